From an optimization exercise on the open Yosys and OpenROAD flow, aimed at a short achievable clock period and few clock cycles; shortcuts taken in it are not production practice. In this exercise RTL edits were held to simulation tests only and were not proved equivalent to the original. Order is by start time. A run may have started before the one above it ended, and the first run may already hold edits. Some runs may be left out. An edit can pass the tests and still lose a function that they never use. Power is estimated from default activity; no workload was simulated.

<file path="flow/run.sh">
#!/bin/bash
# synth_recipe.tcl (not shown) runs the flow's synth.tcl, then flattens the netlist and writes it again
# the make line also repeats each setting of config.mk as NAME=value (left out here)
make -C /OpenROAD-flow-scripts/flow DESIGN_CONFIG=/design/flow/config.mk WORK_HOME=/design/flow/orfs CLKGATE_MAP_FILE= SYNTH_SCRIPT=/design/flow/synth_recipe.tcl finish
</file>
<file path="flow/config.mk">
export PLATFORM = sky130hd
export DESIGN_NAME = ack_retry_pending_table
export DESIGN_NICKNAME = ack_retry_pending_table
export VERILOG_FILES = /design/flow/design.v
export SDC_FILE = /design/flow/constraint.sdc
export NUM_CORES = 4
export LEC_CHECK = 0
export CAP_MARGIN = 20
export CORE_MARGIN = 2
export CORE_UTILIZATION = 40
export SLEW_MARGIN = 20
</file>
<file path="flow/constraint.sdc">
create_clock -name core_clock -period 6.5 [get_ports {clk}]
set_input_delay 1.3000 -clock core_clock [delete_from_list [all_inputs] [get_ports {clk}]]
set_output_delay 1.3000 -clock core_clock [all_outputs]
set_load 0.01 [all_outputs]
</file>
<file path="flow/design.v">
package artp_pkg;
  localparam int SLOTS_DEF  = 8;
  localparam int MAX_RES    = 8;
  localparam int RES_CNT_W  = $clog2(MAX_RES + 1);
  localparam int SLOT_W     = 3;
  localparam int REQ_W      = 2;
  localparam int EV_W       = 3;
  localparam int CFG_IDX_W  = 3;
  localparam int CFG_DATA_W = 16;
  localparam int TIME_W     = 32;
  localparam int ADDR_W     = 8;
  localparam int KIND_W     = 8;
  localparam int SEQ_W      = 8;
  localparam int TMO_W      = 16;
  localparam int RETRY_W    = 4;
  localparam int LOST_W     = 32;
  localparam logic [ADDR_W-1:0]  BCAST_RST   = 8'd255;
  localparam logic [TMO_W-1:0]   TIMEOUT_RST = 16'd2000;
  localparam logic [RETRY_W-1:0] RETRY_RST   = 4'd3;
  typedef enum logic [EV_W-1:0] {
    EV_QUEUED      = 3'd0,
    EV_FULL        = 3'd1,
    EV_ACK_MATCHED = 3'd2,
    EV_ACK_IGNORED = 3'd3,
    EV_SEND_OK     = 3'd4,
    EV_RETRANSMIT  = 3'd5,
    EV_FAILED      = 3'd6,
    EV_IDLE        = 3'd7
  } event_t;
  typedef enum logic [REQ_W-1:0] {
    REQ_ADD  = 2'd0,
    REQ_ACK  = 2'd1,
    REQ_TICK = 2'd2,
    REQ_NOP  = 2'd3
  } req_t;
  typedef enum logic [CFG_IDX_W-1:0] {
    CFG_IS_GATEWAY  = 3'd0,
    CFG_OWN_ADDR    = 3'd1,
    CFG_BCAST_ADDR  = 3'd2,
    CFG_DATA_KIND   = 3'd3,
    CFG_ACK_TIMEOUT = 3'd4,
    CFG_RETRY_LIMIT = 3'd5
  } cfg_idx_t;
  typedef enum logic [2:0] {
    ST_IDLE,
    ST_ADD,
    ST_PRIME,
    ST_SCAN,
    ST_FLUSH
  } state_t;
  typedef struct packed {
    logic                is_gateway;
    logic [ADDR_W-1:0]   own_address;
    logic [ADDR_W-1:0]   broadcast_address;
    logic [KIND_W-1:0]   data_kind_code;
    logic [TMO_W-1:0]    ack_timeout_ms;
    logic [RETRY_W-1:0]  retry_limit;
  } cfg_t;
  typedef struct packed {
    logic [ADDR_W-1:0]  dest;
    logic [KIND_W-1:0]  kind;
    logic [SEQ_W-1:0]   seq;
    logic [TIME_W-1:0]  stamp;
    logic [RETRY_W-1:0] retries;
  } entry_t;
  typedef struct packed {
    event_t             ev;
    logic [SLOT_W-1:0]  slot;
    logic [SEQ_W-1:0]   seq;
    logic [ADDR_W-1:0]  peer;
    logic [KIND_W-1:0]  kind;
    logic [RETRY_W-1:0] retries;
    logic               ack_needed;
    logic [LOST_W-1:0]  lost;
  } result_t;
  typedef struct packed {
    logic latch_in;
    logic idx_inc;
    logic rd_en;
    logic add_step;
    logic scan_step;
    logic flush;
  } ctrl_cmd_t;
  typedef struct packed {
    logic can_push;
    logic out_free;
    logic add_stop;
    logic scan_stop;
  } dp_status_t;
endpackage
import artp_pkg::*;
module artp_regs (
  input  logic                               clk,
  input  logic                               rst_n,
  input  logic                               cfg_we,
  input  logic [artp_pkg::CFG_IDX_W-1:0]     cfg_idx,
  input  logic [artp_pkg::CFG_DATA_W-1:0]    cfg_wdata,
  output artp_pkg::cfg_t                     cfg
);
  artp_pkg::cfg_t cfg_r, cfg_nxt;
  always_comb begin
    cfg_nxt = cfg_r;
    if (cfg_we) begin
      unique case (cfg_idx)
        CFG_IS_GATEWAY:  cfg_nxt.is_gateway        = cfg_wdata[0];
        CFG_OWN_ADDR:    cfg_nxt.own_address       = cfg_wdata[ADDR_W-1:0];
        CFG_BCAST_ADDR:  cfg_nxt.broadcast_address = cfg_wdata[ADDR_W-1:0];
        CFG_DATA_KIND:   cfg_nxt.data_kind_code    = cfg_wdata[KIND_W-1:0];
        CFG_ACK_TIMEOUT: cfg_nxt.ack_timeout_ms    = cfg_wdata[TMO_W-1:0];
        CFG_RETRY_LIMIT: cfg_nxt.retry_limit       = cfg_wdata[RETRY_W-1:0];
        default:         cfg_nxt = cfg_r;
      endcase
    end
  end
  always_ff @(posedge clk) begin
    if (!rst_n) begin
      cfg_r.is_gateway        <= 1'b0;
      cfg_r.own_address       <= '0;
      cfg_r.broadcast_address <= BCAST_RST;
      cfg_r.data_kind_code    <= '0;
      cfg_r.ack_timeout_ms    <= TIMEOUT_RST;
      cfg_r.retry_limit       <= RETRY_RST;
    end else begin
      cfg_r <= cfg_nxt;
    end
  end
  assign cfg = cfg_r;
endmodule
import artp_pkg::*;
module artp_dp #(
  parameter int SLOTS = artp_pkg::SLOTS_DEF
) (
  input  logic                               clk,
  input  logic                               rst_n,
  input  artp_pkg::cfg_t                     cfg,
  input  artp_pkg::ctrl_cmd_t                cmd,
  output artp_pkg::dp_status_t               status,
  input  logic [artp_pkg::REQ_W-1:0]         in_req_type,
  input  logic [artp_pkg::TIME_W-1:0]        in_now_ms,
  input  logic [artp_pkg::ADDR_W-1:0]        in_dest_addr,
  input  logic [artp_pkg::KIND_W-1:0]        in_packet_kind,
  input  logic [artp_pkg::SEQ_W-1:0]         in_ack_seq,
  input  logic [artp_pkg::ADDR_W-1:0]        in_ack_source,
  input  logic                               out_ready,
  output logic                               out_valid,
  output artp_pkg::result_t                  out_res,
  output logic                               out_last
);
  localparam int IW = (SLOTS > 1) ? $clog2(SLOTS) : 1;
  localparam logic [IW-1:0] IDX_LAST = IW'(SLOTS - 1);
  logic [REQ_W-1:0]   req_r;
  logic [TIME_W-1:0]  now_r;
  logic [ADDR_W-1:0]  dest_r;
  logic [KIND_W-1:0]  kind_r;
  logic [SEQ_W-1:0]   aseq_r;
  logic [ADDR_W-1:0]  asrc_r;
  logic [IW-1:0]        idx_r, idx_nxt;
  logic [SLOTS-1:0]     valid_r, valid_nxt;
  logic [SEQ_W-1:0]     seq_r, seq_nxt;
  logic [LOST_W-1:0]    loss_r, loss_nxt;
  logic [RES_CNT_W-1:0] n_r, n_nxt;
  localparam int ENT_W = ADDR_W + KIND_W + SEQ_W + TIME_W + RETRY_W;
  logic [ENT_W-1:0] mem [0:SLOTS-1];
  artp_pkg::entry_t rd_q;
  logic   mem_we;
  artp_pkg::entry_t mem_wd;
  logic [IW-1:0] rd_addr;
  logic    hold_valid_r, hold_valid_nxt;
  artp_pkg::result_t hold_r, hold_nxt;
  logic    out_valid_r, out_valid_nxt;
  artp_pkg::result_t out_r, out_nxt;
  logic    out_last_r, out_last_nxt;
  logic          idx_last, slot_free, cur_valid, out_free, can_push;
  logic          ack_for_us, timed_out;
  logic [TIME_W-1:0] age;
  logic          push;
  artp_pkg::result_t       new_res, dflt_res;
  logic [SLOT_W-1:0] slot_id;
  assign idx_last  = (idx_r == IDX_LAST);
  assign cur_valid = valid_r[idx_r];
  assign slot_free = !cur_valid;
  assign out_free  = !out_valid_r || out_ready;
  assign can_push  = !hold_valid_r || out_free;
  assign slot_id   = SLOT_W'(idx_r);
  assign ack_for_us = (dest_r == cfg.own_address) || (dest_r == cfg.broadcast_address);
  assign age       = now_r - rd_q.stamp;
  assign timed_out = age > {{(TIME_W-TMO_W){1'b0}}, cfg.ack_timeout_ms};
  assign rd_addr   = cmd.idx_inc ? idx_r + 1'b1 : idx_r;
  always_comb begin
    valid_nxt = valid_r;
    seq_nxt   = seq_r;
    loss_nxt  = loss_r;
    mem_we    = 1'b0;
    mem_wd    = rd_q;
    push      = 1'b0;
    new_res   = '0;
    new_res.ev = EV_IDLE;
    status.can_push  = can_push;
    status.out_free  = out_free;
    status.add_stop  = slot_free || idx_last;
    status.scan_stop = idx_last;
    if (cmd.add_step) begin
      if (slot_free) begin
        valid_nxt[idx_r] = 1'b1;
        mem_we         = 1'b1;
        mem_wd.dest    = dest_r;
        mem_wd.kind    = kind_r;
        mem_wd.seq     = seq_r;
        mem_wd.stamp   = now_r;
        mem_wd.retries = '0;
        seq_nxt        = seq_r + 1'b1;
        push           = 1'b1;
        new_res.ev     = EV_QUEUED;
        new_res.slot   = slot_id;
        new_res.seq    = seq_r;
        new_res.peer   = dest_r;
        new_res.kind   = kind_r;
        new_res.ack_needed = !cfg.is_gateway && (dest_r != cfg.broadcast_address);
      end else if (idx_last) begin
        push         = 1'b1;
        new_res.ev   = EV_FULL;
        new_res.peer = dest_r;
      end
    end
    if (cmd.scan_step && cur_valid) begin
      if (req_r == REQ_ACK) begin
        if (ack_for_us && rd_q.seq == aseq_r) begin
          valid_nxt[idx_r] = 1'b0;
          push            = (n_r < RES_CNT_W'(MAX_RES));
          new_res.ev      = EV_ACK_MATCHED;
          new_res.slot    = slot_id;
          new_res.seq     = aseq_r;
          new_res.peer    = asrc_r;
          new_res.kind    = rd_q.kind;
          new_res.retries = rd_q.retries;
        end
      end else begin
        new_res.slot    = slot_id;
        new_res.seq     = rd_q.seq;
        new_res.peer    = rd_q.dest;
        new_res.kind    = rd_q.kind;
        new_res.retries = rd_q.retries;
        if (cfg.is_gateway && rd_q.kind == cfg.data_kind_code) begin
          valid_nxt[idx_r] = 1'b0;
          push       = 1'b1;
          new_res.ev = EV_SEND_OK;
        end else if (rd_q.dest == cfg.broadcast_address) begin
          valid_nxt[idx_r] = 1'b0;
        end else if (timed_out) begin
          push = 1'b1;
          if (rd_q.retries < cfg.retry_limit) begin
            mem_we          = 1'b1;
            mem_wd.stamp    = now_r;
            mem_wd.retries  = rd_q.retries + 1'b1;
            new_res.ev      = EV_RETRANSMIT;
            new_res.retries = rd_q.retries + 1'b1;
          end else begin
            valid_nxt[idx_r] = 1'b0;
            loss_nxt   = loss_r + 1'b1;
            new_res.ev = EV_FAILED;
          end
        end
        if (push && n_r == RES_CNT_W'(MAX_RES - 1)) status.scan_stop = 1'b1;
      end
    end
    new_res.lost = loss_nxt;
  end
  always_comb begin
    dflt_res      = '0;
    dflt_res.lost = loss_r;
    if (req_r == REQ_ACK) begin
      dflt_res.ev   = EV_ACK_IGNORED;
      dflt_res.seq  = aseq_r;
      dflt_res.peer = asrc_r;
    end else begin
      dflt_res.ev = EV_IDLE;
    end
  end
  always_comb begin
    hold_valid_nxt = hold_valid_r;
    hold_nxt       = hold_r;
    out_valid_nxt  = out_valid_r && !out_ready;
    out_nxt        = out_r;
    out_last_nxt   = out_last_r;
    n_nxt          = n_r;
    if (cmd.latch_in) n_nxt = '0;
    if (push) begin
      if (hold_valid_r) begin
        out_valid_nxt = 1'b1;
        out_nxt       = hold_r;
        out_last_nxt  = 1'b0;
      end
      hold_valid_nxt = 1'b1;
      hold_nxt       = new_res;
      n_nxt          = n_r + 1'b1;
    end
    if (cmd.flush) begin
      out_valid_nxt  = 1'b1;
      out_nxt        = hold_valid_r ? hold_r : dflt_res;
      out_last_nxt   = 1'b1;
      hold_valid_nxt = 1'b0;
    end
  end
  always_comb begin
    idx_nxt = idx_r;
    if (cmd.latch_in)     idx_nxt = '0;
    else if (cmd.idx_inc) idx_nxt = idx_r + 1'b1;
  end
  always_ff @(posedge clk) begin
    if (!rst_n) begin
      idx_r        <= '0;
      valid_r      <= '0;
      seq_r        <= '0;
      loss_r       <= '0;
      n_r          <= '0;
      hold_valid_r <= 1'b0;
      out_valid_r  <= 1'b0;
    end else begin
      idx_r        <= idx_nxt;
      valid_r      <= valid_nxt;
      seq_r        <= seq_nxt;
      loss_r       <= loss_nxt;
      n_r          <= n_nxt;
      hold_valid_r <= hold_valid_nxt;
      out_valid_r  <= out_valid_nxt;
    end
  end
  always_ff @(posedge clk) begin
    hold_r     <= hold_nxt;
    out_r      <= out_nxt;
    out_last_r <= out_last_nxt;
    if (cmd.latch_in) begin
      req_r  <= in_req_type;
      now_r  <= in_now_ms;
      dest_r <= in_dest_addr;
      kind_r <= in_packet_kind;
      aseq_r <= in_ack_seq;
      asrc_r <= in_ack_source;
    end
  end
  always_ff @(posedge clk) begin
    if (mem_we) mem[idx_r] <= mem_wd;
    if (cmd.rd_en) rd_q <= mem[rd_addr];
  end
  assign out_valid = out_valid_r;
  assign out_res   = out_r;
  assign out_last  = out_last_r;
endmodule
import artp_pkg::*;
module artp_ctrl (
  input  logic                         clk,
  input  logic                         rst_n,
  input  logic                         in_valid,
  input  logic [artp_pkg::REQ_W-1:0]   in_req_type,
  output logic                         in_ready,
  input  artp_pkg::dp_status_t         status,
  output artp_pkg::ctrl_cmd_t          cmd
);
  artp_pkg::state_t state_r, state_nxt;
  always_comb begin
    state_nxt = state_r;
    unique case (state_r)
      ST_IDLE: begin
        if (in_valid) begin
          unique case (in_req_type)
            REQ_ADD:           state_nxt = ST_ADD;
            REQ_ACK, REQ_TICK: state_nxt = ST_PRIME;
            REQ_NOP:           state_nxt = ST_FLUSH;
            default:           state_nxt = ST_FLUSH;
          endcase
        end
      end
      ST_ADD: begin
        if (status.can_push && status.add_stop) state_nxt = ST_FLUSH;
      end
      ST_PRIME: state_nxt = ST_SCAN;
      ST_SCAN: begin
        if (status.can_push && status.scan_stop) state_nxt = ST_FLUSH;
      end
      ST_FLUSH: begin
        if (status.out_free) state_nxt = ST_IDLE;
      end
      default: state_nxt = ST_IDLE;
    endcase
  end
  always_comb begin
    cmd      = '0;
    in_ready = 1'b0;
    unique case (state_r)
      ST_IDLE: begin
        in_ready     = 1'b1;
        cmd.latch_in = in_valid;
      end
      ST_ADD: begin
        if (status.can_push) begin
          cmd.add_step = 1'b1;
          cmd.idx_inc  = !status.add_stop;
        end
      end
      ST_PRIME: cmd.rd_en = 1'b1;
      ST_SCAN: begin
        if (status.can_push) begin
          cmd.scan_step = 1'b1;
          cmd.idx_inc   = !status.scan_stop;
          cmd.rd_en     = !status.scan_stop;
        end
      end
      ST_FLUSH: cmd.flush = status.out_free;
      default: cmd = '0;
    endcase
  end
  always_ff @(posedge clk) begin
    if (!rst_n) state_r <= ST_IDLE;
    else        state_r <= state_nxt;
  end
endmodule
import artp_pkg::*;
module ack_retry_pending_table (
  input  logic                               clk,
  input  logic                               rst_n,
  input  logic                               in_valid,
  output logic                               in_ready,
  input  logic [artp_pkg::REQ_W-1:0]         in_req_type,
  input  logic [artp_pkg::TIME_W-1:0]        in_now_ms,
  input  logic [artp_pkg::ADDR_W-1:0]        in_dest_addr,
  input  logic [artp_pkg::KIND_W-1:0]        in_packet_kind,
  input  logic [artp_pkg::SEQ_W-1:0]         in_ack_seq,
  input  logic [artp_pkg::ADDR_W-1:0]        in_ack_source,
  output logic                               out_valid,
  input  logic                               out_ready,
  output logic [artp_pkg::EV_W-1:0]          out_event,
  output logic [artp_pkg::SLOT_W-1:0]        out_slot,
  output logic [artp_pkg::SEQ_W-1:0]         out_seq,
  output logic [artp_pkg::ADDR_W-1:0]        out_peer_addr,
  output logic [artp_pkg::KIND_W-1:0]        out_kind,
  output logic [artp_pkg::RETRY_W-1:0]       out_retry_count,
  output logic                               out_ack_needed,
  output logic [artp_pkg::LOST_W-1:0]        out_lost_total,
  output logic                               out_last,
  input  logic                               cfg_we,
  input  logic [artp_pkg::CFG_IDX_W-1:0]     cfg_idx,
  input  logic [artp_pkg::CFG_DATA_W-1:0]    cfg_wdata
);
  localparam int SLOTS = SLOTS_DEF;
  artp_pkg::cfg_t       cfg;
  artp_pkg::ctrl_cmd_t  cmd;
  artp_pkg::dp_status_t status;
  artp_pkg::result_t    out_res;
  artp_regs u_regs (
    .clk       (clk),
    .rst_n     (rst_n),
    .cfg_we    (cfg_we),
    .cfg_idx   (cfg_idx),
    .cfg_wdata (cfg_wdata),
    .cfg       (cfg)
  );
  artp_ctrl u_ctrl (
    .clk         (clk),
    .rst_n       (rst_n),
    .in_valid    (in_valid),
    .in_req_type (in_req_type),
    .in_ready    (in_ready),
    .status      (status),
    .cmd         (cmd)
  );
  artp_dp #(.SLOTS(SLOTS)) u_dp (
    .clk            (clk),
    .rst_n          (rst_n),
    .cfg            (cfg),
    .cmd            (cmd),
    .status         (status),
    .in_req_type    (in_req_type),
    .in_now_ms      (in_now_ms),
    .in_dest_addr   (in_dest_addr),
    .in_packet_kind (in_packet_kind),
    .in_ack_seq     (in_ack_seq),
    .in_ack_source  (in_ack_source),
    .out_ready      (out_ready),
    .out_valid      (out_valid),
    .out_res        (out_res),
    .out_last       (out_last)
  );
  assign out_event       = out_res.ev;
  assign out_slot        = out_res.slot;
  assign out_seq         = out_res.seq;
  assign out_peer_addr   = out_res.peer;
  assign out_kind        = out_res.kind;
  assign out_retry_count = out_res.retries;
  assign out_ack_needed  = out_res.ack_needed;
  assign out_lost_total  = out_res.lost;
endmodule
</file>
==> flow_summary.json, run 1 <==
{
  "outcome": "complete, no violations",
  "initial_utilization_pct": 40.2,
  "hold_path.class": "flop to flop",
  "fin_nets": 4495,
  "setup-violations-final": 0,
  "grt_remaining_overflow": 0,
  "die_w_um": 340,
  "cts_sinks": 846,
  "port-buffer-count": 159,
  "power.ir.vdd_worst_v": 0.000195,
  "cts_max_path_buffers": 3,
  "global_route.usage.total_pct": 23.9,
  "cts.root.buffer_cell": "sky130_fd_sc_hd__clkbuf_16",
  "seq_total_area_yosys_pct": 53.9,
  "ff_to_ff_start": "u_dp.rd_q[4]",
  "finClkSkew_ps": 37.1,
  "drive_gt1_share_pct": 7.37,
  "grt_start_max_net_pins": 178,
  "tritoncts": "done",
  "yosys.area.top_type": "sky130_fd_sc_hd__edfxtp_1",
  "routabilityCongestion": 0.885,
  "most_frequent_cell_after_synthesis": "sky130_fd_sc_hd__edfxtp_1",
  "dpl.cell_count": 5740,
  "area_delta_synth_final_pct": 15.2,
  "number_of_max_cap_violations": 0,
  "whs_path_depth": 2,
  "power_per_cell_area_nw_per_um2": 309,
  "num_antenna_cells": 0,
  "synth_nets": 4463,
  "rsz0062_at_grt": "false",
  "timing.reg2reg.setup_slack_ps": 300,
  "cp_data_arrival_time_ps": 6540,
  "boundaryPins": 160,
  "timing.critical_path.to_type": "flop",
  "layoutNonFillerInstCount": 5922,
  "ant_nets": 0,
  "post-synth-top-area-fraction_pct": 49.2,
  "fillers": 10200,
  "synth.area.top_cells": "sky130_fd_sc_hd__edfxtp_1, sky130_fd_sc_hd__nand2_1, sky130_fd_sc_hd__dfxtp_1, sky130_fd_sc_hd__mux2i_1, sky130_fd_sc_hd__a21oi_1",
  "vias_in_the_first_global_route": 34800,
  "dr.pass1.iters": 7,
  "postCtsHoldBufs": 0,
  "multiInputGateArea_um2": 19100,
  "fp-row-count": 123,
  "fmax_ghz": 0.161,
  "number_of_distinct_library_cell_variants_in_the_gate_level_netlist_after_synthesis": 85,
  "maxSlewViolCount": 0,
  "finalHoldWorstSlack_ps": 454,
  "synth_warnings": 3,
  "synth_area_per_cell_um2": 10.5,
  "synth.top_cells.by_count": "sky130_fd_sc_hd__edfxtp_1, sky130_fd_sc_hd__nand2_1, sky130_fd_sc_hd__a21oi_1",
  "max_slew.worst_pin.slew_ps": 1180,
  "clk_pin_slew_worst_paths_ps": 60,
  "avgViaCountPerCell": 6.11,
  "routed_wirelength_mm": 142,
  "synth_edf_count": 740,
  "mappedNetlistArea_um2": 45200,
  "dp_hpwl_mm": 82.0,
  "slew-limit-headroom_pct": 20.8,
  "timing.final.crit_period_ps": 6200,
  "synth_ff_type": "sky130_fd_sc_hd__edfxtp_1",
  "asyncSetResetFlopFracSynth_pct": 0,
  "grt_first_pass_wirelength_mm": 215,
  "start_kind": "flop",
  "clock_insertion_delay_worst_skew_ps": 700,
  "post_drt_wl_per_cell_um": 24.1,
  "route.vias.total": 36200,
  "design.die.area_um2": 116000,
  "route.detailed.drc": 0,
  "antenna_found_initial": 0,
  "worstPathRequired_ps": 6840,
  "crit_start": "u_dp.rd_q[4]",
  "final.period_utilization_pct": 95.4,
  "drtIter0Drc": 3699,
  "worstReg2RegEnd": "u_dp.mem[1][54]",
  "path_max_fanout": 44,
  "floorplan.core_area_um2": 112000,
  "cts.htree.levels": 3,
  "finalHoldViolations": 0,
  "die_y_extent_um": 340,
  "worstSetupEndpoint": "u_dp.mem[1][54]",
  "r2r_cells": 23,
  "post_synth_inst_count": 4310,
  "power_leakage_nw": 17.6,
  "number_of_buffers_created_by_cts": 95,
  "seqCellArea_um2": 24300,
  "flop_and_latch_count_out_of_synthesis": 846,
  "critical_path_class": "flop to flop"
}
through the flow:
| stage | setup TNS (ps) | setup WS, ps | power (mW) | instance area (µm²) | utilization, % |
|---|---|---|---|---|---|
| 2_1_floorplan | -9720 | -145 | 9.39 | 45400 | - |
| 3_3_place_gp | 0 | 190 | 10.7 | 48900 | 43.5 |
| 3_5_place_dp | 0 | 209 | 10.7 | 48900 | 43.5 |
| 4_1_cts | 0 | 189 | 16.1 | 52000 | 46.3 |
| 5_1_grt | 0 | 10.7 | 16.8 | 52100 | 46.4 |
| 6_report | 0 | 300 | 16.1 | 52100 | 46.4 |
critical path: stages, from the launching register on:
cell                        delay [ps]
sky130_fd_sc_hd__edfxtp_1          410
sky130_fd_sc_hd__ha_1              260
sky130_fd_sc_hd__fa_1              420
sky130_fd_sc_hd__nor2b_2           180
sky130_fd_sc_hd__o2111a_1          280
sky130_fd_sc_hd__nor4_4             70
sky130_fd_sc_hd__o21ai_0           290
sky130_fd_sc_hd__xor2_1            130
sky130_fd_sc_hd__ha_1              300
sky130_fd_sc_hd__nand4_1           180
sky130_fd_sc_hd__a2111oi_2         410
sky130_fd_sc_hd__nor4_2            110
sky130_fd_sc_hd__buf_4             150
sky130_fd_sc_hd__nor2_1            120
sky130_fd_sc_hd__nor3_1             70
sky130_fd_sc_hd__nand4_1           260
sky130_fd_sc_hd__nor4_2            110
sky130_fd_sc_hd__or4b_2            700
sky130_fd_sc_hd__o21ai_4           190
sky130_fd_sc_hd__buf_12            260
sky130_fd_sc_hd__nand2_2           190
sky130_fd_sc_hd__nor3_4            250
sky130_fd_sc_hd__buf_4             180
sky130_fd_sc_hd__buf_4             320
kinds of logic after synthesis:
group | synth area share, %
buffers and inverters | 4.57
and+or+nand+nor | 12.2
AOI/OAI and AO/OA | 21.2
muxes | 4.58
DFF | 53.9
adders and majority gates | 1.76
xor gates and xnor gates | 1.86
layer usage:
metal,vias up,track usage [%],wire length [µm]
li1,16500,-,-
met1,17800,32.0,60400
met2,1622,39.1,66400
met3,247,3.78,11300
met4,0,8.77,4390
met5,-,0,0
layout by cell type (no fill, tap or decap), types with 25 or more instances in the layout:
| cell type | count |
|---|---|
| sky130_fd_sc_hd__a21oi_1 | 383 |
| sky130_fd_sc_hd__clkinv_2 | 25 |
| sky130_fd_sc_hd__nand3_1 | 64 |
| sky130_fd_sc_hd__ha_1 | 58 |
| sky130_fd_sc_hd__o31ai_1 | 61 |
| sky130_fd_sc_hd__xor2_1 | 33 |
| sky130_fd_sc_hd__a22o_1 | 60 |
| sky130_fd_sc_hd__nor3b_1 | 65 |
| sky130_fd_sc_hd__nor3_1 | 26 |
| sky130_fd_sc_hd__a31oi_1 | 71 |
| sky130_fd_sc_hd__o21ai_0 | 299 |
| sky130_fd_sc_hd__o2111ai_1 | 60 |
| sky130_fd_sc_hd__and2_1 | 63 |
| sky130_fd_sc_hd__a2111oi_0 | 58 |
| sky130_fd_sc_hd__edfxtp_1 | 740 |
| sky130_fd_sc_hd__a221o_1 | 61 |
| sky130_fd_sc_hd__clkdlybuf4s50_1 | 158 |
| sky130_fd_sc_hd__xnor2_1 | 63 |
| sky130_fd_sc_hd__nor2_1 | 74 |
| sky130_fd_sc_hd__buf_4 | 62 |
| sky130_fd_sc_hd__clkbuf_16 | 96 |
| sky130_fd_sc_hd__dfxtp_1 | 105 |
| sky130_fd_sc_hd__nand2_1 | 569 |
| sky130_fd_sc_hd__nand4_1 | 37 |
| sky130_fd_sc_hd__inv_1 | 201 |
| sky130_fd_sc_hd__buf_12 | 38 |
| sky130_fd_sc_hd__mux2i_1 | 196 |
| sky130_fd_sc_hd__nor2b_1 | 125 |
| sky130_fd_sc_hd__a221oi_1 | 121 |
| sky130_fd_sc_hd__o211ai_1 | 134 |
how the worst min path moves through the flow:
stage / startpoint / end / slack [ps]
floorplan: u_regs.cfg_r[15] / u_regs.cfg_r[15] / 440
global route: u_regs.cfg_r[7] / u_regs.cfg_r[7] / 480
finish: u_regs.cfg_r[18] / u_regs.cfg_r[18] / 450
detailed placement: u_regs.cfg_r[18] / u_regs.cfg_r[18] / 450
CTS: u_regs.cfg_r[18] / u_regs.cfg_r[18] / 460
global placement: u_regs.cfg_r[15] / u_regs.cfg_r[15] / 440
area by class of cell:
cell class | instances | area share, %
tap | 1500 | 3.60
timing repair buffer | 262 | 5.49
inverter | 204 | 1.49
clock inverter | 55 | 1.10
clock buffer | 122 | 4.87
sequential | 846 | 46.7
multi-input combinational | 2933 | 36.7
power breakdown:
part           internal, mW  switching [mW]
combinational          1.29            2.44
clock                  3.13            2.27
sequential             6.71           0.250
sequential cells by signal, indices dropped and copies added, names as in the netlist, 3 cells and up:
signal and cells:
u_dp.dest_r 8, u_dp.rd_q 60, u_dp.kind_r 8, u_dp.aseq_r 8, u_dp.mem 480, u_dp.now_r 32
u_dp.n_r 4, u_dp.seq_r 8, u_dp.loss_r 32, u_dp.hold_r 67, u_dp.out_r 67, u_dp.idx_r 3
u_regs.cfg_r 45, u_dp.asrc_r 8, u_ctrl.state_r 3, u_dp.valid_r 8
timing repair:
item                                    in CTS  in global routing
resized for setup                            0                 10
endpoints found under the setup margin       0                290
setup buffers                                0                  3
Testbench counts, summed over its fixed seeds: cycles 42,267.
==> inputs of run 2 (changes only) <==
==> flow/design.v (replaced) <==
package artp_pkg;
  localparam int SLOTS_DEF  = 8;
  localparam int SLOT_W     = 3;
  localparam int REQ_W      = 2;
  localparam int EV_W       = 3;
  localparam int CFG_IDX_W  = 3;
  localparam int CFG_DATA_W = 16;
  localparam int TIME_W     = 32;
  localparam int ADDR_W     = 8;
  localparam int KIND_W     = 8;
  localparam int SEQ_W      = 8;
  localparam int TMO_W      = 16;
  localparam int RETRY_W    = 4;
  localparam int LOST_W     = 32;
  localparam logic [ADDR_W-1:0]  BCAST_RST   = 8'd255;
  localparam logic [TMO_W-1:0]   TIMEOUT_RST = 16'd2000;
  localparam logic [RETRY_W-1:0] RETRY_RST   = 4'd3;
  typedef enum logic [EV_W-1:0] {
    EV_QUEUED      = 3'd0,
    EV_FULL        = 3'd1,
    EV_ACK_MATCHED = 3'd2,
    EV_ACK_IGNORED = 3'd3,
    EV_SEND_OK     = 3'd4,
    EV_RETRANSMIT  = 3'd5,
    EV_FAILED      = 3'd6,
    EV_IDLE        = 3'd7
  } event_t;
  typedef enum logic [REQ_W-1:0] {
    REQ_ADD  = 2'd0,
    REQ_ACK  = 2'd1,
    REQ_TICK = 2'd2,
    REQ_NOP  = 2'd3
  } req_t;
  typedef enum logic [CFG_IDX_W-1:0] {
    CFG_IS_GATEWAY  = 3'd0,
    CFG_OWN_ADDR    = 3'd1,
    CFG_BCAST_ADDR  = 3'd2,
    CFG_DATA_KIND   = 3'd3,
    CFG_ACK_TIMEOUT = 3'd4,
    CFG_RETRY_LIMIT = 3'd5
  } cfg_idx_t;
  typedef struct packed {
    logic                is_gateway;
    logic [ADDR_W-1:0]   own_address;
    logic [ADDR_W-1:0]   broadcast_address;
    logic [KIND_W-1:0]   data_kind_code;
    logic [TMO_W-1:0]    ack_timeout_ms;
    logic [RETRY_W-1:0]  retry_limit;
  } cfg_t;
  typedef struct packed {
    logic [REQ_W-1:0]   typ;
    logic [TIME_W-1:0]  now;
    logic [ADDR_W-1:0]  dest;
    logic [KIND_W-1:0]  kind;
    logic [SEQ_W-1:0]   aseq;
    logic [ADDR_W-1:0]  asrc;
  } req_rec_t;
  typedef struct packed {
    logic [EV_W-1:0]    ev;
    logic [SLOT_W-1:0]  slot;
    logic [SEQ_W-1:0]   seq;
    logic [ADDR_W-1:0]  peer;
    logic [KIND_W-1:0]  kind;
    logic [RETRY_W-1:0] retries;
    logic               ack_needed;
    logic [LOST_W-1:0]  lost;
  } result_t;
endpackage
import artp_pkg::*;
module artp_regs (
  input  logic                               clk,
  input  logic                               rst_n,
  input  logic                               cfg_we,
  input  logic [artp_pkg::CFG_IDX_W-1:0]     cfg_idx,
  input  logic [artp_pkg::CFG_DATA_W-1:0]    cfg_wdata,
  output artp_pkg::cfg_t                     cfg
);
  artp_pkg::cfg_t cfg_r, cfg_nxt;
  always_comb begin
    cfg_nxt = cfg_r;
    if (cfg_we) begin
      unique case (cfg_idx)
        CFG_IS_GATEWAY:  cfg_nxt.is_gateway        = cfg_wdata[0];
        CFG_OWN_ADDR:    cfg_nxt.own_address       = cfg_wdata[ADDR_W-1:0];
        CFG_BCAST_ADDR:  cfg_nxt.broadcast_address = cfg_wdata[ADDR_W-1:0];
        CFG_DATA_KIND:   cfg_nxt.data_kind_code    = cfg_wdata[KIND_W-1:0];
        CFG_ACK_TIMEOUT: cfg_nxt.ack_timeout_ms    = cfg_wdata[TMO_W-1:0];
        CFG_RETRY_LIMIT: cfg_nxt.retry_limit       = cfg_wdata[RETRY_W-1:0];
        default:         cfg_nxt = cfg_r;
      endcase
    end
  end
  always_ff @(posedge clk) begin
    if (!rst_n) begin
      cfg_r.is_gateway        <= 1'b0;
      cfg_r.own_address       <= '0;
      cfg_r.broadcast_address <= BCAST_RST;
      cfg_r.data_kind_code    <= '0;
      cfg_r.ack_timeout_ms    <= TIMEOUT_RST;
      cfg_r.retry_limit       <= RETRY_RST;
    end else begin
      cfg_r <= cfg_nxt;
    end
  end
  assign cfg = cfg_r;
endmodule
import artp_pkg::*;
module artp_dp #(
  parameter int SLOTS = artp_pkg::SLOTS_DEF
) (
  input  logic                clk,
  input  logic                rst_n,
  input  artp_pkg::cfg_t      cfg,
  input  logic                q_valid,
  input  artp_pkg::req_rec_t  q_req,
  output logic                q_pop,
  input  logic                out_ready,
  output logic                out_valid,
  output artp_pkg::result_t   out_res,
  output logic                out_last
);
  logic [SLOTS-1:0]                valid_r;
  logic [SLOTS-1:0][ADDR_W-1:0]    dest_r;
  logic [SLOTS-1:0][KIND_W-1:0]    kind_r;
  logic [SLOTS-1:0][SEQ_W-1:0]     eseq_r;
  logic [SLOTS-1:0][TIME_W-1:0]    stamp_r;
  logic [SLOTS-1:0][RETRY_W-1:0]   retr_r;
  logic [SLOTS-1:0]                so_r;    
  logic [SLOTS-1:0]                bc_r;    
  logic [SLOTS-1:0]                lim_r;   
  logic [SEQ_W-1:0]                seq_r;
  logic                m_valid;
  artp_pkg::req_rec_t  m_req;
  logic                m_for_us, m_kd, m_isbc;
  logic [SLOTS-1:0]    m_seqm;    
  logic [SLOTS-1:0]    m_to;      
  logic                b_valid, b_one, b_single;
  logic [1:0]          b_typ;
  logic [SLOTS-1:0]    b_mask;
  logic [SLOTS-1:0]    b_so, b_rt;    
  logic                b_an;
  logic [SEQ_W-1:0]    b_aseq;
  logic [ADDR_W-1:0]   b_asrc;
  logic [EV_W-1:0]     b_sev;
  logic [LOST_W-1:0]   loss_r, loss_p1_r;
  logic                o_valid, s_valid;
  artp_pkg::result_t   o_res, s_res;
  logic                o_last, s_last;
  logic x_fire, is_add, is_ack, is_tick;
  logic [SLOTS-1:0] free, f1, match, tbeat, tfree, retx;
  logic [SLOTS-1:0] add_w, retx_w, valid_nxt;
  logic any_free;
  assign x_fire  = m_valid && (!b_valid || (b_one && !s_valid));
  assign is_add  = (m_req.typ == REQ_ADD);
  assign is_ack  = (m_req.typ == REQ_ACK);
  assign is_tick = (m_req.typ == REQ_TICK);
  assign free     = ~valid_r;
  assign f1       = free & (~free + 1'b1);
  assign any_free = |free;
  assign match    = valid_r & m_seqm & {SLOTS{m_for_us}};
  assign tbeat    = valid_r & (so_r | (~bc_r & m_to));
  assign tfree    = valid_r & (so_r | bc_r | (m_to & ~lim_r));
  assign retx     = valid_r & ~so_r & ~bc_r & m_to & lim_r;
  assign add_w  = (x_fire && is_add)  ? f1   : '0;
  assign retx_w = (x_fire && is_tick) ? retx : '0;
  always_comb begin
    valid_nxt = valid_r;
    if (x_fire) begin
      unique case (m_req.typ)
        REQ_ADD:  valid_nxt = valid_r | f1;
        REQ_ACK:  valid_nxt = valid_r & ~match;
        REQ_TICK: valid_nxt = valid_r & ~tfree;
        default:  valid_nxt = valid_r;
      endcase
    end
  end
  always_ff @(posedge clk) begin
    if (!rst_n) begin
      valid_r <= '0;
      seq_r   <= '0;
    end else begin
      valid_r <= valid_nxt;
      if (x_fire && is_add && any_free) seq_r <= seq_r + 1'b1;
    end
  end
  always_ff @(posedge clk) begin
    for (int i = 0; i < SLOTS; i++) begin
      if (add_w[i]) begin
        dest_r[i] <= m_req.dest;
        kind_r[i] <= m_req.kind;
        eseq_r[i] <= seq_r;
      end
      if (add_w[i] || retx_w[i]) stamp_r[i] <= m_req.now;
      if (add_w[i])       retr_r[i] <= '0;
      else if (retx_w[i]) retr_r[i] <= retr_r[i] + 1'b1;
      so_r[i]  <= add_w[i] ? (cfg.is_gateway && m_kd)
                           : (cfg.is_gateway && (kind_r[i] == cfg.data_kind_code));
      bc_r[i]  <= add_w[i] ? m_isbc : (dest_r[i] == cfg.broadcast_address);
      lim_r[i] <= add_w[i]  ? (cfg.retry_limit != '0) :
                  retx_w[i] ? ((retr_r[i] + 1'b1) < cfg.retry_limit) :
                              (retr_r[i] < cfg.retry_limit);
    end
  end
  logic m_load;
  logic to_fwd;
  logic [SLOTS-1:0] to_cur, seqm_cur;
  logic [TIME_W-1:0] age_fwd;
  logic [SLOTS-1:0][TIME_W-1:0] age_cur;
  assign m_load = x_fire || !m_valid;
  assign q_pop  = m_load && q_valid;
  assign age_fwd = q_req.now - m_req.now;
  assign to_fwd  = age_fwd > {{(TIME_W-TMO_W){1'b0}}, cfg.ack_timeout_ms};
  always_comb begin
    for (int i = 0; i < SLOTS; i++) begin
      age_cur[i]  = q_req.now - stamp_r[i];
      to_cur[i]   = age_cur[i] > {{(TIME_W-TMO_W){1'b0}}, cfg.ack_timeout_ms};
      seqm_cur[i] = (eseq_r[i] == q_req.aseq);
    end
  end
  always_ff @(posedge clk) begin
    if (!rst_n) m_valid <= 1'b0;
    else if (m_load) m_valid <= q_valid;
  end
  always_ff @(posedge clk) begin
    if (m_load) begin
      m_req    <= q_req;
      m_for_us <= (q_req.dest == cfg.own_address) || (q_req.dest == cfg.broadcast_address);
      m_kd     <= (q_req.kind == cfg.data_kind_code);
      m_isbc   <= (q_req.dest == cfg.broadcast_address);
      for (int i = 0; i < SLOTS; i++) begin
        m_seqm[i] <= add_w[i] ? (seq_r == q_req.aseq) : seqm_cur[i];
        m_to[i]   <= (add_w[i] || retx_w[i]) ? to_fwd : to_cur[i];
      end
    end
  end
  logic b_emit, b_last;
  logic [SLOTS-1:0] pick;
  logic [SLOT_W-1:0] pick_slot;
  logic [ADDR_W-1:0] p_dest;
  logic [KIND_W-1:0] p_kind;
  logic [SEQ_W-1:0]  p_seq;
  logic [RETRY_W-1:0] p_retr;
  logic p_so, p_rt, p_failed;
  artp_pkg::result_t beat;
  logic [SLOTS-1:0] rest;
  assign b_emit = b_valid && !s_valid;
  assign pick   = b_mask & (~b_mask + 1'b1);
  assign rest   = b_mask & ~pick;
  always_comb begin
    pick_slot = '0;
    p_dest = '0; p_kind = '0; p_seq = '0; p_retr = '0; p_so = 1'b0; p_rt = 1'b0;
    for (int i = 0; i < SLOTS; i++) begin
      if (pick[i]) pick_slot = pick_slot | SLOT_W'(i);
      p_dest = p_dest | (dest_r[i] & {ADDR_W{pick[i]}});
      p_kind = p_kind | (kind_r[i] & {KIND_W{pick[i]}});
      p_seq  = p_seq  | (eseq_r[i] & {SEQ_W{pick[i]}});
      p_retr = p_retr | (retr_r[i] & {RETRY_W{pick[i]}});
      p_so   = p_so   | (b_so[i] & pick[i]);
      p_rt   = p_rt   | (b_rt[i] & pick[i]);
    end
  end
  always_comb begin
    beat = '0;
    p_failed = 1'b0;
    if (b_single) begin
      beat.ev   = b_sev;
      beat.seq  = (b_sev == EV_ACK_IGNORED) ? b_aseq : '0;
      beat.peer = (b_sev == EV_ACK_IGNORED) ? b_asrc :
                  (b_sev == EV_FULL)        ? b_asrc : '0;
    end else begin
      beat.slot    = pick_slot;
      beat.seq     = p_seq;
      beat.kind    = p_kind;
      beat.retries = p_retr;
      beat.peer    = (b_typ == REQ_ACK) ? b_asrc : p_dest;
      unique case (b_typ)
        REQ_ADD: begin
          beat.ev         = EV_QUEUED;
          beat.ack_needed = b_an;
        end
        REQ_ACK: beat.ev = EV_ACK_MATCHED;
        default: begin
          if (p_so)      beat.ev = EV_SEND_OK;
          else if (p_rt) beat.ev = EV_RETRANSMIT;
          else begin
            beat.ev  = EV_FAILED;
            p_failed = 1'b1;
          end
        end
      endcase
    end
    beat.lost = p_failed ? loss_p1_r : loss_r;
  end
  assign b_last = b_one;
  logic [SLOTS-1:0] n_mask;
  logic n_single, n_one;
  logic [EV_W-1:0] n_sev;
  function automatic logic onehot8(input logic [SLOTS-1:0] v);
    onehot8 = ~|(v & (v - 1'b1));
  endfunction
  always_comb begin
    n_mask   = '0;
    n_single = 1'b1;
    n_sev    = EV_IDLE;
    unique case (m_req.typ)
      REQ_ADD: begin
        n_mask   = f1;
        n_single = !any_free;
        n_sev    = EV_FULL;
      end
      REQ_ACK: begin
        n_mask   = match;
        n_single = (match == '0);
        n_sev    = EV_ACK_IGNORED;
      end
      REQ_TICK: begin
        n_mask   = tbeat;
        n_single = (tbeat == '0);
        n_sev    = EV_IDLE;
      end
      default: ;
    endcase
    n_one = n_single || onehot8(n_mask);
  end
  always_ff @(posedge clk) begin
    if (!rst_n) begin
      b_valid   <= 1'b0;
      b_one     <= 1'b0;
      loss_r    <= '0;
      loss_p1_r <= LOST_W'(1);
    end else begin
      if (b_emit && p_failed) begin
        loss_r    <= loss_p1_r;
        loss_p1_r <= loss_p1_r + 1'b1;
      end
      if (x_fire) begin
        b_valid <= 1'b1;
        b_one   <= n_one;
      end else if (b_emit) begin
        if (b_last) b_valid <= 1'b0;
        b_one <= onehot8(rest);
      end
    end
  end
  always_ff @(posedge clk) begin
    if (x_fire) begin
      b_mask   <= n_mask;
      b_single <= n_single;
      b_typ    <= m_req.typ;
      b_sev    <= n_sev;
      b_so     <= so_r;
      b_rt     <= retx;
      b_an     <= !cfg.is_gateway && !m_isbc;
      b_aseq   <= m_req.aseq;
      b_asrc   <= is_add ? m_req.dest : m_req.asrc;
    end else if (b_emit) begin
      b_mask   <= rest;
    end
  end
  logic o_free;
  assign o_free = !o_valid || out_ready;
  always_ff @(posedge clk) begin
    if (!rst_n) begin
      o_valid <= 1'b0;
      s_valid <= 1'b0;
    end else begin
      if (o_free) begin
        o_valid <= s_valid || b_emit;
        s_valid <= 1'b0;
      end else if (b_emit) begin
        s_valid <= 1'b1;
      end
    end
  end
  always_ff @(posedge clk) begin
    if (o_free) begin
      o_res  <= s_valid ? s_res  : beat;
      o_last <= s_valid ? s_last : b_last;
    end
    if (!o_free && b_emit) begin
      s_res  <= beat;
      s_last <= b_last;
    end
  end
  assign out_valid = o_valid;
  assign out_res   = o_res;
  assign out_last  = o_last;
endmodule
import artp_pkg::*;
module artp_ctrl (
  input  logic                clk,
  input  logic                rst_n,
  input  logic                in_valid,
  output logic                in_ready,
  input  artp_pkg::req_rec_t  in_req,
  output logic                q_valid,
  output artp_pkg::req_rec_t  q_req,
  input  logic                q_pop
);
  artp_pkg::req_rec_t q0_r, q1_r;
  logic q0_v, q1_v, rdy_r;
  logic acc;
  logic q0_v_nxt, q1_v_nxt;
  assign acc = in_valid && rdy_r;
  always_comb begin
    q0_v_nxt = q0_v;
    q1_v_nxt = q1_v;
    if (q_pop) begin
      q0_v_nxt = q1_v || acc;
      q1_v_nxt = q1_v && acc;
    end else if (!q0_v) begin
      q0_v_nxt = acc;
    end else if (!q1_v) begin
      q1_v_nxt = acc;
    end
  end
  always_ff @(posedge clk) begin
    if (!rst_n) begin
      q0_v  <= 1'b0;
      q1_v  <= 1'b0;
      rdy_r <= 1'b1;
    end else begin
      q0_v  <= q0_v_nxt;
      q1_v  <= q1_v_nxt;
      rdy_r <= !(q0_v_nxt && q1_v_nxt);
    end
  end
  always_ff @(posedge clk) begin
    if (q_pop) begin
      q0_r <= q1_v ? q1_r : in_req;
      q1_r <= in_req;
    end else if (!q0_v) begin
      q0_r <= in_req;
    end else if (!q1_v) begin
      q1_r <= in_req;
    end
  end
  assign in_ready = rdy_r;
  assign q_valid  = q0_v;
  assign q_req    = q0_r;
endmodule
import artp_pkg::*;
module ack_retry_pending_table (
  input  logic                               clk,
  input  logic                               rst_n,
  input  logic                               in_valid,
  output logic                               in_ready,
  input  logic [artp_pkg::REQ_W-1:0]         in_req_type,
  input  logic [artp_pkg::TIME_W-1:0]        in_now_ms,
  input  logic [artp_pkg::ADDR_W-1:0]        in_dest_addr,
  input  logic [artp_pkg::KIND_W-1:0]        in_packet_kind,
  input  logic [artp_pkg::SEQ_W-1:0]         in_ack_seq,
  input  logic [artp_pkg::ADDR_W-1:0]        in_ack_source,
  output logic                               out_valid,
  input  logic                               out_ready,
  output logic [artp_pkg::EV_W-1:0]          out_event,
  output logic [artp_pkg::SLOT_W-1:0]        out_slot,
  output logic [artp_pkg::SEQ_W-1:0]         out_seq,
  output logic [artp_pkg::ADDR_W-1:0]        out_peer_addr,
  output logic [artp_pkg::KIND_W-1:0]        out_kind,
  output logic [artp_pkg::RETRY_W-1:0]       out_retry_count,
  output logic                               out_ack_needed,
  output logic [artp_pkg::LOST_W-1:0]        out_lost_total,
  output logic                               out_last,
  input  logic                               cfg_we,
  input  logic [artp_pkg::CFG_IDX_W-1:0]     cfg_idx,
  input  logic [artp_pkg::CFG_DATA_W-1:0]    cfg_wdata
);
  localparam int SLOTS = SLOTS_DEF;
  artp_pkg::cfg_t       cfg;
  artp_pkg::req_rec_t   in_req, q_req;
  artp_pkg::result_t    out_res;
  logic                 q_valid, q_pop;
  assign in_req.typ  = in_req_type;
  assign in_req.now  = in_now_ms;
  assign in_req.dest = in_dest_addr;
  assign in_req.kind = in_packet_kind;
  assign in_req.aseq = in_ack_seq;
  assign in_req.asrc = in_ack_source;
  artp_regs u_regs (
    .clk       (clk),
    .rst_n     (rst_n),
    .cfg_we    (cfg_we),
    .cfg_idx   (cfg_idx),
    .cfg_wdata (cfg_wdata),
    .cfg       (cfg)
  );
  artp_ctrl u_ctrl (
    .clk      (clk),
    .rst_n    (rst_n),
    .in_valid (in_valid),
    .in_ready (in_ready),
    .in_req   (in_req),
    .q_valid  (q_valid),
    .q_req    (q_req),
    .q_pop    (q_pop)
  );
  artp_dp #(.SLOTS(SLOTS)) u_dp (
    .clk       (clk),
    .rst_n     (rst_n),
    .cfg       (cfg),
    .q_valid   (q_valid),
    .q_req     (q_req),
    .q_pop     (q_pop),
    .out_ready (out_ready),
    .out_valid (out_valid),
    .out_res   (out_res),
    .out_last  (out_last)
  );
  assign out_event       = out_res.ev;
  assign out_slot        = out_res.slot;
  assign out_seq         = out_res.seq;
  assign out_peer_addr   = out_res.peer;
  assign out_kind        = out_res.kind;
  assign out_retry_count = out_res.retries;
  assign out_ack_needed  = out_res.ack_needed;
  assign out_lost_total  = out_res.lost;
endmodule
--- a/flow/config.mk
+++ b/flow/config.mk
@@ -6,6 +6,8 @@
 export NUM_CORES = 4
 export LEC_CHECK = 0
+export ABC_CLOCK_PERIOD_IN_PS = 2000
 export CAP_MARGIN = 20
 export CORE_MARGIN = 2
 export CORE_UTILIZATION = 40
+export SETUP_SLACK_MARGIN = 4.0
 export SLEW_MARGIN = 20
==> run 2 against run 1 <==
Sequential cell count grew 190; highest routed layer is now met5; still clean on timing, DRC and antenna; first-iteration DRC count is 17% higher; maximum frequency up 26%.
==> flow_summary.json, run 2 <==
{
  "worstPathRequired_ps": 7000,
  "drive_gt1_share_pct": 19.4,
  "synth_ff_type": "sky130_fd_sc_hd__edfxtp_1",
  "cts.root.buffer_cell": "sky130_fd_sc_hd__clkbuf_16",
  "global_route.usage.total_pct": 24.8,
  "area_delta_synth_final_pct": 21.6,
  "dp_hpwl_mm": 134,
  "start_kind": "flop",
  "maxSlewViolCount": 0,
  "finalHoldWorstSlack_ps": 424,
  "rsz0062_at_grt": "true",
  "yosys.area.top_type": "sky130_fd_sc_hd__edfxtp_1",
  "floorplan.core_area_um2": 152000,
  "dr.pass1.iters": 8,
  "cpMaxStageDelayCell": "sky130_fd_sc_hd__a311o_1",
  "avgViaCountPerCell": 5.78,
  "fin_nets": 6730,
  "tritoncts": "done",
  "clk_pin_slew_worst_paths_ps": 70,
  "post_synth_inst_count": 5708,
  "grt_remaining_overflow": 0,
  "cts_max_path_buffers": 3,
  "max_slew.worst_pin.slew_ps": 1070,
  "ant_nets": 0,
  "die_y_extent_um": 396,
  "fin_setup_tns_ps": 0,
  "timing.critical_path.to_type": "flop",
  "cp_data_arrival_time_ps": 5440,
  "final.period_utilization_pct": 75.9,
  "design.die.area_um2": 157000,
  "drtIter0Drc": 4340,
  "cts_sinks": 1036,
  "routed_wirelength_mm": 201,
  "power_per_cell_area_nw_per_um2": 222,
  "clock_insertion_delay_worst_skew_ps": 810,
  "slew-limit-headroom_pct": 27.6,
  "timing.reg2reg.setup_slack_ps": 1560,
  "grt_start_max_net_pins": 92,
  "die_w_um": 396,
  "number_of_buffers_created_by_cts": 114,
  "finish.instance_area_um2": 74700,
  "setup-violations-final": 0,
  "routabilityCongestion": 0.928,
  "outcome": "complete, no violations",
  "asyncSetResetFlopFracSynth_pct": 0,
  "mostFrequentLayoutCells": "sky130_fd_sc_hd__edfxtp_1, sky130_fd_sc_hd__ha_1, sky130_fd_sc_hd__inv_1",
  "flop_and_latch_count_out_of_synthesis": 1036,
  "largest-register": "u_dp.stamp_r",
  "synth_area_per_cell_um2": 10.8,
  "finalHoldViolations": 0,
  "synth_nets": 6292,
  "timing.final.crit_period_ps": 4940,
  "fillers": 13500,
  "power_leakage_nw": 29.4,
  "post-synth-top-area-fraction_pct": 41.4,
  "fmax_ghz": 0.203,
  "path_max_fanout": 5,
  "vias_in_the_first_global_route": 46700,
  "grt_first_pass_wirelength_mm": 294,
  "antenna_found_initial": 15,
  "number_of_max_cap_violations": 0,
  "mappedNetlistArea_um2": 61400,
  "synth.area.top_cells": "sky130_fd_sc_hd__edfxtp_1, sky130_fd_sc_hd__ha_1, sky130_fd_sc_hd__dfxtp_1, sky130_fd_sc_hd__mux2_2, sky130_fd_sc_hd__xnor2_1",
  "route.vias.total": 47800,
  "fp-row-count": 143,
  "route.detailed.drc": 0,
  "port-buffer-count": 159,
  "synth_edf_count": 847,
  "largest_register_ffs": 256,
  "post_drt_wl_per_cell_um": 24.2,
  "synth_warnings": 3,
  "power.ir.vdd_worst_v": 0.000254,
  "final_common_cell": "sky130_fd_sc_hd__edfxtp_1",
  "boundaryPins": 160,
  "hold_path.class": "flop to flop",
  "critical_path_class": "flop to flop",
  "dpl_cell_area_um2": 65900,
  "cts.htree.levels": 3,
  "most_frequent_cell_after_synthesis": "sky130_fd_sc_hd__edfxtp_1",
  "synth.top_cells.by_count": "sky130_fd_sc_hd__edfxtp_1, sky130_fd_sc_hd__ha_1, sky130_fd_sc_hd__nand2_1",
  "seq_total_area_yosys_pct": 47.6,
  "initial_utilization_pct": 40.3,
  "finClkSkew_ps": 112,
  "power_mw": 16.6,
  "reg_top3": "u_dp.stamp_r: 256 flops, u_dp.o_res: 67 flops, u_dp.s_res: 67 flops",
  "number_of_distinct_library_cell_variants_in_the_gate_level_netlist_after_synthesis": 98,
  "worst_path_largest_cell_delay_ps": 390
}
## run 2: changes by cell type after synthesis, moves of 104 or more
cell	delta
sky130_fd_sc_hd__mux2i_1	-160
sky130_fd_sc_hd__o211ai_1	-104
sky130_fd_sc_hd__xnor2_1	+226
sky130_fd_sc_hd__a21o_1	+146
sky130_fd_sc_hd__nand2_1	-152
sky130_fd_sc_hd__nor2_1	+196
sky130_fd_sc_hd__edfxtp_1	+107
sky130_fd_sc_hd__inv_1	+199
sky130_fd_sc_hd__mux2_2	+237
sky130_fd_sc_hd__ha_1	+423
sky130_fd_sc_hd__xor2_1	+147
## run 2: final timing paths
kind,endpoint,cells after the start,start
max reg2reg,u_dp.m_to[6],25,u_ctrl.q0_r[33]
min,u_dp.b_aseq[1],0,u_dp.m_req[9]
max,u_dp.m_to[6],25,u_ctrl.q0_r[33]
min reg2reg,u_dp.b_aseq[1],0,u_dp.m_req[9]
## run 2: area by class of cell
cell class / instances / area [µm²] / area share, %
Clock buffer: 148 / 3010 / 4.03
Timing Repair Buffer: 511 / 5230 / 7.00
Timing Repair inverter: 4 / 30.0 / 0.0402
Antenna cell: 4 / 10.0 / 0.0134
Multi-Input combinational cell: 4076 / 32100 / 43.0
Sequential cell: 1036 / 29200 / 39.1
Clock inverter: 69 / 940 / 1.26
Inverter: 403 / 1550 / 2.07
Tap cell: 2030 / 2540 / 3.40
## run 2: what timing repair did
item / 4_1_cts / 5_1_grt
pin swaps: 167 / 99
cloned: 31 / 3
hold buffers: 0 / 0
endpoints found under the setup margin: 984 / 484
hold endpoints to repair: 0 / 0
setup buffers: 167 / 63
resized for setup: 734 / 161
## run 2: cell families after synthesis
logic type,count (synthesis),synth area share (%)
AOI/OAI and AO/OA,1387,15.0
xor gates and xnor gates,469,6.69
adders and majority gates,498,10.2
buffers and inverters,605,3.76
DFF,1036,47.6
muxes,281,5.08
and+or+nand+nor,1432,11.6
## run 2: power by group
| part | internal [mW] | leakage, nW | switching [mW] | total (mW) |
|---|---|---|---|---|
| registers | 7.30 | 9.56 | 0.153 | 7.45 |
| logic | 0.951 | 17.9 | 1.28 | 2.23 |
| clock network | 3.98 | 1.90 | 2.90 | 6.88 |
## run 2: through the flow
step,worst slack [ps],instances,util [%]
floorplan,1980,5708,-
global placement,942,7796,43.3
detailed placement,876,7796,43.3
CTS,1600,8211,48.2
global route,1290,8278,49.0
finish,1560,8281,49.0
## run 2: worst max-delay path: cells and delay by family (launching register included)
kind	cells	cell delay (ps)
AO/OA/AOI/OAI	14	2330
XOR/XNOR	1	130
buffers and inverters	3	440
flip-flops	1	380
adder cells (fa/ha/maj)	2	690
AND/OR/NAND/NOR	5	740
## run 2: metal layers
layer	track usage [%]	vias to the layer above	part of all wire, %
li1	-	22100	-
met1	32.1	23600	42
met2	41.7	1697	48
met3	3.00	439	6.1
met4	10.4	6	4.7
met5	0	-	0.017
Testbench counts for the RTL of run 2, summed over its fixed seeds: cycles 5,959.
==> inputs of run 3 (changes only) <==
--- a/flow/design.v
+++ b/flow/design.v
@@ -125,4 +125,5 @@
   logic [SLOTS-1:0][SEQ_W-1:0]     eseq_r;
   logic [SLOTS-1:0][TIME_W-1:0]    stamp_r;
+  logic [SLOTS-1:0][TIME_W:0]      tc_r;    
   logic [SLOTS-1:0][RETRY_W-1:0]   retr_r;
   logic [SLOTS-1:0]                so_r;    
@@ -133,4 +134,5 @@
   artp_pkg::req_rec_t  m_req;
   logic                m_for_us, m_kd, m_isbc;
+  logic [TIME_W:0]     m_tc;      
   logic [SLOTS-1:0]    m_seqm;    
   logic [SLOTS-1:0]    m_to;      
@@ -192,4 +194,5 @@
       end
       if (add_w[i] || retx_w[i]) stamp_r[i] <= m_req.now;
+      tc_r[i] <= (add_w[i] || retx_w[i]) ? m_tc : tc_of(stamp_r[i], cfg.ack_timeout_ms);
       if (add_w[i])       retr_r[i] <= '0;
       else if (retx_w[i]) retr_r[i] <= retr_r[i] + 1'b1;
@@ -205,14 +208,38 @@
   logic to_fwd;
   logic [SLOTS-1:0] to_cur, seqm_cur;
-  logic [TIME_W-1:0] age_fwd;
-  logic [SLOTS-1:0][TIME_W-1:0] age_cur;
+  function automatic logic [TIME_W:0] tc_of(input logic [TIME_W-1:0] t,
+                                           input logic [TMO_W-1:0] tmo);
+    tc_of = {1'b0, ~t} + {1'b0, {(TIME_W-TMO_W){1'b1}}, ~tmo} + 1'b1;
+  endfunction
+  function automatic logic cout32(input logic [TIME_W-1:0] a, input logic [TIME_W-1:0] b);
+    logic [TIME_W-1:0] g, p, g2, p2;
+    g = a & b;
+    p = a | b;
+    for (int d = 1; d < TIME_W; d = d * 2) begin
+      g2 = g;
+      p2 = p;
+      for (int k = d; k < TIME_W; k++) begin
+        g2[k] = g[k] | (p[k] & g[k-d]);
+        p2[k] = p[k] & p[k-d];
+      end
+      g = g2;
+      p = p2;
+    end
+    cout32 = g[TIME_W-1];
+  endfunction
+  function automatic logic timed_out(input logic [TIME_W-1:0] now,
+                                     input logic [TIME_W-1:0] stamp,
+                                     input logic [TIME_W:0]   tc);
+    logic c, ge;
+    c  = cout32(now, tc[TIME_W-1:0]);
+    ge = cout32(now, ~stamp) | (now == stamp);
+    timed_out = ge ? (tc[TIME_W] & c) : (tc[TIME_W] | c);
+  endfunction
   assign m_load = x_fire || !m_valid;
   assign q_pop  = m_load && q_valid;
-  assign age_fwd = q_req.now - m_req.now;
-  assign to_fwd  = age_fwd > {{(TIME_W-TMO_W){1'b0}}, cfg.ack_timeout_ms};
+  assign to_fwd = timed_out(q_req.now, m_req.now, m_tc);
   always_comb begin
     for (int i = 0; i < SLOTS; i++) begin
-      age_cur[i]  = q_req.now - stamp_r[i];
-      to_cur[i]   = age_cur[i] > {{(TIME_W-TMO_W){1'b0}}, cfg.ack_timeout_ms};
+      to_cur[i]   = timed_out(q_req.now, stamp_r[i], tc_r[i]);
       seqm_cur[i] = (eseq_r[i] == q_req.aseq);
     end
@@ -225,4 +252,5 @@
     if (m_load) begin
       m_req    <= q_req;
+      m_tc     <= tc_of(q_req.now, cfg.ack_timeout_ms);
       m_for_us <= (q_req.dest == cfg.own_address) || (q_req.dest == cfg.broadcast_address);
       m_kd     <= (q_req.kind == cfg.data_kind_code);
==> run 3 against run 2 <==
Count of clock-buffer cells in the layout is 72 higher; final cell count is 28% higher; synthesized area is 23% higher; global-route usage is 3.5 points higher; sequential share of layout area is 2.9 points lower; worst setup slack better by 1400 ps; still clean; largest cell class unchanged; routed wire length is 41% higher; power is 29% higher; via count is 29% higher; hold slack worse by 5.5 ps; core utilization is 3.1 points higher; combinational power is 2% higher.
==> flow_summary.json, run 3 <==
{
  "post_drt_wl_per_cell_um": 26.7,
  "cts_max_path_buffers": 3,
  "vias_in_the_first_global_route": 59700,
  "post-synth-top-area-fraction_pct": 35.1,
  "boundaryPins": 160,
  "drtIter0Drc": 6212,
  "detailedPlace.worstSlack_ps": 1980,
  "synth_edf_count": 880,
  "routabilityCongestion": 0.933,
  "cp_data_arrival_time_ps": 4050,
  "fin_ws_ps": 3010,
  "yosys.area.top_type": "sky130_fd_sc_hd__edfxtp_1",
  "reg_top3": "u_dp.tc_r: 264 flops, u_dp.stamp_r: 256 flops",
  "avgViaCountPerCell": 5.81,
  "route.detailed.drc": 0,
  "seq_total_area_yosys_pct": 47.1,
  "power_leakage_nw": 38.6,
  "timing.final.crit_period_ps": 3490,
  "postCtsHoldBufs": 0,
  "grt_remaining_overflow": 0,
  "setup-violations-final": 0,
  "number_of_distinct_library_cell_variants_in_the_gate_level_netlist_after_synthesis": 99,
  "most_frequent_cell_after_synthesis": "sky130_fd_sc_hd__edfxtp_1",
  "synth_ff_type": "sky130_fd_sc_hd__edfxtp_1",
  "antenna_found_initial": 9,
  "floorplan.core_area_um2": 188000,
  "largest_register_ffs": 264,
  "timing.critical_path.to_type": "flop",
  "rsz0062_at_grt": "true",
  "tritoncts": "done",
  "slew-limit-headroom_pct": 14.2,
  "cts.htree.levels": 4,
  "power_per_cell_area_nw_per_um2": 218,
  "drive_gt1_share_pct": 26.6,
  "worstPathRequired_ps": 7060,
  "fin_setup_tns_ps": 0,
  "outcome": "complete, no violations",
  "die_w_um": 438,
  "clock_insertion_delay_worst_skew_ps": 820,
  "asyncSetResetFlopFracSynth_pct": 0,
  "flop_and_latch_count_out_of_synthesis": 1333,
  "synth.area.top_cells": "sky130_fd_sc_hd__edfxtp_1, sky130_fd_sc_hd__ha_1, sky130_fd_sc_hd__dfxtp_1, sky130_fd_sc_hd__xnor2_1, sky130_fd_sc_hd__mux2_2",
  "port-buffer-count": 159,
  "layoutNonFillerInstCount": 10600,
  "start_kind": "flop",
  "max_slew.worst_pin.slew_ps": 1290,
  "synth_area_per_cell_um2": 10.4,
  "mappedNetlistArea_um2": 75400,
  "maxSlewViolCount": 0,
  "ant_nets": 0,
  "fp-row-count": 159,
  "mostFrequentLayoutCells": "sky130_fd_sc_hd__edfxtp_1, sky130_fd_sc_hd__ha_1, sky130_fd_sc_hd__nand2_1",
  "area_delta_synth_final_pct": 29.9,
  "design.die.area_um2": 192000,
  "dr.pass1.iters": 6,
  "route.vias.total": 61700,
  "number_of_max_cap_violations": 0,
  "final_common_cell": "sky130_fd_sc_hd__edfxtp_1",
  "die_y_extent_um": 438,
  "number_of_buffers_created_by_cts": 153,
  "routed_wirelength_mm": 283,
  "clk_pin_slew_worst_paths_ps": 60,
  "dpl.cell_count": 9687,
  "path_max_fanout": 3,
  "post_synth_inst_count": 7219,
  "fmax_ghz": 0.286,
  "finalHoldViolations": 0,
  "synth_warnings": 3,
  "grt_start_max_net_pins": 78,
  "grt_first_pass_wirelength_mm": 399,
  "critical_path_class": "flop to flop",
  "synth.top_cells.by_count": "sky130_fd_sc_hd__edfxtp_1, sky130_fd_sc_hd__ha_1, sky130_fd_sc_hd__nand2_1",
  "dp_hpwl_mm": 176,
  "fin_nets": 8847,
  "initial_utilization_pct": 40.2,
  "power.ir.vdd_worst_v": 0.000180,
  "synth_nets": 8091,
  "finClkSkew_ps": 48.4,
  "hold_path.class": "flop to flop",
  "cts_sinks": 1333,
  "cts.root.buffer_cell": "sky130_fd_sc_hd__clkbuf_16",
  "global_route.usage.total_pct": 28.3,
  "final.period_utilization_pct": 53.8,
  "largest-register": "u_dp.tc_r"
}
-- run 3: cells by family (layout without fill, tap and decap cells) --
group | Yosys count | count (layout) | synth area share (%)
xor+xnor | 535 | 535 | 6.22
compound gates | 1556 | 1556 | 13.0
other cells | 0 | 9 | 0
buf+inv | 844 | 1716 | 4.26
fa+ha+maj | 836 | 836 | 13.8
flops | 1333 | 1333 | 47.1
simple gates | 1843 | 1858 | 11.6
mux | 272 | 272 | 4.01
-- run 3: power by group --
group	internal (mW)	leakage, nW	switching, mW
Sequential	9.24	12.2	0.330
Clock	5.66	2.71	3.81
Combinational	0.955	23.7	1.32
-- run 3: critical path, cell delays in order (launching register included) --
cell and delay [ps]:
sky130_fd_sc_hd__edfxtp_1 470, sky130_fd_sc_hd__buf_6 160, sky130_fd_sc_hd__ha_4 140, sky130_fd_sc_hd__inv_2 40, sky130_fd_sc_hd__fa_2 350, sky130_fd_sc_hd__a21o_1 190, sky130_fd_sc_hd__a21oi_2 150, sky130_fd_sc_hd__o21bai_1 100
sky130_fd_sc_hd__a21oi_2 180, sky130_fd_sc_hd__o21a_1 200, sky130_fd_sc_hd__o2111ai_2 140, sky130_fd_sc_hd__a31oi_2 290, sky130_fd_sc_hd__nor2b_2 90, sky130_fd_sc_hd__o21ai_4 210, sky130_fd_sc_hd__or3b_4 400, sky130_fd_sc_hd__xnor2_1 130
-- run 3: final timing paths --
check	start	endpoint	slack, ps	cells past startpoint
hold / removal	u_ctrl.q0_r[5]	u_dp.m_req[5]	420	0
hold reg to reg	u_ctrl.q0_r[5]	u_dp.m_req[5]	420	0
setup / recovery	u_ctrl.q0_r[32]	u_dp.m_tc[18]	3010	15
setup reg to reg	u_ctrl.q0_r[32]	u_dp.m_tc[18]	3010	15
-- run 3: area by class of cell --
| class | count | area (µm²) |
|---|---|---|
| Antenna cell | 9 | 22.5 |
| Clock buffer | 220 | 4490 |
| Clock inverter | 66 | 1070 |
| Fill cell | 16000 | 89700 |
| Inverter | 541 | 2200 |
| Multi-Input combinational cell | 5057 | 42100 |
| Sequential cell | 1333 | 35500 |
| Tap cell | 2495 | 3120 |
| Timing Repair Buffer | 883 | 9330 |
| Timing Repair inverter | 6 | 40.0 |
-- run 3: metrics by stage --
step	utilization [%]	hold WS [ps]	power (mW)	cell area (µm²)
after floorplan	-	400	10.6	76400
after global placement	42.8	401	11.4	80300
after detailed placement	42.8	405	11.4	80300
after CTS	50.5	415	21.2	94700
after global routing	52.2	425	21.9	97900
final	52.2	418	21.3	97900
-- run 3: routing by layer --
layer | part of all wire (%) | wire, µm | vias up | GRT usage, %
li1 | - | - | 27600 | -
met1 | 39 | 111000 | 30400 | 35.8
met2 | 47 | 132000 | 2909 | 47.1
met3 | 8.2 | 23300 | 718 | 4.15
met4 | 5.9 | 16800 | 4 | 14.1
met5 | 0.0067 | 19 | - | 0
-- run 3: what timing repair did --
item                                     CTS  global route
setup buffers                            435           136
pin swaps                                516           316
hold endpoints to repair                   0             0
cloned                                    52             5
gates resized for setup                 1456           448
endpoints found under the setup margin  1313           708
Testbench counts for the RTL of run 3, summed over its fixed seeds: cycles 5,959.
==> inputs of run 4 (changes only) <==
--- a/flow/design.v
+++ b/flow/design.v
@@ -57,4 +57,9 @@
   } req_rec_t;
   typedef struct packed {
+    req_rec_t           req;
+    logic [TIME_W-1:0]  lo;
+    logic               wrap;
+  } qent_t;
+  typedef struct packed {
     logic [EV_W-1:0]    ev;
     logic [SLOT_W-1:0]  slot;
@@ -113,5 +118,5 @@
   input  artp_pkg::cfg_t      cfg,
   input  logic                q_valid,
-  input  artp_pkg::req_rec_t  q_req,
+  input  artp_pkg::qent_t     q_ent,
   output logic                q_pop,
   input  logic                out_ready,
@@ -125,5 +130,4 @@
   logic [SLOTS-1:0][SEQ_W-1:0]     eseq_r;
   logic [SLOTS-1:0][TIME_W-1:0]    stamp_r;
-  logic [SLOTS-1:0][TIME_W:0]      tc_r;    
   logic [SLOTS-1:0][RETRY_W-1:0]   retr_r;
   logic [SLOTS-1:0]                so_r;    
@@ -133,11 +137,12 @@
   logic                m_valid;
   artp_pkg::req_rec_t  m_req;
+  logic                m_add, m_ack, m_tick;
   logic                m_for_us, m_kd, m_isbc;
-  logic [TIME_W:0]     m_tc;      
   logic [SLOTS-1:0]    m_seqm;    
   logic [SLOTS-1:0]    m_to;      
   logic                b_valid, b_one, b_single;
   logic [1:0]          b_typ;
-  logic [SLOTS-1:0]    b_mask;
+  logic [SLOTS-1:0]    b_pick;        
+  logic [SLOTS-1:0]    b_rest;        
   logic [SLOTS-1:0]    b_so, b_rt;    
   logic                b_an;
@@ -149,30 +154,55 @@
   artp_pkg::result_t   o_res, s_res;
   logic                o_last, s_last;
-  logic x_fire, is_add, is_ack, is_tick;
-  logic [SLOTS-1:0] free, f1, match, tbeat, tfree, retx;
+  function automatic logic ge32(input logic [TIME_W-1:0] a, input logic [TIME_W-1:0] b);
+    logic [TIME_W-1:0] g, p, g2, p2;
+    g = a & ~b;
+    p = a | ~b;
+    for (int d = 1; d < TIME_W; d = d * 2) begin
+      g2 = g;
+      p2 = p;
+      for (int k = d; k < TIME_W; k++) begin
+        g2[k] = g[k] | (p[k] & g[k-d]);
+        p2[k] = p[k] & p[k-d];
+      end
+      g = g2;
+      p = p2;
+    end
+    ge32 = g[TIME_W-1] | p[TIME_W-1];
+  endfunction
+  function automatic logic [LOST_W-1:0] inc32(input logic [LOST_W-1:0] x);
+    logic [LOST_W-1:0] a, a2;
+    a = x;
+    for (int d = 1; d < LOST_W; d = d * 2) begin
+      a2 = a;
+      for (int k = d; k < LOST_W; k++) a2[k] = a[k] & a[k-d];
+      a = a2;
+    end
+    inc32 = x ^ {a[LOST_W-2:0], 1'b1};
+  endfunction
+  function automatic logic [SLOTS-1:0] lowest(input logic [SLOTS-1:0] v);
+    logic [SLOTS-1:0] seen;
+    seen = '0;
+    for (int i = 1; i < SLOTS; i++) seen[i] = seen[i-1] | v[i-1];
+    lowest = v & ~seen;
+  endfunction
+  logic x_fire;
+  logic [SLOTS-1:0] f1, match, tbeat, tfree, retx;
   logic [SLOTS-1:0] add_w, retx_w, valid_nxt;
   logic any_free;
-  assign x_fire  = m_valid && (!b_valid || (b_one && !s_valid));
-  assign is_add  = (m_req.typ == REQ_ADD);
-  assign is_ack  = (m_req.typ == REQ_ACK);
-  assign is_tick = (m_req.typ == REQ_TICK);
-  assign free     = ~valid_r;
-  assign f1       = free & (~free + 1'b1);
-  assign any_free = |free;
+  assign x_fire   = m_valid && (!b_valid || (b_one && !s_valid));
+  assign f1       = lowest(~valid_r);
+  assign any_free = !(&valid_r);
   assign match    = valid_r & m_seqm & {SLOTS{m_for_us}};
   assign tbeat    = valid_r & (so_r | (~bc_r & m_to));
   assign tfree    = valid_r & (so_r | bc_r | (m_to & ~lim_r));
   assign retx     = valid_r & ~so_r & ~bc_r & m_to & lim_r;
-  assign add_w  = (x_fire && is_add)  ? f1   : '0;
-  assign retx_w = (x_fire && is_tick) ? retx : '0;
+  assign add_w  = (x_fire && m_add)  ? f1   : '0;
+  assign retx_w = (x_fire && m_tick) ? retx : '0;
   always_comb begin
     valid_nxt = valid_r;
     if (x_fire) begin
-      unique case (m_req.typ)
-        REQ_ADD:  valid_nxt = valid_r | f1;
-        REQ_ACK:  valid_nxt = valid_r & ~match;
-        REQ_TICK: valid_nxt = valid_r & ~tfree;
-        default:  valid_nxt = valid_r;
-      endcase
+      if (m_add)  valid_nxt = valid_r | f1;
+      if (m_ack)  valid_nxt = valid_r & ~match;
+      if (m_tick) valid_nxt = valid_r & ~tfree;
     end
   end
@@ -183,5 +213,5 @@
     end else begin
       valid_r <= valid_nxt;
-      if (x_fire && is_add && any_free) seq_r <= seq_r + 1'b1;
+      if (x_fire && m_add && any_free) seq_r <= seq_r + 1'b1;
     end
   end
@@ -194,5 +224,4 @@
       end
       if (add_w[i] || retx_w[i]) stamp_r[i] <= m_req.now;
-      tc_r[i] <= (add_w[i] || retx_w[i]) ? m_tc : tc_of(stamp_r[i], cfg.ack_timeout_ms);
       if (add_w[i])       retr_r[i] <= '0;
       else if (retx_w[i]) retr_r[i] <= retr_r[i] + 1'b1;
@@ -205,42 +234,18 @@
     end
   end
-  logic m_load;
-  logic to_fwd;
-  logic [SLOTS-1:0] to_cur, seqm_cur;
-  function automatic logic [TIME_W:0] tc_of(input logic [TIME_W-1:0] t,
-                                           input logic [TMO_W-1:0] tmo);
-    tc_of = {1'b0, ~t} + {1'b0, {(TIME_W-TMO_W){1'b1}}, ~tmo} + 1'b1;
-  endfunction
-  function automatic logic cout32(input logic [TIME_W-1:0] a, input logic [TIME_W-1:0] b);
-    logic [TIME_W-1:0] g, p, g2, p2;
-    g = a & b;
-    p = a | b;
-    for (int d = 1; d < TIME_W; d = d * 2) begin
-      g2 = g;
-      p2 = p;
-      for (int k = d; k < TIME_W; k++) begin
-        g2[k] = g[k] | (p[k] & g[k-d]);
-        p2[k] = p[k] & p[k-d];
-      end
-      g = g2;
-      p = p2;
-    end
-    cout32 = g[TIME_W-1];
-  endfunction
-  function automatic logic timed_out(input logic [TIME_W-1:0] now,
-                                     input logic [TIME_W-1:0] stamp,
-                                     input logic [TIME_W:0]   tc);
-    logic c, ge;
-    c  = cout32(now, tc[TIME_W-1:0]);
-    ge = cout32(now, ~stamp) | (now == stamp);
-    timed_out = ge ? (tc[TIME_W] & c) : (tc[TIME_W] | c);
-  endfunction
+  logic m_load, to_fwd;
+  logic [SLOTS-1:0] to_cur, seqm_cur, ge_lo, le_now;
+  logic fge_lo, fle_now;
   assign m_load = x_fire || !m_valid;
   assign q_pop  = m_load && q_valid;
-  assign to_fwd = timed_out(q_req.now, m_req.now, m_tc);
+  assign fge_lo  = ge32(m_req.now, q_ent.lo);
+  assign fle_now = ge32(q_ent.req.now, m_req.now);
+  assign to_fwd  = q_ent.wrap ? !(fge_lo || fle_now) : !(fge_lo && fle_now);
   always_comb begin
     for (int i = 0; i < SLOTS; i++) begin
-      to_cur[i]   = timed_out(q_req.now, stamp_r[i], tc_r[i]);
-      seqm_cur[i] = (eseq_r[i] == q_req.aseq);
+      ge_lo[i]    = ge32(stamp_r[i], q_ent.lo);
+      le_now[i]   = ge32(q_ent.req.now, stamp_r[i]);
+      to_cur[i]   = q_ent.wrap ? !(ge_lo[i] || le_now[i]) : !(ge_lo[i] && le_now[i]);
+      seqm_cur[i] = (eseq_r[i] == q_ent.req.aseq);
     end
   end
@@ -251,17 +256,19 @@
   always_ff @(posedge clk) begin
     if (m_load) begin
-      m_req    <= q_req;
-      m_tc     <= tc_of(q_req.now, cfg.ack_timeout_ms);
-      m_for_us <= (q_req.dest == cfg.own_address) || (q_req.dest == cfg.broadcast_address);
-      m_kd     <= (q_req.kind == cfg.data_kind_code);
-      m_isbc   <= (q_req.dest == cfg.broadcast_address);
+      m_req    <= q_ent.req;
+      m_add    <= (q_ent.req.typ == REQ_ADD);
+      m_ack    <= (q_ent.req.typ == REQ_ACK);
+      m_tick   <= (q_ent.req.typ == REQ_TICK);
+      m_for_us <= (q_ent.req.dest == cfg.own_address) ||
+                  (q_ent.req.dest == cfg.broadcast_address);
+      m_kd     <= (q_ent.req.kind == cfg.data_kind_code);
+      m_isbc   <= (q_ent.req.dest == cfg.broadcast_address);
       for (int i = 0; i < SLOTS; i++) begin
-        m_seqm[i] <= add_w[i] ? (seq_r == q_req.aseq) : seqm_cur[i];
+        m_seqm[i] <= add_w[i] ? (seq_r == q_ent.req.aseq) : seqm_cur[i];
         m_to[i]   <= (add_w[i] || retx_w[i]) ? to_fwd : to_cur[i];
       end
     end
   end
-  logic b_emit, b_last;
-  logic [SLOTS-1:0] pick;
+  logic b_emit;
   logic [SLOT_W-1:0] pick_slot;
   logic [ADDR_W-1:0] p_dest;
@@ -271,19 +278,19 @@
   logic p_so, p_rt, p_failed;
   artp_pkg::result_t beat;
-  logic [SLOTS-1:0] rest;
+  logic [SLOTS-1:0] r_pick, r_rest;
   assign b_emit = b_valid && !s_valid;
-  assign pick   = b_mask & (~b_mask + 1'b1);
-  assign rest   = b_mask & ~pick;
+  assign r_pick = lowest(b_rest);
+  assign r_rest = b_rest & ~r_pick;
   always_comb begin
     pick_slot = '0;
     p_dest = '0; p_kind = '0; p_seq = '0; p_retr = '0; p_so = 1'b0; p_rt = 1'b0;
     for (int i = 0; i < SLOTS; i++) begin
-      if (pick[i]) pick_slot = pick_slot | SLOT_W'(i);
-      p_dest = p_dest | (dest_r[i] & {ADDR_W{pick[i]}});
-      p_kind = p_kind | (kind_r[i] & {KIND_W{pick[i]}});
-      p_seq  = p_seq  | (eseq_r[i] & {SEQ_W{pick[i]}});
-      p_retr = p_retr | (retr_r[i] & {RETRY_W{pick[i]}});
-      p_so   = p_so   | (b_so[i] & pick[i]);
-      p_rt   = p_rt   | (b_rt[i] & pick[i]);
+      if (b_pick[i]) pick_slot = pick_slot | SLOT_W'(i);
+      p_dest = p_dest | (dest_r[i] & {ADDR_W{b_pick[i]}});
+      p_kind = p_kind | (kind_r[i] & {KIND_W{b_pick[i]}});
+      p_seq  = p_seq  | (eseq_r[i] & {SEQ_W{b_pick[i]}});
+      p_retr = p_retr | (retr_r[i] & {RETRY_W{b_pick[i]}});
+      p_so   = p_so   | (b_so[i] & b_pick[i]);
+      p_rt   = p_rt   | (b_rt[i] & b_pick[i]);
     end
   end
@@ -293,7 +300,6 @@
     if (b_single) begin
       beat.ev   = b_sev;
-      beat.seq  = (b_sev == EV_ACK_IGNORED) ? b_aseq : '0;
-      beat.peer = (b_sev == EV_ACK_IGNORED) ? b_asrc :
-                  (b_sev == EV_FULL)        ? b_asrc : '0;
+      beat.seq  = b_aseq;
+      beat.peer = b_asrc;
     end else begin
       beat.slot    = pick_slot;
@@ -320,35 +326,28 @@
     beat.lost = p_failed ? loss_p1_r : loss_r;
   end
-  assign b_last = b_one;
-  logic [SLOTS-1:0] n_mask;
-  logic n_single, n_one;
+  logic [SLOTS-1:0] n_mask, n_pick;
+  logic n_single;
   logic [EV_W-1:0] n_sev;
-  function automatic logic onehot8(input logic [SLOTS-1:0] v);
-    onehot8 = ~|(v & (v - 1'b1));
-  endfunction
   always_comb begin
     n_mask   = '0;
     n_single = 1'b1;
     n_sev    = EV_IDLE;
-    unique case (m_req.typ)
-      REQ_ADD: begin
-        n_mask   = f1;
-        n_single = !any_free;
-        n_sev    = EV_FULL;
-      end
-      REQ_ACK: begin
-        n_mask   = match;
-        n_single = (match == '0);
-        n_sev    = EV_ACK_IGNORED;
-      end
-      REQ_TICK: begin
-        n_mask   = tbeat;
-        n_single = (tbeat == '0);
-        n_sev    = EV_IDLE;
-      end
-      default: ;
-    endcase
-    n_one = n_single || onehot8(n_mask);
+    if (m_add) begin
+      n_mask   = f1;
+      n_single = !any_free;
+      n_sev    = EV_FULL;
+    end
+    if (m_ack) begin
+      n_mask   = match;
+      n_single = (match == '0);
+      n_sev    = EV_ACK_IGNORED;
+    end
+    if (m_tick) begin
+      n_mask   = tbeat;
+      n_single = (tbeat == '0);
+      n_sev    = EV_IDLE;
+    end
   end
+  assign n_pick = lowest(n_mask);
   always_ff @(posedge clk) begin
     if (!rst_n) begin
@@ -360,12 +359,12 @@
       if (b_emit && p_failed) begin
         loss_r    <= loss_p1_r;
-        loss_p1_r <= loss_p1_r + 1'b1;
+        loss_p1_r <= inc32(loss_p1_r);
       end
       if (x_fire) begin
         b_valid <= 1'b1;
-        b_one   <= n_one;
+        b_one   <= (n_mask & ~n_pick) == '0;
       end else if (b_emit) begin
-        if (b_last) b_valid <= 1'b0;
-        b_one <= onehot8(rest);
+        if (b_one) b_valid <= 1'b0;
+        b_one <= (r_rest == '0);
       end
     end
@@ -373,5 +372,6 @@
   always_ff @(posedge clk) begin
     if (x_fire) begin
-      b_mask   <= n_mask;
+      b_pick   <= n_pick;
+      b_rest   <= n_mask & ~n_pick;
       b_single <= n_single;
       b_typ    <= m_req.typ;
@@ -380,8 +380,9 @@
       b_rt     <= retx;
       b_an     <= !cfg.is_gateway && !m_isbc;
-      b_aseq   <= m_req.aseq;
-      b_asrc   <= is_add ? m_req.dest : m_req.asrc;
+      b_aseq   <= m_ack ? m_req.aseq : '0;
+      b_asrc   <= m_ack ? m_req.asrc : (m_add ? m_req.dest : '0);
     end else if (b_emit) begin
-      b_mask   <= rest;
+      b_pick   <= r_pick;
+      b_rest   <= r_rest;
     end
   end
@@ -404,9 +405,9 @@
     if (o_free) begin
       o_res  <= s_valid ? s_res  : beat;
-      o_last <= s_valid ? s_last : b_last;
+      o_last <= s_valid ? s_last : b_one;
     end
     if (!o_free && b_emit) begin
       s_res  <= beat;
-      s_last <= b_last;
+      s_last <= b_one;
     end
   end
@@ -419,15 +420,43 @@
   input  logic                clk,
   input  logic                rst_n,
+  input  artp_pkg::cfg_t      cfg,
   input  logic                in_valid,
   output logic                in_ready,
   input  artp_pkg::req_rec_t  in_req,
   output logic                q_valid,
-  output artp_pkg::req_rec_t  q_req,
+  output artp_pkg::qent_t     q_ent,
   input  logic                q_pop
 );
-  artp_pkg::req_rec_t q0_r, q1_r;
+  artp_pkg::qent_t q0_r, q1_r, in_ent;
   logic q0_v, q1_v, rdy_r;
   logic acc;
   logic q0_v_nxt, q1_v_nxt;
+  logic [TIME_W:0] lo_w;
+  function automatic logic [TIME_W:0] sub32_16(input logic [TIME_W-1:0] a,
+                                               input logic [TMO_W-1:0] b);
+    logic [TIME_W-1:0] bb, g, p, p2, c, gn, pn;
+    bb = {{(TIME_W-TMO_W){1'b0}}, b};
+    g = a & ~bb;
+    p = a ^ ~bb;
+    g[0] = g[0] | p[0];
+    p2 = a | ~bb;
+    p2[0] = 1'b0;
+    for (int d = 1; d < TIME_W; d = d * 2) begin
+      gn = g;
+      pn = p2;
+      for (int k = d; k < TIME_W; k++) begin
+        gn[k] = g[k] | (p2[k] & g[k-d]);
+        pn[k] = p2[k] & p2[k-d];
+      end
+      g = gn;
+      p2 = pn;
+    end
+    c = {g[TIME_W-2:0], 1'b1};
+    sub32_16 = {!g[TIME_W-1], p ^ c};
+  endfunction
+  assign lo_w        = sub32_16(in_req.now, cfg.ack_timeout_ms);
+  assign in_ent.req  = in_req;
+  assign in_ent.lo   = lo_w[TIME_W-1:0];
+  assign in_ent.wrap = lo_w[TIME_W];
   assign acc = in_valid && rdy_r;
   always_comb begin
@@ -456,15 +485,15 @@
   always_ff @(posedge clk) begin
     if (q_pop) begin
-      q0_r <= q1_v ? q1_r : in_req;
-      q1_r <= in_req;
+      q0_r <= q1_v ? q1_r : in_ent;
+      q1_r <= in_ent;
     end else if (!q0_v) begin
-      q0_r <= in_req;
+      q0_r <= in_ent;
     end else if (!q1_v) begin
-      q1_r <= in_req;
+      q1_r <= in_ent;
     end
   end
   assign in_ready = rdy_r;
   assign q_valid  = q0_v;
-  assign q_req    = q0_r;
+  assign q_ent    = q0_r;
 endmodule
 import artp_pkg::*;
@@ -497,5 +526,6 @@
   localparam int SLOTS = SLOTS_DEF;
   artp_pkg::cfg_t       cfg;
-  artp_pkg::req_rec_t   in_req, q_req;
+  artp_pkg::req_rec_t   in_req;
+  artp_pkg::qent_t      q_ent;
   artp_pkg::result_t    out_res;
   logic                 q_valid, q_pop;
@@ -517,9 +547,10 @@
     .clk      (clk),
     .rst_n    (rst_n),
+    .cfg      (cfg),
     .in_valid (in_valid),
     .in_ready (in_ready),
     .in_req   (in_req),
     .q_valid  (q_valid),
-    .q_req    (q_req),
+    .q_ent    (q_ent),
     .q_pop    (q_pop)
   );
@@ -529,5 +560,5 @@
     .cfg       (cfg),
     .q_valid   (q_valid),
-    .q_req     (q_req),
+    .q_ent     (q_ent),
     .q_pop     (q_pop),
     .out_ready (out_ready),
==> run 4 against run 3 <==
Maximum frequency down 8.6%; first-iteration DRC count fell by 7.1%; largest cell class is now sequential cells; worst setup slack lost 330 ps; still clean on timing, DRC and antenna; combinational power decreased by 26%; synthesized area is 27% lower; final area shrank 29%; sequential power fell by 15%.
==> flow_summary.json, run 4 <==
{
  "route.detailed.drc": 0,
  "power.ir.vdd_worst_v": 0.000214,
  "fmax_ghz": 0.262,
  "post-synth-top-area-fraction_pct": 50.2,
  "post-route-util_pct": 50.4,
  "fp-row-count": 136,
  "final_common_cell": "sky130_fd_sc_hd__edfxtp_1",
  "cp_cell_sequence": "buf_8 > ha_4 > or4_4 > or3_4 > or4_4 > or3_4 > or3_4 > or3_4 > or4_4 > o21ai_2",
  "cts.root.buffer_cell": "sky130_fd_sc_hd__clkbuf_16",
  "post_drt_wl_per_cell_um": 26.3,
  "power_leakage_nw": 25.0,
  "largest-register": "u_dp.stamp_r",
  "initial_utilization_pct": 40.2,
  "most_frequent_cell_after_synthesis": "sky130_fd_sc_hd__edfxtp_1",
  "rsz0062_at_grt": "true",
  "reg_top3": "u_dp.stamp_r: 256 flops, u_ctrl.q0_r: 99 flops, u_ctrl.q1_r: 99 flops",
  "antenna_found_initial": 22,
  "cp_data_arrival_time_ps": 4440,
  "synth_area_per_cell_um2": 11.2,
  "power_per_cell_area_nw_per_um2": 244,
  "synth_ff_type": "sky130_fd_sc_hd__edfxtp_1",
  "cts.htree.levels": 3,
  "finalHoldViolations": 0,
  "finClkSkew_ps": 46.4,
  "cp_top_family": "simple AND/OR/NAND/NOR gates",
  "floorplan.core_area_um2": 137000,
  "worst_path_largest_cell_delay_ps": 440,
  "timing.final.crit_period_ps": 3820,
  "routed_wirelength_mm": 193,
  "synth.top_cells.by_count": "sky130_fd_sc_hd__edfxtp_1, sky130_fd_sc_hd__nand2_1, sky130_fd_sc_hd__nor2_1",
  "finish.instance_area_um2": 69200,
  "synth_warnings": 3,
  "vias_in_the_first_global_route": 41100,
  "grt_start_max_net_pins": 91,
  "design.die.area_um2": 141000,
  "tritoncts": "done",
  "final.period_utilization_pct": 58.8,
  "outcome": "complete, no violations",
  "seq_total_area_yosys_pct": 57.0,
  "number_of_buffers_created_by_cts": 118,
  "start_kind": "input port",
  "dpl_cell_area_um2": 59300,
  "finalHoldWorstSlack_ps": 427,
  "slew-limit-headroom_pct": 30.3,
  "worstPathRequired_ps": 7120,
  "timing.critical_path.to_type": "flop",
  "boundaryPins": 160,
  "fin_nets": 5604,
  "power_mw": 16.9,
  "area_delta_synth_final_pct": 25.3,
  "route.vias.total": 43800,
  "fin_setup_tns_ps": 0,
  "critical_path_class": "input port to flop",
  "grt_remaining_overflow": 0,
  "die_w_um": 376,
  "ant_nets": 0,
  "yosys.area.top_type": "sky130_fd_sc_hd__edfxtp_1",
  "asyncSetResetFlopFracSynth_pct": 0,
  "grt_first_pass_wirelength_mm": 276,
  "avgViaCountPerCell": 5.98,
  "flop_and_latch_count_out_of_synthesis": 1112,
  "max_slew.worst_pin.slew_ps": 1040,
  "drive_gt1_share_pct": 23.4,
  "mostFrequentLayoutCells": "sky130_fd_sc_hd__edfxtp_1, sky130_fd_sc_hd__nand2_1, sky130_fd_sc_hd__buf_4",
  "path_max_fanout": 3,
  "setup-violations-final": 0,
  "routabilityCongestion": 0.948,
  "worstPathBufferInverterCount": 1,
  "number_of_distinct_library_cell_variants_in_the_gate_level_netlist_after_synthesis": 78,
  "drtIter0Drc": 5770,
  "crit_top_cell": "sky130_fd_sc_hd__or3_4",
  "synth_edf_count": 923,
  "cts_max_path_buffers": 3,
  "global_route.usage.total_pct": 26.1,
  "synth.area.top_cells": "sky130_fd_sc_hd__edfxtp_1, sky130_fd_sc_hd__dfxtp_1, sky130_fd_sc_hd__nand2_1, sky130_fd_sc_hd__maj3_1, sky130_fd_sc_hd__xnor2_1",
  "number_of_max_cap_violations": 0,
  "dr.pass1.iters": 8,
  "post_synth_inst_count": 4943,
  "die_y_extent_um": 376,
  "cts_sinks": 1112,
  "maxSlewViolCount": 0,
  "clock_insertion_delay_worst_skew_ps": 770,
  "synth_nets": 5123,
  "dp_hpwl_mm": 121,
  "port-buffer-count": 159,
  "largest_register_ffs": 256,
  "hold_path.class": "flop to flop",
  "cpMaxStageDelayCell": "sky130_fd_sc_hd__or4_4",
  "mappedNetlistArea_um2": 55200,
  "clk_pin_slew_worst_paths_ps": 60
}
-- run 4: cell types whose count changed in the layout (fill, tap and decap cells not counted), moves of 130 or more --
cell,change
sky130_fd_sc_hd__inv_1,-314
sky130_fd_sc_hd__maj3_1,+147
sky130_fd_sc_hd__dfxtp_1,-257
sky130_fd_sc_hd__xnor2_1,-165
sky130_fd_sc_hd__buf_6,-130
sky130_fd_sc_hd__ha_1,-659
-- run 4: area by class of cell --
type	instances	area (µm²)
Sequential cell	1112	31500
Antenna cell	3	7.51
Clock inverter	81	920
Inverter	241	1150
Fill cell	11800	68100
Multi-Input combinational cell	3365	24700
Tap cell	1794	2240
Timing Repair inverter	6	46.3
Timing Repair Buffer	580	5430
Clock buffer	144	3140
-- run 4: per-layer routing --
layer	track usage (%)	up-vias	routed length, µm
met5	0	-	155
met4	10.2	24	7580
met3	6.05	425	20000
met2	38.8	2364	84100
met1	36.8	21600	80800
li1	-	19400	-
-- run 4: timing repair --
item	4_1_cts	5_1_grt
cloned	21	8
endpoints found under the hold margin	0	0
resized for setup	731	253
setup endpoints to repair	1094	609
pin swaps	126	109
setup buffers	278	83
hold buffers	0	0
-- run 4: stage by stage --
| step | setup WS (ps) | instances |
|---|---|---|
| floorplan | 2080 | 4943 |
| global placement | 1480 | 6707 |
| detailed placement | 1450 | 6707 |
| CTS | 2710 | 7231 |
| global route | 2640 | 7323 |
| finish | 2680 | 7326 |
-- run 4: cell families (layout without fill, tap and decap cells) --
| kind of cell | count (synthesis) | in the layout | synth area share (%) |
|---|---|---|---|
| simple gates | 1514 | 1525 | 12.8 |
| flops | 1112 | 1112 | 57.0 |
| buf+inv | 477 | 1052 | 3.24 |
| mux | 133 | 133 | 2.65 |
| compound gates | 1104 | 1104 | 13.6 |
| xor+xnor | 305 | 305 | 4.84 |
| fa+ha+maj | 298 | 298 | 5.82 |
| other cells | 0 | 3 | 0 |
-- run 4: final timing paths --
check,cells after the start,slack (ps),from,to
setup / recovery,10,2680,in_now_ms[15],u_ctrl.q1_r[0]
setup reg to reg,10,2840,u_regs.cfg_r[19],u_ctrl.q1_r[0]
hold reg to reg,0,430,u_ctrl.q0_r[36],u_dp.m_req[3]
hold / removal,0,430,u_ctrl.q0_r[36],u_dp.m_req[3]
-- run 4: power by group --
| group | switching [mW] | internal (mW) | total (mW) |
|---|---|---|---|
| Sequential | 0.225 | 7.89 | 8.11 |
| Combinational | 1.01 | 0.687 | 1.69 |
| Clock | 3.00 | 4.09 | 7.09 |
Testbench counts for the RTL of run 4, summed over its fixed seeds: cycles 5,959.
==> inputs of run 5 (changes only) <==
--- a/flow/design.v
+++ b/flow/design.v
@@ -154,20 +154,4 @@
   artp_pkg::result_t   o_res, s_res;
   logic                o_last, s_last;
-  function automatic logic ge32(input logic [TIME_W-1:0] a, input logic [TIME_W-1:0] b);
-    logic [TIME_W-1:0] g, p, g2, p2;
-    g = a & ~b;
-    p = a | ~b;
-    for (int d = 1; d < TIME_W; d = d * 2) begin
-      g2 = g;
-      p2 = p;
-      for (int k = d; k < TIME_W; k++) begin
-        g2[k] = g[k] | (p[k] & g[k-d]);
-        p2[k] = p[k] & p[k-d];
-      end
-      g = g2;
-      p = p2;
-    end
-    ge32 = g[TIME_W-1] | p[TIME_W-1];
-  endfunction
   function automatic logic [LOST_W-1:0] inc32(input logic [LOST_W-1:0] x);
     logic [LOST_W-1:0] a, a2;
@@ -239,11 +223,13 @@
   assign m_load = x_fire || !m_valid;
   assign q_pop  = m_load && q_valid;
-  assign fge_lo  = ge32(m_req.now, q_ent.lo);
-  assign fle_now = ge32(q_ent.req.now, m_req.now);
+  artp_ge32 u_fge_lo  (.a(m_req.now),     .b(q_ent.lo),  .ge(fge_lo));
+  artp_ge32 u_fle_now (.a(q_ent.req.now), .b(m_req.now), .ge(fle_now));
   assign to_fwd  = q_ent.wrap ? !(fge_lo || fle_now) : !(fge_lo && fle_now);
+  for (genvar i = 0; i < SLOTS; i++) begin : g_cmp
+    artp_ge32 u_ge_lo  (.a(stamp_r[i]),     .b(q_ent.lo),   .ge(ge_lo[i]));
+    artp_ge32 u_le_now (.a(q_ent.req.now),  .b(stamp_r[i]), .ge(le_now[i]));
+  end
   always_comb begin
     for (int i = 0; i < SLOTS; i++) begin
-      ge_lo[i]    = ge32(stamp_r[i], q_ent.lo);
-      le_now[i]   = ge32(q_ent.req.now, stamp_r[i]);
       to_cur[i]   = q_ent.wrap ? !(ge_lo[i] || le_now[i]) : !(ge_lo[i] && le_now[i]);
       seqm_cur[i] = (eseq_r[i] == q_ent.req.aseq);
@@ -416,4 +402,27 @@
   assign out_last  = o_last;
 endmodule
+module artp_ge32 (
+  input  logic [artp_pkg::TIME_W-1:0] a,
+  input  logic [artp_pkg::TIME_W-1:0] b,
+  output logic                        ge
+);
+  localparam int TIME_W = artp_pkg::TIME_W;
+  logic [TIME_W-1:0] g, p, g2, p2;
+  always_comb begin
+    g = a & ~b;
+    p = a | ~b;
+    for (int d = 1; d < TIME_W; d = d * 2) begin
+      g2 = g;
+      p2 = p;
+      for (int k = d; k < TIME_W; k++) begin
+        g2[k] = g[k] | (p[k] & g[k-d]);
+        p2[k] = p[k] & p[k-d];
+      end
+      g = g2;
+      p = p2;
+    end
+    ge = g[TIME_W-1] | p[TIME_W-1];
+  end
+endmodule
 import artp_pkg::*;
 module artp_ctrl (
@@ -428,8 +437,8 @@
   input  logic                q_pop
 );
-  artp_pkg::qent_t q0_r, q1_r, in_ent;
-  logic q0_v, q1_v, rdy_r;
-  logic acc;
-  logic q0_v_nxt, q1_v_nxt;
+  artp_pkg::qent_t q0_r, q1_r, i_ent;
+  artp_pkg::req_rec_t i_r;
+  logic i_v, q0_v, q1_v, rdy_r;
+  logic i_mv, q0_v_nxt, q1_v_nxt, i_v_nxt;
   logic [TIME_W:0] lo_w;
   function automatic logic [TIME_W:0] sub32_16(input logic [TIME_W-1:0] a,
@@ -455,40 +464,46 @@
     sub32_16 = {!g[TIME_W-1], p ^ c};
   endfunction
-  assign lo_w        = sub32_16(in_req.now, cfg.ack_timeout_ms);
-  assign in_ent.req  = in_req;
-  assign in_ent.lo   = lo_w[TIME_W-1:0];
-  assign in_ent.wrap = lo_w[TIME_W];
-  assign acc = in_valid && rdy_r;
+  always_ff @(posedge clk) begin
+    if (rdy_r) i_r <= in_req;
+  end
+  assign lo_w       = sub32_16(i_r.now, cfg.ack_timeout_ms);
+  assign i_ent.req  = i_r;
+  assign i_ent.lo   = lo_w[TIME_W-1:0];
+  assign i_ent.wrap = lo_w[TIME_W];
+  assign i_mv = i_v && (!q1_v || q_pop);
   always_comb begin
     q0_v_nxt = q0_v;
     q1_v_nxt = q1_v;
     if (q_pop) begin
-      q0_v_nxt = q1_v || acc;
-      q1_v_nxt = q1_v && acc;
+      q0_v_nxt = q1_v || i_v;
+      q1_v_nxt = q1_v && i_v;
     end else if (!q0_v) begin
-      q0_v_nxt = acc;
+      q0_v_nxt = i_v;
     end else if (!q1_v) begin
-      q1_v_nxt = acc;
+      q1_v_nxt = i_v;
     end
+    i_v_nxt = (i_v && !i_mv) || (in_valid && rdy_r);
   end
   always_ff @(posedge clk) begin
     if (!rst_n) begin
+      i_v   <= 1'b0;
       q0_v  <= 1'b0;
       q1_v  <= 1'b0;
       rdy_r <= 1'b1;
     end else begin
+      i_v   <= i_v_nxt;
       q0_v  <= q0_v_nxt;
       q1_v  <= q1_v_nxt;
-      rdy_r <= !(q0_v_nxt && q1_v_nxt);
+      rdy_r <= !i_v_nxt || !q1_v_nxt;
     end
   end
   always_ff @(posedge clk) begin
     if (q_pop) begin
-      q0_r <= q1_v ? q1_r : in_ent;
-      q1_r <= in_ent;
+      q0_r <= q1_v ? q1_r : i_ent;
+      q1_r <= i_ent;
     end else if (!q0_v) begin
-      q0_r <= in_ent;
+      q0_r <= i_ent;
     end else if (!q1_v) begin
-      q1_r <= in_ent;
+      q1_r <= i_ent;
     end
   end
--- a/flow/config.mk
+++ b/flow/config.mk
@@ -12,2 +12,3 @@
 export SETUP_SLACK_MARGIN = 4.0
 export SLEW_MARGIN = 20
+export SYNTH_HIERARCHICAL = 1
==> run 5 against run 4 <==
Global-route usage decreased by 1.9 points; combinational power grew about 30%; power increased by 9.8%; clock skew is 16 ps lower; first-iteration DRC count decreased by 5.3%; synthesized cell count increased by 7.3%; critical endpoint is now out_kind[1]; largest power group unchanged.
==> flow_summary.json, run 5 <==
{
  "outcome": "complete, no violations",
  "synth.area.top_cells": "sky130_fd_sc_hd__edfxtp_1, sky130_fd_sc_hd__dfxtp_1, sky130_fd_sc_hd__nand2_1, sky130_fd_sc_hd__inv_1, sky130_fd_sc_hd__maj3_1",
  "timing.reg2reg.setup_slack_ps": 3650,
  "maxSlewViolCount": 0,
  "path_max_fanout": 1,
  "synth.top_cells.by_count": "sky130_fd_sc_hd__edfxtp_1, sky130_fd_sc_hd__nand2_1, sky130_fd_sc_hd__inv_1",
  "post-route-util_pct": 49.8,
  "post_drt_wl_per_cell_um": 24.1,
  "timing.final.crit_period_ps": 3000,
  "fp-row-count": 140,
  "p_int_mw": 13.8,
  "synth_nets": 5483,
  "vias_in_the_first_global_route": 42900,
  "antenna_found_initial": 3,
  "post-synth-top-area-fraction_pct": 50.3,
  "finalHoldWorstSlack_ps": 421,
  "power_per_cell_area_nw_per_um2": 255,
  "synth_warnings": 10,
  "grt_first_pass_wirelength_mm": 274,
  "worstPathRequired_ps": 5200,
  "final_common_cell": "sky130_fd_sc_hd__edfxtp_1",
  "tritoncts": "done",
  "netSwitchingPower_mw": 4.78,
  "design.die.area_um2": 151000,
  "critical_path_class": "flop to output pin",
  "power_mw": 18.5,
  "finish.instance_area_um2": 72800,
  "max_slew.worst_pin.slew_ps": 1190,
  "route.vias.total": 44900,
  "worstHoldStart": "u_ctrl.q0_r[33]",
  "worstReg2RegEnd": "u_dp.m_to[7]",
  "ant_nets": 0,
  "area_delta_synth_final_pct": 23.3,
  "boundaryPins": 160,
  "dpl_cell_area_um2": 63100,
  "clock_insertion_delay_worst_skew_ps": 780,
  "synth_area_per_cell_um2": 11.1,
  "cp_data_arrival_time_ps": 1700,
  "cts_sinks": 1179,
  "drive_gt1_share_pct": 18.4,
  "die_y_extent_um": 388,
  "dr.pass1.iters": 8,
  "floorplan.core_area_um2": 146000,
  "largest_register_ffs": 256,
  "synth_ff_type": "sky130_fd_sc_hd__edfxtp_1",
  "cts.htree.levels": 4,
  "hold_path.class": "flop to flop",
  "mostFrequentLayoutCells": "sky130_fd_sc_hd__edfxtp_1, sky130_fd_sc_hd__nand2_1, sky130_fd_sc_hd__inv_1",
  "routabilityCongestion": 0.917,
  "avgViaCountPerCell": 5.72,
  "final.period_utilization_pct": 46.2,
  "timing.critical_path.to_type": "output pin",
  "number_of_distinct_library_cell_variants_in_the_gate_level_netlist_after_synthesis": 77,
  "grt_remaining_overflow": 0,
  "power.ir.vdd_worst_v": 0.000221,
  "cpMaxStageDelayCell": "sky130_fd_sc_hd__edfxtp_1",
  "routed_wirelength_mm": 189,
  "grt_start_max_net_pins": 89,
  "synth_edf_count": 989,
  "num_antenna_cells": 0,
  "worst_path_largest_cell_delay_ps": 730,
  "number_of_buffers_created_by_cts": 135,
  "ff_to_ff_start": "u_ctrl.q0_r[81]",
  "yosys.area.top_type": "sky130_fd_sc_hd__edfxtp_1",
  "fin_setup_tns_ps": 0,
  "initial_utilization_pct": 40.4,
  "asyncSetResetFlopFracSynth_pct": 0,
  "port-buffer-count": 159,
  "power_frac_comb_pct": 11.8,
  "whs_path_depth": 0,
  "mappedNetlistArea_um2": 59000,
  "power.switching_fraction_pct": 25.8,
  "share_clk_of_total_power_pct": 40.4,
  "global_route.usage.total_pct": 24.2,
  "dp_hpwl_mm": 116,
  "die_w_um": 388,
  "most_frequent_cell_after_synthesis": "sky130_fd_sc_hd__edfxtp_1",
  "post_synth_inst_count": 5303,
  "fin_nets": 6005,
  "power_leakage_nw": 27.7,
  "seq_total_area_yosys_pct": 56.7,
  "start_kind": "flop",
  "route.detailed.drc": 0,
  "finClkSkew_ps": 30.8,
  "fmax_ghz": 0.333,
  "reg_top3": "u_dp.stamp_r: 256 flops, u_ctrl.q0_r: 99 flops, u_ctrl.q1_r: 99 flops",
  "largest-register": "u_dp.stamp_r",
  "power.share.sequential_pct": 47.7,
  "crit_cells": 1,
  "cts.root.buffer_cell": "sky130_fd_sc_hd__clkbuf_16",
  "finalHoldViolations": 0,
  "clk_pin_slew_worst_paths_ps": 60,
  "r2r_cells": 6,
  "cts_max_path_buffers": 3,
  "number_of_max_cap_violations": 0,
  "worstPathBufferInverterCount": 1,
  "cp_top_family": "flip-flops",
  "slew-limit-headroom_pct": 20.8,
  "postCtsHoldBufs": 0,
  "flop_and_latch_count_out_of_synthesis": 1179,
  "cp_cell_sequence": "buf_6",
  "rsz0062_at_grt": "true",
  "drtIter0Drc": 5467,
  "setup-violations-final": 0,
  "min_delay_worst_endpoint": "u_dp.m_req[0]"
}
## run 5: modules after synthesis, one instance, submodules excluded, excerpt
module	cells	flops+latches
artp_ge32	92	0
artp_regs	180	45
artp_ctrl	1037	268
## run 5: cell type report
type                       count  area [µm²]
clock buffer                 179        3690
clock inverter                63         654
fill                       12800       73300
inverter                     588        2290
multi-input combinational   3372       24700
sequential                  1179       33500
tap                         1917        2400
timing repair buffer         538        5470
timing repair inverter        11        86.3
## run 5: cell families after synthesis
logic type	Yosys count	share of synthesized area, %
AO/OA/AOI/OAI	1005	12.5
XOR/XNOR	307	4.55
adder cells (fa/ha/maj)	273	5.02
buffers and inverters	761	4.90
flip-flops	1179	56.7
multiplexers	164	3.02
AND/OR/NAND/NOR	1614	13.3
## run 5: worst max-delay path by stage
stage,from,end
global route,u_dp.o_res[37],out_kind[0]
finish,u_dp.o_res[38],out_kind[1]
CTS,u_dp.o_res[37],out_kind[0]
detailed placement,u_dp.s_valid,u_dp.stamp_r[57]
global placement,u_dp.s_valid,u_dp.stamp_r[57]
floorplan,out_ready,u_dp.s_last
## run 5: what timing repair did
item                                     CTS  global route
setup buffers                            244            65
cloned                                    28             4
pin swaps                                116           123
resized for setup                        616           206
endpoints found under the setup margin  1011           599
## run 5: metal layers
layer / GRT usage, % / vias up / share of wire, % / wire length, µm
met4: 7.61 / 2 / 3.1 / 5930
li1: - / 20300 / - / -
met2: 37.1 / 2162 / 44 / 83500
met1: 34.2 / 22100 / 43 / 81000
met5: 0 / - / 0.0074 / 14
met3: 4.97 / 333 / 9.7 / 18400
## run 5: through the flow
| step | instances | worst slack [ps] |
|---|---|---|
| global route | 7847 | 3410 |
| CTS | 7778 | 3480 |
| floorplan | 5303 | 3150 |
| detailed placement | 7264 | 2030 |
| global placement | 7264 | 2160 |
| finish | 7847 | 3500 |
## run 5: power by group through the flow
stage          combinational (mW)  clock, mW  sequential [mW]
2_1_floorplan               0.961          0             8.92
3_3_place_gp                 1.46          0             9.19
3_5_place_dp                 1.48          0             9.20
4_1_cts                      2.02       7.64             8.86
5_1_grt                      2.33       7.93             8.86
6_report                     2.20       7.50             8.85
Testbench counts for the RTL of run 5, summed over its fixed seeds: cycles 5,967.
==> inputs of run 6 (changes only) <==
--- a/flow/design.v
+++ b/flow/design.v
@@ -13,4 +13,7 @@
   localparam int RETRY_W    = 4;
   localparam int LOST_W     = 32;
+  localparam int REQ_REC_W  = REQ_W + TIME_W + ADDR_W + KIND_W + SEQ_W + ADDR_W;
+  localparam int QENT_W     = REQ_REC_W + TIME_W + 1;
+  localparam int RES_W      = EV_W + SLOT_W + SEQ_W + ADDR_W + KIND_W + RETRY_W + 1 + LOST_W;
   localparam logic [ADDR_W-1:0]  BCAST_RST   = 8'd255;
   localparam logic [TMO_W-1:0]   TIMEOUT_RST = 16'd2000;
@@ -141,27 +144,18 @@
   logic [SLOTS-1:0]    m_seqm;    
   logic [SLOTS-1:0]    m_to;      
-  logic                b_valid, b_one, b_single;
-  logic [1:0]          b_typ;
+  logic                b_valid, b_one, b_tick;
   logic [SLOTS-1:0]    b_pick;        
   logic [SLOTS-1:0]    b_rest;        
   logic [SLOTS-1:0]    b_so, b_rt;    
-  logic                b_an;
-  logic [SEQ_W-1:0]    b_aseq;
-  logic [ADDR_W-1:0]   b_asrc;
-  logic [EV_W-1:0]     b_sev;
+  logic [EV_W-1:0]     b_ev;          
+  logic                b_fail;        
+  logic                b_an;          
+  logic                b_pdest;       
+  logic [SEQ_W-1:0]    b_sseq;        
+  logic [ADDR_W-1:0]   b_speer;       
   logic [LOST_W-1:0]   loss_r, loss_p1_r;
   logic                o_valid, s_valid;
   artp_pkg::result_t   o_res, s_res;
   logic                o_last, s_last;
-  function automatic logic [LOST_W-1:0] inc32(input logic [LOST_W-1:0] x);
-    logic [LOST_W-1:0] a, a2;
-    a = x;
-    for (int d = 1; d < LOST_W; d = d * 2) begin
-      a2 = a;
-      for (int k = d; k < LOST_W; k++) a2[k] = a[k] & a[k-d];
-      a = a2;
-    end
-    inc32 = x ^ {a[LOST_W-2:0], 1'b1};
-  endfunction
   function automatic logic [SLOTS-1:0] lowest(input logic [SLOTS-1:0] v);
     logic [SLOTS-1:0] seen;
@@ -191,31 +185,37 @@
     end
   end
-  always_ff @(posedge clk) begin
-    if (!rst_n) begin
-      valid_r <= '0;
-      seq_r   <= '0;
-    end else begin
-      valid_r <= valid_nxt;
-      if (x_fire && m_add && any_free) seq_r <= seq_r + 1'b1;
-    end
-  end
-  always_ff @(posedge clk) begin
+  logic [SLOTS-1:0]                valid_d, so_d, bc_d, lim_d;
+  logic [SEQ_W-1:0]                seq_d;
+  logic [SLOTS-1:0][ADDR_W-1:0]    dest_d;
+  logic [SLOTS-1:0][KIND_W-1:0]    kind_d;
+  logic [SLOTS-1:0][SEQ_W-1:0]     eseq_d;
+  logic [SLOTS-1:0][TIME_W-1:0]    stamp_d;
+  logic [SLOTS-1:0][RETRY_W-1:0]   retr_d;
+  assign valid_d = rst_n ? valid_nxt : '0;
+  assign seq_d   = !rst_n ? '0 : (x_fire && m_add && any_free) ? seq_r + 1'b1 : seq_r;
+  always_comb begin
     for (int i = 0; i < SLOTS; i++) begin
-      if (add_w[i]) begin
-        dest_r[i] <= m_req.dest;
-        kind_r[i] <= m_req.kind;
-        eseq_r[i] <= seq_r;
-      end
-      if (add_w[i] || retx_w[i]) stamp_r[i] <= m_req.now;
-      if (add_w[i])       retr_r[i] <= '0;
-      else if (retx_w[i]) retr_r[i] <= retr_r[i] + 1'b1;
-      so_r[i]  <= add_w[i] ? (cfg.is_gateway && m_kd)
-                           : (cfg.is_gateway && (kind_r[i] == cfg.data_kind_code));
-      bc_r[i]  <= add_w[i] ? m_isbc : (dest_r[i] == cfg.broadcast_address);
-      lim_r[i] <= add_w[i]  ? (cfg.retry_limit != '0) :
-                  retx_w[i] ? ((retr_r[i] + 1'b1) < cfg.retry_limit) :
-                              (retr_r[i] < cfg.retry_limit);
-    end
-  end
+      dest_d[i]  = add_w[i] ? m_req.dest : dest_r[i];
+      kind_d[i]  = add_w[i] ? m_req.kind : kind_r[i];
+      eseq_d[i]  = add_w[i] ? seq_r      : eseq_r[i];
+      stamp_d[i] = (add_w[i] || retx_w[i]) ? m_req.now : stamp_r[i];
+      retr_d[i]  = add_w[i] ? '0 : retx_w[i] ? retr_r[i] + 1'b1 : retr_r[i];
+      so_d[i]    = add_w[i] ? (cfg.is_gateway && m_kd)
+                            : (cfg.is_gateway && (kind_r[i] == cfg.data_kind_code));
+      bc_d[i]    = add_w[i] ? m_isbc : (dest_r[i] == cfg.broadcast_address);
+      lim_d[i]   = add_w[i]  ? (cfg.retry_limit != '0) :
+                   retx_w[i] ? ((retr_r[i] + 1'b1) < cfg.retry_limit) :
+                               (retr_r[i] < cfg.retry_limit);
+    end
+  end
+  artp_reg #(.W(SLOTS))              u_valid_r (.clk(clk), .d(valid_d), .q(valid_r));
+  artp_reg #(.W(SEQ_W))              u_seq_r   (.clk(clk), .d(seq_d),   .q(seq_r));
+  artp_reg #(.W(SLOTS*ADDR_W))       u_dest_r  (.clk(clk), .d(dest_d),  .q(dest_r));
+  artp_reg #(.W(SLOTS*KIND_W))       u_kind_r  (.clk(clk), .d(kind_d),  .q(kind_r));
+  artp_reg #(.W(SLOTS*SEQ_W))        u_eseq_r  (.clk(clk), .d(eseq_d),  .q(eseq_r));
+  artp_reg #(.W(SLOTS*TIME_W))       u_stamp_r (.clk(clk), .d(stamp_d), .q(stamp_r));
+  artp_reg #(.W(SLOTS*RETRY_W))      u_retr_r  (.clk(clk), .d(retr_d),  .q(retr_r));
+  artp_reg #(.W(3*SLOTS))            u_flag_r  (.clk(clk), .d({so_d, bc_d, lim_d}),
+                                                .q({so_r, bc_r, lim_r}));
   logic m_load, to_fwd;
   logic [SLOTS-1:0] to_cur, seqm_cur, ge_lo, le_now;
@@ -236,24 +236,39 @@
     end
   end
-  always_ff @(posedge clk) begin
-    if (!rst_n) m_valid <= 1'b0;
-    else if (m_load) m_valid <= q_valid;
-  end
-  always_ff @(posedge clk) begin
+  logic                m_valid_d;
+  artp_pkg::req_rec_t  m_req_d;
+  logic                m_add_d, m_ack_d, m_tick_d, m_for_us_d, m_kd_d, m_isbc_d;
+  logic [SLOTS-1:0]    m_seqm_d, m_to_d;
+  assign m_valid_d = rst_n && (m_load ? q_valid : m_valid);
+  always_comb begin
+    m_req_d    = m_req;
+    m_add_d    = m_add;
+    m_ack_d    = m_ack;
+    m_tick_d   = m_tick;
+    m_for_us_d = m_for_us;
+    m_kd_d     = m_kd;
+    m_isbc_d   = m_isbc;
+    m_seqm_d   = m_seqm;
+    m_to_d     = m_to;
     if (m_load) begin
-      m_req    <= q_ent.req;
-      m_add    <= (q_ent.req.typ == REQ_ADD);
-      m_ack    <= (q_ent.req.typ == REQ_ACK);
-      m_tick   <= (q_ent.req.typ == REQ_TICK);
-      m_for_us <= (q_ent.req.dest == cfg.own_address) ||
-                  (q_ent.req.dest == cfg.broadcast_address);
-      m_kd     <= (q_ent.req.kind == cfg.data_kind_code);
-      m_isbc   <= (q_ent.req.dest == cfg.broadcast_address);
+      m_req_d    = q_ent.req;
+      m_add_d    = (q_ent.req.typ == REQ_ADD);
+      m_ack_d    = (q_ent.req.typ == REQ_ACK);
+      m_tick_d   = (q_ent.req.typ == REQ_TICK);
+      m_for_us_d = (q_ent.req.dest == cfg.own_address) ||
+                   (q_ent.req.dest == cfg.broadcast_address);
+      m_kd_d     = (q_ent.req.kind == cfg.data_kind_code);
+      m_isbc_d   = (q_ent.req.dest == cfg.broadcast_address);
       for (int i = 0; i < SLOTS; i++) begin
-        m_seqm[i] <= add_w[i] ? (seq_r == q_ent.req.aseq) : seqm_cur[i];
-        m_to[i]   <= (add_w[i] || retx_w[i]) ? to_fwd : to_cur[i];
+        m_seqm_d[i] = add_w[i] ? (seq_r == q_ent.req.aseq) : seqm_cur[i];
+        m_to_d[i]   = (add_w[i] || retx_w[i]) ? to_fwd : to_cur[i];
       end
     end
   end
+  artp_reg #(.W(REQ_REC_W)) u_m_req (.clk(clk), .d(m_req_d), .q(m_req));
+  artp_reg #(.W(7)) u_m_ctl (.clk(clk),
+    .d({m_valid_d, m_add_d, m_ack_d, m_tick_d, m_for_us_d, m_kd_d, m_isbc_d}),
+    .q({m_valid,   m_add,   m_ack,   m_tick,   m_for_us,   m_kd,   m_isbc}));
+  artp_reg #(.W(2*SLOTS)) u_m_cmp (.clk(clk), .d({m_seqm_d, m_to_d}), .q({m_seqm, m_to}));
   logic b_emit;
   logic [SLOT_W-1:0] pick_slot;
@@ -262,13 +277,17 @@
   logic [SEQ_W-1:0]  p_seq;
   logic [RETRY_W-1:0] p_retr;
-  logic p_so, p_rt, p_failed;
   artp_pkg::result_t beat;
   logic [SLOTS-1:0] r_pick, r_rest;
+  logic [LOST_W-1:0] loss_p2;
+  logic r_so, r_rt;
+  artp_inc32 u_inc (.x(loss_p1_r), .y(loss_p2));
   assign b_emit = b_valid && !s_valid;
   assign r_pick = lowest(b_rest);
   assign r_rest = b_rest & ~r_pick;
+  assign r_so   = |(r_pick & b_so);
+  assign r_rt   = |(r_pick & b_rt);
   always_comb begin
     pick_slot = '0;
-    p_dest = '0; p_kind = '0; p_seq = '0; p_retr = '0; p_so = 1'b0; p_rt = 1'b0;
+    p_dest = '0; p_kind = '0; p_seq = '0; p_retr = '0;
     for (int i = 0; i < SLOTS; i++) begin
       if (b_pick[i]) pick_slot = pick_slot | SLOT_W'(i);
@@ -277,125 +296,134 @@
       p_seq  = p_seq  | (eseq_r[i] & {SEQ_W{b_pick[i]}});
       p_retr = p_retr | (retr_r[i] & {RETRY_W{b_pick[i]}});
-      p_so   = p_so   | (b_so[i] & b_pick[i]);
-      p_rt   = p_rt   | (b_rt[i] & b_pick[i]);
     end
   end
   always_comb begin
-    beat = '0;
-    p_failed = 1'b0;
-    if (b_single) begin
-      beat.ev   = b_sev;
-      beat.seq  = b_aseq;
-      beat.peer = b_asrc;
-    end else begin
-      beat.slot    = pick_slot;
-      beat.seq     = p_seq;
-      beat.kind    = p_kind;
-      beat.retries = p_retr;
-      beat.peer    = (b_typ == REQ_ACK) ? b_asrc : p_dest;
-      unique case (b_typ)
-        REQ_ADD: begin
-          beat.ev         = EV_QUEUED;
-          beat.ack_needed = b_an;
-        end
-        REQ_ACK: beat.ev = EV_ACK_MATCHED;
-        default: begin
-          if (p_so)      beat.ev = EV_SEND_OK;
-          else if (p_rt) beat.ev = EV_RETRANSMIT;
-          else begin
-            beat.ev  = EV_FAILED;
-            p_failed = 1'b1;
-          end
-        end
-      endcase
-    end
-    beat.lost = p_failed ? loss_p1_r : loss_r;
+    beat            = '0;
+    beat.ev         = b_ev;
+    beat.slot       = pick_slot;
+    beat.seq        = p_seq | b_sseq;
+    beat.peer       = (p_dest & {ADDR_W{b_pdest}}) | b_speer;
+    beat.kind       = p_kind;
+    beat.retries    = p_retr;
+    beat.ack_needed = b_an;
+    beat.lost       = b_fail ? loss_p1_r : loss_r;
   end
   logic [SLOTS-1:0] n_mask, n_pick;
-  logic n_single;
-  logic [EV_W-1:0] n_sev;
+  logic n_single, n_so, n_rt;
+  logic [EV_W-1:0] n_ev;
   always_comb begin
     n_mask   = '0;
     n_single = 1'b1;
-    n_sev    = EV_IDLE;
     if (m_add) begin
       n_mask   = f1;
       n_single = !any_free;
-      n_sev    = EV_FULL;
     end
     if (m_ack) begin
       n_mask   = match;
       n_single = (match == '0);
-      n_sev    = EV_ACK_IGNORED;
     end
     if (m_tick) begin
       n_mask   = tbeat;
       n_single = (tbeat == '0);
-      n_sev    = EV_IDLE;
     end
   end
   assign n_pick = lowest(n_mask);
-  always_ff @(posedge clk) begin
-    if (!rst_n) begin
-      b_valid   <= 1'b0;
-      b_one     <= 1'b0;
-      loss_r    <= '0;
-      loss_p1_r <= LOST_W'(1);
-    end else begin
-      if (b_emit && p_failed) begin
-        loss_r    <= loss_p1_r;
-        loss_p1_r <= inc32(loss_p1_r);
-      end
-      if (x_fire) begin
-        b_valid <= 1'b1;
-        b_one   <= (n_mask & ~n_pick) == '0;
-      end else if (b_emit) begin
-        if (b_one) b_valid <= 1'b0;
-        b_one <= (r_rest == '0);
-      end
+  assign n_so   = |(n_pick & so_r);
+  assign n_rt   = |(n_pick & retx);
+  always_comb begin
+    n_ev = EV_IDLE;
+    if (m_add)  n_ev = n_single ? EV_FULL : EV_QUEUED;
+    if (m_ack)  n_ev = n_single ? EV_ACK_IGNORED : EV_ACK_MATCHED;
+    if (m_tick) n_ev = n_single ? EV_IDLE : n_so ? EV_SEND_OK : n_rt ? EV_RETRANSMIT : EV_FAILED;
+  end
+  logic             b_valid_d, b_one_d, b_tick_d, b_fail_d, b_an_d, b_pdest_d;
+  logic [SLOTS-1:0] b_pick_d, b_rest_d, b_so_d, b_rt_d;
+  logic [EV_W-1:0]  b_ev_d;
+  logic [SEQ_W-1:0] b_sseq_d;
+  logic [ADDR_W-1:0] b_speer_d;
+  logic [LOST_W-1:0] loss_d, loss_p1_d;
+  always_comb begin
+    b_valid_d = b_valid;
+    b_one_d   = b_one;
+    b_tick_d  = b_tick;
+    b_fail_d  = b_fail;
+    b_an_d    = b_an;
+    b_pdest_d = b_pdest;
+    b_pick_d  = b_pick;
+    b_rest_d  = b_rest;
+    b_so_d    = b_so;
+    b_rt_d    = b_rt;
+    b_ev_d    = b_ev;
+    b_sseq_d  = b_sseq;
+    b_speer_d = b_speer;
+    loss_d    = loss_r;
+    loss_p1_d = loss_p1_r;
+    if (b_emit && b_fail) begin
+      loss_d    = loss_p1_r;
+      loss_p1_d = loss_p2;
     end
-  end
-  always_ff @(posedge clk) begin
     if (x_fire) begin
-      b_pick   <= n_pick;
-      b_rest   <= n_mask & ~n_pick;
-      b_single <= n_single;
-      b_typ    <= m_req.typ;
-      b_sev    <= n_sev;
-      b_so     <= so_r;
-      b_rt     <= retx;
-      b_an     <= !cfg.is_gateway && !m_isbc;
-      b_aseq   <= m_ack ? m_req.aseq : '0;
-      b_asrc   <= m_ack ? m_req.asrc : (m_add ? m_req.dest : '0);
+      b_valid_d = 1'b1;
+      b_one_d   = (n_mask & ~n_pick) == '0;
+      b_tick_d  = m_tick;
+      b_pick_d  = n_pick;
+      b_rest_d  = n_mask & ~n_pick;
+      b_so_d    = so_r;
+      b_rt_d    = retx;
+      b_ev_d    = n_ev;
+      b_fail_d  = m_tick && !n_single && !n_so && !n_rt;
+      b_an_d    = m_add && !n_single && !cfg.is_gateway && !m_isbc;
+      b_pdest_d = (m_add || m_tick) && !n_single;
+      b_sseq_d  = (m_ack && n_single) ? m_req.aseq : '0;
+      b_speer_d = m_ack ? m_req.asrc : (m_add && n_single) ? m_req.dest : '0;
     end else if (b_emit) begin
-      b_pick   <= r_pick;
-      b_rest   <= r_rest;
+      if (b_one) b_valid_d = 1'b0;
+      b_one_d   = (r_rest == '0);
+      b_pick_d  = r_pick;
+      b_rest_d  = r_rest;
+      b_ev_d    = !b_tick ? b_ev : r_so ? EV_SEND_OK : r_rt ? EV_RETRANSMIT : EV_FAILED;
+      b_fail_d  = b_tick && !r_so && !r_rt;
     end
-  end
-  logic o_free;
-  assign o_free = !o_valid || out_ready;
-  always_ff @(posedge clk) begin
     if (!rst_n) begin
-      o_valid <= 1'b0;
-      s_valid <= 1'b0;
-    end else begin
-      if (o_free) begin
-        o_valid <= s_valid || b_emit;
-        s_valid <= 1'b0;
-      end else if (b_emit) begin
-        s_valid <= 1'b1;
-      end
+      b_valid_d = 1'b0;
+      b_one_d   = 1'b0;
+      loss_d    = '0;
+      loss_p1_d = LOST_W'(1);
     end
   end
-  always_ff @(posedge clk) begin
+  artp_reg #(.W(6)) u_b_ctl (.clk(clk),
+    .d({b_valid_d, b_one_d, b_tick_d, b_fail_d, b_an_d, b_pdest_d}),
+    .q({b_valid,   b_one,   b_tick,   b_fail,   b_an,   b_pdest}));
+  artp_reg #(.W(4*SLOTS)) u_b_sel (.clk(clk),
+    .d({b_pick_d, b_rest_d, b_so_d, b_rt_d}), .q({b_pick, b_rest, b_so, b_rt}));
+  artp_reg #(.W(EV_W+SEQ_W+ADDR_W)) u_b_dat (.clk(clk),
+    .d({b_ev_d, b_sseq_d, b_speer_d}), .q({b_ev, b_sseq, b_speer}));
+  artp_reg #(.W(2*LOST_W)) u_loss (.clk(clk), .d({loss_d, loss_p1_d}), .q({loss_r, loss_p1_r}));
+  logic o_free;
+  logic o_valid_d, s_valid_d, o_last_d, s_last_d;
+  artp_pkg::result_t o_res_d, s_res_d;
+  assign o_free = !o_valid || out_ready;
+  always_comb begin
+    o_valid_d = o_valid;
+    s_valid_d = s_valid;
     if (o_free) begin
-      o_res  <= s_valid ? s_res  : beat;
-      o_last <= s_valid ? s_last : b_one;
+      o_valid_d = s_valid || b_emit;
+      s_valid_d = 1'b0;
+    end else if (b_emit) begin
+      s_valid_d = 1'b1;
     end
-    if (!o_free && b_emit) begin
-      s_res  <= beat;
-      s_last <= b_one;
+    if (!rst_n) begin
+      o_valid_d = 1'b0;
+      s_valid_d = 1'b0;
     end
-  end
+    o_res_d  = o_free ? (s_valid ? s_res  : beat)  : o_res;
+    o_last_d = o_free ? (s_valid ? s_last : b_one) : o_last;
+    s_res_d  = (!o_free && b_emit) ? beat  : s_res;
+    s_last_d = (!o_free && b_emit) ? b_one : s_last;
+  end
+  artp_reg #(.W(4)) u_os_ctl (.clk(clk), .d({o_valid_d, s_valid_d, o_last_d, s_last_d}),
+                              .q({o_valid, s_valid, o_last, s_last}));
+  artp_reg #(.W(RES_W)) u_o_res (.clk(clk), .d(o_res_d), .q(o_res));
+  artp_reg #(.W(RES_W)) u_s_res (.clk(clk), .d(s_res_d), .q(s_res));
   assign out_valid = o_valid;
   assign out_res   = o_res;
@@ -425,4 +453,20 @@
   end
 endmodule
+module artp_inc32 (
+  input  logic [artp_pkg::LOST_W-1:0] x,
+  output logic [artp_pkg::LOST_W-1:0] y
+);
+  localparam int LOST_W = artp_pkg::LOST_W;
+  logic [LOST_W-1:0] a, a2;
+  always_comb begin
+    a = x;
+    for (int d = 1; d < LOST_W; d = d * 2) begin
+      a2 = a;
+      for (int k = d; k < LOST_W; k++) a2[k] = a[k] & a[k-d];
+      a = a2;
+    end
+    y = x ^ {a[LOST_W-2:0], 1'b1};
+  end
+endmodule
 import artp_pkg::*;
 module artp_ctrl (
@@ -442,30 +486,9 @@
   logic i_mv, q0_v_nxt, q1_v_nxt, i_v_nxt;
   logic [TIME_W:0] lo_w;
-  function automatic logic [TIME_W:0] sub32_16(input logic [TIME_W-1:0] a,
-                                               input logic [TMO_W-1:0] b);
-    logic [TIME_W-1:0] bb, g, p, p2, c, gn, pn;
-    bb = {{(TIME_W-TMO_W){1'b0}}, b};
-    g = a & ~bb;
-    p = a ^ ~bb;
-    g[0] = g[0] | p[0];
-    p2 = a | ~bb;
-    p2[0] = 1'b0;
-    for (int d = 1; d < TIME_W; d = d * 2) begin
-      gn = g;
-      pn = p2;
-      for (int k = d; k < TIME_W; k++) begin
-        gn[k] = g[k] | (p2[k] & g[k-d]);
-        pn[k] = p2[k] & p2[k-d];
-      end
-      g = gn;
-      p2 = pn;
-    end
-    c = {g[TIME_W-2:0], 1'b1};
-    sub32_16 = {!g[TIME_W-1], p ^ c};
-  endfunction
-  always_ff @(posedge clk) begin
-    if (rdy_r) i_r <= in_req;
-  end
-  assign lo_w       = sub32_16(i_r.now, cfg.ack_timeout_ms);
+  artp_pkg::req_rec_t i_d;
+  artp_pkg::qent_t q0_d, q1_d;
+  logic rdy_d, i_v_d, q0_v_d, q1_v_d;
+  assign i_d = rdy_r ? in_req : i_r;
+  artp_sub32 u_sub (.a(i_r.now), .b(cfg.ack_timeout_ms), .y(lo_w));
   assign i_ent.req  = i_r;
   assign i_ent.lo   = lo_w[TIME_W-1:0];
@@ -485,31 +508,67 @@
     i_v_nxt = (i_v && !i_mv) || (in_valid && rdy_r);
   end
-  always_ff @(posedge clk) begin
-    if (!rst_n) begin
-      i_v   <= 1'b0;
-      q0_v  <= 1'b0;
-      q1_v  <= 1'b0;
-      rdy_r <= 1'b1;
-    end else begin
-      i_v   <= i_v_nxt;
-      q0_v  <= q0_v_nxt;
-      q1_v  <= q1_v_nxt;
-      rdy_r <= !i_v_nxt || !q1_v_nxt;
-    end
-  end
-  always_ff @(posedge clk) begin
+  assign i_v_d  = rst_n && i_v_nxt;
+  assign q0_v_d = rst_n && q0_v_nxt;
+  assign q1_v_d = rst_n && q1_v_nxt;
+  assign rdy_d  = !rst_n || !i_v_nxt || !q1_v_nxt;
+  always_comb begin
+    q0_d = q0_r;
+    q1_d = q1_r;
     if (q_pop) begin
-      q0_r <= q1_v ? q1_r : i_ent;
-      q1_r <= i_ent;
+      q0_d = q1_v ? q1_r : i_ent;
+      q1_d = i_ent;
     end else if (!q0_v) begin
-      q0_r <= i_ent;
+      q0_d = i_ent;
     end else if (!q1_v) begin
-      q1_r <= i_ent;
+      q1_d = i_ent;
     end
   end
+  artp_reg #(.W(REQ_REC_W))  u_i_r  (.clk(clk), .d(i_d),  .q(i_r));
+  artp_reg #(.W(QENT_W)) u_q0_r (.clk(clk), .d(q0_d), .q(q0_r));
+  artp_reg #(.W(QENT_W)) u_q1_r (.clk(clk), .d(q1_d), .q(q1_r));
+  artp_reg #(.W(4)) u_ctl_r (.clk(clk), .d({i_v_d, q0_v_d, q1_v_d, rdy_d}),
+                             .q({i_v, q0_v, q1_v, rdy_r}));
   assign in_ready = rdy_r;
   assign q_valid  = q0_v;
   assign q_ent    = q0_r;
 endmodule
+module artp_sub32 (
+  input  logic [artp_pkg::TIME_W-1:0] a,
+  input  logic [artp_pkg::TMO_W-1:0]  b,
+  output logic [artp_pkg::TIME_W:0]   y
+);
+  localparam int TIME_W = artp_pkg::TIME_W;
+  localparam int TMO_W  = artp_pkg::TMO_W;
+  logic [TIME_W-1:0] bb, g, p, p2, c, gn, pn;
+  always_comb begin
+    bb = {{(TIME_W-TMO_W){1'b0}}, b};
+    g = a & ~bb;
+    p = a ^ ~bb;
+    g[0] = g[0] | p[0];
+    p2 = a | ~bb;
+    p2[0] = 1'b0;
+    for (int d = 1; d < TIME_W; d = d * 2) begin
+      gn = g;
+      pn = p2;
+      for (int k = d; k < TIME_W; k++) begin
+        gn[k] = g[k] | (p2[k] & g[k-d]);
+        pn[k] = p2[k] & p2[k-d];
+      end
+      g = gn;
+      p2 = pn;
+    end
+    c = {g[TIME_W-2:0], 1'b1};
+    y = {!g[TIME_W-1], p ^ c};
+  end
+endmodule
+module artp_reg #(
+  parameter int W = 1
+) (
+  input  logic         clk,
+  input  logic [W-1:0] d,
+  output logic [W-1:0] q
+);
+  always_ff @(posedge clk) q <= d;
+endmodule
 import artp_pkg::*;
 module ack_retry_pending_table (
==> run 6 against run 5 <==
Synthesized cell count grew 29%; hold slack better by 13 ps; register-to-register slack about the same; clock skew is 19 ps higher; critical path type is now flop to flop; critical endpoint is now u_ctrl.u_q0_r.q[18]; largest cell class is now multi-input gates.
==> flow_summary.json, run 6 <==
{
  "outcome": "complete, no violations",
  "postCtsHoldBufs": 0,
  "dp_hpwl_mm": 126,
  "hold_path.class": "flop to flop",
  "largest_register_ffs": 256,
  "power_per_cell_area_nw_per_um2": 285,
  "mostFrequentLayoutCells": "sky130_fd_sc_hd__dfxtp_1, sky130_fd_sc_hd__nand2_1, sky130_fd_sc_hd__inv_1",
  "layoutNonFillerInstCount": 9121,
  "post_synth_inst_count": 6850,
  "final.period_utilization_pct": 43.8,
  "finalHoldViolations": 0,
  "design.die.area_um2": 155000,
  "synth_nets": 7030,
  "detailedPlace.worstSlack_ps": 2030,
  "post-route-util_pct": 47.2,
  "vias_in_the_first_global_route": 49300,
  "dpl.cell_count": 8754,
  "power_leakage_nw": 28.1,
  "initial_utilization_pct": 40.2,
  "post_drt_wl_per_cell_um": 20.9,
  "grt_first_pass_wirelength_mm": 291,
  "worstPathBufferInverterCount": 5,
  "avgViaCountPerCell": 5.62,
  "ff_to_ff_start": "u_ctrl.u_i_r.q[33]",
  "synth_area_per_cell_um2": 8.89,
  "cp_data_arrival_time_ps": 3460,
  "timing.critical_path.to_type": "flop",
  "largest-register": "u_dp.u_stamp_r.q",
  "dr.pass1.iters": 9,
  "global_route.usage.total_pct": 23.7,
  "cts_max_path_buffers": 3,
  "rsz0062_at_grt": "true",
  "fmax_ghz": 0.351,
  "cts.htree.levels": 4,
  "maxSlewViolCount": 0,
  "ant_nets": 0,
  "worstPathRequired_ps": 7110,
  "antenna_found_initial": 2,
  "drtIter0Drc": 4546,
  "power.ir.vdd_worst_v": 0.000223,
  "fin_setup_tns_ps": 0,
  "synth_warnings": 25,
  "die_y_extent_um": 394,
  "fp-row-count": 143,
  "mappedNetlistArea_um2": 60900,
  "port-buffer-count": 159,
  "timing.final.crit_period_ps": 2850,
  "grt_remaining_overflow": 0,
  "clk_pin_slew_worst_paths_ps": 60,
  "fin_ws_ps": 3650,
  "start_kind": "flop",
  "cts.root.buffer_cell": "sky130_fd_sc_hd__clkbuf_16",
  "reg_top3": "u_dp.u_stamp_r.q: 256 flops, u_ctrl.u_q0_r.q: 99 flops, u_ctrl.u_q1_r.q: 99 flops",
  "seqCellArea_um2": 23900,
  "fillers": 14300,
  "min_delay_worst_endpoint": "u_dp.u_m_req.q[9]",
  "cpMaxStageDelayCell": "sky130_fd_sc_hd__a2111oi_4",
  "whs_path_depth": 2,
  "max_slew.worst_pin.slew_ps": 1090,
  "final_common_cell": "sky130_fd_sc_hd__dfxtp_1",
  "setup-violations-final": 0,
  "die_w_um": 394,
  "timing.reg2reg.setup_slack_ps": 3650,
  "path_max_fanout": 8,
  "slew-limit-headroom_pct": 27.2,
  "routed_wirelength_mm": 191,
  "finClkSkew_ps": 50.1,
  "cp_cell_sequence": "inv_4 > ha_4 > nor2_4 > o211ai_1 > buf_4 > a2111oi_4 > buf_12 > o32ai_4 > buf_12 > buf_4 > nand2b_4 > xnor2_2 > nor2b_1 > a211oi_1 > a21oi_1",
  "number_of_max_cap_violations": 0,
  "tritoncts": "done",
  "clock_insertion_delay_worst_skew_ps": 780,
  "num_antenna_cells": 0,
  "number_of_buffers_created_by_cts": 132,
  "worstHoldStart": "u_dp.u_m_req.q[9]",
  "route.vias.total": 51200,
  "route.detailed.drc": 0,
  "multiInputGateArea_um2": 34900,
  "grt_start_max_net_pins": 93,
  "floorplan.core_area_um2": 152000,
  "area_delta_synth_final_pct": 17.5,
  "boundaryPins": 160,
  "cp_top_family": "compound AO/OA/AOI/OAI gates",
  "critical_path_class": "flop to flop",
  "routabilityCongestion": 0.904,
  "cts_sinks": 1179,
  "r2r_cells": 15,
  "worstReg2RegEnd": "u_ctrl.u_q0_r.q[18]",
  "fin_nets": 7176,
  "drive_gt1_share_pct": 21.0,
  "worst_path_largest_cell_delay_ps": 630
}
-- run 6: changes by cell type in the layout (fill, tap and decap cells not counted), sizes merged, moves of 131 or more --
| cell | change |
|---|---|
| a21oi | +288 |
| buf | -177 |
| dfxtp | +989 |
| edfxtp | -989 |
| mux2 | +465 |
| mux2i | +131 |
| nand2 | +186 |
-- run 6: cell type report --
cell class / count / area share, %
repair buffers: 357 / 4.92
clock buffers: 195 / 5.40
well taps: 2030 / 3.55
flip-flops and latches: 1179 / 33.5
inverters: 594 / 3.16
clock inverters: 34 / 0.660
multi-input cells: 4732 / 48.8
-- run 6: power breakdown --
group          internal, mW  total, mW  leakage, nW  switching, mW
Combinational          1.76       3.61         16.3           1.85
Clock                  4.35       7.50         2.12           3.15
Sequential             8.05       9.29         9.73           1.24
Total                  14.2       20.4         28.1           6.25
-- run 6: through the flow --
stage,cell area [µm²],hold slack [ps],total power [mW]
2_1_floorplan,60900,414,11.2
3_3_place_gp,64100,424,12.5
3_5_place_dp,64100,429,12.6
4_1_cts,70700,436,20.4
5_1_grt,71500,452,21.3
6_report,71500,434,20.4
-- run 6: repair_timing --
item                                    CTS  global route
gates resized for setup                 737           109
setup buffers                            88            42
cloned                                    8             0
pin swaps                                95            47
endpoints found under the setup margin  838           391
-- run 6: tightest hold or removal path, stage by stage, from the launching register on --
cell and delay, ps:
sky130_fd_sc_hd__dfxtp_1 310, sky130_fd_sc_hd__nand2_1 50, sky130_fd_sc_hd__nand2_1 40
-- run 6: worst max path at each step --
stage | from | end | cells after the start
finish | u_ctrl.u_i_r.q[33] | u_ctrl.u_q0_r.q[18] | 15
floorplan | u_ctrl.u_i_r.q[32] | u_ctrl.u_q0_r.q[13] | 12
CTS | u_regs.cfg_r[9] | u_ctrl.u_q0_r.q[28] | 13
global placement | u_dp.u_os_ctl.q[2] | u_ctrl.u_q1_r.q[19] | 7
detailed placement | u_dp.u_os_ctl.q[2] | u_ctrl.u_q1_r.q[83] | 7
global route | u_ctrl.u_q0_r.q[94] | u_dp.u_m_cmp.q[3] | 10
-- run 6: per-layer routing --
metal | share of wire [%] | track usage [%] | wire length, µm | vias up
met3 | 6.4 | 3.33 | 12200 | 368
met4 | 3.5 | 8.83 | 6700 | 0
met2 | 45 | 37.7 | 86100 | 1729
met1 | 45 | 32.6 | 86000 | 24900
li1 | - | - | - | 24300
met5 | 0 | 0 | 0 | -
Testbench counts for the RTL of run 6, summed over its fixed seeds: cycles 5,967.
==> inputs of run 7 (changes only) <==
--- a/flow/config.mk
+++ b/flow/config.mk
@@ -9,5 +9,5 @@
 export CAP_MARGIN = 20
 export CORE_MARGIN = 2
-export CORE_UTILIZATION = 40
+export CORE_UTILIZATION = 60
 export SETUP_SLACK_MARGIN = 4.0
 export SLEW_MARGIN = 20
==> run 7 against run 6 <==
Maximum frequency fell by 0.90%; critical endpoint is now u_ctrl.u_q0_r.q[13]; synthesized cell count did not move; critical path type unchanged; non-clock buffer count rose by 15; sequential power barely moved.
==> flow_summary.json, run 7 <==
{
  "vias_in_the_first_global_route": 48100,
  "global_route.usage.total_pct": 35.5,
  "port-buffer-count": 159,
  "initial_utilization_pct": 60.7,
  "power_frac_comb_pct": 18.6,
  "cts_sinks": 1179,
  "power.share.sequential_pct": 44.9,
  "fp-row-count": 116,
  "clk_pin_slew_worst_paths_ps": 60,
  "power_leakage_nw": 28.2,
  "drtIter0Drc": 6132,
  "avgViaCountPerCell": 6.16,
  "slew-limit-headroom_pct": 23.1,
  "drive_gt1_share_pct": 21.5,
  "design.die.area_um2": 104000,
  "grt_remaining_overflow": 0,
  "grt_first_pass_wirelength_mm": 286,
  "timing.final.crit_period_ps": 2870,
  "share_clk_of_total_power_pct": 36.5,
  "floorplan.core_area_um2": 100000,
  "routed_wirelength_mm": 191,
  "post-route-util_pct": 70.6,
  "largest-register": "u_dp.u_stamp_r.q",
  "largest_register_ffs": 256,
  "p_int_mw": 14.3,
  "start_kind": "flop",
  "netSwitchingPower_mw": 6.37,
  "number_of_buffers_created_by_cts": 131,
  "reg_top3": "u_dp.u_stamp_r.q: 256 flops, u_ctrl.u_q0_r.q: 99 flops, u_ctrl.u_q1_r.q: 99 flops",
  "synth_nets": 7030,
  "synth_area_per_cell_um2": 8.89,
  "dr.pass1.iters": 8,
  "finalHoldViolations": 0,
  "cpMaxStageDelayCell": "sky130_fd_sc_hd__dfxtp_4",
  "die_w_um": 323,
  "fin_ws_ps": 3630,
  "area_delta_synth_final_pct": 16.4,
  "routabilityCongestion": 0.945,
  "cp_data_arrival_time_ps": 3540,
  "die_y_extent_um": 323,
  "power.ir.vdd_worst_v": 0.000281,
  "critical_path_class": "flop to flop",
  "dp_hpwl_mm": 124,
  "finish.instance_area_um2": 70800,
  "crit_top_cell": "sky130_fd_sc_hd__buf_4",
  "timing.critical_path.to_type": "flop",
  "cp_top_family": "compound AO/OA/AOI/OAI gates",
  "dpl_cell_area_um2": 63300,
  "finalHoldWorstSlack_ps": 438,
  "grt_start_max_net_pins": 81,
  "maxSlewViolCount": 0,
  "cts.root.buffer_cell": "sky130_fd_sc_hd__clkbuf_16",
  "final_common_cell": "sky130_fd_sc_hd__dfxtp_1",
  "antenna_found_initial": 3,
  "max_slew.worst_pin.slew_ps": 1150,
  "clock_insertion_delay_worst_skew_ps": 760,
  "synth_warnings": 25,
  "number_of_max_cap_violations": 0,
  "power_per_cell_area_nw_per_um2": 292,
  "cts_max_path_buffers": 3,
  "tritoncts": "done",
  "path_max_fanout": 2,
  "mappedNetlistArea_um2": 60900,
  "mostFrequentLayoutCells": "sky130_fd_sc_hd__dfxtp_1, sky130_fd_sc_hd__nand2_1, sky130_fd_sc_hd__inv_1",
  "outcome": "complete, no violations",
  "finClkSkew_ps": 24.6,
  "power.switching_fraction_pct": 30.8,
  "hold_path.class": "flop to flop",
  "worstPathBufferInverterCount": 3,
  "cp_cell_sequence": "inv_4 > ha_4 > fa_2 > nor2_4 > o311ai_4 > a2111oi_4 > buf_4 > nor2_2 > o311ai_1 > xor2_1 > buf_4 > mux2i_1 > a21oi_1",
  "setup-violations-final": 0,
  "fin_nets": 7192,
  "cts.htree.levels": 4,
  "post_synth_inst_count": 6850,
  "detailedPlace.worstSlack_ps": 2470,
  "final.period_utilization_pct": 44.2,
  "worst_path_largest_cell_delay_ps": 370,
  "post_drt_wl_per_cell_um": 22.6,
  "worstPathRequired_ps": 7170,
  "rsz0062_at_grt": "true",
  "boundaryPins": 160,
  "fin_setup_tns_ps": 0,
  "fmax_ghz": 0.348,
  "ant_nets": 0,
  "route.vias.total": 52200,
  "route.detailed.drc": 0
}
==> run 7: worst paths after layout <==
path / endpoint / cells past startpoint / slack [ps] / startpoint
max reg2reg: u_ctrl.u_q0_r.q[13] / 13 / 3630 / u_ctrl.u_i_r.q[32]
min reg2reg: u_dp.u_m_req.q[12] / 2 / 440 / u_dp.u_m_req.q[12]
min: u_dp.u_m_req.q[12] / 2 / 440 / u_dp.u_m_req.q[12]
max: u_ctrl.u_q0_r.q[13] / 13 / 3630 / u_ctrl.u_i_r.q[32]
==> run 7: power groups by stage <==
stage,sequential [mW],clock (mW),combinational (mW)
after global placement,9.31,0,3.22
after floorplan,8.78,0,2.43
after detailed placement,9.34,0,3.29
after CTS,9.21,7.62,3.61
final,9.29,7.55,3.84
after global routing,9.36,7.93,4.13
==> run 7: tightest hold or removal path: cells and delay by family (launching register included) <==
kind	cells	cell delay [ps]
flops	1	310
simple gates	2	90
==> run 7: repair_timing <==
item                                    in CTS  in global routing
gates cloned                                 7                  3
hold buffers                                 0                  0
endpoints found under the hold margin        0                  0
pin swaps                                  124                 59
endpoints found under the setup margin     823                652
setup buffers                               93                 42
gates resized for setup                    742                136
==> run 7: layout make-up <==
cell class	instances	area, µm²
Antenna cell	1	2.50
Clock buffer	188	3810
Clock inverter	43	529
Fill cell	7948	29400
Inverter	594	2240
Multi-Input combinational cell	4734	34900
Sequential cell	1179	23900
Tap cell	1357	1700
Timing Repair Buffer	372	3690
==> run 7: routing by layer <==
metal  part of all wire (%)  track usage (%)
met2                     43             53.1
met3                     10             8.07
met4                    2.0             9.23
met5                      0                0
met1                     45             51.3
==> run 7: through the flow <==
step	instances	power (mW)
after global placement	8089	12.5
after floorplan	6850	11.2
after global routing	8467	21.4
after CTS	8422	20.4
final	8468	20.7
after detailed placement	8091	12.6
==> inputs of run 8 (changes only) <==
--- a/flow/design.v
+++ b/flow/design.v
@@ -122,4 +122,7 @@
   input  logic                q_valid,
   input  artp_pkg::qent_t     q_ent,
+  input  logic                q1_valid,
+  input  artp_pkg::qent_t     q1_ent,
+  input  artp_pkg::qent_t     i_ent,
   output logic                q_pop,
   input  logic                out_ready,
@@ -144,10 +147,9 @@
   logic [SLOTS-1:0]    m_seqm;    
   logic [SLOTS-1:0]    m_to;      
-  logic                b_valid, b_one, b_tick;
+  logic                b_valid, b_one, b_tick;    
   logic [SLOTS-1:0]    b_pick;        
   logic [SLOTS-1:0]    b_rest;        
   logic [SLOTS-1:0]    b_so, b_rt;    
   logic [EV_W-1:0]     b_ev;          
-  logic                b_fail;        
   logic                b_an;          
   logic                b_pdest;       
@@ -169,6 +171,4 @@
   logic any_free;
   assign x_fire   = m_valid && (!b_valid || (b_one && !s_valid));
-  assign f1       = lowest(~valid_r);
-  assign any_free = !(&valid_r);
   assign match    = valid_r & m_seqm & {SLOTS{m_for_us}};
   assign tbeat    = valid_r & (so_r | (~bc_r & m_to));
@@ -193,4 +193,9 @@
   logic [SLOTS-1:0][RETRY_W-1:0]   retr_d;
   assign valid_d = rst_n ? valid_nxt : '0;
+  logic [SLOTS-1:0] f1_d;
+  logic             any_free_d;
+  assign f1_d       = lowest(~valid_d);
+  assign any_free_d = !(&valid_d);
+  artp_reg #(.W(SLOTS+1)) u_f1_r (.clk(clk), .d({f1_d, any_free_d}), .q({f1, any_free}));
   assign seq_d   = !rst_n ? '0 : (x_fire && m_add && any_free) ? seq_r + 1'b1 : seq_r;
   always_comb begin
@@ -223,6 +228,23 @@
   assign m_load = x_fire || !m_valid;
   assign q_pop  = m_load && q_valid;
-  artp_ge32 u_fge_lo  (.a(m_req.now),     .b(q_ent.lo),  .ge(fge_lo));
-  artp_ge32 u_fle_now (.a(q_ent.req.now), .b(m_req.now), .ge(fle_now));
+  logic q1_ge, q1_le, in_ge, in_le, im_ge, im_le, fge_d, fle_d;
+  artp_ge32 u_q1_ge (.a(q_ent.req.now),  .b(q1_ent.lo),     .ge(q1_ge));
+  artp_ge32 u_q1_le (.a(q1_ent.req.now), .b(q_ent.req.now), .ge(q1_le));
+  artp_ge32 u_in_ge (.a(q_ent.req.now),  .b(i_ent.lo),      .ge(in_ge));
+  artp_ge32 u_in_le (.a(i_ent.req.now),  .b(q_ent.req.now), .ge(in_le));
+  artp_ge32 u_im_ge (.a(m_req.now),      .b(i_ent.lo),      .ge(im_ge));
+  artp_ge32 u_im_le (.a(i_ent.req.now),  .b(m_req.now),     .ge(im_le));
+  always_comb begin
+    fge_d = fge_lo;
+    fle_d = fle_now;
+    if (m_load) begin
+      fge_d = q1_valid ? q1_ge : in_ge;
+      fle_d = q1_valid ? q1_le : in_le;
+    end else if (!q_valid) begin
+      fge_d = im_ge;
+      fle_d = im_le;
+    end
+  end
+  artp_reg #(.W(2)) u_fwd_r (.clk(clk), .d({fge_d, fle_d}), .q({fge_lo, fle_now}));
   assign to_fwd  = q_ent.wrap ? !(fge_lo || fle_now) : !(fge_lo && fle_now);
   for (genvar i = 0; i < SLOTS; i++) begin : g_cmp
@@ -280,11 +302,12 @@
   logic [SLOTS-1:0] r_pick, r_rest;
   logic [LOST_W-1:0] loss_p2;
-  logic r_so, r_rt;
+  logic p_so, p_rt, p_fail;
   artp_inc32 u_inc (.x(loss_p1_r), .y(loss_p2));
   assign b_emit = b_valid && !s_valid;
   assign r_pick = lowest(b_rest);
   assign r_rest = b_rest & ~r_pick;
-  assign r_so   = |(r_pick & b_so);
-  assign r_rt   = |(r_pick & b_rt);
+  assign p_so   = |(b_pick & b_so);
+  assign p_rt   = |(b_pick & b_rt);
+  assign p_fail = b_tick && !p_so && !p_rt;
   always_comb begin
     pick_slot = '0;
@@ -300,5 +323,5 @@
   always_comb begin
     beat            = '0;
-    beat.ev         = b_ev;
+    beat.ev         = !b_tick ? b_ev : p_so ? EV_SEND_OK : p_rt ? EV_RETRANSMIT : EV_FAILED;
     beat.slot       = pick_slot;
     beat.seq        = p_seq | b_sseq;
@@ -307,35 +330,42 @@
     beat.retries    = p_retr;
     beat.ack_needed = b_an;
-    beat.lost       = b_fail ? loss_p1_r : loss_r;
+    beat.lost       = p_fail ? loss_p1_r : loss_r;
   end
-  logic [SLOTS-1:0] n_mask, n_pick;
-  logic n_single, n_so, n_rt;
+  logic [SLOTS-1:0] n_pick;
+  logic n_single, n_one;
   logic [EV_W-1:0] n_ev;
+  function automatic logic atmost1(input logic [SLOTS-1:0] v);
+    logic any, two;
+    any = 1'b0;
+    two = 1'b0;
+    for (int i = 0; i < SLOTS; i++) begin
+      two = two | (any & v[i]);
+      any = any | v[i];
+    end
+    atmost1 = !two;
+  endfunction
   always_comb begin
-    n_mask   = '0;
+    n_pick   = '0;
     n_single = 1'b1;
+    n_one    = 1'b1;
+    n_ev     = EV_IDLE;
     if (m_add) begin
-      n_mask   = f1;
+      n_pick   = f1;
       n_single = !any_free;
+      n_ev     = any_free ? EV_QUEUED : EV_FULL;
     end
     if (m_ack) begin
-      n_mask   = match;
+      n_pick   = lowest(match);
       n_single = (match == '0);
+      n_one    = atmost1(match);
+      n_ev     = (match == '0) ? EV_ACK_IGNORED : EV_ACK_MATCHED;
     end
     if (m_tick) begin
-      n_mask   = tbeat;
+      n_pick   = lowest(tbeat);
       n_single = (tbeat == '0);
+      n_one    = atmost1(tbeat);
     end
   end
-  assign n_pick = lowest(n_mask);
-  assign n_so   = |(n_pick & so_r);
-  assign n_rt   = |(n_pick & retx);
-  always_comb begin
-    n_ev = EV_IDLE;
-    if (m_add)  n_ev = n_single ? EV_FULL : EV_QUEUED;
-    if (m_ack)  n_ev = n_single ? EV_ACK_IGNORED : EV_ACK_MATCHED;
-    if (m_tick) n_ev = n_single ? EV_IDLE : n_so ? EV_SEND_OK : n_rt ? EV_RETRANSMIT : EV_FAILED;
-  end
-  logic             b_valid_d, b_one_d, b_tick_d, b_fail_d, b_an_d, b_pdest_d;
+  logic             b_valid_d, b_one_d, b_tick_d, b_an_d, b_pdest_d;
   logic [SLOTS-1:0] b_pick_d, b_rest_d, b_so_d, b_rt_d;
   logic [EV_W-1:0]  b_ev_d;
@@ -347,5 +377,4 @@
     b_one_d   = b_one;
     b_tick_d  = b_tick;
-    b_fail_d  = b_fail;
     b_an_d    = b_an;
     b_pdest_d = b_pdest;
@@ -359,5 +388,5 @@
     loss_d    = loss_r;
     loss_p1_d = loss_p1_r;
-    if (b_emit && b_fail) begin
+    if (b_emit && p_fail) begin
       loss_d    = loss_p1_r;
       loss_p1_d = loss_p2;
@@ -365,12 +394,11 @@
     if (x_fire) begin
       b_valid_d = 1'b1;
-      b_one_d   = (n_mask & ~n_pick) == '0;
-      b_tick_d  = m_tick;
+      b_one_d   = n_one;
+      b_tick_d  = m_tick && (tbeat != '0);
       b_pick_d  = n_pick;
-      b_rest_d  = n_mask & ~n_pick;
+      b_rest_d  = m_ack ? (match & ~n_pick) : m_tick ? (tbeat & ~n_pick) : '0;
       b_so_d    = so_r;
       b_rt_d    = retx;
       b_ev_d    = n_ev;
-      b_fail_d  = m_tick && !n_single && !n_so && !n_rt;
       b_an_d    = m_add && !n_single && !cfg.is_gateway && !m_isbc;
       b_pdest_d = (m_add || m_tick) && !n_single;
@@ -382,6 +410,4 @@
       b_pick_d  = r_pick;
       b_rest_d  = r_rest;
-      b_ev_d    = !b_tick ? b_ev : r_so ? EV_SEND_OK : r_rt ? EV_RETRANSMIT : EV_FAILED;
-      b_fail_d  = b_tick && !r_so && !r_rt;
     end
     if (!rst_n) begin
@@ -392,7 +418,7 @@
     end
   end
-  artp_reg #(.W(6)) u_b_ctl (.clk(clk),
-    .d({b_valid_d, b_one_d, b_tick_d, b_fail_d, b_an_d, b_pdest_d}),
-    .q({b_valid,   b_one,   b_tick,   b_fail,   b_an,   b_pdest}));
+  artp_reg #(.W(5)) u_b_ctl (.clk(clk),
+    .d({b_valid_d, b_one_d, b_tick_d, b_an_d, b_pdest_d}),
+    .q({b_valid,   b_one,   b_tick,   b_an,   b_pdest}));
   artp_reg #(.W(4*SLOTS)) u_b_sel (.clk(clk),
     .d({b_pick_d, b_rest_d, b_so_d, b_rt_d}), .q({b_pick, b_rest, b_so, b_rt}));
@@ -479,19 +505,25 @@
   output logic                q_valid,
   output artp_pkg::qent_t     q_ent,
+  output logic                q1_valid,    
+  output artp_pkg::qent_t     q1_ent,      
+  output artp_pkg::qent_t     in_ent,
   input  logic                q_pop
 );
   artp_pkg::qent_t q0_r, q1_r, i_ent;
   artp_pkg::req_rec_t i_r;
+  logic [TIME_W-1:0] i_lo;      
+  logic i_wrap;                 
   logic i_v, q0_v, q1_v, rdy_r;
   logic i_mv, q0_v_nxt, q1_v_nxt, i_v_nxt;
-  logic [TIME_W:0] lo_w;
   artp_pkg::req_rec_t i_d;
+  logic [TIME_W:0] lo_in, lo_d;
   artp_pkg::qent_t q0_d, q1_d;
   logic rdy_d, i_v_d, q0_v_d, q1_v_d;
   assign i_d = rdy_r ? in_req : i_r;
-  artp_sub32 u_sub (.a(i_r.now), .b(cfg.ack_timeout_ms), .y(lo_w));
+  artp_sub32 u_sub (.a(in_req.now), .b(cfg.ack_timeout_ms), .y(lo_in));
+  assign lo_d = rdy_r ? lo_in : {i_wrap, i_lo};
   assign i_ent.req  = i_r;
-  assign i_ent.lo   = lo_w[TIME_W-1:0];
-  assign i_ent.wrap = lo_w[TIME_W];
+  assign i_ent.lo   = i_lo;
+  assign i_ent.wrap = i_wrap;
   assign i_mv = i_v && (!q1_v || q_pop);
   always_comb begin
@@ -525,4 +557,5 @@
   end
   artp_reg #(.W(REQ_REC_W))  u_i_r  (.clk(clk), .d(i_d),  .q(i_r));
+  artp_reg #(.W(TIME_W+1))   u_i_lo (.clk(clk), .d(lo_d), .q({i_wrap, i_lo}));
   artp_reg #(.W(QENT_W)) u_q0_r (.clk(clk), .d(q0_d), .q(q0_r));
   artp_reg #(.W(QENT_W)) u_q1_r (.clk(clk), .d(q1_d), .q(q1_r));
@@ -532,4 +565,7 @@
   assign q_valid  = q0_v;
   assign q_ent    = q0_r;
+  assign q1_valid = q1_v;
+  assign q1_ent   = q1_r;
+  assign in_ent   = i_ent;
 endmodule
 module artp_sub32 (
@@ -601,5 +637,6 @@
   artp_pkg::cfg_t       cfg;
   artp_pkg::req_rec_t   in_req;
-  artp_pkg::qent_t      q_ent;
+  artp_pkg::qent_t      q_ent, q1_ent, i_ent;
+  logic                 q1_valid;
   artp_pkg::result_t    out_res;
   logic                 q_valid, q_pop;
@@ -627,4 +664,7 @@
     .q_valid  (q_valid),
     .q_ent    (q_ent),
+    .q1_valid (q1_valid),
+    .q1_ent   (q1_ent),
+    .in_ent   (i_ent),
     .q_pop    (q_pop)
   );
@@ -635,4 +675,7 @@
     .q_valid   (q_valid),
     .q_ent     (q_ent),
+    .q1_valid  (q1_valid),
+    .q1_ent    (q1_ent),
+    .i_ent     (i_ent),
     .q_pop     (q_pop),
     .out_ready (out_ready),
--- a/flow/config.mk
+++ b/flow/config.mk
@@ -9,5 +9,5 @@
 export CAP_MARGIN = 20
 export CORE_MARGIN = 2
-export CORE_UTILIZATION = 60
+export CORE_UTILIZATION = 40
 export SETUP_SLACK_MARGIN = 4.0
 export SLEW_MARGIN = 20
==> run 8 against run 7 <==
Synthesized area up 6.1%; critical path depth did not move; clock skew increased by 20 ps; highest routed layer unchanged; critical path type is now input port to flop; first-iteration DRC count is 14% lower; largest cell class unchanged; sequential cell count up 43; routed wire length is 16% higher; core utilization fell by 22 points.
==> flow_summary.json, run 8 <==
{
  "die_w_um": 406,
  "power_per_cell_area_nw_per_um2": 286,
  "timing.final.crit_period_ps": 2780,
  "start_kind": "input port",
  "layoutNonFillerInstCount": 9968,
  "post-route-util_pct": 48.5,
  "post_synth_inst_count": 7460,
  "met3_wirelength_mm": 16.6,
  "routed_wirelength_mm": 221,
  "design.die.area_um2": 165000,
  "drtIter0Drc": 5258,
  "number_of_buffers_created_by_cts": 143,
  "dpl.cell_count": 9499,
  "synth_area_per_cell_um2": 8.66,
  "fp-row-count": 147,
  "grt_start_max_net_pins": 101,
  "maxSlewViolCount": 0,
  "area_delta_synth_final_pct": 20.5,
  "r2r_cells": 8,
  "mappedNetlistArea_um2": 64600,
  "finalHoldViolations": 0,
  "largest_register_ffs": 256,
  "met2_length_mm": 99.7,
  "critical_path_class": "input port to flop",
  "cts_max_path_buffers": 3,
  "hold_path.class": "flop to flop",
  "power_leakage_nw": 32.2,
  "postCtsHoldBufs": 0,
  "global_route.usage.total_pct": 25.9,
  "rsz0062_at_grt": "true",
  "route.vias.total": 56300,
  "clk_pin_slew_worst_paths_ps": 60,
  "final.period_utilization_pct": 42.8,
  "cts.htree.levels": 4,
  "reg_top3": "u_dp.u_stamp_r.q: 256 flops, u_ctrl.u_q0_r.q: 99 flops, u_ctrl.u_q1_r.q: 99 flops",
  "fin_setup_tns_ps": 0,
  "final_common_cell": "sky130_fd_sc_hd__dfxtp_1",
  "route.detailed.drc": 0,
  "fillers": 15200,
  "number_of_max_cap_violations": 0,
  "boundaryPins": 160,
  "dr.pass1.iters": 8,
  "tritoncts": "done",
  "floorplan.core_area_um2": 160000,
  "die_y_extent_um": 406,
  "grt_remaining_overflow": 0,
  "timing.reg2reg.setup_slack_ps": 3750,
  "setup-violations-final": 0,
  "path_max_fanout": 8,
  "worstSetupEndpoint": "u_ctrl.u_i_lo.q[22]",
  "routabilityCongestion": 0.932,
  "cp_data_arrival_time_ps": 3450,
  "mostFrequentLayoutCells": "sky130_fd_sc_hd__dfxtp_1, sky130_fd_sc_hd__nand2_1, sky130_fd_sc_hd__inv_1",
  "post_drt_wl_per_cell_um": 22.2,
  "fin_nets": 7873,
  "ant_nets": 0,
  "fmax_ghz": 0.360,
  "antenna_found_initial": 3,
  "topRoutingLayerUsed": "met4",
  "route.layer.met1.wl_mm": 95.7,
  "port-buffer-count": 159,
  "timing.critical_path.to_type": "flop",
  "synth_nets": 7640,
  "avgViaCountPerCell": 5.65,
  "initial_utilization_pct": 40.3,
  "worstReg2RegEnd": "u_dp.u_m_cmp.q[2]",
  "cts.root.buffer_cell": "sky130_fd_sc_hd__clkbuf_16",
  "vias_in_the_first_global_route": 53300,
  "clock_insertion_delay_worst_skew_ps": 800,
  "finClkSkew_ps": 44.8,
  "dp_hpwl_mm": 143,
  "largest-register": "u_dp.u_stamp_r.q",
  "worstPathRequired_ps": 7170,
  "grt_first_pass_wirelength_mm": 329,
  "cts_sinks": 1222,
  "ff_to_ff_start": "u_ctrl.u_q0_r.q[28]",
  "power.ir.vdd_worst_v": 0.000263,
  "slew-limit-headroom_pct": 29.2,
  "drive_gt1_share_pct": 19.7,
  "finalHoldWorstSlack_ps": 434,
  "crit_start": "in_now_ms[0]",
  "max_slew.worst_pin.slew_ps": 1060,
  "synth_warnings": 28,
  "outcome": "complete, no violations"
}
run 8: area by class of cell:
cell class                      instances  area, µm²  share of cell area, %
Tap cell                             2160       2700                   3.47
Timing Repair Buffer                  447       4810                   6.18
Clock inverter                         59        727                  0.934
Inverter                              705       2670                   3.43
Sequential cell                      1222      24700                   31.8
Multi-Input combinational cell       5174      38100                   48.9
Antenna cell                            1       2.50                0.00321
Clock buffer                          200       4110                   5.28
run 8: critical path: stages:
cell and delay (ps):
sky130_fd_sc_hd__buf_8 90, sky130_fd_sc_hd__clkinv_8 40, sky130_fd_sc_hd__ha_4 150, sky130_fd_sc_hd__fa_2 360
sky130_fd_sc_hd__nor2_4 150, sky130_fd_sc_hd__o311ai_4 110, sky130_fd_sc_hd__a2111oi_4 370, sky130_fd_sc_hd__buf_4 190
sky130_fd_sc_hd__o41ai_4 60, sky130_fd_sc_hd__buf_6 160, sky130_fd_sc_hd__nand4b_1 130, sky130_fd_sc_hd__xnor2_1 90
sky130_fd_sc_hd__mux2_4 250
run 8: stage by stage:
stage / setup WS [ps] / total power [mW] / instance area [µm²]
2_1_floorplan: 3060 / 11.7 / 64800
3_3_place_gp: 2240 / 13.2 / 68200
3_5_place_dp: 2210 / 13.3 / 68300
4_1_cts: 3780 / 22.1 / 76600
5_1_grt: 3650 / 23.1 / 77900
6_report: 3720 / 22.2 / 77900
run 8: worst min-delay path by stage:
stage                                   from                  to  slack (ps)  cells past startpoint
after floorplan            u_dp.u_m_req.q[0]   u_dp.u_m_req.q[0]         410                      2
after global placement    u_dp.u_m_req.q[12]  u_dp.u_m_req.q[12]         420                      2
after detailed placement   u_dp.u_m_req.q[9]   u_dp.u_m_req.q[9]         430                      2
after CTS                  u_dp.u_m_req.q[9]   u_dp.u_m_req.q[9]         440                      2
after global routing      u_dp.u_b_sel.q[15]  u_dp.u_b_sel.q[15]         460                      2
final                      u_dp.u_m_req.q[7]   u_dp.u_m_req.q[7]         430                      2
run 8: power breakdown:
part	internal [mW]	switching [mW]
clock network	4.80	3.46
logic	2.06	2.37
registers	8.29	1.26
run 8: what timing repair did:
item / CTS / global route
pin swaps: 198 / 122
resized for setup: 935 / 172
setup buffers: 135 / 55
setup endpoints to repair: 970 / 323
cloned: 16 / 3
run 8: per-layer routing:
layer | vias up | global-route usage, %
li1 | 26500 | -
met1 | 27200 | 34.4
met2 | 2083 | 41.6
met3 | 480 | 4.50
met4 | 0 | 10.3
met5 | - | 0
Testbench counts for the RTL of run 8, summed over its fixed seeds: cycles 5,967.
==> inputs of run 9 (changes only) <==
--- a/flow/design.v
+++ b/flow/design.v
@@ -125,4 +125,7 @@
   input  artp_pkg::qent_t     q1_ent,
   input  artp_pkg::qent_t     i_ent,
+  input  logic [1:0][artp_pkg::TIME_W-1:0] qc_now,
+  input  logic [1:0][artp_pkg::TIME_W-1:0] qc_lo,
+  input  logic [1:0]                       qc_wrap,
   output logic                q_pop,
   input  logic                out_ready,
@@ -175,6 +178,13 @@
   assign tfree    = valid_r & (so_r | bc_r | (m_to & ~lim_r));
   assign retx     = valid_r & ~so_r & ~bc_r & m_to & lim_r;
-  assign add_w  = (x_fire && m_add)  ? f1   : '0;
-  assign retx_w = (x_fire && m_tick) ? retx : '0;
+  logic [SLOTS-1:0] xc_m_valid, xc_m_add, xc_m_tick, xc_b_valid, xc_b_one, xc_s_valid;
+  always_comb begin
+    for (int i = 0; i < SLOTS; i++) begin
+      add_w[i]  = xc_m_valid[i] && (!xc_b_valid[i] || (xc_b_one[i] && !xc_s_valid[i])) &&
+                  xc_m_add[i] && f1[i];
+      retx_w[i] = xc_m_valid[i] && (!xc_b_valid[i] || (xc_b_one[i] && !xc_s_valid[i])) &&
+                  xc_m_tick[i] && retx[i];
+    end
+  end
   always_comb begin
     valid_nxt = valid_r;
@@ -249,10 +259,10 @@
   assign to_fwd  = q_ent.wrap ? !(fge_lo || fle_now) : !(fge_lo && fle_now);
   for (genvar i = 0; i < SLOTS; i++) begin : g_cmp
-    artp_ge32 u_ge_lo  (.a(stamp_r[i]),     .b(q_ent.lo),   .ge(ge_lo[i]));
-    artp_ge32 u_le_now (.a(q_ent.req.now),  .b(stamp_r[i]), .ge(le_now[i]));
+    artp_ge32 u_ge_lo  (.a(stamp_r[i]),         .b(qc_lo[i/4]), .ge(ge_lo[i]));
+    artp_ge32 u_le_now (.a(qc_now[i/4]),        .b(stamp_r[i]), .ge(le_now[i]));
   end
   always_comb begin
     for (int i = 0; i < SLOTS; i++) begin
-      to_cur[i]   = q_ent.wrap ? !(ge_lo[i] || le_now[i]) : !(ge_lo[i] && le_now[i]);
+      to_cur[i]   = qc_wrap[i/4] ? !(ge_lo[i] || le_now[i]) : !(ge_lo[i] && le_now[i]);
       seqm_cur[i] = (eseq_r[i] == q_ent.req.aseq);
     end
@@ -452,4 +462,9 @@
   artp_reg #(.W(RES_W)) u_o_res (.clk(clk), .d(o_res_d), .q(o_res));
   artp_reg #(.W(RES_W)) u_s_res (.clk(clk), .d(s_res_d), .q(s_res));
+  for (genvar i = 0; i < SLOTS; i++) begin : g_xc
+    artp_reg #(.W(6)) u_xc (.clk(clk),
+      .d({m_valid_d,     m_add_d,     m_tick_d,     b_valid_d,     b_one_d,     s_valid_d}),
+      .q({xc_m_valid[i], xc_m_add[i], xc_m_tick[i], xc_b_valid[i], xc_b_one[i], xc_s_valid[i]}));
+  end
   assign out_valid = o_valid;
   assign out_res   = o_res;
@@ -508,4 +523,7 @@
   output artp_pkg::qent_t     q1_ent,      
   output artp_pkg::qent_t     in_ent,
+  output logic [1:0][artp_pkg::TIME_W-1:0] qc_now,
+  output logic [1:0][artp_pkg::TIME_W-1:0] qc_lo,
+  output logic [1:0]                       qc_wrap,
   input  logic                q_pop
 );
@@ -559,4 +577,8 @@
   artp_reg #(.W(TIME_W+1))   u_i_lo (.clk(clk), .d(lo_d), .q({i_wrap, i_lo}));
   artp_reg #(.W(QENT_W)) u_q0_r (.clk(clk), .d(q0_d), .q(q0_r));
+  artp_reg #(.W(2*TIME_W+1)) u_qc0 (.clk(clk), .d({q0_d.req.now, q0_d.lo, q0_d.wrap}),
+                                   .q({qc_now[0], qc_lo[0], qc_wrap[0]}));
+  artp_reg #(.W(2*TIME_W+1)) u_qc1 (.clk(clk), .d({q0_d.req.now, q0_d.lo, q0_d.wrap}),
+                                   .q({qc_now[1], qc_lo[1], qc_wrap[1]}));
   artp_reg #(.W(QENT_W)) u_q1_r (.clk(clk), .d(q1_d), .q(q1_r));
   artp_reg #(.W(4)) u_ctl_r (.clk(clk), .d({i_v_d, q0_v_d, q1_v_d, rdy_d}),
@@ -639,4 +661,6 @@
   artp_pkg::qent_t      q_ent, q1_ent, i_ent;
   logic                 q1_valid;
+  logic [1:0][artp_pkg::TIME_W-1:0] qc_now, qc_lo;
+  logic [1:0]           qc_wrap;
   artp_pkg::result_t    out_res;
   logic                 q_valid, q_pop;
@@ -667,4 +691,7 @@
     .q1_ent   (q1_ent),
     .in_ent   (i_ent),
+    .qc_now   (qc_now),
+    .qc_lo    (qc_lo),
+    .qc_wrap  (qc_wrap),
     .q_pop    (q_pop)
   );
@@ -678,4 +705,7 @@
     .q1_ent    (q1_ent),
     .i_ent     (i_ent),
+    .qc_now    (qc_now),
+    .qc_lo     (qc_lo),
+    .qc_wrap   (qc_wrap),
     .q_pop     (q_pop),
     .out_ready (out_ready),
==> run 9 against run 8 <==
Still clean; sequential share of layout area rose by 3.3 points; hold slack gained 1.3 ps; synthesized cell count decreased by 2.9%; power up 9.1%; core utilization shrank 0.72 points; clock power increased by 11%; global-route usage fell by 1.5 points; synthesized area grew 5.6%; final area is 4.1% higher; routed wire length is essentially flat; largest cell class unchanged; largest power group unchanged.
==> flow_summary.json, run 9 <==
{
  "power_mw": 24.3,
  "vias_in_the_first_global_route": 52600,
  "hold_path.class": "flop to flop",
  "fmax_ghz": 0.356,
  "floorplan.core_area_um2": 169000,
  "routabilityCongestion": 0.949,
  "initial_utilization_pct": 40.2,
  "tritoncts": "done",
  "critical_path_class": "input port to flop",
  "die_y_extent_um": 417,
  "global_route.usage.total_pct": 24.4,
  "ant_nets": 0,
  "seqCellArea_um2": 28400,
  "fin_ws_ps": 3690,
  "clock_insertion_delay_worst_skew_ps": 810,
  "port-buffer-count": 159,
  "route.vias.total": 55200,
  "routed_wirelength_mm": 221,
  "avgViaCountPerCell": 5.65,
  "fillers": 15800,
  "layoutNonFillerInstCount": 9774,
  "final.period_utilization_pct": 43.2,
  "antenna_found_initial": 8,
  "path_max_fanout": 8,
  "rsz0062_at_grt": "true",
  "power.ir.vdd_worst_v": 0.000235,
  "cpMaxStageDelayCell": "sky130_fd_sc_hd__o311ai_4",
  "mappedNetlistArea_um2": 68200,
  "largest_register_ffs": 256,
  "mostFrequentLayoutCells": "sky130_fd_sc_hd__dfxtp_1, sky130_fd_sc_hd__inv_1, sky130_fd_sc_hd__mux2_2",
  "cp_data_arrival_time_ps": 3490,
  "drtIter0Drc": 4754,
  "cts.htree.levels": 4,
  "setup-violations-final": 0,
  "finish.instance_area_um2": 81000,
  "slew-limit-headroom_pct": 24.6,
  "area_delta_synth_final_pct": 18.8,
  "cp_cell_sequence": "buf_8 > inv_8 > ha_4 > fa_2 > nor2_4 > o311ai_4 > a2111oi_4 > buf_4 > o41ai_4 > buf_12 > nand4_1 > xnor2_1 > mux2_2",
  "route.detailed.drc": 0,
  "design.die.area_um2": 174000,
  "synth_warnings": 30,
  "finClkSkew_ps": 32.8,
  "grt_first_pass_wirelength_mm": 328,
  "fin_nets": 7608,
  "dr.pass1.iters": 9,
  "worstPathRequired_ps": 7180,
  "synth_nets": 7421,
  "fin_setup_tns_ps": 0,
  "drive_gt1_share_pct": 23.4,
  "worst_path_largest_cell_delay_ps": 300,
  "grt_remaining_overflow": 0,
  "power_leakage_nw": 32.2,
  "multiInputGateArea_um2": 38000,
  "timing.critical_path.to_type": "flop",
  "power_per_cell_area_nw_per_um2": 299,
  "maxSlewViolCount": 0,
  "max_slew.worst_pin.slew_ps": 1130,
  "detailedPlace.worstSlack_ps": 1970,
  "final_common_cell": "sky130_fd_sc_hd__dfxtp_1",
  "die_w_um": 417,
  "cts_sinks": 1400,
  "post_synth_inst_count": 7241,
  "boundaryPins": 160,
  "number_of_buffers_created_by_cts": 154,
  "dpl_cell_area_um2": 71900,
  "number_of_max_cap_violations": 0,
  "start_kind": "input port",
  "fp-row-count": 151,
  "outcome": "complete, no violations",
  "reg_top3": "u_dp.u_stamp_r.q: 256 flops, u_ctrl.u_q0_r.q: 99 flops, u_ctrl.u_q1_r.q: 99 flops",
  "post_drt_wl_per_cell_um": 22.6,
  "finalHoldViolations": 0,
  "largest-register": "u_dp.u_stamp_r.q",
  "grt_start_max_net_pins": 85,
  "timing.final.crit_period_ps": 2810,
  "dpl.cell_count": 9346,
  "dp_hpwl_mm": 153,
  "cts.root.buffer_cell": "sky130_fd_sc_hd__clkbuf_16",
  "cts_max_path_buffers": 3,
  "synth_area_per_cell_um2": 9.42,
  "clk_pin_slew_worst_paths_ps": 60
}
[run 9: area by class of cell]
cell class,instances,share of cell area [%]
Clock buffer,204,5.36
Antenna cell,4,0.0124
Clock inverter,76,1.19
Tap cell,2218,3.42
Multi-Input combinational cell,4809,46.9
Timing Repair Buffer,360,4.74
Inverter,703,3.29
Sequential cell,1400,35.0
[run 9: metal layers]
metal  GRT usage, %  routed length, µm  part of all wire (%)  vias to the layer above
met2           38.7              98200                    44                     1827
li1               -                  -                     -                    26000
met1           33.0              99000                    45                    27000
met4           9.72               9020                   4.1                        4
met3           4.13              14900                   6.7                      422
met5              0                 27                 0.012                        -
[run 9: per-stage QoR]
step,utilization (%),hold WS (ps)
5_1_grt,47.8,451
2_1_floorplan,-,407
3_3_place_gp,42.4,423
4_1_cts,47.0,438
6_report,47.8,435
3_5_place_dp,42.4,430
[run 9: report_power, final]
| group | total [mW] | internal [mW] | switching [mW] |
|---|---|---|---|
| clock network | 9.14 | 5.35 | 3.79 |
| logic | 4.26 | 1.97 | 2.29 |
| registers | 10.9 | 9.54 | 1.33 |
[run 9: path summary, 6_finish.rpt]
path                           start                   to  slack, ps  cells past startpoint
setup / recovery        in_now_ms[0]  u_ctrl.u_i_lo.q[20]       3690                     13
hold / removal    u_dp.u_m_req.q[12]   u_dp.u_m_req.q[12]        440                      2
setup reg to reg     u_regs.cfg_r[7]  u_ctrl.u_i_lo.q[20]       3770                     10
hold reg to reg   u_dp.u_m_req.q[12]   u_dp.u_m_req.q[12]        440                      2
[run 9: what timing repair did]
| item | CTS | global route |
|---|---|---|
| pin swaps | 154 | 140 |
| cloned | 12 | 5 |
| hold buffers | 0 | 0 |
| gates resized for setup | 913 | 205 |
| setup buffers | 59 | 68 |
| endpoints found under the setup margin | 721 | 428 |
[run 9: worst max-delay path, delay by kind of cell]
kind	cells	cell delay (ps)
compound gates	3	700
buf+inv	4	510
fa+ha+maj	2	340
mux	1	260
simple gates	2	190
xor+xnor	1	180
Testbench counts for the RTL of run 9, summed over its fixed seeds: cycles 5,967.
==> inputs of run 10 (changes only) <==
--- a/flow/design.v
+++ b/flow/design.v
@@ -238,23 +238,8 @@
   assign m_load = x_fire || !m_valid;
   assign q_pop  = m_load && q_valid;
-  logic q1_ge, q1_le, in_ge, in_le, im_ge, im_le, fge_d, fle_d;
-  artp_ge32 u_q1_ge (.a(q_ent.req.now),  .b(q1_ent.lo),     .ge(q1_ge));
-  artp_ge32 u_q1_le (.a(q1_ent.req.now), .b(q_ent.req.now), .ge(q1_le));
-  artp_ge32 u_in_ge (.a(q_ent.req.now),  .b(i_ent.lo),      .ge(in_ge));
-  artp_ge32 u_in_le (.a(i_ent.req.now),  .b(q_ent.req.now), .ge(in_le));
-  artp_ge32 u_im_ge (.a(m_req.now),      .b(i_ent.lo),      .ge(im_ge));
-  artp_ge32 u_im_le (.a(i_ent.req.now),  .b(m_req.now),     .ge(im_le));
-  always_comb begin
-    fge_d = fge_lo;
-    fle_d = fle_now;
-    if (m_load) begin
-      fge_d = q1_valid ? q1_ge : in_ge;
-      fle_d = q1_valid ? q1_le : in_le;
-    end else if (!q_valid) begin
-      fge_d = im_ge;
-      fle_d = im_le;
-    end
-  end
-  artp_reg #(.W(2)) u_fwd_r (.clk(clk), .d({fge_d, fle_d}), .q({fge_lo, fle_now}));
+  logic [TIME_W-1:0] m_now_c;
+  artp_reg #(.W(TIME_W)) u_m_now_c (.clk(clk), .d(m_load ? q_ent.req.now : m_now_c), .q(m_now_c));
+  artp_ge32 u_fge_lo  (.a(m_now_c),       .b(q_ent.lo), .ge(fge_lo));
+  artp_ge32 u_fle_now (.a(q_ent.req.now), .b(m_now_c),  .ge(fle_now));
   assign to_fwd  = q_ent.wrap ? !(fge_lo || fle_now) : !(fge_lo && fle_now);
   for (genvar i = 0; i < SLOTS; i++) begin : g_cmp
@@ -530,18 +515,21 @@
   artp_pkg::qent_t q0_r, q1_r, i_ent;
   artp_pkg::req_rec_t i_r;
-  logic [TIME_W-1:0] i_lo;      
-  logic i_wrap;                 
+  logic [TMO_W-1:0] i_lo16;     
+  logic i_b16;                  
   logic i_v, q0_v, q1_v, rdy_r;
   logic i_mv, q0_v_nxt, q1_v_nxt, i_v_nxt;
   artp_pkg::req_rec_t i_d;
-  logic [TIME_W:0] lo_in, lo_d;
+  logic [TMO_W:0] lo16_in, lo16_d;
+  logic [TMO_W-1:0] hi16;
+  logic hi_b;
   artp_pkg::qent_t q0_d, q1_d;
   logic rdy_d, i_v_d, q0_v_d, q1_v_d;
   assign i_d = rdy_r ? in_req : i_r;
-  artp_sub32 u_sub (.a(in_req.now), .b(cfg.ack_timeout_ms), .y(lo_in));
-  assign lo_d = rdy_r ? lo_in : {i_wrap, i_lo};
+  artp_sub16 u_sub (.a(in_req.now[TMO_W-1:0]), .b(cfg.ack_timeout_ms), .y(lo16_in));
+  assign lo16_d = rdy_r ? lo16_in : {i_b16, i_lo16};
+  artp_dec16 u_dec (.a(i_r.now[TIME_W-1:TMO_W]), .b(i_b16), .y({hi_b, hi16}));
   assign i_ent.req  = i_r;
-  assign i_ent.lo   = i_lo;
-  assign i_ent.wrap = i_wrap;
+  assign i_ent.lo   = {hi16, i_lo16};
+  assign i_ent.wrap = hi_b;
   assign i_mv = i_v && (!q1_v || q_pop);
   always_comb begin
@@ -575,5 +563,5 @@
   end
   artp_reg #(.W(REQ_REC_W))  u_i_r  (.clk(clk), .d(i_d),  .q(i_r));
-  artp_reg #(.W(TIME_W+1))   u_i_lo (.clk(clk), .d(lo_d), .q({i_wrap, i_lo}));
+  artp_reg #(.W(TMO_W+1))    u_i_lo (.clk(clk), .d(lo16_d), .q({i_b16, i_lo16}));
   artp_reg #(.W(QENT_W)) u_q0_r (.clk(clk), .d(q0_d), .q(q0_r));
   artp_reg #(.W(2*TIME_W+1)) u_qc0 (.clk(clk), .d({q0_d.req.now, q0_d.lo, q0_d.wrap}),
@@ -591,23 +579,21 @@
   assign in_ent   = i_ent;
 endmodule
-module artp_sub32 (
-  input  logic [artp_pkg::TIME_W-1:0] a,
-  input  logic [artp_pkg::TMO_W-1:0]  b,
-  output logic [artp_pkg::TIME_W:0]   y
+module artp_sub16 (
+  input  logic [artp_pkg::TMO_W-1:0] a,
+  input  logic [artp_pkg::TMO_W-1:0] b,
+  output logic [artp_pkg::TMO_W:0]   y
 );
-  localparam int TIME_W = artp_pkg::TIME_W;
-  localparam int TMO_W  = artp_pkg::TMO_W;
-  logic [TIME_W-1:0] bb, g, p, p2, c, gn, pn;
+  localparam int W = artp_pkg::TMO_W;
+  logic [W-1:0] g, p, p2, c, gn, pn;
   always_comb begin
-    bb = {{(TIME_W-TMO_W){1'b0}}, b};
-    g = a & ~bb;
-    p = a ^ ~bb;
+    g = a & ~b;
+    p = a ^ ~b;
     g[0] = g[0] | p[0];
-    p2 = a | ~bb;
+    p2 = a | ~b;
     p2[0] = 1'b0;
-    for (int d = 1; d < TIME_W; d = d * 2) begin
+    for (int d = 1; d < W; d = d * 2) begin
       gn = g;
       pn = p2;
-      for (int k = d; k < TIME_W; k++) begin
+      for (int k = d; k < W; k++) begin
         gn[k] = g[k] | (p2[k] & g[k-d]);
         pn[k] = p2[k] & p2[k-d];
@@ -616,6 +602,23 @@
       p2 = pn;
     end
-    c = {g[TIME_W-2:0], 1'b1};
-    y = {!g[TIME_W-1], p ^ c};
+    c = {g[W-2:0], 1'b1};
+    y = {!g[W-1], p ^ c};
+  end
+endmodule
+module artp_dec16 (
+  input  logic [artp_pkg::TMO_W-1:0] a,
+  input  logic                       b,
+  output logic [artp_pkg::TMO_W:0]   y
+);
+  localparam int W = artp_pkg::TMO_W;
+  logic [W-1:0] z, zn;
+  always_comb begin
+    z = ~a;
+    for (int d = 1; d < W; d = d * 2) begin
+      zn = z;
+      for (int k = d; k < W; k++) zn[k] = z[k] & z[k-d];
+      z = zn;
+    end
+    y = {b & z[W-1], a ^ ({z[W-2:0], 1'b1} & {W{b}})};
   end
 endmodule
==> run 10 against run 9 <==
Final area decreased by 4.0%; maximum frequency up 1.6%; worst setup slack better by 44 ps; core utilization down 0.54 points; non-clock buffer count is 50 lower; via count shrank 5.6%; final cell count is 3.6% lower; highest routed layer unchanged; sequential cell count rose by 14.
==> flow_summary.json, run 10 <==
{
  "power_per_cell_area_nw_per_um2": 307,
  "mostFrequentLayoutCells": "sky130_fd_sc_hd__dfxtp_1, sky130_fd_sc_hd__mux2_2, sky130_fd_sc_hd__nand2_1",
  "route.detailed.drc": 0,
  "drive_gt1_share_pct": 21.5,
  "clk_pin_slew_worst_paths_ps": 60,
  "cp_data_arrival_time_ps": 3490,
  "number_of_max_cap_violations": 0,
  "die_w_um": 411,
  "grt_remaining_overflow": 0,
  "worst_path_largest_cell_delay_ps": 440,
  "fp-row-count": 149,
  "initial_utilization_pct": 40.2,
  "antenna_found_initial": 3,
  "ant_nets": 0,
  "rsz0062_at_grt": "true",
  "grt_first_pass_wirelength_mm": 309,
  "outcome": "complete, no violations",
  "vias_in_the_first_global_route": 49400,
  "cpMaxStageDelayCell": "sky130_fd_sc_hd__maj3_2",
  "route.vias.total": 52100,
  "critical_path_class": "flop to flop",
  "mappedNetlistArea_um2": 66100,
  "finClkSkew_ps": 38.6,
  "slew-limit-headroom_pct": 20.3,
  "timing.critical_path.to_type": "flop",
  "start_kind": "flop",
  "cp_cell_sequence": "nand2b_4 > maj3_2 > a221oi_4 > o221ai_4 > a41oi_4 > o2111ai_2 > maj3_2 > mux2_4 > o21ai_2",
  "design.die.area_um2": 169000,
  "number_of_buffers_created_by_cts": 158,
  "synth_area_per_cell_um2": 9.51,
  "largest-register": "u_dp.u_stamp_r.q",
  "cts.htree.levels": 4,
  "floorplan.core_area_um2": 165000,
  "area_delta_synth_final_pct": 17.7,
  "global_route.usage.total_pct": 23.8,
  "fin_nets": 7277,
  "synth_warnings": 30,
  "dpl.cell_count": 9027,
  "cts.root.buffer_cell": "sky130_fd_sc_hd__clkbuf_16",
  "fillers": 15400,
  "die_y_extent_um": 411,
  "final.period_utilization_pct": 42.5,
  "worstPathBufferInverterCount": 0,
  "finish.instance_area_um2": 77800,
  "setup-violations-final": 0,
  "timing.final.crit_period_ps": 2760,
  "fin_setup_tns_ps": 0,
  "layoutNonFillerInstCount": 9419,
  "largest_register_ffs": 256,
  "cts_max_path_buffers": 3,
  "grt_start_max_net_pins": 85,
  "path_max_fanout": 8,
  "post_drt_wl_per_cell_um": 22.2,
  "finalHoldViolations": 0,
  "final_common_cell": "sky130_fd_sc_hd__dfxtp_1",
  "cp_top_family": "compound AO/OA/AOI/OAI gates",
  "boundaryPins": 160,
  "worstPathRequired_ps": 7220,
  "clock_insertion_delay_worst_skew_ps": 830,
  "port-buffer-count": 159,
  "power_mw": 23.9,
  "post_synth_inst_count": 6953,
  "maxSlewViolCount": 0,
  "power.ir.vdd_worst_v": 0.000326,
  "postCtsHoldBufs": 0,
  "dp_hpwl_mm": 143,
  "routabilityCongestion": 0.925,
  "tritoncts": "done",
  "power_leakage_nw": 30.8,
  "crit_top_cell": "sky130_fd_sc_hd__maj3_2",
  "routed_wirelength_mm": 209,
  "drtIter0Drc": 4366,
  "max_slew.worst_pin.slew_ps": 1200,
  "reg_top3": "u_dp.u_stamp_r.q: 256 flops, u_ctrl.u_q0_r.q: 99 flops, u_ctrl.u_q1_r.q: 99 flops",
  "hold_path.class": "flop to flop",
  "dpl_cell_area_um2": 69600,
  "avgViaCountPerCell": 5.53,
  "synth_nets": 7136,
  "dr.pass1.iters": 6,
  "cts_sinks": 1414,
  "fmax_ghz": 0.362
}
-- run 10: final cells by class --
type	instances	area, µm²	share of cell area (%)
Multi-Input combinational cell	4611	35600	45.7
Sequential cell	1414	28500	36.6
Clock buffer	222	4480	5.76
Timing Repair Buffer	310	3360	4.31
Tap cell	2189	2740	3.52
Inverter	599	2270	2.92
Clock inverter	69	850	1.09
Antenna cell	5	12.5	0.0161
-- run 10: report_power, final --
group	internal [mW]	switching (mW)	total [mW]
clock	5.28	3.85	9.12
sequential	9.70	1.29	11.0
combinational	1.74	2.03	3.77
-- run 10: metrics by stage --
step | setup slack [ps] | utilization (%) | hold WS, ps
final | 3740 | 47.3 | 439
after global routing | 3680 | 47.3 | 460
after CTS | 3740 | 46.5 | 439
after detailed placement | 2450 | 42.3 | 431
after global placement | 2450 | 42.3 | 423
after floorplan | 3450 | - | 415
-- run 10: layer usage --
layer	GRT usage (%)	vias to the layer above	part of all wire [%]
li1	-	24800	-
met1	33.3	25400	46
met2	37.1	1585	44
met3	3.97	365	6.5
met4	7.99	2	3.0
met5	0	-	0.0062
-- run 10: path summary, 6_finish.rpt --
kind	start	to	slack [ps]	cells past startpoint
worst max register to register	u_dp.u_m_now_c.q[0]	u_dp.u_m_cmp.q[6]	3740	9
worst min-delay path	u_dp.u_m_req.q[15]	u_dp.u_m_req.q[15]	440	2
worst min register to register	u_dp.u_m_req.q[15]	u_dp.u_m_req.q[15]	440	2
worst max-delay path	u_dp.u_m_now_c.q[0]	u_dp.u_m_cmp.q[6]	3740	9
-- run 10: tightest hold or removal path, delay by kind of cell (launching register included) --
| kind | cells | cell delay [ps] |
|---|---|---|
| AND/OR/NAND/NOR | 2 | 90 |
| flip-flops | 1 | 310 |
-- run 10: what timing repair did --
item                                    4_1_cts  5_1_grt
gates resized for setup                     646      193
gates cloned                                  6        6
pin swaps                                    67       83
endpoints found under the setup margin      809      378
setup buffers                                51       32
Testbench counts for the RTL of run 10, summed over its fixed seeds: cycles 5,967.
==> inputs of run 11 (changes only) <==
--- a/flow/config.mk
+++ b/flow/config.mk
@@ -10,5 +10,5 @@
 export CORE_MARGIN = 2
 export CORE_UTILIZATION = 40
-export SETUP_SLACK_MARGIN = 4.0
+export SETUP_SLACK_MARGIN = 4.4
 export SLEW_MARGIN = 20
 export SYNTH_HIERARCHICAL = 1
==> run 11 against run 10 <==
Still clean on timing, DRC and antenna; combinational power increased by 18%; global-route usage increased by 1.2 points; hold slack improved by 2.6 ps; synthesized cell count unchanged; routed wire length increased by 6.8%; final cell count increased by 1.8%; clock skew increased by 13 ps; synthesized area unchanged; register-to-register slack got worse by 80 ps.
==> flow_summary.json, run 11 <==
{
  "reg_top3": "u_dp.u_stamp_r.q: 256 flops, u_ctrl.u_q0_r.q: 99 flops, u_ctrl.u_q1_r.q: 99 flops",
  "timing.reg2reg.setup_slack_ps": 3660,
  "fillers": 14700,
  "largest-register": "u_dp.u_stamp_r.q",
  "design.die.area_um2": 169000,
  "number_of_max_cap_violations": 0,
  "worstReg2RegEnd": "u_dp.u_m_cmp.q[1]",
  "max_slew.worst_pin.slew_ps": 913,
  "synth_nets": 7136,
  "post_synth_inst_count": 6953,
  "path_max_fanout": 8,
  "finClkSkew_ps": 51.5,
  "fin_nets": 7462,
  "route.vias.total": 53700,
  "largest_register_ffs": 256,
  "fmax_ghz": 0.352,
  "initial_utilization_pct": 40.2,
  "fin_setup_tns_ps": 0,
  "slew-limit-headroom_pct": 38.6,
  "ff_to_ff_start": "u_ctrl.u_qc0.q[13]",
  "routed_wirelength_mm": 223,
  "clock_insertion_delay_worst_skew_ps": 830,
  "detailedPlace.worstSlack_ps": 2510,
  "post_drt_wl_per_cell_um": 23.3,
  "mostFrequentLayoutCells": "sky130_fd_sc_hd__dfxtp_1, sky130_fd_sc_hd__nand2_1, sky130_fd_sc_hd__inv_1",
  "cp_data_arrival_time_ps": 3600,
  "power_leakage_nw": 33.2,
  "vias_in_the_first_global_route": 51300,
  "clk_pin_slew_worst_paths_ps": 50,
  "cts_max_path_buffers": 3,
  "routabilityCongestion": 0.917,
  "whs_path_depth": 2,
  "drive_gt1_share_pct": 27.8,
  "setup-violations-final": 0,
  "synth_warnings": 30,
  "port-buffer-count": 159,
  "cts.root.buffer_cell": "sky130_fd_sc_hd__clkbuf_16",
  "hold_path.class": "flop to flop",
  "maxSlewViolCount": 0,
  "avgViaCountPerCell": 5.60,
  "route.detailed.drc": 0,
  "ant_nets": 0,
  "critical_path_class": "flop to flop",
  "fp-row-count": 149,
  "cts.htree.levels": 4,
  "r2r_cells": 9,
  "rsz0062_at_grt": "true",
  "die_y_extent_um": 411,
  "die_w_um": 411,
  "final.period_utilization_pct": 43.8,
  "mappedNetlistArea_um2": 66100,
  "tritoncts": "done",
  "min_delay_worst_endpoint": "u_dp.u_m_req.q[8]",
  "finalHoldViolations": 0,
  "worstPathRequired_ps": 7250,
  "boundaryPins": 160,
  "cts_sinks": 1414,
  "dp_hpwl_mm": 142,
  "worstHoldStart": "u_dp.u_m_req.q[8]",
  "floorplan.core_area_um2": 165000,
  "synth_area_per_cell_um2": 9.51,
  "number_of_buffers_created_by_cts": 160,
  "power_mw": 24.9,
  "grt_start_max_net_pins": 138,
  "timing.critical_path.to_type": "flop",
  "timing.final.crit_period_ps": 2840,
  "outcome": "complete, no violations",
  "grt_remaining_overflow": 0,
  "grt_first_pass_wirelength_mm": 323,
  "power_per_cell_area_nw_per_um2": 300,
  "fin_ws_ps": 3660,
  "dr.pass1.iters": 8,
  "start_kind": "flop",
  "global_route.usage.total_pct": 25.1,
  "antenna_found_initial": 10,
  "final_common_cell": "sky130_fd_sc_hd__dfxtp_1",
  "area_delta_synth_final_pct": 25.8,
  "drtIter0Drc": 4632,
  "power.ir.vdd_worst_v": 0.000292
}
## run 11: repair_timing
action	CTS	global route
setup buffers	140	88
gates cloned	41	11
pin swaps	122	121
setup endpoints to repair	1234	759
hold buffers	0	0
resized for setup	1106	391
## run 11: area by class of cell
class / count / area [µm²] / share of cell area [%]
multi-input combinational: 4613 / 37800 / 45.5
inverter: 599 / 2300 / 2.77
sequential: 1414 / 28600 / 34.4
antenna: 2 / 5.00 / 0.00602
clock buffer: 222 / 4580 / 5.51
tap: 2189 / 2740 / 3.29
timing repair buffer: 491 / 6150 / 7.39
clock inverter: 59 / 971 / 1.17
## run 11: routing by layer
layer  track usage, %  share of wire (%)
met3             3.54                6.4
met5                0              0.011
met1             35.5                 46
met4             7.00                2.5
met2             39.5                 45
## run 11: metrics by stage
step / hold WS [ps] / util, % / area (µm²) / std cells
2_1_floorplan: 415 / - / 66800 / 6953
3_3_place_gp: 424 / 42.6 / 70100 / 9025
3_5_place_dp: 429 / 42.6 / 70100 / 9026
4_1_cts: 439 / 49.0 / 80600 / 9488
5_1_grt: 460 / 50.5 / 83100 / 9587
6_report: 442 / 50.5 / 83100 / 9589
## run 11: how the worst max path moves through the flow
stage | startpoint | endpoint | slack, ps | cells past startpoint
floorplan | in_now_ms[0] | u_ctrl.u_i_lo.q[12] | 3450 | 10
detailed placement | in_now_ms[0] | u_ctrl.u_i_lo.q[12] | 2510 | 11
CTS | u_dp.u_m_now_c.q[0] | u_dp.u_m_cmp.q[4] | 3700 | 10
finish | u_ctrl.u_qc0.q[13] | u_dp.u_m_cmp.q[1] | 3660 | 9
global placement | in_now_ms[10] | u_ctrl.u_i_lo.q[14] | 2520 | 9
global route | u_dp.u_m_now_c.q[0] | u_dp.u_m_cmp.q[4] | 3580 | 10
## run 11: worst max-delay path, stage by stage, from the launching register on
cell,delay [ps]
sky130_fd_sc_hd__dfxtp_1,600
sky130_fd_sc_hd__nor2b_1,230
sky130_fd_sc_hd__a221oi_1,110
sky130_fd_sc_hd__a222oi_1,280
sky130_fd_sc_hd__o21ai_0,170
sky130_fd_sc_hd__a41oi_2,460
sky130_fd_sc_hd__o2111ai_2,170
sky130_fd_sc_hd__maj3_2,390
sky130_fd_sc_hd__mux2_4,270
sky130_fd_sc_hd__o21ai_1,100
## run 11: power breakdown
group	internal [mW]	switching, mW	leakage (nW)
clock network	5.57	3.92	2.70
registers	9.69	1.33	11.7
logic	2.15	2.28	18.8
==> inputs of run 12 (changes only) <==
--- a/flow/design.v
+++ b/flow/design.v
@@ -234,22 +234,17 @@
                                                 .q({so_r, bc_r, lim_r}));
   logic m_load, to_fwd;
-  logic [SLOTS-1:0] to_cur, seqm_cur, ge_lo, le_now;
-  logic fge_lo, fle_now;
+  logic [SLOTS-1:0] to_cur, seqm_cur;
   assign m_load = x_fire || !m_valid;
   assign q_pop  = m_load && q_valid;
   logic [TIME_W-1:0] m_now_c;
   artp_reg #(.W(TIME_W)) u_m_now_c (.clk(clk), .d(m_load ? q_ent.req.now : m_now_c), .q(m_now_c));
-  artp_ge32 u_fge_lo  (.a(m_now_c),       .b(q_ent.lo), .ge(fge_lo));
-  artp_ge32 u_fle_now (.a(q_ent.req.now), .b(m_now_c),  .ge(fle_now));
-  assign to_fwd  = q_ent.wrap ? !(fge_lo || fle_now) : !(fge_lo && fle_now);
+  artp_tmo u_fwd (.stamp(m_now_c), .now(q_ent.req.now), .lo(q_ent.lo), .wrap(q_ent.wrap),
+                  .to(to_fwd));
   for (genvar i = 0; i < SLOTS; i++) begin : g_cmp
-    artp_ge32 u_ge_lo  (.a(stamp_r[i]),         .b(qc_lo[i/4]), .ge(ge_lo[i]));
-    artp_ge32 u_le_now (.a(qc_now[i/4]),        .b(stamp_r[i]), .ge(le_now[i]));
+    artp_tmo u_tmo (.stamp(stamp_r[i]), .now(qc_now[i/4]), .lo(qc_lo[i/4]), .wrap(qc_wrap[i/4]),
+                    .to(to_cur[i]));
   end
   always_comb begin
-    for (int i = 0; i < SLOTS; i++) begin
-      to_cur[i]   = qc_wrap[i/4] ? !(ge_lo[i] || le_now[i]) : !(ge_lo[i] && le_now[i]);
-      seqm_cur[i] = (eseq_r[i] == q_ent.req.aseq);
-    end
+    for (int i = 0; i < SLOTS; i++) seqm_cur[i] = (eseq_r[i] == q_ent.req.aseq);
   end
   logic                m_valid_d;
@@ -495,4 +490,33 @@
   end
 endmodule
+module artp_tmo (
+  input  logic [artp_pkg::TIME_W-1:0] stamp,
+  input  logic [artp_pkg::TIME_W-1:0] now,
+  input  logic [artp_pkg::TIME_W-1:0] lo,
+  input  logic                        wrap,
+  output logic                        to
+);
+  localparam int TIME_W = artp_pkg::TIME_W;
+  function automatic logic ge32(input logic [TIME_W-1:0] a, input logic [TIME_W-1:0] b);
+    logic [TIME_W-1:0] g, p, g2, p2;
+    g = a & ~b;
+    p = a | ~b;
+    for (int d = 1; d < TIME_W; d = d * 2) begin
+      g2 = g;
+      p2 = p;
+      for (int k = d; k < TIME_W; k++) begin
+        g2[k] = g[k] | (p[k] & g[k-d]);
+        p2[k] = p[k] & p[k-d];
+      end
+      g = g2;
+      p = p2;
+    end
+    ge32 = g[TIME_W-1] | p[TIME_W-1];
+  endfunction
+  logic ge_lo, le_now;
+  assign ge_lo  = ge32(stamp, lo);
+  assign le_now = ge32(now, stamp);
+  assign to = wrap ? !(ge_lo || le_now) : !(ge_lo && le_now);
+endmodule
 import artp_pkg::*;
 module artp_ctrl (
--- a/flow/config.mk
+++ b/flow/config.mk
@@ -10,5 +10,5 @@
 export CORE_MARGIN = 2
 export CORE_UTILIZATION = 40
-export SETUP_SLACK_MARGIN = 4.4
+export SETUP_SLACK_MARGIN = 4.0
 export SLEW_MARGIN = 20
 export SYNTH_HIERARCHICAL = 1
==> run 12 against run 11 <==
Sequential cell count is the same; synthesized cell count shrank 1.6%; clock skew shrank 17 ps; synthesized area is essentially flat; count of clock-buffer cells in the layout shrank 6; first-iteration DRC count shrank 7.9%; clock power shrank 4.6%; die area is essentially flat; largest power group unchanged.
==> flow_summary.json, run 12 <==
{
  "power_mw": 23.4,
  "cts_max_path_buffers": 3,
  "fillers": 15500,
  "timing.critical_path.to_type": "output pin",
  "cts.htree.levels": 4,
  "worstHoldStart": "u_dp.u_m_req.q[2]",
  "dpl_cell_area_um2": 69600,
  "post-route-util_pct": 46.6,
  "ff_to_ff_start": "u_dp.u_m_now_c.q[8]",
  "post_synth_inst_count": 6840,
  "design.die.area_um2": 169000,
  "detailedPlace.worstSlack_ps": 2500,
  "fin_ws_ps": 3740,
  "fin_setup_tns_ps": 0,
  "worstPathRequired_ps": 5200,
  "synth_warnings": 30,
  "power_per_cell_area_nw_per_um2": 305,
  "cp_cell_sequence": "buf_6",
  "power.ir.vdd_worst_v": 0.000220,
  "floorplan.core_area_um2": 165000,
  "hold_path.class": "flop to flop",
  "finalHoldViolations": 0,
  "largest-register": "u_dp.u_stamp_r.q",
  "route.vias.total": 50700,
  "reg_top3": "u_dp.u_stamp_r.q: 256 flops, u_ctrl.u_q0_r.q: 99 flops, u_ctrl.u_q1_r.q: 99 flops",
  "critical_path_class": "flop to output pin",
  "drive_gt1_share_pct": 21.3,
  "port-buffer-count": 159,
  "rsz0062_at_grt": "true",
  "start_kind": "flop",
  "timing.reg2reg.setup_slack_ps": 3910,
  "multiInputGateArea_um2": 35400,
  "largest_register_ffs": 256,
  "boundaryPins": 160,
  "maxSlewViolCount": 0,
  "grt_start_max_net_pins": 109,
  "final.period_utilization_pct": 42.5,
  "timing.final.crit_period_ps": 2760,
  "ant_nets": 0,
  "crit_cells": 1,
  "route.detailed.drc": 0,
  "outcome": "complete, no violations",
  "global_route.usage.total_pct": 22.5,
  "antenna_found_initial": 5,
  "max_slew.worst_pin.slew_ps": 970,
  "setup-violations-final": 0,
  "worstPathBufferInverterCount": 1,
  "seqCellArea_um2": 28500,
  "number_of_buffers_created_by_cts": 155,
  "fp-row-count": 149,
  "finish.instance_area_um2": 76700,
  "path_max_fanout": 2,
  "area_delta_synth_final_pct": 16.0,
  "power_leakage_nw": 30.2,
  "cts.root.buffer_cell": "sky130_fd_sc_hd__clkbuf_16",
  "met2_length_mm": 84.5,
  "die_w_um": 410,
  "dr.pass1.iters": 6,
  "finClkSkew_ps": 34.3,
  "whs_path_depth": 2,
  "synth_nets": 7023,
  "fin_nets": 7120,
  "number_of_max_cap_violations": 0,
  "worst_path_largest_cell_delay_ps": 500,
  "topRoutingLayerUsed": "met5",
  "final_common_cell": "sky130_fd_sc_hd__dfxtp_1",
  "die_y_extent_um": 410,
  "slew-limit-headroom_pct": 35.4,
  "mostFrequentLayoutCells": "sky130_fd_sc_hd__dfxtp_1, sky130_fd_sc_hd__mux2_2, sky130_fd_sc_hd__nand2_1",
  "crit_start": "u_ctrl.u_ctl_r.q[0]",
  "cp_data_arrival_time_ps": 1460,
  "cp_top_family": "flip-flops",
  "clk_pin_slew_worst_paths_ps": 60,
  "avgViaCountPerCell": 5.48,
  "cpMaxStageDelayCell": "sky130_fd_sc_hd__dfxtp_4",
  "fmax_ghz": 0.362,
  "route.layer.met1.wl_mm": 92.1,
  "post_drt_wl_per_cell_um": 21.1,
  "met3_wirelength_mm": 13.0,
  "cts_sinks": 1414,
  "routabilityCongestion": 0.897,
  "mappedNetlistArea_um2": 66100,
  "dp_hpwl_mm": 135,
  "tritoncts": "done",
  "clock_insertion_delay_worst_skew_ps": 800,
  "routed_wirelength_mm": 196,
  "drtIter0Drc": 4264,
  "grt_remaining_overflow": 0,
  "r2r_cells": 8,
  "synth_area_per_cell_um2": 9.66,
  "postCtsHoldBufs": 0,
  "vias_in_the_first_global_route": 48300,
  "grt_first_pass_wirelength_mm": 295,
  "initial_utilization_pct": 40.2
}
## run 12: repair_timing
action,in CTS,in global routing
pin swaps,28,24
setup buffers,29,25
resized for setup,601,110
cloned,10,5
endpoints found under the setup margin,727,527
## run 12: path summary, 6_finish.rpt
path                       end
max                   in_ready
min          u_dp.u_m_req.q[2]
max reg2reg  u_dp.u_m_cmp.q[3]
min reg2reg  u_dp.u_m_req.q[2]
## run 12: final cells by class
cell class / count / share of cell area (%)
Clock buffer: 216 / 5.89
Multi-Input combinational cell: 4616 / 46.1
Inverter: 476 / 2.37
Antenna cell: 3 / 0.00979
Sequential cell: 1414 / 37.1
Tap cell: 2189 / 3.57
Timing Repair Buffer: 274 / 3.87
Clock inverter: 69 / 1.01
## run 12: where the power goes
group          total (mW)  switching [mW]  internal [mW]
clock                9.05            3.79           5.26
combinational        3.49            1.85           1.64
sequential           10.9            1.26           9.64
total                23.4            6.89           16.5
## run 12: per-stage QoR
step	hold slack, ps	instances
after floorplan	407	6840
after global placement	420	8900
after detailed placement	421	8900
after CTS	433	9224
after global routing	448	9254
final	430	9257
## run 12: layer usage
| metal | global-route usage, % | up-vias |
|---|---|---|
| met5 | 0 | - |
| met2 | 34.3 | 1358 |
| li1 | - | 24400 |
| met1 | 31.8 | 24600 |
| met3 | 4.38 | 309 |
| met4 | 7.00 | 2 |
Testbench counts for the RTL of run 12, summed over its fixed seeds: cycles 5,967.
==> inputs of run 13 (changes only) <==
--- a/flow/design.v
+++ b/flow/design.v
@@ -125,7 +125,7 @@
   input  artp_pkg::qent_t     q1_ent,
   input  artp_pkg::qent_t     i_ent,
-  input  logic [1:0][artp_pkg::TIME_W-1:0] qc_now,
-  input  logic [1:0][artp_pkg::TIME_W-1:0] qc_lo,
-  input  logic [1:0]                       qc_wrap,
+  input  logic [3:0][artp_pkg::TIME_W-1:0] qc_now,
+  input  logic [3:0][artp_pkg::TIME_W-1:0] qc_lo,
+  input  logic [3:0]                       qc_wrap,
   output logic                q_pop,
   input  logic                out_ready,
@@ -233,14 +233,18 @@
   artp_reg #(.W(3*SLOTS))            u_flag_r  (.clk(clk), .d({so_d, bc_d, lim_d}),
                                                 .q({so_r, bc_r, lim_r}));
-  logic m_load, to_fwd;
+  logic m_load;
   logic [SLOTS-1:0] to_cur, seqm_cur;
   assign m_load = x_fire || !m_valid;
   assign q_pop  = m_load && q_valid;
-  logic [TIME_W-1:0] m_now_c;
-  artp_reg #(.W(TIME_W)) u_m_now_c (.clk(clk), .d(m_load ? q_ent.req.now : m_now_c), .q(m_now_c));
-  artp_tmo u_fwd (.stamp(m_now_c), .now(q_ent.req.now), .lo(q_ent.lo), .wrap(q_ent.wrap),
-                  .to(to_fwd));
+  logic [3:0][TIME_W-1:0] m_now_c;
+  logic [SLOTS-1:0] to_fwd_s;
+  for (genvar c = 0; c < 4; c++) begin : g_mc
+    artp_reg #(.W(TIME_W)) u_m_now_c (.clk(clk), .d(m_load ? q_ent.req.now : m_now_c[c]),
+                                      .q(m_now_c[c]));
+  end
   for (genvar i = 0; i < SLOTS; i++) begin : g_cmp
-    artp_tmo u_tmo (.stamp(stamp_r[i]), .now(qc_now[i/4]), .lo(qc_lo[i/4]), .wrap(qc_wrap[i/4]),
+    artp_tmo u_fwd (.stamp(m_now_c[i/2]), .now(qc_now[i/2]), .lo(qc_lo[i/2]), .wrap(qc_wrap[i/2]),
+                    .to(to_fwd_s[i]));
+    artp_tmo u_tmo (.stamp(stamp_r[i]),   .now(qc_now[i/2]), .lo(qc_lo[i/2]), .wrap(qc_wrap[i/2]),
                     .to(to_cur[i]));
   end
@@ -274,5 +278,5 @@
       for (int i = 0; i < SLOTS; i++) begin
         m_seqm_d[i] = add_w[i] ? (seq_r == q_ent.req.aseq) : seqm_cur[i];
-        m_to_d[i]   = (add_w[i] || retx_w[i]) ? to_fwd : to_cur[i];
+        m_to_d[i]   = (add_w[i] || retx_w[i]) ? to_fwd_s[i] : to_cur[i];
       end
     end
@@ -532,7 +536,7 @@
   output artp_pkg::qent_t     q1_ent,      
   output artp_pkg::qent_t     in_ent,
-  output logic [1:0][artp_pkg::TIME_W-1:0] qc_now,
-  output logic [1:0][artp_pkg::TIME_W-1:0] qc_lo,
-  output logic [1:0]                       qc_wrap,
+  output logic [3:0][artp_pkg::TIME_W-1:0] qc_now,
+  output logic [3:0][artp_pkg::TIME_W-1:0] qc_lo,
+  output logic [3:0]                       qc_wrap,
   input  logic                q_pop
 );
@@ -589,8 +593,8 @@
   artp_reg #(.W(TMO_W+1))    u_i_lo (.clk(clk), .d(lo16_d), .q({i_b16, i_lo16}));
   artp_reg #(.W(QENT_W)) u_q0_r (.clk(clk), .d(q0_d), .q(q0_r));
-  artp_reg #(.W(2*TIME_W+1)) u_qc0 (.clk(clk), .d({q0_d.req.now, q0_d.lo, q0_d.wrap}),
-                                   .q({qc_now[0], qc_lo[0], qc_wrap[0]}));
-  artp_reg #(.W(2*TIME_W+1)) u_qc1 (.clk(clk), .d({q0_d.req.now, q0_d.lo, q0_d.wrap}),
-                                   .q({qc_now[1], qc_lo[1], qc_wrap[1]}));
+  for (genvar c = 0; c < 4; c++) begin : g_qc
+    artp_reg #(.W(2*TIME_W+1)) u_qc (.clk(clk), .d({q0_d.req.now, q0_d.lo, q0_d.wrap}),
+                                     .q({qc_now[c], qc_lo[c], qc_wrap[c]}));
+  end
   artp_reg #(.W(QENT_W)) u_q1_r (.clk(clk), .d(q1_d), .q(q1_r));
   artp_reg #(.W(4)) u_ctl_r (.clk(clk), .d({i_v_d, q0_v_d, q1_v_d, rdy_d}),
@@ -688,6 +692,6 @@
   artp_pkg::qent_t      q_ent, q1_ent, i_ent;
   logic                 q1_valid;
-  logic [1:0][artp_pkg::TIME_W-1:0] qc_now, qc_lo;
-  logic [1:0]           qc_wrap;
+  logic [3:0][artp_pkg::TIME_W-1:0] qc_now, qc_lo;
+  logic [3:0]           qc_wrap;
   artp_pkg::result_t    out_res;
   logic                 q_valid, q_pop;
==> run 13 against run 12 <==
Largest cell class unchanged; critical path depth is 8 higher; clock power rose by 18%; global-route usage rose by 2.1 points; still clean.
==> flow_summary.json, run 13 <==
{
  "outcome": "complete, no violations",
  "setup-violations-final": 0,
  "floorplan.core_area_um2": 197000,
  "synth_warnings": 30,
  "mostFrequentLayoutCells": "sky130_fd_sc_hd__dfxtp_1, sky130_fd_sc_hd__nand2_1, sky130_fd_sc_hd__inv_1",
  "routed_wirelength_mm": 260,
  "grt_remaining_overflow": 0,
  "cp_cell_sequence": "inv_2 > a221o_1 > nor3_1 > o2111ai_1 > a31oi_1 > a21oi_1 > maj3_2 > mux2i_2 > o21ai_0",
  "cts.root.buffer_cell": "sky130_fd_sc_hd__clkbuf_16",
  "dp_hpwl_mm": 185,
  "power.ir.vdd_worst_v": 0.000259,
  "area_delta_synth_final_pct": 17.1,
  "synth_nets": 8696,
  "power_mw": 29.1,
  "design.die.area_um2": 201000,
  "finish.instance_area_um2": 92600,
  "avgViaCountPerCell": 5.56,
  "crit_start": "u_dp.u_stamp_r.q[251]",
  "cts_sinks": 1640,
  "postCtsHoldBufs": 0,
  "die_y_extent_um": 449,
  "initial_utilization_pct": 40.2,
  "seqCellArea_um2": 33100,
  "drtIter0Drc": 4853,
  "drive_gt1_share_pct": 20.1,
  "worst_path_largest_cell_delay_ps": 490,
  "clock_insertion_delay_worst_skew_ps": 850,
  "fin_setup_tns_ps": 0,
  "largest_register_ffs": 260,
  "global_route.usage.total_pct": 24.6,
  "worstSetupEndpoint": "u_dp.u_m_cmp.q[7]",
  "fp-row-count": 163,
  "vias_in_the_first_global_route": 61700,
  "hold_path.class": "flop to flop",
  "finalHoldViolations": 0,
  "worstPathRequired_ps": 7200,
  "slew-limit-headroom_pct": 30.1,
  "start_kind": "flop",
  "dpl_cell_area_um2": 83100,
  "cp_data_arrival_time_ps": 3420,
  "ant_nets": 0,
  "final.period_utilization_pct": 41.9,
  "number_of_max_cap_violations": 0,
  "route.detailed.drc": 0,
  "boundaryPins": 160,
  "fin_nets": 8843,
  "synth_area_per_cell_um2": 9.29,
  "cts.htree.levels": 4,
  "post_drt_wl_per_cell_um": 22.7,
  "timing.reg2reg.setup_slack_ps": 3780,
  "mappedNetlistArea_um2": 79000,
  "power_per_cell_area_nw_per_um2": 315,
  "rsz0062_at_grt": "true",
  "cpMaxStageDelayCell": "sky130_fd_sc_hd__nor3_1",
  "fillers": 18500,
  "antenna_found_initial": 16,
  "critical_path_class": "flop to flop",
  "maxSlewViolCount": 0,
  "largest-register": "u_ctrl.g_qc.u_qc.q",
  "fmax_ghz": 0.368,
  "detailedPlace.worstSlack_ps": 2400,
  "die_w_um": 449,
  "finalHoldWorstSlack_ps": 437,
  "reg_top3": "u_ctrl.g_qc.u_qc.q: 260 flops, u_dp.u_stamp_r.q: 256 flops, u_dp.g_mc.u_m_now_c.q: 128 flops",
  "post_synth_inst_count": 8513,
  "clk_pin_slew_worst_paths_ps": 60,
  "r2r_cells": 9,
  "route.vias.total": 63700,
  "ff_to_ff_start": "u_dp.u_stamp_r.q[251]",
  "tritoncts": "done",
  "routabilityCongestion": 0.896,
  "timing.final.crit_period_ps": 2720,
  "multiInputGateArea_um2": 43400,
  "final_common_cell": "sky130_fd_sc_hd__dfxtp_1",
  "fin_ws_ps": 3780,
  "dr.pass1.iters": 7,
  "cts_max_path_buffers": 3,
  "power_leakage_nw": 36.9,
  "grt_first_pass_wirelength_mm": 382,
  "max_slew.worst_pin.slew_ps": 1050,
  "worstReg2RegEnd": "u_dp.u_m_cmp.q[7]",
  "port-buffer-count": 159,
  "grt_start_max_net_pins": 164,
  "number_of_buffers_created_by_cts": 178,
  "timing.critical_path.to_type": "flop",
  "finClkSkew_ps": 38.2,
  "path_max_fanout": 4
}
## run 13: cell types whose count changed in the layout (fill, tap and decap cells not counted), moves of 30 or more
cell,before,now
sky130_fd_sc_hd__nor2b_1,325,356
sky130_fd_sc_hd__o221ai_1,60,105
sky130_fd_sc_hd__o22ai_1,58,109
sky130_fd_sc_hd__dfxtp_1,1305,1494
sky130_fd_sc_hd__a21oi_1,317,352
sky130_fd_sc_hd__o21ai_0,117,147
sky130_fd_sc_hd__inv_1,439,747
sky130_fd_sc_hd__nand2_1,580,804
sky130_fd_sc_hd__maj3_1,154,273
sky130_fd_sc_hd__nor2_1,242,374
sky130_fd_sc_hd__nand2b_1,190,324
sky130_fd_sc_hd__maj3_2,54,96
## run 13: area by class of cell
type	count	share of cell area, %
Inverter	803	3.30
Clock buffer	239	5.39
Multi-Input combinational cell	5733	46.8
Tap cell	2640	3.57
Clock inverter	77	1.24
Timing Repair Buffer	304	3.91
Antenna cell	13	0.0351
Sequential cell	1640	35.7
## run 13: metrics by stage
step                util (%)  instances
floorplan                  -       8513
global placement        42.2      11000
detailed placement      42.2      11000
CTS                     46.5      11400
global route            47.0      11400
finish                  47.0      11400
## run 13: worst min path at each step
stage,startpoint,end,slack (ps),cells after the start
final,u_dp.u_m_req.q[15],u_dp.u_m_req.q[15],440,2
after global routing,u_dp.u_b_sel.q[14],u_dp.u_b_sel.q[14],460,2
after CTS,u_dp.u_m_req.q[8],u_dp.u_m_req.q[8],440,2
after detailed placement,u_dp.u_m_req.q[8],u_dp.u_m_req.q[8],430,2
after global placement,u_dp.u_m_req.q[5],u_dp.u_m_req.q[5],430,2
after floorplan,u_dp.u_m_req.q[0],u_dp.u_m_req.q[0],420,2
## run 13: critical path: cells and delay by family, from the launching register on
family | cells | cell delay, ps
multiplexers | 1 | 260
AO/OA/AOI/OAI | 5 | 1000
flip-flops | 1 | 420
buffers and inverters | 1 | 70
adder cells (fa/ha/maj) | 1 | 330
AND/OR/NAND/NOR | 1 | 490
## run 13: repair_timing
item	CTS	global route
endpoints found under the setup margin	1147	618
gates cloned	18	8
pin swaps	40	60
setup buffers	50	26
gates resized for setup	786	125
## run 13: routing by layer
metal	up-vias	wire (µm)	GRT usage [%]	share of wire (%)
met5	-	0	0	0
met4	0	13900	12.4	5.4
met3	518	11700	2.73	4.5
met2	1750	122000	41.0	47
met1	31100	113000	31.5	43
li1	30300	-	-	-
## run 13: where the power goes
part / total (mW) / switching, mW / internal [mW]
Sequential: 13.0 / 1.75 / 11.3
Clock: 10.7 / 4.40 / 6.26
Combinational: 5.45 / 2.97 / 2.48
Testbench counts for the RTL of run 13, summed over its fixed seeds: cycles 5,967.
==> inputs of run 14 (changes only) <==
--- a/flow/design.v
+++ b/flow/design.v
@@ -125,7 +125,7 @@
   input  artp_pkg::qent_t     q1_ent,
   input  artp_pkg::qent_t     i_ent,
-  input  logic [3:0][artp_pkg::TIME_W-1:0] qc_now,
-  input  logic [3:0][artp_pkg::TIME_W-1:0] qc_lo,
-  input  logic [3:0]                       qc_wrap,
+  input  logic [1:0][artp_pkg::TIME_W-1:0] qc_now,
+  input  logic [1:0][artp_pkg::TIME_W-1:0] qc_lo,
+  input  logic [1:0]                       qc_wrap,
   output logic                q_pop,
   input  logic                out_ready,
@@ -233,18 +233,14 @@
   artp_reg #(.W(3*SLOTS))            u_flag_r  (.clk(clk), .d({so_d, bc_d, lim_d}),
                                                 .q({so_r, bc_r, lim_r}));
-  logic m_load;
+  logic m_load, to_fwd;
   logic [SLOTS-1:0] to_cur, seqm_cur;
   assign m_load = x_fire || !m_valid;
   assign q_pop  = m_load && q_valid;
-  logic [3:0][TIME_W-1:0] m_now_c;
-  logic [SLOTS-1:0] to_fwd_s;
-  for (genvar c = 0; c < 4; c++) begin : g_mc
-    artp_reg #(.W(TIME_W)) u_m_now_c (.clk(clk), .d(m_load ? q_ent.req.now : m_now_c[c]),
-                                      .q(m_now_c[c]));
-  end
+  logic [TIME_W-1:0] m_now_c;
+  artp_reg #(.W(TIME_W)) u_m_now_c (.clk(clk), .d(m_load ? q_ent.req.now : m_now_c), .q(m_now_c));
+  artp_tmo u_fwd (.stamp(m_now_c), .now(q_ent.req.now), .lo(q_ent.lo), .wrap(q_ent.wrap),
+                  .to(to_fwd));
   for (genvar i = 0; i < SLOTS; i++) begin : g_cmp
-    artp_tmo u_fwd (.stamp(m_now_c[i/2]), .now(qc_now[i/2]), .lo(qc_lo[i/2]), .wrap(qc_wrap[i/2]),
-                    .to(to_fwd_s[i]));
-    artp_tmo u_tmo (.stamp(stamp_r[i]),   .now(qc_now[i/2]), .lo(qc_lo[i/2]), .wrap(qc_wrap[i/2]),
+    artp_tmo u_tmo (.stamp(stamp_r[i]), .now(qc_now[i/4]), .lo(qc_lo[i/4]), .wrap(qc_wrap[i/4]),
                     .to(to_cur[i]));
   end
@@ -278,5 +274,5 @@
       for (int i = 0; i < SLOTS; i++) begin
         m_seqm_d[i] = add_w[i] ? (seq_r == q_ent.req.aseq) : seqm_cur[i];
-        m_to_d[i]   = (add_w[i] || retx_w[i]) ? to_fwd_s[i] : to_cur[i];
+        m_to_d[i]   = (add_w[i] || retx_w[i]) ? to_fwd : to_cur[i];
       end
     end
@@ -451,5 +447,7 @@
       .q({xc_m_valid[i], xc_m_add[i], xc_m_tick[i], xc_b_valid[i], xc_b_one[i], xc_s_valid[i]}));
   end
-  assign out_valid = o_valid;
+  logic o_valid_o;
+  artp_reg #(.W(1)) u_o_valid_o (.clk(clk), .d(o_valid_d), .q(o_valid_o));
+  assign out_valid = o_valid_o;
   assign out_res   = o_res;
   assign out_last  = o_last;
@@ -536,7 +534,7 @@
   output artp_pkg::qent_t     q1_ent,      
   output artp_pkg::qent_t     in_ent,
-  output logic [3:0][artp_pkg::TIME_W-1:0] qc_now,
-  output logic [3:0][artp_pkg::TIME_W-1:0] qc_lo,
-  output logic [3:0]                       qc_wrap,
+  output logic [1:0][artp_pkg::TIME_W-1:0] qc_now,
+  output logic [1:0][artp_pkg::TIME_W-1:0] qc_lo,
+  output logic [1:0]                       qc_wrap,
   input  logic                q_pop
 );
@@ -545,5 +543,5 @@
   logic [TMO_W-1:0] i_lo16;     
   logic i_b16;                  
-  logic i_v, q0_v, q1_v, rdy_r;
+  logic i_v, q0_v, q1_v, rdy_r, rdy_o;
   logic i_mv, q0_v_nxt, q1_v_nxt, i_v_nxt;
   artp_pkg::req_rec_t i_d;
@@ -593,12 +591,13 @@
   artp_reg #(.W(TMO_W+1))    u_i_lo (.clk(clk), .d(lo16_d), .q({i_b16, i_lo16}));
   artp_reg #(.W(QENT_W)) u_q0_r (.clk(clk), .d(q0_d), .q(q0_r));
-  for (genvar c = 0; c < 4; c++) begin : g_qc
-    artp_reg #(.W(2*TIME_W+1)) u_qc (.clk(clk), .d({q0_d.req.now, q0_d.lo, q0_d.wrap}),
-                                     .q({qc_now[c], qc_lo[c], qc_wrap[c]}));
-  end
+  artp_reg #(.W(2*TIME_W+1)) u_qc0 (.clk(clk), .d({q0_d.req.now, q0_d.lo, q0_d.wrap}),
+                                   .q({qc_now[0], qc_lo[0], qc_wrap[0]}));
+  artp_reg #(.W(2*TIME_W+1)) u_qc1 (.clk(clk), .d({q0_d.req.now, q0_d.lo, q0_d.wrap}),
+                                   .q({qc_now[1], qc_lo[1], qc_wrap[1]}));
   artp_reg #(.W(QENT_W)) u_q1_r (.clk(clk), .d(q1_d), .q(q1_r));
   artp_reg #(.W(4)) u_ctl_r (.clk(clk), .d({i_v_d, q0_v_d, q1_v_d, rdy_d}),
                              .q({i_v, q0_v, q1_v, rdy_r}));
-  assign in_ready = rdy_r;
+  artp_reg #(.W(1)) u_rdy_o (.clk(clk), .d(rdy_d), .q(rdy_o));
+  assign in_ready = rdy_o;
   assign q_valid  = q0_v;
   assign q_ent    = q0_r;
@@ -692,6 +691,6 @@
   artp_pkg::qent_t      q_ent, q1_ent, i_ent;
   logic                 q1_valid;
-  logic [3:0][artp_pkg::TIME_W-1:0] qc_now, qc_lo;
-  logic [3:0]           qc_wrap;
+  logic [1:0][artp_pkg::TIME_W-1:0] qc_now, qc_lo;
+  logic [1:0]           qc_wrap;
   artp_pkg::result_t    out_res;
   logic                 q_valid, q_pop;
==> run 14 against run 13 <==
Still clean; clock skew decreased by 9.4 ps; final area is 17% lower; register-to-register slack better by 220 ps; maximum frequency up 1.3%; sequential power down 17%; power decreased by 18%; die area shrank 16%; core utilization down 0.22 points; combinational power down 35%; sequential cell count down 224; critical endpoint is now in_ready; largest cell class unchanged.
==> flow_summary.json, run 14 <==
{
  "setup-violations-final": 0,
  "rsz0062_at_grt": "true",
  "avgViaCountPerCell": 5.46,
  "cpMaxStageDelayCell": "sky130_fd_sc_hd__dfxtp_4",
  "cts_max_path_buffers": 3,
  "use_met2_pct": 35.0,
  "power.ir.vdd_worst_v": 0.000281,
  "routabilityCongestion": 0.887,
  "start_kind": "flop",
  "drtIter0Drc": 4398,
  "timing.reg2reg.setup_slack_ps": 4000,
  "dp_hpwl_mm": 134,
  "power_per_cell_area_nw_per_um2": 309,
  "dr.pass1.iters": 6,
  "grt_remaining_overflow": 0,
  "fin_ws_ps": 3810,
  "mostFrequentLayoutCells": "sky130_fd_sc_hd__dfxtp_1, sky130_fd_sc_hd__mux2_2, sky130_fd_sc_hd__nand2_1",
  "cts_sinks": 1416,
  "detailedPlace.worstSlack_ps": 2550,
  "number_of_buffers_created_by_cts": 157,
  "worst_path_largest_cell_delay_ps": 460,
  "power_leakage_nw": 30.4,
  "cp_cell_sequence": "buf_6",
  "antenna_found_initial": 4,
  "cts.root.buffer_cell": "sky130_fd_sc_hd__clkbuf_16",
  "worstPathBufferInverterCount": 1,
  "power_frac_comb_pct": 14.9,
  "boundaryPins": 160,
  "groute.layer.met3.usage_pct": 3.00,
  "area_delta_synth_final_pct": 16.6,
  "cp_top_family": "flip-flops",
  "worstHoldStart": "u_dp.u_m_req.q[4]",
  "tritoncts": "done",
  "route.detailed.drc": 0,
  "grt_first_pass_wirelength_mm": 296,
  "synth_area_per_cell_um2": 9.67,
  "path_max_fanout": 1,
  "ff_to_ff_start": "u_ctrl.u_qc0.q[44]",
  "synth_warnings": 31,
  "seqCellArea_um2": 28500,
  "max_slew.worst_pin.slew_ps": 1040,
  "outcome": "complete, no violations",
  "fmax_ghz": 0.372,
  "final.period_utilization_pct": 41.3,
  "power.share.sequential_pct": 45.6,
  "die_w_um": 411,
  "routed_wirelength_mm": 196,
  "power_mw": 23.8,
  "final_common_cell": "sky130_fd_sc_hd__dfxtp_1",
  "fin_setup_tns_ps": 0,
  "post_drt_wl_per_cell_um": 21.1,
  "largest_register_ffs": 256,
  "crit_start": "u_ctrl.u_rdy_o.q",
  "synth_nets": 7025,
  "gr-usage-met1_pct": 32.6,
  "die_y_extent_um": 411,
  "multiInputGateArea_um2": 35500,
  "finClkSkew_ps": 28.8,
  "route.vias.total": 50600,
  "finalHoldViolations": 0,
  "post_synth_inst_count": 6842,
  "slew-limit-headroom_pct": 30.2,
  "global_route.usage.total_pct": 22.5,
  "hold_path.class": "flop to flop",
  "drive_gt1_share_pct": 21.6,
  "initial_utilization_pct": 40.2,
  "timing.critical_path.to_type": "output pin",
  "fp-row-count": 149,
  "fillers": 15500,
  "design.die.area_um2": 169000,
  "maxSlewViolCount": 0,
  "floorplan.core_area_um2": 165000,
  "fin_nets": 7138,
  "critical_path_class": "flop to output pin",
  "clock_insertion_delay_worst_skew_ps": 790,
  "reg_top3": "u_dp.u_stamp_r.q: 256 flops, u_ctrl.u_q0_r.q: 99 flops, u_ctrl.u_q1_r.q: 99 flops",
  "grt_start_max_net_pins": 99,
  "share_clk_of_total_power_pct": 39.5,
  "mappedNetlistArea_um2": 66100,
  "number_of_max_cap_violations": 0,
  "worstPathRequired_ps": 5200,
  "p_int_mw": 16.9,
  "cp_data_arrival_time_ps": 1390,
  "netSwitchingPower_mw": 6.89,
  "timing.final.crit_period_ps": 2690,
  "ant_nets": 0,
  "post-route-util_pct": 46.8,
  "largest-register": "u_dp.u_stamp_r.q",
  "cts.htree.levels": 4,
  "clk_pin_slew_worst_paths_ps": 60,
  "grt_busiest_layer": "met2",
  "power.switching_fraction_pct": 29.0,
  "port-buffer-count": 159,
  "vias_in_the_first_global_route": 48100,
  "finalHoldWorstSlack_ps": 434
}
==> run 14: per-stage QoR <==
stage / area [µm²] / instances
floorplan: 66300 / 6842
global placement: 69600 / 8901
detailed placement: 69600 / 8902
CTS: 76200 / 9226
global route: 77100 / 9272
finish: 77100 / 9275
==> run 14: final cells by class <==
type / instances / share of cell area (%)
Multi-Input combinational cell: 4615 / 46.0
Sequential cell: 1416 / 37.0
Clock buffer: 212 / 5.81
Timing Repair Buffer: 289 / 3.95
Tap cell: 2189 / 3.55
Inverter: 476 / 2.36
Clock inverter: 75 / 1.31
Antenna cell: 3 / 0.00974
==> run 14: path summary, 6_finish.rpt <==
kind | endpoint | cells after the start
worst max-delay path | in_ready | 1
worst min-delay path | u_dp.u_m_req.q[4] | 2
worst max register to register | u_dp.u_m_cmp.q[3] | 10
worst min register to register | u_dp.u_m_req.q[4] | 2
==> run 14: what timing repair did <==
action,4_1_cts,5_1_grt
pin swaps,28,50
resized for setup,567,127
setup buffers,30,43
hold buffers,0,0
gates cloned,7,3
setup endpoints to repair,764,487
==> run 14: power groups by stage <==
stage                     Sequential, mW  Combinational (mW)  Clock [mW]
after floorplan                     10.4                2.38           0
after global placement              11.0                3.18           0
after detailed placement            11.0                3.23           0
after CTS                           10.8                3.39        9.59
after global routing                11.0                3.82        9.95
final                               10.8                3.54        9.41
==> run 14: worst register-to-register path, stage by stage (launching register included) <==
cell	delay (ps)
sky130_fd_sc_hd__dfxtp_4	410
sky130_fd_sc_hd__buf_4	130
sky130_fd_sc_hd__inv_2	20
sky130_fd_sc_hd__a222oi_1	390
sky130_fd_sc_hd__a21oi_1	130
sky130_fd_sc_hd__maj3_2	340
sky130_fd_sc_hd__o221ai_4	280
sky130_fd_sc_hd__a21oi_2	90
sky130_fd_sc_hd__maj3_2	370
sky130_fd_sc_hd__mux2i_1	160
sky130_fd_sc_hd__o21ai_1	70
==> run 14: routing by layer <==
layer	vias to the layer above	wire (µm)
met5	-	7
met4	2	3990
met3	251	10600
met2	1356	86600
met1	24500	94600
li1	24500	-
Testbench counts for the RTL of run 14, summed over its fixed seeds: cycles 5,967.
==> inputs of run 15 (changes only) <==
--- a/flow/design.v
+++ b/flow/design.v
@@ -125,7 +125,7 @@
   input  artp_pkg::qent_t     q1_ent,
   input  artp_pkg::qent_t     i_ent,
-  input  logic [1:0][artp_pkg::TIME_W-1:0] qc_now,
-  input  logic [1:0][artp_pkg::TIME_W-1:0] qc_lo,
-  input  logic [1:0]                       qc_wrap,
+  input  logic [3:0][artp_pkg::TIME_W-1:0] qc_now,
+  input  logic [3:0][artp_pkg::TIME_W-1:0] qc_lo,
+  input  logic [3:0]                       qc_wrap,
   output logic                q_pop,
   input  logic                out_ready,
@@ -233,14 +233,18 @@
   artp_reg #(.W(3*SLOTS))            u_flag_r  (.clk(clk), .d({so_d, bc_d, lim_d}),
                                                 .q({so_r, bc_r, lim_r}));
-  logic m_load, to_fwd;
+  logic m_load;
   logic [SLOTS-1:0] to_cur, seqm_cur;
   assign m_load = x_fire || !m_valid;
   assign q_pop  = m_load && q_valid;
-  logic [TIME_W-1:0] m_now_c;
-  artp_reg #(.W(TIME_W)) u_m_now_c (.clk(clk), .d(m_load ? q_ent.req.now : m_now_c), .q(m_now_c));
-  artp_tmo u_fwd (.stamp(m_now_c), .now(q_ent.req.now), .lo(q_ent.lo), .wrap(q_ent.wrap),
-                  .to(to_fwd));
+  logic [3:0][TIME_W-1:0] m_now_c;
+  logic [SLOTS-1:0] to_fwd_s;
+  for (genvar c = 0; c < 4; c++) begin : g_mc
+    artp_reg #(.W(TIME_W)) u_m_now_c (.clk(clk), .d(m_load ? q_ent.req.now : m_now_c[c]),
+                                      .q(m_now_c[c]));
+  end
   for (genvar i = 0; i < SLOTS; i++) begin : g_cmp
-    artp_tmo u_tmo (.stamp(stamp_r[i]), .now(qc_now[i/4]), .lo(qc_lo[i/4]), .wrap(qc_wrap[i/4]),
+    artp_tmo u_fwd (.stamp(m_now_c[i/2]), .now(qc_now[i/2]), .lo(qc_lo[i/2]), .wrap(qc_wrap[i/2]),
+                    .to(to_fwd_s[i]));
+    artp_tmo u_tmo (.stamp(stamp_r[i]),   .now(qc_now[i/2]), .lo(qc_lo[i/2]), .wrap(qc_wrap[i/2]),
                     .to(to_cur[i]));
   end
@@ -274,5 +278,5 @@
       for (int i = 0; i < SLOTS; i++) begin
         m_seqm_d[i] = add_w[i] ? (seq_r == q_ent.req.aseq) : seqm_cur[i];
-        m_to_d[i]   = (add_w[i] || retx_w[i]) ? to_fwd : to_cur[i];
+        m_to_d[i]   = (add_w[i] || retx_w[i]) ? to_fwd_s[i] : to_cur[i];
       end
     end
@@ -534,7 +538,7 @@
   output artp_pkg::qent_t     q1_ent,      
   output artp_pkg::qent_t     in_ent,
-  output logic [1:0][artp_pkg::TIME_W-1:0] qc_now,
-  output logic [1:0][artp_pkg::TIME_W-1:0] qc_lo,
-  output logic [1:0]                       qc_wrap,
+  output logic [3:0][artp_pkg::TIME_W-1:0] qc_now,
+  output logic [3:0][artp_pkg::TIME_W-1:0] qc_lo,
+  output logic [3:0]                       qc_wrap,
   input  logic                q_pop
 );
@@ -591,8 +595,8 @@
   artp_reg #(.W(TMO_W+1))    u_i_lo (.clk(clk), .d(lo16_d), .q({i_b16, i_lo16}));
   artp_reg #(.W(QENT_W)) u_q0_r (.clk(clk), .d(q0_d), .q(q0_r));
-  artp_reg #(.W(2*TIME_W+1)) u_qc0 (.clk(clk), .d({q0_d.req.now, q0_d.lo, q0_d.wrap}),
-                                   .q({qc_now[0], qc_lo[0], qc_wrap[0]}));
-  artp_reg #(.W(2*TIME_W+1)) u_qc1 (.clk(clk), .d({q0_d.req.now, q0_d.lo, q0_d.wrap}),
-                                   .q({qc_now[1], qc_lo[1], qc_wrap[1]}));
+  for (genvar c = 0; c < 4; c++) begin : g_qc
+    artp_reg #(.W(2*TIME_W+1)) u_qc (.clk(clk), .d({q0_d.req.now, q0_d.lo, q0_d.wrap}),
+                                     .q({qc_now[c], qc_lo[c], qc_wrap[c]}));
+  end
   artp_reg #(.W(QENT_W)) u_q1_r (.clk(clk), .d(q1_d), .q(q1_r));
   artp_reg #(.W(4)) u_ctl_r (.clk(clk), .d({i_v_d, q0_v_d, q1_v_d, rdy_d}),
@@ -691,6 +695,6 @@
   artp_pkg::qent_t      q_ent, q1_ent, i_ent;
   logic                 q1_valid;
-  logic [1:0][artp_pkg::TIME_W-1:0] qc_now, qc_lo;
-  logic [1:0]           qc_wrap;
+  logic [3:0][artp_pkg::TIME_W-1:0] qc_now, qc_lo;
+  logic [3:0]           qc_wrap;
   artp_pkg::result_t    out_res;
   logic                 q_valid, q_pop;
==> run 15 against run 14 <==
Maximum frequency is 3.0% higher; power is 22% higher; synthesized area is 20% higher; sequential power is 19% higher; first-iteration DRC count is 1.0% higher; synthesized cell count is 24% higher; sequential cell count is 226 higher; hold slack better by 0.50 ps; final area is 20% higher.
==> flow_summary.json, run 15 <==
{
  "number_of_buffers_created_by_cts": 177,
  "worstPathRequired_ps": 5200,
  "cp_top_family": "flip-flops",
  "worst_path_largest_cell_delay_ps": 360,
  "largest_register_ffs": 260,
  "drive_gt1_share_pct": 20.4,
  "final_common_cell": "sky130_fd_sc_hd__dfxtp_1",
  "post_drt_wl_per_cell_um": 21.5,
  "mostFrequentLayoutCells": "sky130_fd_sc_hd__dfxtp_1, sky130_fd_sc_hd__nand2_1, sky130_fd_sc_hd__inv_1",
  "routed_wirelength_mm": 247,
  "die_w_um": 449,
  "worstPathBufferInverterCount": 1,
  "dr.pass1.iters": 7,
  "timing.critical_path.to_type": "output pin",
  "boundaryPins": 160,
  "maxSlewViolCount": 0,
  "fin_setup_tns_ps": 0,
  "power_mw": 29.1,
  "clock_insertion_delay_worst_skew_ps": 840,
  "outcome": "complete, no violations",
  "tritoncts": "done",
  "vias_in_the_first_global_route": 61600,
  "design.die.area_um2": 201000,
  "routabilityCongestion": 0.915,
  "reg_top3": "u_ctrl.g_qc.u_qc.q: 260 flops, u_dp.u_stamp_r.q: 256 flops, u_dp.g_mc.u_m_now_c.q: 128 flops",
  "port-buffer-count": 159,
  "fillers": 18400,
  "cpMaxStageDelayCell": "sky130_fd_sc_hd__dfxtp_4",
  "ant_nets": 0,
  "synth_nets": 8698,
  "hold_path.class": "flop to flop",
  "initial_utilization_pct": 40.2,
  "fmax_ghz": 0.383,
  "route.detailed.drc": 0,
  "multiInputGateArea_um2": 43400,
  "dp_hpwl_mm": 180,
  "power.ir.vdd_worst_v": 0.000300,
  "power_per_cell_area_nw_per_um2": 314,
  "cts_sinks": 1642,
  "die_y_extent_um": 449,
  "dpl_cell_area_um2": 83100,
  "cts.htree.levels": 4,
  "largest-register": "u_ctrl.g_qc.u_qc.q",
  "cp_cell_sequence": "buf_6",
  "final.period_utilization_pct": 40.1,
  "setup-violations-final": 0,
  "synth_area_per_cell_um2": 9.29,
  "route.vias.total": 63200,
  "number_of_max_cap_violations": 0,
  "area_delta_synth_final_pct": 17.0,
  "timing.final.crit_period_ps": 2610,
  "fp-row-count": 163,
  "post_synth_inst_count": 8515,
  "finalHoldViolations": 0,
  "layoutNonFillerInstCount": 11500,
  "critical_path_class": "flop to output pin",
  "grt_start_max_net_pins": 166,
  "grt_remaining_overflow": 0,
  "start_kind": "flop",
  "finClkSkew_ps": 33.5,
  "finish.instance_area_um2": 92600,
  "dpl.cell_count": 11000,
  "power_leakage_nw": 36.9,
  "global_route.usage.total_pct": 23.6,
  "avgViaCountPerCell": 5.51,
  "clk_pin_slew_worst_paths_ps": 60,
  "cts.root.buffer_cell": "sky130_fd_sc_hd__clkbuf_16",
  "floorplan.core_area_um2": 197000,
  "seqCellArea_um2": 33100,
  "fin_nets": 8856,
  "antenna_found_initial": 11,
  "path_max_fanout": 2,
  "postCtsHoldBufs": 0,
  "slew-limit-headroom_pct": 24.3,
  "grt_first_pass_wirelength_mm": 370,
  "cts_max_path_buffers": 3,
  "cp_data_arrival_time_ps": 1310,
  "mappedNetlistArea_um2": 79100,
  "rsz0062_at_grt": "true",
  "drtIter0Drc": 4444,
  "max_slew.worst_pin.slew_ps": 1130,
  "synth_warnings": 31
}
-- run 15: where the power goes --
| part | total [mW] | internal (mW) | switching [mW] |
|---|---|---|---|
| sequential | 12.9 | 11.3 | 1.59 |
| combinational | 5.49 | 2.49 | 3.00 |
| clock | 10.7 | 6.39 | 4.32 |
-- run 15: path summary, 6_finish.rpt --
| kind | start | end | slack (ps) | cells past startpoint |
|---|---|---|---|---|
| hold reg to reg | u_dp.u_m_req.q[1] | u_dp.u_m_req.q[1] | 430 | 2 |
| setup / recovery | u_dp.u_o_res.q[32] | out_ack_needed | 3890 | 1 |
| hold / removal | u_dp.u_m_req.q[1] | u_dp.u_m_req.q[1] | 430 | 2 |
| setup reg to reg | u_ctrl.g_qc[1].u_qc.q[44] | u_dp.u_m_cmp.q[3] | 3940 | 9 |
-- run 15: worst min-delay path: cells and delay by family (launching register included) --
family | cells | cell delay (ps)
flip-flops | 1 | 310
AND/OR/NAND/NOR | 2 | 90
-- run 15: stage by stage --
step / hold slack [ps] / util [%] / setup WS [ps]
6_report: 435 / 47.0 / 3890
3_5_place_dp: 432 / 42.2 / 2530
3_3_place_gp: 427 / 42.2 / 2530
4_1_cts: 440 / 46.5 / 3830
5_1_grt: 457 / 47.0 / 3830
2_1_floorplan: 416 / - / 3450
-- run 15: area by class of cell --
cell class	instances	share of cell area [%]
sequential	1642	35.8
clock buffer	259	5.65
clock inverter	69	1.05
inverter	803	3.30
timing repair buffer	318	3.68
tap	2640	3.57
antenna	12	0.0324
multi-input combinational	5731	46.9
-- run 15: repair_timing --
item,CTS,global route
pin swaps,31,56
setup buffers,63,34
gates resized for setup,745,162
gates cloned,8,6
setup endpoints to repair,1106,403
-- run 15: routing by layer --
metal,share of wire [%],global-route usage (%)
met1,42,29.0
met2,48,40.4
met3,4.0,2.53
met5,0.063,0
met4,5.6,12.8
Testbench counts for the RTL of run 15, summed over its fixed seeds: cycles 5,967.

## re-timing with driven ports
The flow's constraints put no driver on any port. The routed layouts listed below were extracted and timed again, unchanged, in two steps. Step 1 (the two cells are an assumption about what drives the block):
set clk [get_ports {clk}]
set_driving_cell -lib_cell sky130_fd_sc_hd__clkbuf_16 $clk
set_driving_cell -lib_cell sky130_fd_sc_hd__buf_2 [delete_from_list [all_inputs] $clk]
Step 2 times the ports against the registers' clock, not the clock port: input delays grow and output delays shrink by t, the midpoint of the rising clock arrivals with the driver on. Three values: no drivers, after step 1, after step 2; two values: the first two.
run	t (ns)	setup WS [ns]	slew at the worst register clock pin (ns)	worst data-port slew with drivers (ns)	cell pins on the clock port's net
run 1	0.750	0.300 / 0.300 / 0.300	0.06 / 0.06	0.07	1
run 2	0.834	1.565 / 1.565 / 1.565	0.07 / 0.07	0.13	1
run 3	0.879	3.006 / 3.006 / 3.006	0.06 / 0.06	0.07	1
run 4	0.820	2.677 / 2.709 / 1.889	0.07 / 0.07	0.16	1
run 5	0.845	3.495 / 3.416 / 3.325	0.06 / 0.06	0.08	1
run 6	0.830	3.654 / 3.654 / 3.422	0.07 / 0.07	0.05	1
run 7	0.818	3.628 / 3.628 / 3.391	0.07 / 0.07	0.05	1
run 8	0.859	3.721 / 3.751 / 2.894	0.06 / 0.06	0.16	1
run 9	0.869	3.692 / 3.671 / 2.802	0.07 / 0.07	0.18	1
run 10	0.891	3.736 / 3.736 / 3.036	0.07 / 0.07	0.15	1
run 11	0.889	3.655 / 3.655 / 3.078	0.07 / 0.07	0.07	1
run 12	0.861	3.739 / 3.661 / 3.155	0.07 / 0.07	0.09	1
run 13	0.915	3.779 / 3.779 / 3.156	0.07 / 0.07	0.14	1
run 14	0.859	3.814 / 3.734 / 3.106	0.07 / 0.07	0.12	1
run 15	0.904	3.891 / 3.808 / 3.115	0.07 / 0.07	0.13	1
After both steps every run listed still meets setup and hold. For run 9, which loses most, drivers alone change the setup slack by -0.021 ns; drivers and shift together by -0.890 ns.
